This design comes from an exercise in tuning for small area, a short achievable clock period and few clock cycles per item on the open sky130 flow, not from production work.
At most, simulation tests tie the RTL to the original design; equivalence was not proved.
Runs are listed by start time; runs that overlapped did not see each other's results, and the first one shown may already differ from the original design.
Not every run is shown, and edits may drop behaviour that the tests do not exercise.
Function not checked in runs 3 and 5: the RTL went through the layout flow alone.

==> flow/constraint.sdc <==
create_clock -name core_clock -period 10.0 [get_ports {clk_i}]
set_input_delay 2.0000 -clock core_clock [delete_from_list [all_inputs] [get_ports {clk_i}]]
set_output_delay 2.0000 -clock core_clock [all_outputs]
set_load 0.01 [all_outputs]
==> flow/design.v <==
package fra_pkg;
  localparam int OPERAND_BITS_DEF = 16;   
  localparam int FIELD_W          = 16;   
  localparam int RES_NUM_W        = 33;
  localparam int RES_DEN_W        = 32;
  typedef enum logic [1:0] {
    OP_ADD = 2'd0,
    OP_SUB = 2'd1,
    OP_MUL = 2'd2,
    OP_DIV = 2'd3
  } fra_op_e;
  typedef enum logic {
    STATUS_OK   = 1'b0,
    STATUS_ZERO = 1'b1
  } fra_status_e;
  typedef enum logic [3:0] {
    ST_IDLE,   
    ST_MA,     
    ST_MB,     
    ST_MC,     
    ST_MD,     
    ST_CHK,    
    ST_LOOP,   
    ST_GCD,    
    ST_DIVN,   
    ST_DIVD,   
    ST_WR      
  } fra_state_e;
  typedef struct packed {
    fra_op_e            opcode;
    logic signed [15:0] num_a;
    logic signed [15:0] den_a;
    logic signed [15:0] num_b;
    logic signed [15:0] den_b;
  } fra_in_t;
  typedef struct packed {
    logic signed [RES_NUM_W-1:0] res_num;
    logic signed [RES_DEN_W-1:0] res_den;
    fra_status_e                 status;
  } fra_out_t;
endpackage
module fra_mul #(
  parameter int OPERAND_BITS = 16
) (
  input  logic                      clk_i,
  input  logic                      en_i,
  input  logic                      x_neg_i,
  input  logic [OPERAND_BITS-1:0]   x_mag_i,
  input  logic                      y_neg_i,
  input  logic [OPERAND_BITS-1:0]   y_mag_i,
  output logic                      p_neg_o,
  output logic [2*OPERAND_BITS-1:0] p_mag_o
);
  logic                      p_neg_q;
  logic [2*OPERAND_BITS-1:0] p_mag_q;
  always_ff @(posedge clk_i) begin
    if (en_i) begin
      p_mag_q <= (2*OPERAND_BITS)'(x_mag_i) * (2*OPERAND_BITS)'(y_mag_i);
      p_neg_q <= (x_neg_i != y_neg_i) && (x_mag_i != '0) && (y_mag_i != '0);
    end
  end
  assign p_neg_o = p_neg_q;
  assign p_mag_o = p_mag_q;
endmodule
module fra_div #(
  parameter int W = 33
) (
  input  logic         clk_i,
  input  logic         rst_ni,
  input  logic         start_i,
  input  logic [W-1:0] dividend_i,
  input  logic [W-1:0] divisor_i,
  output logic         done_o,
  output logic [W-1:0] quo_o,
  output logic [W-1:0] rem_o
);
  localparam int CW = $clog2(W + 1);
  logic          busy_q, done_q;
  logic [CW-1:0] cnt_q;
  logic [W-1:0]  quo_q, rem_q, dvs_q;
  logic [W:0]    shifted;
  logic [W+1:0]  diff;
  logic          fits;
  assign shifted = {rem_q, quo_q[W-1]};
  assign diff    = {1'b0, shifted} - {2'b00, dvs_q};
  assign fits    = !diff[W+1];
  always_ff @(posedge clk_i or negedge rst_ni) begin
    if (!rst_ni) begin
      busy_q <= 1'b0;
      done_q <= 1'b0;
      cnt_q  <= '0;
    end else begin
      done_q <= 1'b0;
      if (start_i) begin
        busy_q <= 1'b1;
        cnt_q  <= CW'(W);
      end else if (busy_q) begin
        cnt_q <= cnt_q - 1'b1;
        if (cnt_q == CW'(1)) begin
          busy_q <= 1'b0;
          done_q <= 1'b1;
        end
      end
    end
  end
  always_ff @(posedge clk_i) begin
    if (start_i) begin
      quo_q <= dividend_i;
      rem_q <= '0;
      dvs_q <= divisor_i;
    end else if (busy_q) begin
      rem_q <= fits ? diff[W-1:0] : shifted[W-1:0];
      quo_q <= {quo_q[W-2:0], fits};
    end
  end
  assign done_o = done_q;
  assign quo_o  = quo_q;
  assign rem_o  = rem_q;
endmodule
module fraction_arith_reduce #(
  parameter int OPERAND_BITS = fra_pkg::OPERAND_BITS_DEF
) (
  input  logic             clk_i,
  input  logic             rst_ni,
  input  logic             in_valid_i,
  output logic             in_stall_o,
  input  fra_pkg::fra_in_t in_data_i,
  output logic             out_valid_o,
  input  logic             out_stall_i,
  output fra_pkg::fra_out_t out_data_o
);
  localparam int OB  = OPERAND_BITS;
  localparam int PW  = 2 * OB;        
  localparam int W   = 2 * OB + 1;    
  localparam int NW  = fra_pkg::RES_NUM_W;
  localparam int DW  = fra_pkg::RES_DEN_W;
  localparam int FW  = fra_pkg::FIELD_W;
  fra_pkg::fra_state_e state_q, state_d;
  logic [FW-1:0]  fld   [4];
  logic [OB-1:0]  raw   [4];
  logic [OB-1:0]  mag_in[4];
  logic           neg_in[4];
  logic [OB+FW-1:0] ext [4];
  assign fld[0] = in_data_i.num_a;
  assign fld[1] = in_data_i.den_a;
  assign fld[2] = in_data_i.num_b;
  assign fld[3] = in_data_i.den_b;
  always_comb begin
    for (int i = 0; i < 4; i++) begin
      ext[i]    = {{OB{1'b0}}, fld[i]};
      raw[i]    = ext[i][OB-1:0];
      neg_in[i] = raw[i][OB-1];
      mag_in[i] = neg_in[i] ? OB'(-raw[i]) : raw[i];
    end
  end
  fra_pkg::fra_op_e op_q;
  logic          a_neg_q, b_neg_q, c_neg_q, d_neg_q;
  logic [OB-1:0] a_mag_q, b_mag_q, c_mag_q, d_mag_q;
  logic         num_neg_q, den_neg_q;
  logic [W-1:0] num_mag_q, den_mag_q, x_mag_q, y_mag_q;
  logic [W-1:0] rn_mag_q;
  logic         err_q;
  logic      in_xfer;
  logic      out_load;
  assign in_xfer = in_valid_i && !in_stall_o;
  logic          mul_en;
  logic          mx_neg, my_neg, p_neg;
  logic [OB-1:0] mx_mag, my_mag;
  logic [PW-1:0] p_mag;
  fra_mul #(.OPERAND_BITS(OB)) u_mul (
    .clk_i   (clk_i),
    .en_i    (mul_en),
    .x_neg_i (mx_neg),
    .x_mag_i (mx_mag),
    .y_neg_i (my_neg),
    .y_mag_i (my_mag),
    .p_neg_o (p_neg),
    .p_mag_o (p_mag)
  );
  logic         div_start, div_done;
  logic [W-1:0] div_n, div_d, div_quo, div_rem;
  fra_div #(.W(W)) u_div (
    .clk_i      (clk_i),
    .rst_ni     (rst_ni),
    .start_i    (div_start),
    .dividend_i (div_n),
    .divisor_i  (div_d),
    .done_o     (div_done),
    .quo_o      (div_quo),
    .rem_o      (div_rem)
  );
  logic addsub;
  assign addsub = (op_q == fra_pkg::OP_ADD) || (op_q == fra_pkg::OP_SUB);
  always_comb begin
    state_d = state_q;
    unique case (state_q)
      fra_pkg::ST_IDLE: if (in_xfer) state_d = fra_pkg::ST_MA;
      fra_pkg::ST_MA:   state_d = fra_pkg::ST_MB;
      fra_pkg::ST_MB:   state_d = addsub ? fra_pkg::ST_MC : fra_pkg::ST_MD;
      fra_pkg::ST_MC:   state_d = fra_pkg::ST_MD;
      fra_pkg::ST_MD:   state_d = fra_pkg::ST_CHK;
      fra_pkg::ST_CHK: begin
        if (num_mag_q == '0 && den_mag_q == '0) state_d = fra_pkg::ST_WR;
        else                                    state_d = fra_pkg::ST_LOOP;
      end
      fra_pkg::ST_LOOP: state_d = (y_mag_q == '0) ? fra_pkg::ST_DIVN : fra_pkg::ST_GCD;
      fra_pkg::ST_GCD:  if (div_done) state_d = fra_pkg::ST_LOOP;
      fra_pkg::ST_DIVN: if (div_done) state_d = fra_pkg::ST_DIVD;
      fra_pkg::ST_DIVD: if (div_done) state_d = fra_pkg::ST_WR;
      fra_pkg::ST_WR:   if (out_load) state_d = fra_pkg::ST_IDLE;
      default:          state_d = fra_pkg::ST_IDLE;
    endcase
  end
  always_comb begin
    in_stall_o = 1'b1;
    mul_en     = 1'b0;
    mx_neg     = a_neg_q;
    mx_mag     = a_mag_q;
    my_neg     = d_neg_q;
    my_mag     = d_mag_q;
    div_start  = 1'b0;
    div_n      = x_mag_q;
    div_d      = y_mag_q;
    out_load   = 1'b0;
    unique case (state_q)
      fra_pkg::ST_IDLE: in_stall_o = 1'b0;
      fra_pkg::ST_MA: begin
        mul_en = 1'b1;
        if (op_q == fra_pkg::OP_MUL) begin
          my_neg = c_neg_q;
          my_mag = c_mag_q;
        end
      end
      fra_pkg::ST_MB: begin
        mul_en = 1'b1;
        if (addsub) begin
          mx_neg = c_neg_q;  mx_mag = c_mag_q;
          my_neg = b_neg_q;  my_mag = b_mag_q;
        end else begin
          mx_neg = b_neg_q;  mx_mag = b_mag_q;
          if (op_q == fra_pkg::OP_DIV) begin
            my_neg = c_neg_q;  my_mag = c_mag_q;
          end
        end
      end
      fra_pkg::ST_MC: begin
        mul_en = 1'b1;
        mx_neg = b_neg_q;
        mx_mag = b_mag_q;
      end
      fra_pkg::ST_LOOP: begin
        div_start = 1'b1;
        if (y_mag_q == '0) begin
          div_n = num_mag_q;
          div_d = x_mag_q;
        end
      end
      fra_pkg::ST_DIVN: begin
        div_start = div_done;
        div_n     = den_mag_q;
        div_d     = x_mag_q;
      end
      fra_pkg::ST_WR: out_load = !out_valid_o || !out_stall_i;
      default: ;
    endcase
  end
  logic         q_neg, s_neg;
  logic [W-1:0] q_mag, s_mag;
  always_comb begin
    q_mag = W'(p_mag);
    q_neg = (op_q == fra_pkg::OP_SUB && p_mag != '0) ? !p_neg : p_neg;
    if (num_neg_q == q_neg) begin
      s_mag = num_mag_q + q_mag;
      s_neg = num_neg_q;
    end else if (num_mag_q >= q_mag) begin
      s_mag = num_mag_q - q_mag;
      s_neg = num_neg_q;
    end else begin
      s_mag = q_mag - num_mag_q;
      s_neg = q_neg;
    end
    if (s_mag == '0) s_neg = 1'b0;
  end
  logic            rn_neg, rd_neg;
  logic [W+NW-1:0] rn_ext;
  logic [W+DW-1:0] rd_ext;
  fra_pkg::fra_out_t res;
  always_comb begin
    rn_neg = (rn_mag_q != '0) && (num_neg_q != den_neg_q);
    rd_neg = 1'b0;
    rn_ext = {{NW{1'b0}}, rn_mag_q};
    rd_ext = {{DW{1'b0}}, div_quo};
    if (rn_neg) rn_ext = -rn_ext;
    if (rd_neg) rd_ext = -rd_ext;
    if (err_q) begin
      res.res_num = '0;
      res.res_den = '0;
      res.status  = fra_pkg::STATUS_ZERO;
    end else begin
      res.res_num = rn_ext[NW-1:0];
      res.res_den = rd_ext[DW-1:0];
      res.status  = fra_pkg::STATUS_OK;
    end
  end
  logic out_valid_q;
  fra_pkg::fra_out_t out_data_q;
  always_ff @(posedge clk_i or negedge rst_ni) begin
    if (!rst_ni) begin
      state_q     <= fra_pkg::ST_IDLE;
      out_valid_q <= 1'b0;
    end else begin
      state_q <= state_d;
      if (out_load)          out_valid_q <= 1'b1;
      else if (!out_stall_i) out_valid_q <= 1'b0;
    end
  end
  always_ff @(posedge clk_i) begin
    if (in_xfer) begin
      op_q    <= in_data_i.opcode;
      a_neg_q <= neg_in[0];  a_mag_q <= mag_in[0];
      b_neg_q <= neg_in[1];  b_mag_q <= mag_in[1];
      c_neg_q <= neg_in[2];  c_mag_q <= mag_in[2];
      d_neg_q <= neg_in[3];  d_mag_q <= mag_in[3];
    end
    unique case (state_q)
      fra_pkg::ST_MB: begin
        num_mag_q <= W'(p_mag);
        num_neg_q <= p_neg;
        den_mag_q <= W'(p_mag);   
        den_neg_q <= p_neg;
      end
      fra_pkg::ST_MC: begin
        num_mag_q <= s_mag;
        num_neg_q <= s_neg;
      end
      fra_pkg::ST_MD: begin
        den_mag_q <= W'(p_mag);
        den_neg_q <= p_neg;
      end
      fra_pkg::ST_CHK: begin
        err_q   <= (num_mag_q == '0) && (den_mag_q == '0);
        x_mag_q <= num_mag_q;
        y_mag_q <= den_mag_q;
      end
      fra_pkg::ST_GCD: begin
        if (div_done) begin
          x_mag_q <= y_mag_q;
          y_mag_q <= div_rem;
        end
      end
      fra_pkg::ST_DIVN: if (div_done) rn_mag_q <= div_quo;
      default: ;
    endcase
    if (out_load) out_data_q <= res;
  end
  assign out_valid_o = out_valid_q;
  assign out_data_o  = out_data_q;
endmodule
module fra_top (
  input  logic        clk_i,
  input  logic        rst_ni,
  input  logic        in_valid_i,
  output logic        in_stall_o,
  input  logic [1:0]  in_op_i,
  input  logic [15:0] in_num_a_i,
  input  logic [15:0] in_den_a_i,
  input  logic [15:0] in_num_b_i,
  input  logic [15:0] in_den_b_i,
  output logic        out_valid_o,
  input  logic        out_stall_i,
  output logic [32:0] out_num_o,
  output logic [31:0] out_den_o,
  output logic        out_status_o
);
  fra_pkg::fra_in_t  in_data;
  fra_pkg::fra_out_t out_data;
  assign in_data.opcode = fra_pkg::fra_op_e'(in_op_i);
  assign in_data.num_a  = in_num_a_i;
  assign in_data.den_a  = in_den_a_i;
  assign in_data.num_b  = in_num_b_i;
  assign in_data.den_b  = in_den_b_i;
  fraction_arith_reduce u_core (
    .clk_i       (clk_i),
    .rst_ni      (rst_ni),
    .in_valid_i  (in_valid_i),
    .in_stall_o  (in_stall_o),
    .in_data_i   (in_data),
    .out_valid_o (out_valid_o),
    .out_stall_i (out_stall_i),
    .out_data_o  (out_data)
  );
  assign out_num_o    = out_data.res_num;
  assign out_den_o    = out_data.res_den;
  assign out_status_o = out_data.status;
endmodule
==> flow/config.mk <==
export PLATFORM = sky130hd
export DESIGN_NAME = fra_top
export DESIGN_NICKNAME = fra_top
export VERILOG_FILES = /design/flow/design.v
export SDC_FILE = /design/flow/constraint.sdc
export NUM_CORES = 4
export LEC_CHECK = 0
export CAP_MARGIN = 20
export CORE_MARGIN = 2
export CORE_UTILIZATION = 40
export SLEW_MARGIN = 20
==> flow/run.sh <==
#!/bin/bash
# synth_recipe.tcl (not shown) runs the flow's synth.tcl, then flattens the netlist and writes it again
# the make line also repeats each setting of config.mk as NAME=value (left out here)
make -C /OpenROAD-flow-scripts/flow DESIGN_CONFIG=/design/flow/config.mk WORK_HOME=/design/flow/orfs CLKGATE_MAP_FILE= SYNTH_SCRIPT=/design/flow/synth_recipe.tcl finish
==> run notes, run 1 <==
The run finished with no timing, DRC or antenna violations. The iteration-0 DRC count of the detailed router came out at 2282. Setup violations remaining at the end of the flow were counted as 0. In the final layout, the multi-input gates occupy 20000 um^2. After filler insertion, the fill cell instance count of the layout stands at between 8000 and 9000. The overall routed net length came out at 106000 um. The number of nets in the final layout is 4275. The layout overhead on the synthesized area came out at 12.5%.

The number of antenna violations at the first check in global routing came out at 0. The highest attainable clock frequency is 107 MHz. The total die area came out at approximately 90000 um^2.

The number of violations of the max-capacitance limit came out at 0. The floorplan has between 100 and 150 rows. The element type at the critical path end is a flip-flop. The minimum setup slack in the final design is between 600 and 700 ps. The final number of hold-violating endpoints came out at 0. sky130_fd_sc_hd__nand2_1 is the most common cell in the netlist. The worst max-slew margin expressed relative to the limit is about a third. Of all nets on the critical path, the largest fanout is 20.

In the post-synthesis netlist, the biggest area contributors are sky130_fd_sc_hd__edfxtp_1 (34%), sky130_fd_sc_hd__fa_1 (11%), sky130_fd_sc_hd__ha_1 (8.6%), sky130_fd_sc_hd__nand2_1 (5.1%), sky130_fd_sc_hd__inv_1 (4.2%). The number of clock buffers added by TritonCTS is 50. The worst hold path belongs to the class reg -> reg. Setup repair after global routing left no endpoint under its margin. The starting density of the core is 40.4%. The sequential area share after synthesis came out at 37.2%. The half-perimeter wire length of the detailed placement result came out at 83000 um. The async set or reset register ratio after synthesis is 2.90%. In the final layout, flip-flops and latches occupy ~13000 um^2.

STA classifies the critical path startpoint as a flip-flop. The cell taking the most area after synthesis is sky130_fd_sc_hd__edfxtp_1. The count of unique library cells instantiated by Yosys came out at 86. The post-layout minimum cycle time came out at approximately 9400 ps.

The arrival time at the worst endpoint is 9720 ps. A synthesized cell averages 9.55 um^2. The number of max-slew violations in the final report is 0. The worst hold path begins at u_core.u_div.quo_q[31]$_DFFE_PP_. The number of synthesized register bits came out at 448. The number of nets handed over by synthesis was 4184.

The number of vias after detailed routing is ~27000. The clock skew came out at between 15 and 20 ps. The total number of clock tree sinks is between 400 and 500. The area of the mapped netlist came out at between 30000 and 40000 um^2. By count the netlist is led by sky130_fd_sc_hd__nand2_1 (476), sky130_fd_sc_hd__edfxtp_1 (402), sky130_fd_sc_hd__inv_1 (390).

The most numerous cell on the critical path is sky130_fd_sc_hd__fa_1. The number of synthesized flops with an enable pin came out at 402. The placeable core region is approximately 87000 um^2. The number of buffers on the longest clock path came out at 3. Routability-driven placement finished with a final weighted congestion of just under 1. Cells with a size suffix above 1 make up 6.64% of the layout. In this run, post-CTS hold repair placed 0 buffers. The clock tree from TritonCTS is done.

The width of the chip came out at 300 um. The synthesis warning total came out at 8. The post-CTS setup repair buffer count is 0. The wire length of the first global-routing pass came out at 163000 um.

The via count of the first global-routing pass came out at 27400. The per-cell routed wire length came out at 21.3 um. The critical register-to-register path startpoint is u_core.state_q[1]$_DFFE_PN0P_.

The proportion of netlist area held by the largest area contributor is 34.4%. The number of top-level pins is 138. For this run, the total global-route usage over all layers was measured as about a quarter. Entering global routing, the biggest net connects 88 pins. For this run, design rule violations remaining after detail routing come to 0. The worst slack after detailed placement came out at about 640 ps. The actual transition at the worst max-transition pin came out at 1010 ps. The final setup TNS came out at 0 ps.

The total number of H-tree levels is 2. The critical path starts at u_core.state_q[1]$_DFFE_PN0P_. The number of standard cells after synthesis came out at roughly 3700.

The post-detailed-route via-to-cell ratio came out at 5.52. The cell with the biggest individual delay on the critical path is sky130_fd_sc_hd__and2_1. The clock slew at the register clock pins of the worst setup and hold paths is 60 ps. The quantity of I/O buffers inserted on ports came out at 137. STA puts the critical path data required time at 10360 ps.

Clock tree synthesis selected as its root buffer the cell sky130_fd_sc_hd__clkbuf_16. By startpoint and endpoint, the worst setup path is classified as reg -> reg. The post-route clock period utilization came out at 93.6%.

The number of nets still failing antenna checks after routing came out at 0. The count of TritonRoute iterations in the first routing pass came out at 5. The largest single stage delay on the critical path is 720 ps.

The number of cells upsized or downsized after cts came out at 0. The die outline height came out at 300 um. For this run the aggregate overflow at the end of global routing stands at 0. Among all flip-flop cells after synthesis, the most frequent one is sky130_fd_sc_hd__edfxtp_1. The clock insertion delay at the later pin of the skew report came out at 620 ps.
==> flip-flops by register name, indices dropped and copies added (netlist names), 32 cells and up <==
register,flops
u_core.out_data_q,66
u_core.u_div.quo_q,33
u_core.u_div.dvs_q,33
u_core.u_mul.p_mag_q,32
u_core.x_mag_q,33
u_core.rn_mag_q,33
u_core.num_mag_q,33
u_core.den_mag_q,32
u_core.u_div.rem_q,33
u_core.y_mag_q,33
==> cell usage in the layout, fill, tap and decap left out, types with 22 or more instances in the layout <==
cell                                n
sky130_fd_sc_hd__o21ai_0          204
sky130_fd_sc_hd__or3_1             35
sky130_fd_sc_hd__nand4_1           30
sky130_fd_sc_hd__nand2_1          476
sky130_fd_sc_hd__nand3_1           29
sky130_fd_sc_hd__fa_1             198
sky130_fd_sc_hd__ha_1             241
sky130_fd_sc_hd__clkbuf_16         51
sky130_fd_sc_hd__dfxtp_1           33
sky130_fd_sc_hd__nor3_1            46
sky130_fd_sc_hd__a221oi_1          49
sky130_fd_sc_hd__nor2b_1           54
sky130_fd_sc_hd__o21a_1            33
sky130_fd_sc_hd__clkdlybuf4s50_1  137
sky130_fd_sc_hd__and2_1            22
sky130_fd_sc_hd__nand2b_1          28
sky130_fd_sc_hd__xor2_1            42
sky130_fd_sc_hd__mux2i_1           47
sky130_fd_sc_hd__nor4_1            57
sky130_fd_sc_hd__buf_4             64
sky130_fd_sc_hd__a21oi_1          220
sky130_fd_sc_hd__xnor2_1          126
sky130_fd_sc_hd__nor2_1           317
sky130_fd_sc_hd__inv_1            389
sky130_fd_sc_hd__o31ai_1           34
sky130_fd_sc_hd__a21o_1            40
sky130_fd_sc_hd__a211oi_1          37
sky130_fd_sc_hd__edfxtp_1         402
sky130_fd_sc_hd__mux2_2            44
==> cells by family after synthesis <==
logic type	Yosys count	share of synthesized area [%]
and+or+nand+nor	1182	15.4
AOI/OAI and AO/OA	792	14.4
buffers and inverters	553	6.12
DFF	448	37.2
adders and majority gates	439	19.9
xor gates and xnor gates	170	4.24
muxes	91	2.75
==> final timing paths <==
check	to	slack, ps	depth (start not counted)
setup / recovery	u_core.u_mul.p_mag_q[30]$_DFFE_PP_	640	28
hold / removal	u_core.rn_mag_q[31]$_DFFE_PP_	480	0
setup reg to reg	u_core.u_mul.p_mag_q[30]$_DFFE_PP_	640	28
hold reg to reg	u_core.rn_mag_q[31]$_DFFE_PP_	480	0
max in group asynchronous	u_core.u_div.done_q$_DFF_PN0_	7550	1
min in group asynchronous	u_core.u_div.cnt_q[3]$_DFFE_PN0P_	1890	1
==> area by class of cell <==
cell class / instances / area share (%)
Antenna cell: 1 / 0.00634
Inverter: 391 / 3.72
Clock inverter: 35 / 0.814
Multi-Input combinational cell: 2674 / 50.7
Tap cell: 1155 / 3.66
Clock buffer: 59 / 3.36
Sequential cell: 448 / 33.1
Timing Repair Buffer: 201 / 4.69
==> stage by stage <==
step / instance area (um^2) / hold slack [ps] / std cells / utilization [%]
floorplan: 35100 / 442 / 3675 / -
global placement: 37800 / 481 / 4869 / 43.6
detailed placement: 37800 / 482 / 4869 / 43.6
CTS: 39500 / 494 / 4963 / 45.5
global route: 39500 / 496 / 4963 / 45.5
finish: 39500 / 483 / 4964 / 45.5
==> critical path, delay by kind of cell, from the launching register on <==
| kind | cells | cell delay [ps] |
|---|---|---|
| xor+xnor | 1 | 150 |
| buf+inv | 4 | 400 |
| fa+ha+maj | 7 | 3400 |
| flops | 1 | 510 |
| simple gates | 5 | 1820 |
| compound gates | 11 | 2790 |
==> layer usage <==
metal / vias up / GRT usage (%) / part of all wire, %
li1: 13000 / - / -
met1: 13200 / 29.8 / 42
met2: 946 / 40.5 / 48
met3: 213 / 2.44 / 5.4
met4: 0 / 9.13 / 4.4
met5: - / 0 / 0
Testbench counts, summed over its fixed seeds: cycles 925,293, items 3,200.
Power of run 1 is not shown: the default activity estimate is doubtful for this run.
==> inputs of run 2 (changes only) <==
==> flow/design.v (replaced) <==
package fra_pkg;
  localparam int OPERAND_BITS_DEF = 16;   
  localparam int FIELD_W          = 16;   
  localparam int RES_NUM_W        = 33;
  localparam int RES_DEN_W        = 32;
  typedef enum logic [1:0] {
    OP_ADD = 2'd0,
    OP_SUB = 2'd1,
    OP_MUL = 2'd2,
    OP_DIV = 2'd3
  } fra_op_e;
  typedef enum logic {
    STATUS_OK   = 1'b0,
    STATUS_ZERO = 1'b1
  } fra_status_e;
  typedef struct packed {
    fra_op_e            opcode;
    logic signed [15:0] num_a;
    logic signed [15:0] den_a;
    logic signed [15:0] num_b;
    logic signed [15:0] den_b;
  } fra_in_t;
  typedef struct packed {
    logic signed [RES_NUM_W-1:0] res_num;
    logic signed [RES_DEN_W-1:0] res_den;
    fra_status_e                 status;
  } fra_out_t;
endpackage
module fraction_arith_reduce (
  input  logic              clk_i,
  input  logic              rst_ni,
  input  logic              in_valid_i,
  output logic              in_stall_o,
  input  fra_pkg::fra_in_t  in_data_i,
  output logic              out_valid_o,
  input  logic              out_stall_i,
  output fra_pkg::fra_out_t out_data_o
);
  typedef enum logic [2:0] {
    S_IDLE = 3'd0,
    S_PREP = 3'd1,
    S_MUL  = 3'd2,
    S_COMB = 3'd3,
    S_GCD  = 3'd4,
    S_OUT  = 3'd5
  } state_e;
  state_e state_q;
  logic [32:0] x_q, y_q, k00_q, k01_q;
  logic [31:0] k10_q, k11_q;
  logic [1:0]  op_q;
  logic        sp_q, sr_q, st_q;
  logic [4:0]  cnt_q;
  logic in_xfer, out_xfer;
  assign out_valid_o = (state_q == S_OUT);
  assign out_xfer    = out_valid_o && !out_stall_i;
  assign in_stall_o  = !((state_q == S_IDLE) || out_xfer);
  assign in_xfer     = in_valid_i && !in_stall_o;
  logic [32:0] dxy, dyx, s0;
  logic [32:0] s1;
  assign dxy = x_q - y_q;
  assign dyx = y_q - x_q;
  assign s0  = k00_q + k01_q;
  assign s1  = {1'b0, k10_q} + {1'b0, k11_q};
  logic [15:0] ia, ib, ic, id;
  logic        sa, sb, sc, sd, tau, addsub_in;
  assign ia = in_data_i.num_a;
  assign ib = in_data_i.den_a;
  assign ic = in_data_i.num_b;
  assign id = in_data_i.den_b;
  assign sa = ia[15];
  assign sb = ib[15];
  assign sc = ic[15];
  assign sd = id[15];
  assign addsub_in = !in_data_i.opcode[1];
  assign tau = addsub_in ? (sa ^ sb ^ sd ^ in_data_i.opcode[0]) : sc;
  logic [15:0] mag_a, mag_b, mag_d;
  logic [16:0] tc;
  logic        addsub;
  assign mag_d  = s0[15:0];
  assign tc     = s0[32:16];
  assign mag_a  = s1[15:0];
  assign mag_b  = s1[31:16];
  assign addsub = !op_q[1];
  logic [15:0] m00, m10, mx, mor;
  logic [4:0]  mlen;
  assign m00 = (op_q == 2'd2) ? tc[15:0] : mag_d;
  assign m10 = (op_q == 2'd3) ? tc[15:0] : mag_d;
  assign mx  = addsub ? mag_b : 16'd0;
  assign mor = m00 | m10 | mx;
  always_comb begin
    mlen = 5'd0;
    for (int i = 0; i < 16; i++) if (mor[i]) mlen = 5'(i + 1);
  end
  logic yneg, nz, dz, sgn;
  assign yneg = dyx[32];
  assign nz   = (x_q == y_q);
  assign dz   = (k10_q == 32'd0);
  assign sgn  = sp_q ^ yneg ^ (sr_q & !dz);
  logic x0, y0, xgt;
  assign x0  = x_q[0];
  assign y0  = y_q[0];
  assign xgt = dyx[32];
  always_ff @(posedge clk_i) begin
    if (in_xfer) begin
      k00_q <= {{17{tau}} ^ {ic[15], ic}, {16{sd}} ^ id};
      k01_q <= {16'd0, tau, 15'd0, sd};
      k10_q <= {{16{sb}} ^ ib, {16{sa}} ^ ia};
      k11_q <= {15'd0, sb, 15'd0, sa};
      op_q  <= in_data_i.opcode;
      sp_q  <= (in_data_i.opcode == 2'd2) ? (sa ^ sc) : (sa ^ sd);
      sr_q  <= (in_data_i.opcode == 2'd3) ? (sb ^ sc) : (sb ^ sd);
    end else begin
      unique case (state_q)
        S_PREP: begin
          k01_q <= {1'b0, mag_a, 16'd0};
          k11_q <= {mag_b, 16'd0};
          k00_q <= {17'd0, m00};
          k10_q <= {16'd0, m10};
          x_q   <= {17'd0, mx};
          y_q   <= {tc, 16'd0};
          cnt_q <= mlen;
        end
        S_MUL: begin
          k00_q <= k00_q[0] ? {1'b0, s0[32:1]} : {1'b0, k00_q[32:1]};
          k10_q <= k10_q[0] ? s1[32:1] : {1'b0, k10_q[31:1]};
          x_q   <= x_q[0] ? {dxy[32], dxy[32:1]} : {x_q[32], x_q[32:1]};
          cnt_q <= cnt_q - 5'd1;
          if (cnt_q <= 5'd1)
            y_q <= k00_q[0] ? {1'b0, s0[32:1]} : {1'b0, k00_q[32:1]};
        end
        S_COMB: begin
          x_q   <= yneg ? dxy : dyx;
          y_q   <= nz ? 33'd0 : {1'b0, k10_q};
          k00_q <= nz ? 33'd0 : (sgn ? {33{1'b1}} : 33'd1);
          k01_q <= 33'd0;
          k10_q <= {31'd0, nz & !dz};
          k11_q <= 32'd1;
          st_q  <= nz & dz;
        end
        S_GCD: begin
          if (!x0 && !y0) begin
            if (x_q[1] || y_q[1]) begin
              x_q <= x_q >> 1;
              y_q <= y_q >> 1;
            end else begin
              x_q <= x_q >> 2;
              y_q <= y_q >> 2;
            end
          end else if (!x0) begin
            if (x_q[1]) begin
              x_q   <= x_q >> 1;
              k00_q <= k00_q << 1;
              k10_q <= k10_q << 1;
            end else begin
              x_q   <= x_q >> 2;
              k00_q <= k00_q << 2;
              k10_q <= k10_q << 2;
            end
          end else if (!y0) begin
            if (y_q[1]) begin
              y_q   <= y_q >> 1;
              k01_q <= k01_q << 1;
              k11_q <= k11_q << 1;
            end else begin
              y_q   <= y_q >> 2;
              k01_q <= k01_q << 2;
              k11_q <= k11_q << 2;
            end
          end else if (xgt) begin
            k01_q <= s0;
            k11_q <= s1[31:0];
            if (dxy[1]) begin
              x_q   <= dxy >> 1;
              k00_q <= k00_q << 1;
              k10_q <= k10_q << 1;
            end else begin
              x_q   <= dxy >> 2;
              k00_q <= k00_q << 2;
              k10_q <= k10_q << 2;
            end
          end else begin
            k00_q <= s0;
            k10_q <= s1[31:0];
            if (dyx[1]) begin
              y_q   <= dyx >> 1;
              k01_q <= k01_q << 1;
              k11_q <= k11_q << 1;
            end else begin
              y_q   <= dyx >> 2;
              k01_q <= k01_q << 2;
              k11_q <= k11_q << 2;
            end
          end
        end
        default: ;
      endcase
    end
  end
  always_ff @(posedge clk_i or negedge rst_ni) begin
    if (!rst_ni) begin
      state_q <= S_IDLE;
    end else begin
      unique case (state_q)
        S_IDLE: if (in_xfer) state_q <= S_PREP;
        S_PREP: state_q <= S_MUL;
        S_MUL:  if (cnt_q <= 5'd1) state_q <= S_COMB;
        S_COMB: state_q <= (nz || dz) ? S_OUT : S_GCD;
        S_GCD:  if (x0 && y0 && !xgt && nz) state_q <= S_OUT;
        S_OUT:  if (out_xfer) state_q <= in_xfer ? S_PREP : S_IDLE;
        default: state_q <= S_IDLE;
      endcase
    end
  end
  assign out_data_o.res_num = k00_q;
  assign out_data_o.res_den = k10_q;
  assign out_data_o.status  = fra_pkg::fra_status_e'(st_q);
endmodule
module fra_top (
  input  logic        clk_i,
  input  logic        rst_ni,
  input  logic        in_valid_i,
  output logic        in_stall_o,
  input  logic [1:0]  in_op_i,
  input  logic [15:0] in_num_a_i,
  input  logic [15:0] in_den_a_i,
  input  logic [15:0] in_num_b_i,
  input  logic [15:0] in_den_b_i,
  output logic        out_valid_o,
  input  logic        out_stall_i,
  output logic [32:0] out_num_o,
  output logic [31:0] out_den_o,
  output logic        out_status_o
);
  fra_pkg::fra_in_t  in_data;
  fra_pkg::fra_out_t out_data;
  assign in_data.opcode = fra_pkg::fra_op_e'(in_op_i);
  assign in_data.num_a  = in_num_a_i;
  assign in_data.den_a  = in_den_a_i;
  assign in_data.num_b  = in_num_b_i;
  assign in_data.den_b  = in_den_b_i;
  fraction_arith_reduce u_core (
    .clk_i       (clk_i),
    .rst_ni      (rst_ni),
    .in_valid_i  (in_valid_i),
    .in_stall_o  (in_stall_o),
    .in_data_i   (in_data),
    .out_valid_o (out_valid_o),
    .out_stall_i (out_stall_i),
    .out_data_o  (out_data)
  );
  assign out_num_o    = out_data.res_num;
  assign out_den_o    = out_data.res_den;
  assign out_status_o = out_data.status;
endmodule
==> run notes, run 2 <==
The worst setup path is of the reg -> reg kind. The synthesized net count was 3556 (-15%). The starting density of the core is 40.5% (+0.088 points). STA classifies the critical path endpoint as a flip-flop.

The iteration-0 DRC count of the detailed router is 3511 (+54%). The final setup TNS is 0 ps (unchanged). The width of the chip is 260 um (-14%). The sequential area share after synthesis came out at 21.6% (-16 points). The number of placed instances with taps included is 4150 (-15%). The quantity of I/O buffers inserted on ports came out at 137 (unchanged).

The worst hold slack came out at 464 ps (-19.2 ps). The total die area is 67400 um^2 (-25%). The number of vias after detailed routing came out at 27900 (+2.0%).

The highest attainable clock frequency is 162 MHz (+52%). The number of nets in the final layout is 3531 (-17%). The root buffer cell is sky130_fd_sc_hd__clkbuf_16. The number of antenna violations at the first check in global routing came to 1 (+1). The most used flip-flop cell after synthesis is sky130_fd_sc_hd__edfxtp_1. The post-route clock period utilization was 61.8% (-32 points). The final global-route overflow total is 0 (unchanged). By area the synthesized netlist is led by sky130_fd_sc_hd__edfxtp_1 (17%), sky130_fd_sc_hd__mux2i_1 (9.7%), sky130_fd_sc_hd__ha_1 (6.4%), sky130_fd_sc_hd__a21oi_1 (6.1%), sky130_fd_sc_hd__o21ai_0 (5.4%). The layout overhead on the synthesized area came out at 11.0%. The worst max-slew margin expressed relative to the limit is 18.5% (-14 points).

The final count of negative-setup-slack endpoints is 0 (unchanged). The synthesis warning total is 1 (-7). The run finished with no timing, DRC or antenna violations. The per-cell routed wire length is 27.2 um (+28%). The kind of launch point of the worst setup path is a flip-flop. The number of top-level pins came out at 138 (unchanged). The number of synthesized flops with an enable pin came out at 145 (-64%). The total number of H-tree levels is 1 (-1).

The global placer's final weighted congestion came out at 0.956 (-2.4%). The synthesized design spends more area on one cell type than any other, namely sky130_fd_sc_hd__edfxtp_1. In the post-synthesis netlist, the cell with the most instances is sky130_fd_sc_hd__nand2_1. The overall track demand over capacity in global routing came out at 32.5% (+9.2 points). TritonCTS built the clock tree.

The TritonCTS buffer count came out at 27 (-46%). The placeable core region is 64600 um^2 (-26%). The via count of the first global-routing pass is 25600 (-6.4%). In the layout the commonest cells are sky130_fd_sc_hd__nand2_1 (348), sky130_fd_sc_hd__a21oi_1 (320), sky130_fd_sc_hd__o21ai_0 (281). The async set or reset register ratio after synthesis is 1.44% (-1.5 points). The critical-path maximum fanout came out at 70 (+250%). The half-perimeter wire length of the detailed placement result came out at 82300 um (-0.85%). The library cell used most frequently in the layout, excluding fill and tap cells, is sky130_fd_sc_hd__nand2_1. The post-layout minimum cycle time is 6180 ps (-3190 ps). The die outline height was 260 um (-14%). The number of synthesized register bits is 209 (-53%). The actual transition at the worst max-transition pin is 1220 ps (+212 ps). The fraction of final layout cells with drive strength greater than 1 is 8.46% (+1.8 points). The post-CTS setup repair buffer count is 0 (unchanged). Setup repair after global routing left no endpoint under its margin. The count of TritonRoute iterations in the first routing pass is 7 (+2). The number of nets still failing antenna checks after routing is 0 (unchanged). The number of cells upsized or downsized after cts is 0 (unchanged).

The path class of the tightest hold or removal check is reg -> reg. The count of hold buffers inserted by post-cts repair came to 0 (unchanged). The number of buffers on the longest clock path is 3 (unchanged). The wire length of the first global-routing pass is 168000 um (+3.3%). The number of standard cells after synthesis came out at 3349 (-8.9%).

The clock insertion delay at the later pin of the skew report is 570 ps (-50 ps). The number of violations of the max-capacitance limit is 0 (unchanged). The maximum number of pins on one net before global-route repair came out at 71 (-19%). The clock skew was 18.5 ps (-0.978 ps).

The final number of hold-violating endpoints was 0 (unchanged). The commonest cells after synthesis are sky130_fd_sc_hd__nand2_1 (352), sky130_fd_sc_hd__a21oi_1 (320), sky130_fd_sc_hd__o21ai_0 (281). The cell row count came out at 93 (-14%). The post-detailed-route via-to-cell ratio was 6.65 (+21%). The arrival time at the worst endpoint came out at 6540 ps (-3180 ps). The area of the mapped netlist came out at 26200 um^2 (-26%). The required time of the worst setup path came to 10360 ps (about the same). The average footprint of a synthesized cell came to 7.81 um^2 (-18%).

The count of unique library cells instantiated by Yosys came out at 104 (+21%). The number of max-slew violations in the final report is 0 (unchanged). The total number of clock tree sinks came out at 209 (-53%).

The clock slew at the register clock pins of the worst setup and hold paths came out at 60 ps (about the same). The overall routed net length is 114000 um (+8.0%). The final cell count without fillers is 4200 (-15%). The post-route DRC violation count is 0 (unchanged).

The proportion of netlist area held by the largest area contributor came out at 16.7% (-18 points).
run 2: critical path: stages, from the launching register on:
cell and delay [ps]:
sky130_fd_sc_hd__edfxtp_1 380, sky130_fd_sc_hd__inv_1 780, sky130_fd_sc_hd__ha_1 330, sky130_fd_sc_hd__inv_1 80, sky130_fd_sc_hd__fa_4 470, sky130_fd_sc_hd__a21o_1 190, sky130_fd_sc_hd__a21o_1 200, sky130_fd_sc_hd__a21oi_1 170
sky130_fd_sc_hd__a31oi_1 220, sky130_fd_sc_hd__o21ai_1 340, sky130_fd_sc_hd__o21ai_2 220, sky130_fd_sc_hd__xor2_4 290, sky130_fd_sc_hd__buf_4 710, sky130_fd_sc_hd__xnor2_1 210, sky130_fd_sc_hd__and2_1 970, sky130_fd_sc_hd__nor2_1 190
sky130_fd_sc_hd__o311ai_0 150
run 2: logic make-up after synthesis:
family,share of synthesized area (%)
simple gates,14.1
fa+ha+maj,6.67
xor+xnor,6.66
mux,14.2
flops,21.6
compound gates,31.0
buf+inv,5.71
run 2: through the flow:
stage	instance area, um^2	util (%)	worst slack (ps)
detailed placement	28200	43.7	4040
CTS	29000	45.0	4020
finish	29000	45.0	3820
global placement	28200	43.7	4120
global route	29000	45.0	3510
floorplan	26200	-	3960
run 2: routing by layer:
| metal | vias to the layer above | routed length, um | track usage (%) |
|---|---|---|---|
| li1 | 12500 | - | - |
| met1 | 13300 | 46400 | 43.6 |
| met2 | 1719 | 48500 | 48.7 |
| met3 | 341 | 11700 | 6.07 |
| met4 | 0 | 7620 | 19.0 |
| met5 | - | 0 | 0 |
run 2: area by class of cell:
type | count | area, um^2
fill | 6538 | 35500
multi-input combinational | 2762 | 19100
sequential | 209 | 5650
timing repair buffer | 210 | 1920
tap | 855 | 1070
clock buffer | 44 | 801
inverter | 114 | 428
clock inverter | 5 | 32.5
antenna | 1 | 2.50
run 2: worst paths after layout:
check / startpoint / to / slack (ps) / depth (start not counted)
min in group asynchronous: rst_ni / u_core.state_q[1]$_DFFE_PN0P_ / 1670 / 1
max reg2reg: u_core.y_q[0]$_DFFE_PP_ / u_core.k00_q[32]$_DFFE_PP_ / 3820 / 16
min: u_core.k11_q[31]$_SDFFE_PP0P_ / u_core.k11_q[31]$_SDFFE_PP0P_ / 460 / 2
min reg2reg: u_core.k11_q[31]$_SDFFE_PP0P_ / u_core.k11_q[31]$_SDFFE_PP0P_ / 460 / 2
max: u_core.y_q[0]$_DFFE_PP_ / u_core.k00_q[32]$_DFFE_PP_ / 3820 / 16
max in group asynchronous: rst_ni / u_core.state_q[0]$_DFFE_PN0P_ / 8120 / 1
Testbench counts for the RTL of run 2, summed over its fixed seeds: cycles 87,517, items 3,200.
Power of run 2 is not shown: the default activity estimate is doubtful for this run.
==> inputs of run 3 (changes only) <==
==> flow/design.v (replaced) <==
package fra_pkg;
  localparam int OPERAND_BITS_DEF = 16;   
  localparam int FIELD_W          = 16;   
  localparam int RES_NUM_W        = 33;
  localparam int RES_DEN_W        = 32;
  typedef enum logic [1:0] {
    OP_ADD = 2'd0,
    OP_SUB = 2'd1,
    OP_MUL = 2'd2,
    OP_DIV = 2'd3
  } fra_op_e;
  typedef enum logic {
    STATUS_OK   = 1'b0,
    STATUS_ZERO = 1'b1
  } fra_status_e;
  typedef struct packed {
    fra_op_e            opcode;
    logic signed [15:0] num_a;
    logic signed [15:0] den_a;
    logic signed [15:0] num_b;
    logic signed [15:0] den_b;
  } fra_in_t;
  typedef struct packed {
    logic signed [RES_NUM_W-1:0] res_num;
    logic signed [RES_DEN_W-1:0] res_den;
    fra_status_e                 status;
  } fra_out_t;
endpackage
module fraction_arith_reduce (
  input  logic              clk_i,
  input  logic              rst_ni,
  input  logic              in_valid_i,
  output logic              in_stall_o,
  input  fra_pkg::fra_in_t  in_data_i,
  output logic              out_valid_o,
  input  logic              out_stall_i,
  output fra_pkg::fra_out_t out_data_o
);
  typedef enum logic [2:0] {
    S_IDLE = 3'd0,
    S_MUL  = 3'd1,
    S_COMB = 3'd2,
    S_GCD  = 3'd3,
    S_OUT  = 3'd4
  } state_e;
  state_e state_q;
  logic [32:0] x_q, y_q, k00_q, k01_q;
  logic [31:0] k10_q, k11_q;
  logic        sp_q, sr_q, st_q;
  logic [4:0]  cnt_q;
  logic in_xfer, out_xfer;
  assign out_valid_o = (state_q == S_OUT);
  assign out_xfer    = out_valid_o && !out_stall_i;
  assign in_stall_o  = !((state_q == S_IDLE) || out_xfer);
  assign in_xfer     = in_valid_i && !in_stall_o;
  logic st_mul, st_comb, st_gcd;
  assign st_mul  = (state_q == S_MUL);
  assign st_comb = (state_q == S_COMB);
  assign st_gcd  = (state_q == S_GCD);
  logic [32:0] dxy, dyx, s0, s1;
  assign dxy = x_q - y_q;
  assign dyx = y_q - x_q;
  assign s0  = k00_q + k01_q;
  assign s1  = {1'b0, k10_q} + {1'b0, k11_q};
  logic [15:0] ia, ib, ic, id;
  logic [1:0]  iop;
  logic        sa, sb, sc, sd, tau;
  logic [15:0] mag_a, mag_b, mag_d;
  logic [16:0] tc;
  assign ia  = in_data_i.num_a;
  assign ib  = in_data_i.den_a;
  assign ic  = in_data_i.num_b;
  assign id  = in_data_i.den_b;
  assign iop = in_data_i.opcode;
  assign sa  = ia[15];
  assign sb  = ib[15];
  assign sc  = ic[15];
  assign sd  = id[15];
  assign tau   = iop[1] ? sc : (sa ^ sb ^ sd ^ iop[0]);
  assign mag_a = sa ? 16'(-ia) : ia;
  assign mag_b = sb ? 16'(-ib) : ib;
  assign mag_d = sd ? 16'(-id) : id;
  assign tc    = tau ? 17'(-{ic[15], ic}) : {ic[15], ic};
  logic [32:0] acc_k00, acc_k01, acc_x, acc_y;
  logic [31:0] acc_k10, acc_k11;
  assign acc_k00 = {17'd0, (iop == 2'd2) ? tc[15:0] : mag_d};
  assign acc_k01 = {1'b0, mag_a, 16'd0};
  assign acc_k10 = {16'd0, (iop == 2'd3) ? tc[15:0] : mag_d};
  assign acc_k11 = {mag_b, 16'd0};
  assign acc_x   = {17'd0, iop[1] ? 16'd0 : mag_b};
  assign acc_y   = {tc, 16'd0};
  logic [15:0] mor;
  logic [4:0]  mlen, mrem;
  logic        mul_last;
  assign mor = k00_q[15:0] | k10_q[15:0] | x_q[15:0];
  always_comb begin
    mlen = 5'd0;
    for (int i = 0; i < 16; i++) if (mor[i]) mlen = 5'(i + 1);
  end
  assign mrem     = (cnt_q == 5'd0) ? mlen : cnt_q;
  assign mul_last = (mrem <= 5'd1);
  logic yneg, nz, dz, sgn;
  assign yneg = dyx[32];
  assign nz   = (x_q == y_q);
  assign dz   = (k10_q == 32'd0);
  assign sgn  = sp_q ^ yneg ^ (sr_q & !dz);
  logic x0, y0, xgt, t2xy, t2x, t2y, t2d;
  assign x0   = x_q[0];
  assign y0   = y_q[0];
  assign xgt  = dyx[32];
  assign t2xy = !x_q[1] && !y_q[1];
  assign t2x  = !x_q[1];
  assign t2y  = !y_q[1];
  assign t2d  = !(x_q[1] ^ y_q[1]);   
  logic       x_sum, y_sum, k0_sum, k1_sum;    
  logic [1:0] x_sh, y_sh, k0_sh, k1_sh;
  always_comb begin
    x_sum = 1'b0; y_sum = 1'b0; k0_sum = 1'b0; k1_sum = 1'b0;
    x_sh = 2'd0; y_sh = 2'd0; k0_sh = 2'd0; k1_sh = 2'd0;
    if (st_mul) begin
      x_sum = x_q[0];
      x_sh  = 2'd1;
      k0_sh = 2'd1;
    end else if (st_gcd) begin
      if (!x0 && !y0) begin
        x_sh = t2xy ? 2'd2 : 2'd1;
        y_sh = t2xy ? 2'd2 : 2'd1;
      end else if (!x0) begin
        x_sh  = t2x ? 2'd2 : 2'd1;
        k0_sh = t2x ? 2'd3 : 2'd2;
      end else if (!y0) begin
        y_sh  = t2y ? 2'd2 : 2'd1;
        k1_sh = t2y ? 2'd3 : 2'd2;
      end else if (xgt) begin
        x_sum  = 1'b1;
        x_sh   = t2d ? 2'd2 : 2'd1;
        k1_sum = 1'b1;
        k0_sh  = t2d ? 2'd3 : 2'd2;
      end else begin
        y_sum  = 1'b1;
        y_sh   = t2d ? 2'd2 : 2'd1;
        k0_sum = 1'b1;
        k1_sh  = t2d ? 2'd3 : 2'd2;
      end
    end
  end
  logic [32:0] x_src, y_src, x_nx, y_nx, k00_src, k01_src, k00_nx, k01_nx;
  logic [31:0] k10_src, k11_src, k10_nx, k11_nx;
  logic        k00_mb, k10_mb;
  assign k00_mb  = st_mul ? k00_q[0] : k0_sum;
  assign k10_mb  = st_mul ? k10_q[0] : k0_sum;
  assign x_src   = x_sum  ? dxy : x_q;
  assign y_src   = y_sum  ? dyx : y_q;
  assign k00_src = k00_mb ? s0  : k00_q;
  assign k10_src = k10_mb ? s1[31:0] : k10_q;
  assign k01_src = k1_sum ? s0  : k01_q;
  assign k11_src = k1_sum ? s1[31:0] : k11_q;
  always_comb begin
    unique case (x_sh)
      2'd1:    x_nx = {x_src[32], x_src[32:1]};
      2'd2:    x_nx = {{2{x_src[32]}}, x_src[32:2]};
      default: x_nx = x_src;
    endcase
    unique case (y_sh)
      2'd1:    y_nx = {y_src[32], y_src[32:1]};
      2'd2:    y_nx = {{2{y_src[32]}}, y_src[32:2]};
      default: y_nx = y_src;
    endcase
    unique case (k0_sh)
      2'd1: begin
        k00_nx = {1'b0, k00_src[32:1]};
        k10_nx = {(k10_mb & s1[32]), k10_src[31:1]};
      end
      2'd2: begin
        k00_nx = {k00_src[31:0], 1'b0};
        k10_nx = {k10_src[30:0], 1'b0};
      end
      2'd3: begin
        k00_nx = {k00_src[30:0], 2'b0};
        k10_nx = {k10_src[29:0], 2'b0};
      end
      default: begin
        k00_nx = k00_src;
        k10_nx = k10_src;
      end
    endcase
    unique case (k1_sh)
      2'd2: begin
        k01_nx = {k01_src[31:0], 1'b0};
        k11_nx = {k11_src[30:0], 1'b0};
      end
      2'd3: begin
        k01_nx = {k01_src[30:0], 2'b0};
        k11_nx = {k11_src[29:0], 2'b0};
      end
      default: begin
        k01_nx = k01_src;
        k11_nx = k11_src;
      end
    endcase
  end
  always_ff @(posedge clk_i) begin
    if (in_xfer) begin
      k00_q <= acc_k00;
      k01_q <= acc_k01;
      k10_q <= acc_k10;
      k11_q <= acc_k11;
      x_q   <= acc_x;
      y_q   <= acc_y;
      cnt_q <= 5'd0;
      sp_q  <= (iop == 2'd2) ? (sa ^ sc) : (sa ^ sd);
      sr_q  <= (iop == 2'd3) ? (sb ^ sc) : (sb ^ sd);
    end else if (st_comb) begin
      x_q   <= yneg ? dxy : dyx;
      y_q   <= nz ? 33'd0 : {1'b0, k10_q};
      k00_q <= nz ? 33'd0 : (sgn ? {33{1'b1}} : 33'd1);
      k01_q <= 33'd0;
      k10_q <= {31'd0, nz & !dz};
      k11_q <= 32'd1;
      st_q  <= nz & dz;
    end else begin
      x_q   <= x_nx;
      y_q   <= (st_mul && mul_last) ? k00_nx : y_nx;
      k00_q <= k00_nx;
      k01_q <= k01_nx;
      k10_q <= k10_nx;
      k11_q <= k11_nx;
      if (st_mul) cnt_q <= mul_last ? 5'd0 : mrem - 5'd1;
    end
  end
  always_ff @(posedge clk_i or negedge rst_ni) begin
    if (!rst_ni) begin
      state_q <= S_IDLE;
    end else begin
      unique case (state_q)
        S_IDLE: if (in_xfer) state_q <= S_MUL;
        S_MUL:  if (mul_last) state_q <= S_COMB;
        S_COMB: state_q <= (nz || dz) ? S_OUT : S_GCD;
        S_GCD:  if (x0 && y0 && !xgt && nz) state_q <= S_OUT;
        S_OUT:  if (out_xfer) state_q <= in_xfer ? S_MUL : S_IDLE;
        default: state_q <= S_IDLE;
      endcase
    end
  end
  assign out_data_o.res_num = k00_q;
  assign out_data_o.res_den = k10_q;
  assign out_data_o.status  = fra_pkg::fra_status_e'(st_q);
endmodule
module fra_top (
  input  logic        clk_i,
  input  logic        rst_ni,
  input  logic        in_valid_i,
  output logic        in_stall_o,
  input  logic [1:0]  in_op_i,
  input  logic [15:0] in_num_a_i,
  input  logic [15:0] in_den_a_i,
  input  logic [15:0] in_num_b_i,
  input  logic [15:0] in_den_b_i,
  output logic        out_valid_o,
  input  logic        out_stall_i,
  output logic [32:0] out_num_o,
  output logic [31:0] out_den_o,
  output logic        out_status_o
);
  fra_pkg::fra_in_t  in_data;
  fra_pkg::fra_out_t out_data;
  assign in_data.opcode = fra_pkg::fra_op_e'(in_op_i);
  assign in_data.num_a  = in_num_a_i;
  assign in_data.den_a  = in_den_a_i;
  assign in_data.num_b  = in_num_b_i;
  assign in_data.den_b  = in_den_b_i;
  fraction_arith_reduce u_core (
    .clk_i       (clk_i),
    .rst_ni      (rst_ni),
    .in_valid_i  (in_valid_i),
    .in_stall_o  (in_stall_o),
    .in_data_i   (in_data),
    .out_valid_o (out_valid_o),
    .out_stall_i (out_stall_i),
    .out_data_o  (out_data)
  );
  assign out_num_o    = out_data.res_num;
  assign out_den_o    = out_data.res_den;
  assign out_status_o = out_data.status;
endmodule
--- a/flow/config.mk
+++ b/flow/config.mk
@@ -5,7 +5,9 @@
 export SDC_FILE = /design/flow/constraint.sdc
 export NUM_CORES = 4
 export LEC_CHECK = 0
+export ABC_CLOCK_PERIOD_IN_PS = 5000
 export CAP_MARGIN = 20
 export CORE_MARGIN = 2
 export CORE_UTILIZATION = 40
+export SETUP_SLACK_MARGIN = 5
 export SLEW_MARGIN = 20
==> run notes, run 3 <==
The clock tree from TritonCTS is done. The number of nets in the final layout came to 3265 (-7.5%). The arrival time at the worst endpoint is 5540 ps (-1000 ps).

The number of top-level pins is 138 (unchanged). The async set or reset register ratio after synthesis is 1.45% (+0.014 points). The post-layout minimum cycle time came to 5100 ps (-1070 ps). The placed standard-cell area is 24500 um^2 (-13%). The detailed route wirelength on metal2 is 43700 um (-9.8%).

The minimum setup slack among reg-to-reg paths is 4900 ps (+1070 ps). Setup repair after global routing could not meet its margin everywhere. The post-route clock period utilization came out at 51.0% (-11 points). The required time of the worst setup path came out at 10440 ps (+80 ps).

Ranked by total cell area, the synthesized netlist is headed by sky130_fd_sc_hd__dfxtp_1 (18%), sky130_fd_sc_hd__mux2i_1 (8.6%), sky130_fd_sc_hd__ha_1 (7.8%), sky130_fd_sc_hd__nand2_1 (6.2%), sky130_fd_sc_hd__a21oi_1 (5.3%). The post-detailed-route via-to-cell ratio came to 6.63 (-0.38%). The clock insertion delay at the later pin of the skew report was 600 ps (+30 ps).

The number of synthesized register bits is 207 (-0.96%). In this run the worst hold path is classified as reg -> reg. The number of max-slew violations in the final report came out at 0 (unchanged). The number of vias after detailed routing came out at 25400 (-9.3%).

The number of placed instances with taps included came out at 3767 (-9.2%). The final number of hold-violating endpoints is 0 (unchanged). The flow ran to the end and the layout has no timing, DRC or antenna violations. The number of violations of the max-capacitance limit came to 0 (unchanged). The final count of negative-setup-slack endpoints was 0 (unchanged). The iteration-0 DRC count of the detailed router is 3474 (-1.1%). The number of antenna violations at the first check in global routing came out at 3 (+2). The placeable core region came to 56200 um^2 (-13%). The global placer's final weighted congestion came to 1.05 (+9.9%). The final setup TNS came to 0 ps (unchanged). By startpoint and endpoint, the worst setup path is classified as reg -> reg. The total die area is 58600 um^2 (-13%). The worst register-to-register path begins at u_core.y_q[0]$_SDFFE_PP0P_. The overall track demand over capacity in global routing is 34.0% (+1.5 points). The wire length on met3 came out at 11300 um (-3.2%). The starting density of the core came out at 40.4% (-0.14 points). Signal routing reaches up to met4. The detailed-route wire length on metal 1 is 44000 um (-5.3%).

The via count of the first global-routing pass is 23500 (-8.2%). By instance count, the leading cell after synthesis is sky130_fd_sc_hd__nand2_1. The number of nets still failing antenna checks after routing came out at 0 (unchanged). The final standard cell area without fillers came out at 25600 um^2 (-12%). In the layout the commonest cells are sky130_fd_sc_hd__nand2_1 (365), sky130_fd_sc_hd__a21oi_1 (236), sky130_fd_sc_hd__dfxtp_1 (198). The worst max-slew margin expressed relative to the limit is 16.9% (-1.6 points). The average footprint of a synthesized cell came out at 7.48 um^2 (-4.2%).

The fraction of final layout cells with drive strength greater than 1 is 6.94% (-1.5 points). The total number of clock tree sinks is 207 (-0.96%). The number of buffers on the longest clock path is 3 (unchanged). The count of hold buffers inserted by post-cts repair is 0 (unchanged).

The width of the chip came to 242 um (-6.8%). The actual transition at the worst max-transition pin was 1230 ps (+11.1 ps). The quantity of I/O buffers inserted on ports is 137 (unchanged). The per-cell routed wire length came to 27.4 um (+0.62%). The number of standard cells after synthesis came out at 3029 (-9.6%). The area of the mapped netlist came out at 22700 um^2 (-13%).

Leaving out fill and tap cells, the most frequent cell in the layout is sky130_fd_sc_hd__nand2_1. The clock slew at the register clock pins of the worst setup and hold paths came to 70 ps (about the same). The half-perimeter wire length of the detailed placement result is 79500 um (-3.4%).

The element type at the critical path end is a flip-flop. The count of unique library cells instantiated by Yosys is 95 (-8.7%). The critical-path maximum fanout came out at 16 (-77%). The sequential area share after synthesis came out at 18.6% (-3.0 points). The most critical setup path has its startpoint at u_core.y_q[0]$_SDFFE_PP0P_. The worst setup path is launched from a flip-flop. The post-route DRC violation count is 0 (unchanged). The count of TritonRoute iterations in the first routing pass came out at 7 (unchanged). The cell row count was 87 (-6.5%). The worst hold slack is 501 ps (+37.4 ps). The total number of H-tree levels is 1 (unchanged). The highest attainable clock frequency is 196 MHz (+21%). The dominant register cell in the synthesized netlist is sky130_fd_sc_hd__dfxtp_1. Following the worst setup path forward leads to its endpoint at u_core.k00_q[8]$_DFF_P_. The number of synthesized flops with an enable pin came out at 5 (-97%). The cell taking the most area after synthesis is sky130_fd_sc_hd__dfxtp_1. The synthesis warning total is 1 (unchanged). The maximum number of pins on one net before global-route repair is 67 (-5.6%). The final global-route overflow total is 0 (unchanged). The final cell count without fillers was 3825 (-8.9%). The layout overhead on the synthesized area came out at 13.1%.

The overall routed net length came to 105000 um (-8.4%). The TritonCTS buffer count came out at 28 (+3.7%). The logic depth of the worst register-to-register path came to 14 (-2). The die outline height was 242 um (-6.8%).

The clock skew came out at 19.9 ps (+1.39 ps). The proportion of netlist area held by the largest area contributor is 17.6% (+0.93 points). In the synthesized netlist, the cells that appear most often are sky130_fd_sc_hd__nand2_1 (374), sky130_fd_sc_hd__a21oi_1 (238), sky130_fd_sc_hd__dfxtp_1 (199). Clock tree synthesis selected as its root buffer the cell sky130_fd_sc_hd__clkbuf_16. The worst register-to-register path ends at u_core.k00_q[8]$_DFF_P_.

The synthesized net count came out at 3244 (-8.8%). The wire length of the first global-routing pass was 154000 um (-8.7%).
-- run 3: cell count changes after synthesis, moves of 58 or more --
cell,previous run,this run
sky130_fd_sc_hd__mux2_2,105,31
sky130_fd_sc_hd__clkbuf_1,187,117
sky130_fd_sc_hd__edfxtp_1,145,5
sky130_fd_sc_hd__a21oi_1,320,238
sky130_fd_sc_hd__dfxtp_1,61,199
sky130_fd_sc_hd__mux2i_1,253,195
sky130_fd_sc_hd__o21ai_0,281,194
-- run 3: cells by family (layout without fill, tap and decap cells) --
group | count (synthesis) | count (layout) | synth area share (%)
AOI/OAI and AO/OA | 1014 | 1014 | 30.3
and+or+nand+nor | 931 | 932 | 19.0
adders and majority gates | 145 | 145 | 8.14
buffers and inverters | 313 | 350 | 5.88
xor gates and xnor gates | 185 | 185 | 7.15
other | 0 | 2 | 0
DFF | 207 | 207 | 18.6
muxes | 234 | 234 | 10.9
-- run 3: metal layers --
layer  vias to the layer above  global-route usage (%)
li1                      11300                       -
met2                      1568                    50.6
met3                       271                    6.84
met5                         -                       0
met1                     12200                    47.0
met4                         0                    15.7
-- run 3: stage by stage --
stage          util [%]  worst slack [ps]
6_report           45.6              4900
3_3_place_gp       43.6              3940
2_1_floorplan         -              5480
5_1_grt            45.6              5000
4_1_cts            45.4              5030
3_5_place_dp       43.6              3810
-- run 3: worst max-delay path, stage by stage, from the launching register on --
cell and delay, ps:
sky130_fd_sc_hd__dfxtp_2 390, sky130_fd_sc_hd__clkinvlp_4 190, sky130_fd_sc_hd__ha_1 210, sky130_fd_sc_hd__inv_1 70
sky130_fd_sc_hd__fa_1 450, sky130_fd_sc_hd__nand3_1 160, sky130_fd_sc_hd__a21oi_2 100, sky130_fd_sc_hd__o21ba_4 250
sky130_fd_sc_hd__o21a_1 240, sky130_fd_sc_hd__o21ai_1 720, sky130_fd_sc_hd__nand3_2 710, sky130_fd_sc_hd__mux2i_1 550
sky130_fd_sc_hd__mux2i_1 140, sky130_fd_sc_hd__mux2i_1 510, sky130_fd_sc_hd__o221ai_1 230
-- run 3: worst min-delay path by stage --
stage,from,endpoint,slack [ps],cells after the start
floorplan,u_core.cnt_q[2]$_SDFFE_PP0P_,u_core.cnt_q[2]$_SDFFE_PP0P_,470,2
global placement,u_core.k01_q[0]$_SDFF_PP0_,u_core.k01_q[0]$_SDFF_PP0_,480,2
detailed placement,u_core.k01_q[0]$_SDFF_PP0_,u_core.k01_q[0]$_SDFF_PP0_,500,2
CTS,u_core.k01_q[0]$_SDFF_PP0_,u_core.k01_q[0]$_SDFF_PP0_,500,2
global route,u_core.k01_q[0]$_SDFF_PP0_,u_core.k01_q[0]$_SDFF_PP0_,530,2
finish,u_core.k01_q[0]$_SDFF_PP0_,u_core.k01_q[0]$_SDFF_PP0_,500,2
-- run 3: final cells by class --
type / instances / area [um^2]
multi-input cells: 2510 / 17300
fillers: 5765 / 30500
diodes: 2 / 5.00
repair buffers: 187 / 1780
inverters: 116 / 442
clock inverters: 8 / 130
well taps: 756 / 946
flip-flops and latches: 207 / 4210
clock buffers: 39 / 782
-- run 3: repair_timing --
| action | CTS | global route |
|---|---|---|
| endpoints found under the setup margin | 112 | 69 |
| resized for setup | 30 | 21 |
| pin swaps | 2 | 4 |
| setup buffers | 2 | 6 |
| cloned | 0 | 1 |
Power of run 3 is not shown: the default activity estimate is doubtful for this run.
==> inputs of run 4 (changes only) <==
--- a/flow/design.v
+++ b/flow/design.v
@@ -26,6 +26,46 @@
     fra_status_e                 status;
   } fra_out_t;
 endpackage
+module fra_add #(
+  parameter int W  = 33,
+  parameter int KB = 15
+) (
+  input  logic [W-1:0] a_i,
+  input  logic [W-1:0] b_i,
+  input  logic         cin_i,
+  input  logic         kill_i,
+  input  logic         gen_i,
+  output logic [W-1:0] s_o,
+  output logic         cout_o
+);
+  localparam int L = $clog2(W);
+  logic [W-1:0] p, g;
+  logic [W-1:0] gg [L+1];
+  logic [W-1:0] pp [L+1];
+  always_comb begin
+    p = a_i ^ b_i;
+    g = a_i & b_i;
+    pp[0] = p;
+    gg[0] = g;
+    gg[0][0] = g[0] | (p[0] & cin_i);
+    pp[0][KB] = p[KB] & !kill_i;
+    gg[0][KB] = (g[KB] | gen_i) & !kill_i;
+    for (int l = 0; l < L; l++) begin
+      for (int i = 0; i < W; i++) begin
+        if (((i >> l) & 1) == 1) begin
+          gg[l+1][i] = gg[l][i] | (pp[l][i] & gg[l][((i >> l) << l) - 1]);
+          pp[l+1][i] = pp[l][i] & pp[l][((i >> l) << l) - 1];
+        end else begin
+          gg[l+1][i] = gg[l][i];
+          pp[l+1][i] = pp[l][i];
+        end
+      end
+    end
+    s_o[0] = p[0] ^ cin_i;
+    for (int i = 1; i < W; i++) s_o[i] = p[i] ^ gg[L][i-1];
+    cout_o = gg[L][W-1];
+  end
+endmodule
 module fraction_arith_reduce (
   input  logic              clk_i,
   input  logic              rst_ni,
@@ -47,6 +87,8 @@
   logic [32:0] x_q, y_q, k00_q, k01_q;
   logic [31:0] k10_q, k11_q;
   logic        sp_q, sr_q, st_q;
+  logic        sa_q, sb_q, tau_q;       
+  logic        c00_q, c10_q, cx_q;      
   logic [4:0]  cnt_q;
   logic in_xfer, out_xfer;
   assign out_valid_o = (state_q == S_OUT);
@@ -58,10 +100,24 @@
   assign st_comb = (state_q == S_COMB);
   assign st_gcd  = (state_q == S_GCD);
   logic [32:0] dxy, dyx, s0, s1;
-  assign dxy = x_q - y_q;
-  assign dyx = y_q - x_q;
-  assign s0  = k00_q + k01_q;
-  assign s1  = {1'b0, k10_q} + {1'b0, k11_q};
+  logic        s1_c;
+  fra_add #(.W(33)) u_dxy (
+    .a_i(x_q), .b_i(~y_q), .cin_i(1'b1),
+    .kill_i(st_mul && tau_q), .gen_i(1'b0), .s_o(dxy), .cout_o()
+  );
+  fra_add #(.W(33)) u_dyx (
+    .a_i(y_q), .b_i(~x_q), .cin_i(1'b1),
+    .kill_i(1'b0), .gen_i(1'b0), .s_o(dyx), .cout_o()
+  );
+  fra_add #(.W(33)) u_s0 (
+    .a_i(k00_q), .b_i(k01_q), .cin_i(1'b0),
+    .kill_i(1'b0), .gen_i(st_mul && sa_q), .s_o(s0), .cout_o()
+  );
+  fra_add #(.W(32)) u_s1 (
+    .a_i(k10_q), .b_i(k11_q), .cin_i(1'b0),
+    .kill_i(1'b0), .gen_i(st_mul && sb_q), .s_o(s1[31:0]), .cout_o(s1_c)
+  );
+  assign s1[32] = s1_c;
   logic [15:0] ia, ib, ic, id;
   logic [1:0]  iop;
   logic        sa, sb, sc, sd, tau;
@@ -77,10 +133,10 @@
   assign sc  = ic[15];
   assign sd  = id[15];
   assign tau   = iop[1] ? sc : (sa ^ sb ^ sd ^ iop[0]);
-  assign mag_a = sa ? 16'(-ia) : ia;
-  assign mag_b = sb ? 16'(-ib) : ib;
-  assign mag_d = sd ? 16'(-id) : id;
-  assign tc    = tau ? 17'(-{ic[15], ic}) : {ic[15], ic};
+  assign mag_a = ia ^ {16{sa}};
+  assign mag_b = ib ^ {16{sb}};
+  assign mag_d = id ^ {16{sd}};
+  assign tc    = {ic[15], ic} ^ {17{tau}};
   logic [32:0] acc_k00, acc_k01, acc_x, acc_y;
   logic [31:0] acc_k10, acc_k11;
   assign acc_k00 = {17'd0, (iop == 2'd2) ? tc[15:0] : mag_d};
@@ -97,7 +153,7 @@
     mlen = 5'd0;
     for (int i = 0; i < 16; i++) if (mor[i]) mlen = 5'(i + 1);
   end
-  assign mrem     = (cnt_q == 5'd0) ? mlen : cnt_q;
+  assign mrem     = (cnt_q == 5'd0) ? mlen + 5'(c00_q | c10_q | cx_q) : cnt_q;
   assign mul_last = (mrem <= 5'd1);
   logic yneg, nz, dz, sgn;
   assign yneg = dyx[32];
@@ -118,7 +174,6 @@
     x_sum = 1'b0; y_sum = 1'b0; k0_sum = 1'b0; k1_sum = 1'b0;
     x_sh = 2'd0; y_sh = 2'd0; k0_sh = 2'd0; k1_sh = 2'd0;
     if (st_mul) begin
-      x_sum = x_q[0];
       x_sh  = 2'd1;
       k0_sh = 2'd1;
     end else if (st_gcd) begin
@@ -147,9 +202,11 @@
   logic [32:0] x_src, y_src, x_nx, y_nx, k00_src, k01_src, k00_nx, k01_nx;
   logic [31:0] k10_src, k11_src, k10_nx, k11_nx;
   logic        k00_mb, k10_mb;
-  assign k00_mb  = st_mul ? k00_q[0] : k0_sum;
-  assign k10_mb  = st_mul ? k10_q[0] : k0_sum;
-  assign x_src   = x_sum  ? dxy : x_q;
+  logic x_mb;
+  assign k00_mb  = st_mul ? (k00_q[0] ^ c00_q) : k0_sum;
+  assign k10_mb  = st_mul ? (k10_q[0] ^ c10_q) : k0_sum;
+  assign x_mb    = st_mul ? (x_q[0] ^ cx_q) : x_sum;
+  assign x_src   = x_mb   ? dxy : x_q;
   assign y_src   = y_sum  ? dyx : y_q;
   assign k00_src = k00_mb ? s0  : k00_q;
   assign k10_src = k10_mb ? s1[31:0] : k10_q;
@@ -208,6 +265,12 @@
       x_q   <= acc_x;
       y_q   <= acc_y;
       cnt_q <= 5'd0;
+      sa_q  <= sa;
+      sb_q  <= sb;
+      tau_q <= tau;
+      c00_q <= (iop == 2'd2) ? sc : sd;
+      c10_q <= (iop == 2'd3) ? sc : sd;
+      cx_q  <= !iop[1] && sb;
       sp_q  <= (iop == 2'd2) ? (sa ^ sc) : (sa ^ sd);
       sr_q  <= (iop == 2'd3) ? (sb ^ sc) : (sb ^ sd);
     end else if (st_comb) begin
@@ -225,7 +288,12 @@
       k01_q <= k01_nx;
       k10_q <= k10_nx;
       k11_q <= k11_nx;
-      if (st_mul) cnt_q <= mul_last ? 5'd0 : mrem - 5'd1;
+      if (st_mul) begin
+        cnt_q <= mul_last ? 5'd0 : mrem - 5'd1;
+        c00_q <= c00_q & k00_q[0];
+        c10_q <= c10_q & k10_q[0];
+        cx_q  <= cx_q & x_q[0];
+      end
     end
   end
   always_ff @(posedge clk_i or negedge rst_ni) begin
--- a/flow/config.mk
+++ b/flow/config.mk
@@ -5,7 +5,6 @@
 export SDC_FILE = /design/flow/constraint.sdc
 export NUM_CORES = 4
 export LEC_CHECK = 0
-export ABC_CLOCK_PERIOD_IN_PS = 5000
 export CAP_MARGIN = 20
 export CORE_MARGIN = 2
 export CORE_UTILIZATION = 40
==> run notes, run 4 <==
The overall routed net length is 89200 um (-15%). The via count of the first global-routing pass came to 20800 (-12%). The complex-gate fraction of the synthesized area is 28.6% (-1.7 points). In the synthesized netlist, the cells that appear most often are sky130_fd_sc_hd__nand2_1 (288), sky130_fd_sc_hd__nor2_1 (205), sky130_fd_sc_hd__dfxtp_1 (199).

The count of TritonRoute iterations in the first routing pass is 6 (-1). The synthesis warning total came to 7 (+6). The half-perimeter wire length of the detailed placement result is 67000 um (-16%). The number of nets still failing antenna checks after routing was 0 (unchanged).

The synthesized net count is 2878 (-11%). In this run the clock root is driven by a sky130_fd_sc_hd__clkbuf_16. The clock slew at the register clock pins of the worst setup and hold paths came to 70 ps (about the same).

The final setup TNS is 0 ps (unchanged). The hold-critical path depth was 2 (unchanged). The async set or reset register ratio after synthesis is 1.41% (-0.041 points). The highest attainable clock frequency came to 201 MHz (+2.7%).

The xor and xnor area share after synthesis was 6.97% (-0.18 points). The commonest non-fill, non-tap cell in the layout is sky130_fd_sc_hd__nand2_1. The wire length of the first global-routing pass is 133000 um (-14%). The fraction of final layout cells with drive strength greater than 1 came out at 8.53% (+1.6 points). The logic depth of the worst register-to-register path came out at 15 (+1). The number of top-level pins came to 138 (unchanged).

The arrival time at the worst endpoint is 5380 ps (-160 ps). The average footprint of a synthesized cell is 7.82 um^2 (+4.5%). The number of filler cells placed in the layout came to 5129 (-11%).

In this run the worst hold path is classified as reg -> reg. The run finished with no timing, DRC or antenna violations. The number of violations of the max-capacitance limit came to 0 (unchanged).

The cell row count is 83 (-4.6%). The final count of negative-setup-slack endpoints came to 0 (unchanged). The clock insertion delay at the later pin of the skew report is 610 ps (about the same). TritonCTS built the clock tree. The per-cell routed wire length is 26.2 um (-4.0%). The quantity of I/O buffers inserted on ports came out at 137 (unchanged).

The number of buffers on the longest clock path came out at 3 (unchanged). The total number of clock tree sinks is 213 (+2.9%). The post-layout minimum cycle time is 4970 ps (-133 ps). The final global-route overflow total came to 0 (unchanged). The count of unique library cells instantiated by Yosys was 101 (+6.3%). The post-route DRC violation count came out at 0 (unchanged). The global placer's final weighted congestion came out at 1.01 (-3.8%). The width of the chip came to 232 um (-4.3%). The actual transition at the worst max-transition pin came out at 1060 ps (-176 ps). By area, the combinational part of the netlist is dominated by compound AO/OA/AOI/OAI gates. The maximum number of pins on one net before global-route repair was 68 (+1.5%). The number of standard cells after synthesis is 2650 (-13%). The TritonCTS buffer count is 28 (unchanged). The number of nets in the final layout is 2931 (-10%).

The critical-path maximum fanout was 18 (+2). Setup repair after global routing could not meet its margin everywhere. The element type at the critical path end is a flip-flop. The area of the mapped netlist came out at 20700 um^2 (-8.6%).

Summed over all instances, the cell type with the most area after synthesis is sky130_fd_sc_hd__dfxtp_1. The worst max-slew margin expressed relative to the limit is 29.1% (+12 points). The number of synthesized flops with an enable pin was 11 (+6). By instance count, the leading cell after synthesis is sky130_fd_sc_hd__nand2_1.

Sorting the synthesized cells by area gives the leading types as sky130_fd_sc_hd__dfxtp_1 (19%), sky130_fd_sc_hd__ha_1 (8.3%), sky130_fd_sc_hd__mux2i_1 (6.8%), sky130_fd_sc_hd__nand2_1 (5.2%), sky130_fd_sc_hd__xnor2_1 (4.1%). The total die area is 53600 um^2 (-8.4%). The most used flip-flop cell after synthesis is sky130_fd_sc_hd__dfxtp_1. The number of antenna violations at the first check in global routing came out at 3 (unchanged). The post-route clock period utilization was 49.7% (-1.3 points). The setup path with the least slack is of type reg -> reg. The number of max-slew violations in the final report is 0 (unchanged). The required time of the worst setup path is 10410 ps (-30 ps). The layout overhead on the synthesized area is 14.4%. The sequential area share after synthesis came out at 21.2% (+2.6 points). The final number of hold-violating endpoints is 0 (unchanged). The die outline height came to 232 um (-4.3%). The number of synthesized register bits is 213 (+2.9%). The overall track demand over capacity in global routing came out at 32.2% (-1.8 points). The starting density of the core is 40.4% (+0.043 points).

The share of synthesized cell area in and, or, nand and nor gates is 16.9% (-2.1 points). The worst setup path is launched from a flip-flop. The total number of H-tree levels came to 1 (unchanged).

The clock skew is 38.5 ps (+18.6 ps). The placeable core region came out at 51300 um^2 (-8.7%). The proportion of netlist area held by the largest area contributor is 19.2% (+1.6 points). The number of antenna diodes was 0 (-2). The mux contribution to synthesized area is 10.1% (-0.80 points). The number of vias after detailed routing was 22200 (-12%). The adder-cell area share of the yosys netlist came out at 10.3% (+2.1 points).

The iteration-0 DRC count of the detailed router came to 2815 (-19%). The post-detailed-route via-to-cell ratio is 6.54 (-1.3%). In the layout the commonest cells are sky130_fd_sc_hd__nand2_1 (285), sky130_fd_sc_hd__nor2_1 (197), sky130_fd_sc_hd__dfxtp_1 (196).
[run 4: timing repair]
action | 4_1_cts | 5_1_grt
setup buffers | 5 | 4
gates cloned | 1 | 0
resized for setup | 21 | 28
setup endpoints to repair | 82 | 78
hold buffers | 0 | 0
pin swaps | 2 | 2
[run 4: metal layers]
metal | share of wire, % | vias up | GRT usage, %
li1 | - | 9973 | -
met1 | 42 | 10700 | 43.6
met2 | 42 | 1321 | 49.4
met3 | 11 | 242 | 6.62
met4 | 5.1 | 0 | 13.8
met5 | 0 | - | 0
[run 4: cell families after synthesis]
| logic type | count (synthesis) |
|---|---|
| and+or+nand+nor | 771 |
| xor gates and xnor gates | 165 |
| buffers and inverters | 294 |
| muxes | 200 |
| DFF | 213 |
| AOI/OAI and AO/OA | 849 |
| adders and majority gates | 158 |
[run 4: layout make-up]
type / count / area (um^2) / area share [%]
multi-input cells: 2144 / 15300 / 64.7
repair buffers: 190 / 1800 / 7.61
clock buffers: 36 / 751 / 3.17
inverters: 126 / 479 / 2.02
clock inverters: 10 / 73.8 / 0.311
well taps: 680 / 851 / 3.59
flip-flops and latches: 213 / 4400 / 18.5
[run 4: metrics by stage]
stage | instance area [um^2] | std cells | setup slack [ps] | utilization [%] | hold WS [ps]
final | 23700 | 3399 | 5030 | 46.2 | 479
after global routing | 23700 | 3399 | 4980 | 46.2 | 508
after CTS | 23600 | 3395 | 4960 | 45.9 | 480
after detailed placement | 22600 | 3343 | 4130 | 44.1 | 474
after global placement | 22600 | 3343 | 4390 | 44.1 | 458
after floorplan | 20700 | 2650 | 5070 | - | 440
[run 4: path summary, 6_finish.rpt]
path                                                      end  slack [ps]                         start
worst max-delay path                   u_core.y_q[25]$_DFF_P_        5030    u_core.y_q[0]$_SDFFE_PP0P_
worst min-delay path             u_core.cnt_q[0]$_SDFFE_PP0P_         480  u_core.cnt_q[0]$_SDFFE_PP0P_
worst max register to register         u_core.y_q[25]$_DFF_P_        5030    u_core.y_q[0]$_SDFFE_PP0P_
worst min register to register   u_core.cnt_q[0]$_SDFFE_PP0P_         480  u_core.cnt_q[0]$_SDFFE_PP0P_
max in group asynchronous       u_core.state_q[1]$_DFFE_PN0P_        8260                        rst_ni
min in group asynchronous       u_core.state_q[2]$_DFFE_PN0P_        1600                        rst_ni
[run 4: worst max-delay path: stages (launching register included)]
cell and delay (ps):
sky130_fd_sc_hd__dfxtp_4 410, sky130_fd_sc_hd__clkinvlp_4 160, sky130_fd_sc_hd__ha_1 160, sky130_fd_sc_hd__inv_1 50
sky130_fd_sc_hd__fa_1 480, sky130_fd_sc_hd__a211oi_1 280, sky130_fd_sc_hd__o31ai_2 150, sky130_fd_sc_hd__and3_1 240
sky130_fd_sc_hd__o31a_1 400, sky130_fd_sc_hd__buf_4 180, sky130_fd_sc_hd__o211ai_4 490, sky130_fd_sc_hd__nand3_4 440
sky130_fd_sc_hd__mux2i_2 550, sky130_fd_sc_hd__nor2_1 70, sky130_fd_sc_hd__nor3_1 490, sky130_fd_sc_hd__o221ai_1 210
Testbench counts for the RTL of run 4, summed over its fixed seeds: cycles 85,620, items 3,200.
Power of run 4 is not shown: the default activity estimate is doubtful for this run.
==> inputs of run 5 (changes only) <==
--- a/flow/design.v
+++ b/flow/design.v
@@ -66,6 +66,48 @@
     cout_o = gg[L][W-1];
   end
 endmodule
+module fra_sub2 #(
+  parameter int W  = 33,
+  parameter int KB = 15
+) (
+  input  logic [W-1:0] a_i,
+  input  logic [W-1:0] b_i,
+  input  logic         kill_i,
+  output logic [W-1:0] dxy_o,
+  output logic [W-1:0] dyx_o,
+  output logic         eq_o
+);
+  localparam int L = $clog2(W);
+  logic [W-1:0] p, g, pk;
+  logic [W-1:0] gg [L+1];
+  logic [W-1:0] pp [L+1];
+  always_comb begin
+    p = a_i ^ ~b_i;
+    g = a_i & ~b_i;
+    pp[0] = p;
+    gg[0] = g;
+    pp[0][KB] = p[KB] & !kill_i;
+    gg[0][KB] = g[KB] & !kill_i;
+    for (int l = 0; l < L; l++) begin
+      for (int i = 0; i < W; i++) begin
+        if (((i >> l) & 1) == 1) begin
+          gg[l+1][i] = gg[l][i] | (pp[l][i] & gg[l][((i >> l) << l) - 1]);
+          pp[l+1][i] = pp[l][i] & pp[l][((i >> l) << l) - 1];
+        end else begin
+          gg[l+1][i] = gg[l][i];
+          pp[l+1][i] = pp[l][i];
+        end
+      end
+    end
+    dxy_o[0] = !p[0];
+    dyx_o[0] = !p[0];
+    for (int i = 1; i < W; i++) begin
+      dxy_o[i] = p[i] ^ (gg[L][i-1] | pp[L][i-1]);
+      dyx_o[i] = !(p[i] ^ gg[L][i-1]);
+    end
+    eq_o = pp[L][W-1];
+  end
+endmodule
 module fraction_arith_reduce (
   input  logic              clk_i,
   input  logic              rst_ni,
@@ -81,7 +123,8 @@
     S_MUL  = 3'd1,
     S_COMB = 3'd2,
     S_GCD  = 3'd3,
-    S_OUT  = 3'd4
+    S_FIN  = 3'd4,
+    S_OUT  = 3'd5
   } state_e;
   state_e state_q;
   logic [32:0] x_q, y_q, k00_q, k01_q;
@@ -93,21 +136,19 @@
   logic in_xfer, out_xfer;
   assign out_valid_o = (state_q == S_OUT);
   assign out_xfer    = out_valid_o && !out_stall_i;
-  assign in_stall_o  = !((state_q == S_IDLE) || out_xfer);
+  assign in_stall_o  = (state_q != S_IDLE);
   assign in_xfer     = in_valid_i && !in_stall_o;
-  logic st_mul, st_comb, st_gcd;
+  logic st_mul, st_comb, st_gcd, st_fin;
   assign st_mul  = (state_q == S_MUL);
   assign st_comb = (state_q == S_COMB);
   assign st_gcd  = (state_q == S_GCD);
+  assign st_fin  = (state_q == S_FIN);
   logic [32:0] dxy, dyx, s0, s1;
   logic        s1_c;
-  fra_add #(.W(33)) u_dxy (
-    .a_i(x_q), .b_i(~y_q), .cin_i(1'b1),
-    .kill_i(st_mul && tau_q), .gen_i(1'b0), .s_o(dxy), .cout_o()
-  );
-  fra_add #(.W(33)) u_dyx (
-    .a_i(y_q), .b_i(~x_q), .cin_i(1'b1),
-    .kill_i(1'b0), .gen_i(1'b0), .s_o(dyx), .cout_o()
+  logic xy_eq;
+  fra_sub2 #(.W(33)) u_sub (
+    .a_i(x_q), .b_i(y_q), .kill_i(st_mul && tau_q),
+    .dxy_o(dxy), .dyx_o(dyx), .eq_o(xy_eq)
   );
   fra_add #(.W(33)) u_s0 (
     .a_i(k00_q), .b_i(k01_q), .cin_i(1'b0),
@@ -157,7 +198,7 @@
   assign mul_last = (mrem <= 5'd1);
   logic yneg, nz, dz, sgn;
   assign yneg = dyx[32];
-  assign nz   = (x_q == y_q);
+  assign nz   = xy_eq;
   assign dz   = (k10_q == 32'd0);
   assign sgn  = sp_q ^ yneg ^ (sr_q & !dz);
   logic x0, y0, xgt, t2xy, t2x, t2y, t2d;
@@ -170,35 +211,49 @@
   assign t2d  = !(x_q[1] ^ y_q[1]);   
   logic       x_sum, y_sum, k0_sum, k1_sum;    
   logic [1:0] x_sh, y_sh, k0_sh, k1_sh;
+  logic       gk0_sum, gk1_sum;
+  logic [1:0] gk0_sh, gk1_sh;
+  logic [5:0] kd_q;
   always_comb begin
-    x_sum = 1'b0; y_sum = 1'b0; k0_sum = 1'b0; k1_sum = 1'b0;
-    x_sh = 2'd0; y_sh = 2'd0; k0_sh = 2'd0; k1_sh = 2'd0;
+    x_sum = 1'b0; y_sum = 1'b0; gk0_sum = 1'b0; gk1_sum = 1'b0;
+    x_sh = 2'd0; y_sh = 2'd0; gk0_sh = 2'd0; gk1_sh = 2'd0;
     if (st_mul) begin
       x_sh  = 2'd1;
-      k0_sh = 2'd1;
     end else if (st_gcd) begin
       if (!x0 && !y0) begin
         x_sh = t2xy ? 2'd2 : 2'd1;
         y_sh = t2xy ? 2'd2 : 2'd1;
       end else if (!x0) begin
         x_sh  = t2x ? 2'd2 : 2'd1;
-        k0_sh = t2x ? 2'd3 : 2'd2;
+        gk0_sh = t2x ? 2'd3 : 2'd2;
       end else if (!y0) begin
         y_sh  = t2y ? 2'd2 : 2'd1;
-        k1_sh = t2y ? 2'd3 : 2'd2;
+        gk1_sh = t2y ? 2'd3 : 2'd2;
       end else if (xgt) begin
         x_sum  = 1'b1;
         x_sh   = t2d ? 2'd2 : 2'd1;
-        k1_sum = 1'b1;
-        k0_sh  = t2d ? 2'd3 : 2'd2;
+        gk1_sum = 1'b1;
+        gk0_sh  = t2d ? 2'd3 : 2'd2;
       end else begin
         y_sum  = 1'b1;
         y_sh   = t2d ? 2'd2 : 2'd1;
-        k0_sum = 1'b1;
-        k1_sh  = t2d ? 2'd3 : 2'd2;
+        gk0_sum = 1'b1;
+        gk1_sh  = t2d ? 2'd3 : 2'd2;
       end
     end
   end
+  always_comb begin
+    k0_sum = 1'b0; k1_sum = 1'b0; k0_sh = 2'd0; k1_sh = 2'd0;
+    if (st_mul) begin
+      k0_sh = 2'd1;
+    end else if (st_gcd || st_fin) begin
+      {k0_sum, k0_sh, k1_sum, k1_sh} = kd_q;
+    end
+  end
+  always_ff @(posedge clk_i) begin
+    if (st_gcd) kd_q <= {gk0_sum, gk0_sh, gk1_sum, gk1_sh};
+    else        kd_q <= 6'd0;
+  end
   logic [32:0] x_src, y_src, x_nx, y_nx, k00_src, k01_src, k00_nx, k01_nx;
   logic [31:0] k10_src, k11_src, k10_nx, k11_nx;
   logic        k00_mb, k10_mb;
@@ -304,8 +359,9 @@
         S_IDLE: if (in_xfer) state_q <= S_MUL;
         S_MUL:  if (mul_last) state_q <= S_COMB;
         S_COMB: state_q <= (nz || dz) ? S_OUT : S_GCD;
-        S_GCD:  if (x0 && y0 && !xgt && nz) state_q <= S_OUT;
-        S_OUT:  if (out_xfer) state_q <= in_xfer ? S_MUL : S_IDLE;
+        S_GCD:  if (x0 && y0 && !xgt && nz) state_q <= S_FIN;
+        S_FIN:  state_q <= S_OUT;
+        S_OUT:  if (out_xfer) state_q <= S_IDLE;
         default: state_q <= S_IDLE;
       endcase
     end
==> run notes, run 5 <==
The run finished with no timing, DRC or antenna violations. The final number of hold-violating endpoints came out at 0 (unchanged). The die outline height is 231 um (-0.29%). The arrival time at the worst endpoint came out at 5460 ps (+80 ps). The number of nets in the final layout is 2943 (+0.41%). The number of max-slew violations in the final report came out at 0 (unchanged).

The cell row count is 83 (unchanged). The root buffer cell is sky130_fd_sc_hd__clkbuf_16. The total number of H-tree levels is 1 (unchanged). The post-route DRC violation count is 0 (unchanged). The clock slew at the register clock pins of the worst setup and hold paths is 60 ps (about the same). The area of the mapped netlist came out at 20600 um^2 (-0.59%).

The number of top-level pins came out at 138 (unchanged). The number of standard cells after synthesis is 2704 (+2.0%). The critical register-to-register path startpoint is u_core.y_q[0]$_SDFFE_PP0P_.

The number of antenna violations at the first check in global routing came to 5 (+2). The number of buffers on the longest clock path came out at 3 (unchanged). The TritonCTS buffer count came out at 29 (+3.6%). In the synthesized netlist the dominant register cell turns out to be sky130_fd_sc_hd__dfxtp_1.

The wire length of the first global-routing pass is 134000 um (+0.98%). The number of filler cells placed in the layout came to 5054 (-1.5%). The overall routed net length is 91400 um (+2.4%). The per-cell routed wire length came to 26.5 um (+0.88%).

The number of violations of the max-capacitance limit came to 0 (unchanged). The number of synthesized register bits is 219 (+2.8%). The post-layout minimum cycle time is 4910 ps (-60.4 ps). For this design, the slowest cell found on the critical path is sky130_fd_sc_hd__mux2i_1. The complex-gate fraction of the synthesized area came out at 30.5% (+1.8 points). The worst hold path terminates at u_core.cnt_q[4]$_SDFFE_PP0P_. The global placer's final weighted congestion is 1.03 (+1.8%). The count of TritonRoute iterations in the first routing pass was 6 (unchanged). The overall track demand over capacity in global routing is 32.8% (+0.61 points). The share of synthesized cell area in and, or, nand and nor gates is 17.1% (+0.14 points). The cell taking the most area after synthesis is sky130_fd_sc_hd__dfxtp_1.

The area growth from synthesis to layout is 15.5%. The final global-route overflow total is 0 (unchanged). The endpoint of the lowest-slack register-to-register path is u_core.y_q[15]$_SDFF_PP0_. The worst setup path is of the reg -> reg kind. The quantity of I/O buffers inserted on ports is 137 (unchanged).

After synthesis, the largest family of logic cells by area is compound AO/OA/AOI/OAI gates. The hold-critical path depth was 2 (unchanged). The element type at the critical path end is a flip-flop. The commonest non-fill, non-tap cell in the layout is sky130_fd_sc_hd__nand2_1. The synthesis warning total is 10 (+3). The width of the chip came out at 231 um (-0.29%). The proportion of netlist area held by the largest area contributor came out at 19.9% (+0.70 points). TritonCTS built the clock tree. STA classifies the critical path startpoint as a flip-flop. Traced cell by cell, the critical path runs through inv_1, ha_1, inv_1, fa_1, nand2b_1, a21oi_2, o21ai_2, inv_2, buf_4, a211o_1, mux2i_1, nor2_4, buf_4, mux2i_1, a221oi_1, o21ai_0, a22o_1. The final setup TNS came out at 0 ps (unchanged). The clock skew is 16.6 ps (-21.9 ps). The final count of negative-setup-slack endpoints came to 0 (unchanged). The adder-cell area share of the yosys netlist is 8.02% (-2.2 points). In the post-synthesis netlist, the biggest area contributors are sky130_fd_sc_hd__dfxtp_1 (20%), sky130_fd_sc_hd__ha_1 (6.6%), sky130_fd_sc_hd__mux2i_1 (6.6%), sky130_fd_sc_hd__a21oi_1 (5.8%), sky130_fd_sc_hd__nand2_1 (5.1%).

The worst max-slew margin expressed relative to the limit is 18.9% (-10 points). The number of vias after detailed routing was 22400 (+0.69%). The worst hold path begins at u_core.cnt_q[4]$_SDFFE_PP0P_. The clock insertion delay at the later pin of the skew report came to 610 ps (about the same). The total die area came to 53300 um^2 (-0.57%).

The worst hold slack is 509 ps (+30.0 ps). Setup repair after global routing could not meet its margin everywhere. The worst stage delay on the critical path is 700 ps (+150 ps). The placeable core region came out at 51100 um^2 (-0.40%). The placed standard-cell area is 22300 um^2 (-1.2%). The final standard cell area without fillers came out at 23800 um^2 (+0.42%). The xor and xnor area share after synthesis came out at 8.32% (+1.3 points).

The number of nets still failing antenna checks after routing came out at 0 (unchanged). The minimum setup slack among reg-to-reg paths came to 5090 ps (+60 ps). The fraction of final layout cells with drive strength greater than 1 is 8.74% (+0.20 points). The post-detailed-route via-to-cell ratio came out at 6.49 (-0.83%). The highest attainable clock frequency came out at 204 MHz (+1.2%). The via count of the first global-routing pass came out at 20500 (-1.3%).

The logic depth of the worst register-to-register path came out at 17 (+2). The count of unique library cells instantiated by Yosys is 100 (-0.99%). The critical-path maximum fanout is 40 (+22).

The async set or reset register ratio after synthesis came to 1.37% (-0.039 points). The gate family responsible for the most delay along the worst path is compound AO/OA/AOI/OAI gates. The iteration-0 DRC count of the detailed router came out at 2740 (-2.7%). The top cell types in the final layout, fill and taps aside, are sky130_fd_sc_hd__nand2_1 (275), sky130_fd_sc_hd__a21oi_1 (236), sky130_fd_sc_hd__nor2_1 (213). The maximum number of pins on one net before global-route repair is 73 (+7.4%). The synthesized net count came to 2897 (+0.66%). The actual transition at the worst max-transition pin is 1210 ps (+151 ps). The starting density of the core was 40.3% (-0.073 points). The required time of the worst setup path came out at 10550 ps (+140 ps). The post-route clock period utilization is 49.1% (-0.60 points). The half-perimeter wire length of the detailed placement result came out at 68300 um (+1.9%). In this run the worst hold path is classified as reg -> reg. The number of buffers and inverters on the critical path is 5 (+2). The sequential area share after synthesis is 21.9% (+0.71 points).

In the post-synthesis netlist, the cell with the most instances is sky130_fd_sc_hd__nand2_1. The number of synthesized flops with an enable pin is 11 (unchanged). The total number of clock tree sinks came to 219 (+2.8%). The mux contribution to synthesized area came to 8.32% (-1.8 points). The average footprint of a synthesized cell is 7.62 um^2 (-2.6%). Ranked by instance count, the synthesized netlist is headed by sky130_fd_sc_hd__nand2_1 (280), sky130_fd_sc_hd__a21oi_1 (238), sky130_fd_sc_hd__nor2_1 (216).
==> run 5: cell types whose count changed after synthesis, sizes merged, moves of 23 or more <==
| cell | before | now |
|---|---|---|
| a21oi | 168 | 239 |
| o22ai | 37 | 85 |
| o21ai | 168 | 213 |
| inv | 125 | 94 |
| ha | 138 | 108 |
| nand3 | 82 | 55 |
| buf | 51 | 74 |
==> run 5: timing repair <==
item	4_1_cts	5_1_grt
hold buffers	0	0
endpoints found under the setup margin	68	71
cloned	0	1
setup buffers	4	22
pin swaps	0	14
gates resized for setup	18	37
==> run 5: per-stage QoR <==
step	instances	setup slack, ps	utilization [%]
detailed placement	3372	3940	43.7
floorplan	2704	5300	-
global placement	3372	4090	43.7
finish	3451	5090	46.6
CTS	3427	5010	46.0
global route	3450	4910	46.6
==> run 5: tightest hold or removal path: cells and delay by family (launching register included) <==
kind	cells	cell delay, ps
compound gates	1	70
flops	1	330
simple gates	1	60
==> run 5: cell families after synthesis <==
| family | after synthesis |
|---|---|
| compound gates | 955 |
| xor+xnor | 194 |
| fa+ha+maj | 123 |
| buf+inv | 286 |
| flops | 219 |
| mux | 167 |
| simple gates | 760 |
==> run 5: how the worst max path moves through the flow <==
stage | from | endpoint | depth (start not counted)
2_1_floorplan | u_core.y_q[0]$_SDFFE_PP0P_ | u_core.y_q[18]$_DFF_P_ | 23
3_3_place_gp | u_core.x_q[0]$_DFFE_PP_ | u_core.y_q[18]$_DFF_P_ | 20
3_5_place_dp | u_core.x_q[0]$_DFFE_PP_ | u_core.y_q[18]$_DFF_P_ | 20
4_1_cts | u_core.k10_q[1]$_DFF_P_ | u_core.y_q[26]$_DFF_P_ | 20
5_1_grt | u_core.k10_q[3]$_DFF_P_ | u_core.y_q[18]$_DFF_P_ | 20
6_report | u_core.y_q[0]$_SDFFE_PP0P_ | u_core.y_q[15]$_SDFF_PP0_ | 17
==> run 5: final cells by class <==
type / count / area [um^2] / share of cell area (%)
tap: 680 / 851 / 3.58
antenna: 1 / 2.50 / 0.0105
timing repair buffer: 206 / 1910 / 8.02
clock inverter: 10 / 149 / 0.626
sequential: 219 / 4520 / 19.0
inverter: 94 / 367 / 1.54
timing repair inverter: 1 / 5.00 / 0.0210
clock buffer: 41 / 893 / 3.75
multi-input combinational: 2199 / 15100 / 63.4
==> run 5: layer usage <==
metal	routed length (um)	track usage [%]	vias up
li1	-	-	10100
met1	37400	44.0	10600
met2	40000	51.2	1395
met3	9500	6.67	260
met4	4410	13.5	6
met5	42	0	-
Power of run 5 is not shown: the default activity estimate is doubtful for this run.
==> inputs of run 6 (changes only) <==
--- a/flow/design.v
+++ b/flow/design.v
@@ -123,8 +123,7 @@
     S_MUL  = 3'd1,
     S_COMB = 3'd2,
     S_GCD  = 3'd3,
-    S_FIN  = 3'd4,
-    S_OUT  = 3'd5
+    S_OUT  = 3'd4
   } state_e;
   state_e state_q;
   logic [32:0] x_q, y_q, k00_q, k01_q;
@@ -136,13 +135,12 @@
   logic in_xfer, out_xfer;
   assign out_valid_o = (state_q == S_OUT);
   assign out_xfer    = out_valid_o && !out_stall_i;
-  assign in_stall_o  = (state_q != S_IDLE);
+  assign in_stall_o  = !((state_q == S_IDLE) || out_xfer);
   assign in_xfer     = in_valid_i && !in_stall_o;
-  logic st_mul, st_comb, st_gcd, st_fin;
+  logic st_mul, st_comb, st_gcd;
   assign st_mul  = (state_q == S_MUL);
   assign st_comb = (state_q == S_COMB);
   assign st_gcd  = (state_q == S_GCD);
-  assign st_fin  = (state_q == S_FIN);
   logic [32:0] dxy, dyx, s0, s1;
   logic        s1_c;
   logic xy_eq;
@@ -211,49 +209,35 @@
   assign t2d  = !(x_q[1] ^ y_q[1]);   
   logic       x_sum, y_sum, k0_sum, k1_sum;    
   logic [1:0] x_sh, y_sh, k0_sh, k1_sh;
-  logic       gk0_sum, gk1_sum;
-  logic [1:0] gk0_sh, gk1_sh;
-  logic [5:0] kd_q;
   always_comb begin
-    x_sum = 1'b0; y_sum = 1'b0; gk0_sum = 1'b0; gk1_sum = 1'b0;
-    x_sh = 2'd0; y_sh = 2'd0; gk0_sh = 2'd0; gk1_sh = 2'd0;
+    x_sum = 1'b0; y_sum = 1'b0; k0_sum = 1'b0; k1_sum = 1'b0;
+    x_sh = 2'd0; y_sh = 2'd0; k0_sh = 2'd0; k1_sh = 2'd0;
     if (st_mul) begin
       x_sh  = 2'd1;
+      k0_sh = 2'd1;
     end else if (st_gcd) begin
       if (!x0 && !y0) begin
         x_sh = t2xy ? 2'd2 : 2'd1;
         y_sh = t2xy ? 2'd2 : 2'd1;
       end else if (!x0) begin
         x_sh  = t2x ? 2'd2 : 2'd1;
-        gk0_sh = t2x ? 2'd3 : 2'd2;
+        k0_sh = t2x ? 2'd3 : 2'd2;
       end else if (!y0) begin
         y_sh  = t2y ? 2'd2 : 2'd1;
-        gk1_sh = t2y ? 2'd3 : 2'd2;
+        k1_sh = t2y ? 2'd3 : 2'd2;
       end else if (xgt) begin
         x_sum  = 1'b1;
         x_sh   = t2d ? 2'd2 : 2'd1;
-        gk1_sum = 1'b1;
-        gk0_sh  = t2d ? 2'd3 : 2'd2;
+        k1_sum = 1'b1;
+        k0_sh  = t2d ? 2'd3 : 2'd2;
       end else begin
         y_sum  = 1'b1;
         y_sh   = t2d ? 2'd2 : 2'd1;
-        gk0_sum = 1'b1;
-        gk1_sh  = t2d ? 2'd3 : 2'd2;
+        k0_sum = 1'b1;
+        k1_sh  = t2d ? 2'd3 : 2'd2;
       end
     end
   end
-  always_comb begin
-    k0_sum = 1'b0; k1_sum = 1'b0; k0_sh = 2'd0; k1_sh = 2'd0;
-    if (st_mul) begin
-      k0_sh = 2'd1;
-    end else if (st_gcd || st_fin) begin
-      {k0_sum, k0_sh, k1_sum, k1_sh} = kd_q;
-    end
-  end
-  always_ff @(posedge clk_i) begin
-    if (st_gcd) kd_q <= {gk0_sum, gk0_sh, gk1_sum, gk1_sh};
-    else        kd_q <= 6'd0;
-  end
   logic [32:0] x_src, y_src, x_nx, y_nx, k00_src, k01_src, k00_nx, k01_nx;
   logic [31:0] k10_src, k11_src, k10_nx, k11_nx;
   logic        k00_mb, k10_mb;
@@ -359,9 +343,8 @@
         S_IDLE: if (in_xfer) state_q <= S_MUL;
         S_MUL:  if (mul_last) state_q <= S_COMB;
         S_COMB: state_q <= (nz || dz) ? S_OUT : S_GCD;
-        S_GCD:  if (x0 && y0 && !xgt && nz) state_q <= S_FIN;
-        S_FIN:  state_q <= S_OUT;
-        S_OUT:  if (out_xfer) state_q <= S_IDLE;
+        S_GCD:  if (x0 && y0 && !xgt && nz) state_q <= S_OUT;
+        S_OUT:  if (out_xfer) state_q <= in_xfer ? S_MUL : S_IDLE;
         default: state_q <= S_IDLE;
       endcase
     end
==> flow/flow/run.sh (new file) <==
#!/bin/bash
# The standard layout (standard.sh: same synthesis, floorplan, power grid,
# clock and constraints), with three layout choices passed to ORFS's make:
#  - timing repair aims at a setup margin of 5.5 ns,
#  - the repairs may swap a cell for one of another footprint,
#  - ports are buffered with sky130_fd_sc_hd__buf_1 (every port still gets
#    its buffer; the resizer may upsize it).
# ORFS's full output goes to standard.log.
set -euo pipefail
bash standard.sh SETUP_SLACK_MARGIN=5.5 MATCH_CELL_FOOTPRINT=0 \
  "BUFFER_PORTS_ARGS=-buffer_cell sky130_fd_sc_hd__buf_1" finish > standard.log 2>&1
==> flow/standard.sh (new file) <==
#!/bin/bash
# synth_recipe.tcl (not shown) runs the flow's synth.tcl, then flattens the netlist and writes it again
# the make line also repeats each setting of config.mk as NAME=value (left out here)
make -C /OpenROAD-flow-scripts/flow DESIGN_CONFIG=/design/flow/config.mk WORK_HOME=/design/flow/orfs CLKGATE_MAP_FILE= SYNTH_SCRIPT=/design/flow/synth_recipe.tcl "${@:-finish}"
--- a/flow/config.mk
+++ b/flow/config.mk
@@ -8,5 +8,4 @@
 export CAP_MARGIN = 20
 export CORE_MARGIN = 2
 export CORE_UTILIZATION = 40
-export SETUP_SLACK_MARGIN = 5
 export SLEW_MARGIN = 20
removed: flow/run.sh
==> run notes, run 6 <==
The run finished with no timing, DRC or antenna violations. In the post-synthesis netlist, the biggest area contributors are sky130_fd_sc_hd__dfxtp_1 (20%), sky130_fd_sc_hd__nand2_1 (7.8%), sky130_fd_sc_hd__ha_1 (6.9%), sky130_fd_sc_hd__mux2i_1 (5.9%), sky130_fd_sc_hd__o21ai_0 (5.0%). The cell with the biggest individual delay on the critical path is sky130_fd_sc_hd__a221oi_4.

Among all cell types in the netlist, the one instantiated most often is sky130_fd_sc_hd__nand2_1. The worst hold slack is 496 ps (-13.2 ps). The signal on the critical path passes through buf_4, ha_1, inv_1, fa_2, nand2b_4, a211o_4, a21oi_4, o2111ai_4, a21o_4, buf_4, a31oi_4, buf_6, nand2_1, o21ai_0, a221o_1, o21ai_0, a221oi_4.

The number of top-level pins came out at 138 (unchanged). The area growth from synthesis to layout is 15.7%. The area occupied by registers is 4400 um^2 (-2.7%).

The tightest min-delay check is of the reg -> reg type. The post-layout minimum cycle time is 4530 ps (-380 ps). The count of unique library cells instantiated by Yosys is 96 (-4.0%). The per-cell routed wire length was 26.1 um (-1.3%). The overall routed net length came to 87400 um (-4.3%). The worst stage delay on the critical path is 470 ps (-230 ps). The worst setup path is captured at a flip-flop. Setup repair after global routing could not meet its margin everywhere.

The number of buffers on the longest clock path is 3 (unchanged). The fraction of final layout cells with drive strength greater than 1 is 10.6% (+1.9 points). The worst setup path is of the reg -> reg kind. The multi-input gate area in the final layout is 14600 um^2 (-3.3%). The TritonCTS buffer count came to 28 (-3.4%). The proportion of netlist area held by the largest area contributor was 20.4% (+0.53 points). The average footprint of a synthesized cell came out at 7.46 um^2 (-2.0%).

The total die area is 50500 um^2 (-5.3%). The cell row count came to 80 (-3.6%). The final global-route overflow total came out at 0 (unchanged). The clock insertion delay at the later pin of the skew report is 590 ps (-20 ps). The number of synthesized register bits is 213 (-2.7%). The clock skew came out at 15.8 ps (-0.798 ps). The clock slew at the register clock pins of the worst setup and hold paths came out at 60 ps (about the same).

The final count of negative-setup-slack endpoints came out at 0 (unchanged). The required time of the worst setup path is 10450 ps (-100 ps). The final number of hold-violating endpoints is 0 (unchanged). The synthesis warning total is 10 (unchanged). CTS placed an instance of sky130_fd_sc_hd__clkbuf_16 at the clock tree root. The number of antenna violations at the first check in global routing was 4 (-1). The area of the mapped netlist is 19500 um^2 (-5.4%). The number of filler cells placed in the layout is 4746 (-6.1%). The number of nets in the final layout came out at 2902 (-1.4%). The wire length of the first global-routing pass came out at 126000 um (-5.7%). The number of nets still failing antenna checks after routing is 0 (unchanged).

The width of the chip was 225 um (-2.7%). The number of synthesized flops with an enable pin is 11 (unchanged). The commonest non-fill, non-tap cell in the layout is sky130_fd_sc_hd__nand2_1. The number of vias after detailed routing came out at 21600 (-3.5%). The maximum number of pins on one net before global-route repair came out at 72 (-1.4%). The cell taking the most area after synthesis is sky130_fd_sc_hd__dfxtp_1. The actual transition at the worst max-transition pin is 1130 ps (-78.9 ps).

By count the netlist is led by sky130_fd_sc_hd__nand2_1 (407), sky130_fd_sc_hd__nor2_1 (203), sky130_fd_sc_hd__dfxtp_1 (199). The total number of clock tree sinks came to 213 (-2.7%). The arrival time at the worst endpoint came out at 4980 ps (-480 ps). The iteration-0 DRC count of the detailed router is 2589 (-5.5%). The worst max-slew margin expressed relative to the limit came to 24.1% (+5.1 points). The kind of launch point of the worst setup path is a flip-flop. The synthesized net count is 2803 (-3.2%). The number of max-slew violations in the final report is 0 (unchanged). The via count of the first global-routing pass came to 19800 (-3.6%). The starting density of the core came out at 40.6% (+0.31 points).

The count of TritonRoute iterations in the first routing pass is 6 (unchanged). The async set or reset register ratio after synthesis is 1.41% (+0.039 points). The final setup TNS is 0 ps (unchanged). The number of violations of the max-capacitance limit came to 0 (unchanged). The post-route clock period utilization is 45.3% (-3.8 points). The placeable core region came out at 47900 um^2 (-6.2%).

The total number of H-tree levels came out at 1 (unchanged). The post-detailed-route via-to-cell ratio came to 6.46 (-0.39%). The critical-path maximum fanout is 27 (-33%). The global placer's final weighted congestion came out at 0.986 (-4.2%). The overall track demand over capacity in global routing came out at 32.8% (about the same). The die outline height came out at 225 um (-2.7%). The quantity of I/O buffers inserted on ports is 137 (unchanged).

The number of standard cells after synthesis is 2610 (-3.5%). TritonCTS built the clock tree. The post-route DRC violation count came out at 0 (unchanged).

The library cells used most frequently in the layout, excluding fill and tap cells, are sky130_fd_sc_hd__nand2_1 (393), sky130_fd_sc_hd__dfxtp_1 (194), sky130_fd_sc_hd__nor2_1 (191). The sequential area share after synthesis came out at 22.5% (+0.64 points). The highest attainable clock frequency came out at 221 MHz (+8.4%). For this run, the leading register cell type out of synthesis is sky130_fd_sc_hd__dfxtp_1. The half-perimeter wire length of the detailed placement result came to 63300 um (-7.3%).
-- run 6: worst max-delay path: cells and delay by family (launching register included) --
kind                     cells  cell delay (ps)
adder cells (fa/ha/maj)      2              560
AND/OR/NAND/NOR              2              270
buffers and inverters        4              630
flip-flops                   1              420
AO/OA/AOI/OAI                9             2490
-- run 6: final timing paths --
check	slack, ps	cells after the start	startpoint	endpoint
setup / recovery	5470	17	u_core.x_q[0]$_DFFE_PP_	u_core.y_q[17]$_DFF_P_
hold / removal	500	2	u_core.k01_q[0]$_SDFF_PP0_	u_core.k01_q[0]$_SDFF_PP0_
setup reg to reg	5470	17	u_core.x_q[0]$_DFFE_PP_	u_core.y_q[17]$_DFF_P_
hold reg to reg	500	2	u_core.k01_q[0]$_SDFF_PP0_	u_core.k01_q[0]$_SDFF_PP0_
max in group asynchronous	8650	1	rst_ni	u_core.state_q[1]$_DFFE_PN0P_
min in group asynchronous	1210	1	rst_ni	u_core.state_q[0]$_DFFE_PN0P_
-- run 6: per-layer routing --
metal  vias to the layer above  routed length, um  global-route usage (%)  share of wire (%)
li1                       9707                  -                       -                  -
met1                     10400              35700                    44.0                 41
met2                      1266              37700                    50.6                 43
met3                       246               8390                    5.17                9.6
met5                         -                 38                       0              0.043
met4                         6               5490                    17.8                6.3
-- run 6: final cells by class --
| cell class | instances | area share [%] |
|---|---|---|
| Inverter | 90 | 1.53 |
| Timing Repair Buffer | 246 | 6.94 |
| Antenna cell | 3 | 0.0333 |
| Clock buffer | 45 | 3.66 |
| Clock inverter | 2 | 0.155 |
| Sequential cell | 213 | 19.5 |
| Multi-Input combinational cell | 2130 | 64.7 |
| Tap cell | 615 | 3.41 |
-- run 6: kinds of logic after synthesis --
logic type | share of synthesized area (%)
multiplexers | 6.99
flip-flops | 22.5
XOR/XNOR | 8.77
AO/OA/AOI/OAI | 28.1
AND/OR/NAND/NOR | 19.5
adder cells (fa/ha/maj) | 8.48
buffers and inverters | 5.63
-- run 6: what timing repair did --
action / in CTS / in global routing
setup endpoints to repair: 155 / 116
resized for setup: 97 / 54
hold buffers: 0 / 0
setup buffers: 26 / 24
cloned: 1 / 4
pin swaps: 19 / 26
hold endpoints to repair: 0 / 0
-- run 6: metrics by stage --
stage                     worst slack (ps)  cells  util, %  instance area (um^2)
after floorplan                       5490   2610        -                 19500
after global placement                4450   3239     42.8                 20500
after detailed placement              4390   3239     42.8                 20500
after CTS                             5480   3313     45.9                 22000
after global routing                  5340   3341     47.0                 22500
final                                 5470   3344     47.0                 22500
Testbench counts for the RTL of run 6, summed over its fixed seeds: cycles 85,620, items 3,200.
Power of run 6 is not shown: the default activity estimate is doubtful for this run.
==> inputs of run 7 (changes only) <==
--- a/flow/design.v
+++ b/flow/design.v
@@ -192,13 +192,18 @@
     mlen = 5'd0;
     for (int i = 0; i < 16; i++) if (mor[i]) mlen = 5'(i + 1);
   end
-  assign mrem     = (cnt_q == 5'd0) ? mlen + 5'(c00_q | c10_q | cx_q) : cnt_q;
-  assign mul_last = (mrem <= 5'd1);
+  logic mcarry;
+  assign mrem     = (cnt_q == 5'd0) ? mlen : cnt_q;
+  assign mcarry   = (c00_q & k00_q[0]) | (c10_q & k10_q[0]) | (cx_q & x_q[0]);
+  assign mul_last = (mrem <= 5'd1) && !mcarry;
   logic yneg, nz, dz, sgn;
   assign yneg = dyx[32];
   assign nz   = xy_eq;
   assign dz   = (k10_q == 32'd0);
   assign sgn  = sp_q ^ yneg ^ (sr_q & !dz);
+  logic cb_even, cb_t2;
+  assign cb_even = !dyx[0] && !k10_q[0];
+  assign cb_t2   = !dyx[1] && !k10_q[1];
   logic x0, y0, xgt, t2xy, t2x, t2y, t2d;
   assign x0   = x_q[0];
   assign y0   = y_q[0];
@@ -215,6 +220,11 @@
     if (st_mul) begin
       x_sh  = 2'd1;
       k0_sh = 2'd1;
+    end else if (st_comb) begin
+      if (cb_even) begin
+        x_sh = cb_t2 ? 2'd2 : 2'd1;
+        y_sh = cb_t2 ? 2'd2 : 2'd1;
+      end
     end else if (st_gcd) begin
       if (!x0 && !y0) begin
         x_sh = t2xy ? 2'd2 : 2'd1;
@@ -245,8 +255,8 @@
   assign k00_mb  = st_mul ? (k00_q[0] ^ c00_q) : k0_sum;
   assign k10_mb  = st_mul ? (k10_q[0] ^ c10_q) : k0_sum;
   assign x_mb    = st_mul ? (x_q[0] ^ cx_q) : x_sum;
-  assign x_src   = x_mb   ? dxy : x_q;
-  assign y_src   = y_sum  ? dyx : y_q;
+  assign x_src   = st_comb ? (yneg ? dxy : dyx) : x_mb ? dxy : x_q;
+  assign y_src   = st_comb ? (nz ? 33'd0 : {1'b0, k10_q}) : y_sum ? dyx : y_q;
   assign k00_src = k00_mb ? s0  : k00_q;
   assign k10_src = k10_mb ? s1[31:0] : k10_q;
   assign k01_src = k1_sum ? s0  : k01_q;
@@ -313,8 +323,8 @@
       sp_q  <= (iop == 2'd2) ? (sa ^ sc) : (sa ^ sd);
       sr_q  <= (iop == 2'd3) ? (sb ^ sc) : (sb ^ sd);
     end else if (st_comb) begin
-      x_q   <= yneg ? dxy : dyx;
-      y_q   <= nz ? 33'd0 : {1'b0, k10_q};
+      x_q   <= x_nx;
+      y_q   <= y_nx;
       k00_q <= nz ? 33'd0 : (sgn ? {33{1'b1}} : 33'd1);
       k01_q <= 33'd0;
       k10_q <= {31'd0, nz & !dz};
@@ -328,7 +338,7 @@
       k10_q <= k10_nx;
       k11_q <= k11_nx;
       if (st_mul) begin
-        cnt_q <= mul_last ? 5'd0 : mrem - 5'd1;
+        cnt_q <= mul_last ? 5'd0 : (mrem <= 5'd1) ? 5'd1 : mrem - 5'd1;
         c00_q <= c00_q & k00_q[0];
         c10_q <= c10_q & k10_q[0];
         cx_q  <= cx_q & x_q[0];
==> flow/flow/run.sh (replaced) <==
#!/bin/bash
# The standard layout (standard.sh: same synthesis, floorplan, power grid,
# clock and constraints), with three layout choices passed to ORFS's make:
#  - timing repair aims at a setup margin of 5.5 ns,
#  - the repairs may swap a cell for one of another footprint,
#  - ports are buffered with sky130_fd_sc_hd__buf_1 (every port still gets
#    its buffer; the resizer may upsize it),
#  - global placement packs cells to a density of 0.75.
# ORFS's full output goes to standard.log.
set -euo pipefail
bash standard.sh SETUP_SLACK_MARGIN=5.5 MATCH_CELL_FOOTPRINT=0 PLACE_DENSITY=0.75 \
  "BUFFER_PORTS_ARGS=-buffer_cell sky130_fd_sc_hd__buf_1" finish > standard.log 2>&1
==> run notes, run 7 <==
The run finished with no timing, DRC or antenna violations. The number of buffers on the longest clock path came out at 3 (unchanged). The share of the core filled with cells in the final layout is 45.8% (-1.3 points). The final count of negative-setup-slack endpoints is 0 (unchanged). The iteration-0 DRC count of the detailed router came to 3056 (+18%). The min-delay analysis places its worst path in the category reg -> reg. The minimum setup slack among reg-to-reg paths is 5470 ps (about the same). The TritonCTS buffer count came out at 27 (-3.6%). The via count of the first global-routing pass is 19900 (+0.67%). In this run the clock root is driven by a sky130_fd_sc_hd__clkbuf_16. In the layout the commonest cells are sky130_fd_sc_hd__nand2_1 (327), sky130_fd_sc_hd__a21oi_1 (201), sky130_fd_sc_hd__nor2_1 (199). The clock skew is 30.1 ps (+14.3 ps). The final setup TNS came out at 0 ps (unchanged).

Sorting the synthesized cells by area gives the leading types as sky130_fd_sc_hd__dfxtp_1 (20%), sky130_fd_sc_hd__ha_1 (6.7%), sky130_fd_sc_hd__nand2_1 (6.3%), sky130_fd_sc_hd__mux2i_1 (5.4%), sky130_fd_sc_hd__a21oi_1 (5.1%). The synthesis warning total is 10 (unchanged). The number of vias after detailed routing is 22200 (+2.6%).

The worst stage delay on the critical path came to 510 ps (+40 ps). The post-route DRC violation count is 0 (unchanged). The number of max-slew violations in the final report came out at 0 (unchanged). The hold-critical path depth is 1 (-1). The number of violations of the max-capacitance limit was 0 (unchanged). The total number of clock tree sinks is 213 (unchanged).

The post-layout minimum cycle time is 4530 ps (-1.89 ps). The number of nets still failing antenna checks after routing is 0 (unchanged). The final global-route overflow total is 0 (unchanged). The clock slew at the register clock pins of the worst setup and hold paths came to 70 ps (about the same). The actual transition at the worst max-transition pin is 1360 ps (+229 ps).

The overall track demand over capacity in global routing was 31.6% (-1.2 points). The placeable core region came out at 49000 um^2 (+2.1%). The die outline height came to 227 um (+0.92%).

The worst register-to-register path ends at u_core.y_q[24]$_DFF_P_. For hold timing, the worst endpoint is u_core.cnt_q[3]$_SDFFE_PP0P_. By count the netlist is led by sky130_fd_sc_hd__nand2_1 (334), sky130_fd_sc_hd__nor2_1 (209), sky130_fd_sc_hd__a21oi_1 (204). The fraction of final layout cells with drive strength greater than 1 was 8.80% (-1.8 points).

The number of filler cells placed in the layout is 4850 (+2.2%). The clock tree from TritonCTS is done. The critical path starts at u_core.x_q[11]$_DFF_P_. The number of standard cells after synthesis came to 2639 (+1.1%).

The number of nets in the final layout is 2886 (-0.55%). The synthesized net count is 2830 (+0.96%). The per-cell routed wire length came out at 25.1 um (-4.1%). The critical register-to-register path startpoint is u_core.x_q[11]$_DFF_P_.

Among all flip-flop cells after synthesis, the most frequent one is sky130_fd_sc_hd__dfxtp_1. The quantity of I/O buffers inserted on ports was 137 (unchanged). The startpoint identified for the worst hold timing path is u_core.cnt_q[3]$_SDFFE_PP0P_.

Summed over all instances, the cell type with the most area after synthesis is sky130_fd_sc_hd__dfxtp_1. The count of hold buffers inserted by post-cts repair came out at 0 (unchanged). The number of synthesized flops with an enable pin is 11 (unchanged). The count of TritonRoute iterations in the first routing pass is 7 (+1). The minimum setup slack in the final design came out at 5470 ps (+1.89 ps). The arrival time at the worst endpoint is 4930 ps (-50 ps). The worst slack after detailed placement is 3460 ps (-938 ps). The maximum number of pins on one net before global-route repair came to 72 (unchanged). The half-perimeter wire length of the detailed placement result came out at 60100 um (-5.0%). The setup path with the least slack is of type reg -> reg. The post-route clock period utilization came out at 45.3% (about the same). The layout overhead on the synthesized area came out at 12.9%. The clock insertion delay at the later pin of the skew report is 580 ps (about the same).

STA classifies the critical path endpoint as a flip-flop. The overall routed net length is 84700 um (-3.1%). The area of the mapped netlist came to 19800 um^2 (+1.9%).

The worst max-slew margin expressed relative to the limit is 8.80% (-15 points). The cell row count came out at 81 (+1.3%). The post-detailed-route via-to-cell ratio is 6.56 (+1.5%). The worst hold slack is 522 ps (+26.3 ps). The highest attainable clock frequency came out at 221 MHz (about the same). The sequential area share after synthesis is 22.1% (-0.42 points). The number of synthesized register bits is 213 (unchanged).

The number of top-level pins came to 138 (unchanged). The required time of the worst setup path came out at 10400 ps (-50 ps). The width of the chip is 227 um (+0.92%). The starting density of the core came out at 40.5% (-0.085 points). Setup repair after global routing could not meet its margin everywhere. The cell with the biggest individual delay on the critical path is sky130_fd_sc_hd__a311o_2. The wire length of the first global-routing pass is 124000 um (-1.6%). The library cell used most frequently in the layout, excluding fill and tap cells, is sky130_fd_sc_hd__nand2_1.

The total number of H-tree levels came out at 1 (unchanged). The most common cell in the synthesized netlist is sky130_fd_sc_hd__nand2_1. The kind of launch point of the worst setup path is a flip-flop. Traced cell by cell, the critical path runs through ha_2, a211o_1, a221o_1, a21oi_2, o21a_4, a31oi_4, xnor2_4, buf_4, a311o_2, buf_6, nand2_1, o21ai_1, o221ai_1. The count of unique library cells instantiated by Yosys is 97 (+1.0%). The global placer's final weighted congestion came out at 1.04 (+5.4%). The number of antenna violations at the first check in global routing came out at 3 (-1). The async set or reset register ratio after synthesis is 1.41% (unchanged). The total die area came to 51400 um^2 (+1.8%).

The average footprint of a synthesized cell is 7.52 um^2 (+0.76%). The final number of hold-violating endpoints came out at 0 (unchanged). The logic depth of the worst register-to-register path is 13 (-4). The critical-path maximum fanout came out at 57 (+110%).

The proportion of netlist area held by the largest area contributor is 20.1% (-0.38 points).
==> run 7: layout make-up <==
type	instances	area (um^2)	share of cell area (%)
multi-input combinational	2153	14700	65.5
clock buffer	35	726	3.24
inverter	89	349	1.56
antenna	1	2.50	0.0112
sequential	213	4390	19.6
timing repair buffer	211	1260	5.65
clock inverter	14	154	0.687
tap	664	831	3.71
==> run 7: repair_timing <==
action / 4_1_cts / 5_1_grt
endpoints found under the hold margin: 0 / 0
endpoints found under the setup margin: 200 / 104
gates resized for setup: 66 / 40
pin swaps: 4 / 5
cloned: 5 / 2
setup buffers: 24 / 5
==> run 7: per-layer routing <==
metal	wire (um)	GRT usage, %	vias to the layer above
li1	-	-	9911
met1	32600	41.9	10400
met2	34800	46.0	1545
met3	10900	7.06	343
met4	6450	20.5	2
met5	13	0	-
==> run 7: worst max path at each step <==
stage | to | slack, ps | cells after the start
2_1_floorplan | u_core.y_q[29]$_DFF_P_ | 5520 | 21
3_3_place_gp | u_core.y_q[30]$_DFF_P_ | 3540 | 20
3_5_place_dp | u_core.y_q[30]$_DFF_P_ | 3460 | 20
4_1_cts | u_core.x_q[26]$_SDFF_PP0_ | 5490 | 20
5_1_grt | u_core.x_q[0]$_DFFE_PP_ | 5390 | 22
6_report | u_core.y_q[24]$_DFF_P_ | 5470 | 13
==> run 7: per-stage QoR <==
stage / cell area [um^2] / cells
final: 22400 / 3380
after CTS: 22100 / 3372
after global routing: 22400 / 3379
after detailed placement: 20700 / 3294
after global placement: 20700 / 3294
after floorplan: 19800 / 2639
==> run 7: worst max-delay path, delay by kind of cell, from the launching register on <==
family / cells / cell delay [ps]
AOI/OAI and AO/OA: 8 / 2290
adders and majority gates: 1 / 380
and+or+nand+nor: 1 / 150
DFF: 1 / 500
xor gates and xnor gates: 1 / 230
buffers and inverters: 2 / 750
==> run 7: logic make-up (layout without fill, tap and decap cells) <==
family | after synthesis | in the layout | synth area share, %
flip-flops | 213 | 213 | 22.1
buffers and inverters | 276 | 349 | 6.03
XOR/XNOR | 154 | 154 | 6.89
multiplexers | 120 | 122 | 6.43
AO/OA/AOI/OAI | 887 | 888 | 30.6
other | 0 | 1 | 0
adder cells (fa/ha/maj) | 121 | 121 | 8.19
AND/OR/NAND/NOR | 868 | 868 | 19.8
Testbench counts for the RTL of run 7, summed over its fixed seeds: cycles 81,800, items 3,200.
Power of run 7 is not shown: the default activity estimate is doubtful for this run.
==> inputs of run 8 (changes only) <==
==> flow/flow/run.sh (replaced) <==
#!/bin/bash
# The standard layout (standard.sh: same synthesis, floorplan, power grid,
# clock and constraints), with these layout choices passed to ORFS's make:
#  - timing repair aims at a setup margin of 5.5 ns,
#  - the repairs may swap a cell for one of another footprint,
#  - ports are buffered with sky130_fd_sc_hd__buf_1 (every port still gets
#    its buffer; the resizer may upsize it),
#  - global placement packs cells to a density of 0.75,
#  - the clock tree is built from sky130_fd_sc_hd__clkbuf_4 / _8, 20 sinks a cluster.
# ORFS's full output goes to standard.log.
set -euo pipefail
bash standard.sh SETUP_SLACK_MARGIN=5.5 MATCH_CELL_FOOTPRINT=0 PLACE_DENSITY=0.75 "CTS_BUF_LIST=sky130_fd_sc_hd__clkbuf_4 sky130_fd_sc_hd__clkbuf_8" CTS_CLUSTER_SIZE=20 \
  "BUFFER_PORTS_ARGS=-buffer_cell sky130_fd_sc_hd__buf_1" finish > standard.log 2>&1
==> run notes, run 8 <==
The highest attainable clock frequency is 223 MHz (+1.2%). The post-layout minimum cycle time is 4480 ps (-52.9 ps). The total number of clock tree sinks was 213 (unchanged). The critical register-to-register path startpoint is u_core.y_q[0]$_SDFF_PP0_. The post-detailed-route via-to-cell ratio came out at 6.54 (-0.27%). The library cells used most frequently in the layout, excluding fill and tap cells, are sky130_fd_sc_hd__nand2_1 (326), sky130_fd_sc_hd__a21oi_1 (200), sky130_fd_sc_hd__nor2_1 (199). The number of vias after detailed routing is 22300 (+0.67%). The layout overhead on the synthesized area is 13.5%. The overall routed net length came out at 84700 um (about the same). The final global-route overflow total came to 0 (unchanged). The number of synthesized register bits is 213 (unchanged). The width of the chip came out at 227 um (unchanged).

sky130_fd_sc_hd__dfxtp_1 takes more of the synthesized area than any other cell. The flow ran to the end and the layout has no timing, DRC or antenna violations. The number of buffers on the longest clock path was 3 (unchanged). The number of nets in the final layout came out at 2907 (+0.73%). The arrival time at the worst endpoint was 4970 ps (+40 ps). The number of antenna diodes came out at 0 (-1). After synthesis, the cell types taking the most area are sky130_fd_sc_hd__dfxtp_1 (20%), sky130_fd_sc_hd__ha_1 (6.7%), sky130_fd_sc_hd__nand2_1 (6.3%), sky130_fd_sc_hd__mux2i_1 (5.4%), sky130_fd_sc_hd__a21oi_1 (5.1%).

The cell row count is 81 (unchanged). The worst stage delay on the critical path is 500 ps (about the same). The synthesized net count came out at 2830 (unchanged). The iteration-0 DRC count of the detailed router came out at 2992 (-2.1%). The sequential area share after synthesis is 22.1% (unchanged). The worst max-slew margin expressed relative to the limit was 12.4% (+3.6 points). The critical path is of the reg -> reg type. The cell sitting at the root of the clock tree is a sky130_fd_sc_hd__clkbuf_8. The number of antenna violations at the first check in global routing is 1 (-2). The number of filler cells placed in the layout is 4846 (-0.082%). The count of hold buffers inserted by post-cts repair is 0 (unchanged). The worst setup path is launched from a flip-flop. The TritonCTS buffer count is 43 (+59%). The number of buffers and inverters on the critical path was 4 (+2). The worst hold path begins at u_core.cnt_q[3]$_SDFFE_PP0P_. The placeable core region came to 49000 um^2 (unchanged).

The number of nets still failing antenna checks after routing is 0 (unchanged). The proportion of netlist area held by the largest area contributor is 20.1% (unchanged). Setup repair after global routing could not meet its margin everywhere. The gate family responsible for the most delay along the worst path is compound AO/OA/AOI/OAI gates. The clock skew came out at 34.2 ps (+4.15 ps). The count of TritonRoute iterations in the first routing pass was 8 (+1).

The starting density of the core is 40.5% (unchanged). The overall track demand over capacity in global routing was 31.9% (+0.28 points). The final number of hold-violating endpoints came out at 0 (unchanged). The count of unique library cells instantiated by Yosys is 97 (unchanged).

The final setup TNS came out at 0 ps (unchanged). The average footprint of a synthesized cell came out at 7.52 um^2 (unchanged). The quantity of I/O buffers inserted on ports came out at 137 (unchanged). The required time of the worst setup path was 10490 ps (+90 ps).

The global placer's final weighted congestion came out at 1.04 (unchanged). The total number of H-tree levels came out at 2 (+1). In this run the worst setup path begins at u_core.y_q[0]$_SDFF_PP0_. The maximum number of pins on one net before global-route repair is 72 (unchanged).

The path class of the tightest hold or removal check is reg -> reg. After synthesis, the most frequently instantiated cells are sky130_fd_sc_hd__nand2_1 (334), sky130_fd_sc_hd__nor2_1 (209), sky130_fd_sc_hd__a21oi_1 (204). The worst setup path is captured at a flip-flop.

The per-cell routed wire length is 24.8 um (-1.0%). The number of top-level pins came out at 138 (unchanged). The wire length of the first global-routing pass came out at 125000 um (+0.45%). The area occupied by registers is 4390 um^2 (unchanged). The final count of negative-setup-slack endpoints came out at 0 (unchanged). The async set or reset register ratio after synthesis came out at 1.41% (unchanged).

The fraction of final layout cells with drive strength greater than 1 is 10.5% (+1.7 points). In the synthesized netlist the dominant register cell turns out to be sky130_fd_sc_hd__dfxtp_1. Among the stages of the critical path, the cell type that occurs most often is sky130_fd_sc_hd__buf_4. The die outline height came out at 227 um (unchanged). The clock slew at the register clock pins of the worst setup and hold paths is 60 ps (about the same). The critical-path maximum fanout came out at 57 (unchanged).

The via count of the first global-routing pass came out at 20100 (+0.87%). TritonCTS built the clock tree. The library cell used most frequently in the layout, excluding fill and tap cells, is sky130_fd_sc_hd__nand2_1. The number of synthesized flops with an enable pin is 11 (unchanged).

The post-route DRC violation count came out at 0 (unchanged). The post-route clock period utilization came to 44.8% (-0.53 points). The number of violations of the max-capacitance limit is 0 (unchanged).

The minimum setup slack in the final design came out at 5520 ps (+52.9 ps). The synthesis warning total is 10 (unchanged). The actual transition at the worst max-transition pin came out at 1300 ps (-54.2 ps). The area of the mapped netlist is 19800 um^2 (unchanged). The worst slack after detailed placement is 3460 ps (unchanged). The half-perimeter wire length of the detailed placement result came out at 60100 um (unchanged).

The number of standard cells after synthesis is 2639 (unchanged). By instance count, the leading cell after synthesis is sky130_fd_sc_hd__nand2_1. The number of max-slew violations in the final report came out at 0 (unchanged). The multi-input gate area in the final layout was 14700 um^2 (+0.27%). The clock insertion delay at the later pin of the skew report came out at 650 ps (+70 ps). The cell with the biggest individual delay on the critical path is sky130_fd_sc_hd__a311o_2. Walking the worst path, the cells encountered are clkinvlp_4, ha_2, fa_2, a211oi_2, o211a_1, o31a_1, o21a_4, a31oi_4, xnor2_4, buf_4, a311o_2, buf_6, nor2_2, buf_4, o21ai_0, nand4_1. The total die area is 51400 um^2 (unchanged).
## run 8: cell counts after synthesis
No cell type changed its count.
## run 8: repair_timing
item | 4_1_cts | 5_1_grt
pin swaps | 5 | 9
cloned | 5 | 1
resized for setup | 73 | 41
setup buffers | 20 | 15
setup endpoints to repair | 200 | 96
## run 8: worst paths after layout
check                                                endpoint  slack (ps)  cells past startpoint
worst min register to register   u_core.cnt_q[3]$_SDFFE_PP0P_         530                      1
max in group asynchronous       u_core.state_q[2]$_DFFE_PN0P_        8680                      1
worst max-delay path                 u_core.k00_q[14]$_DFF_P_        5520                     16
min in group asynchronous       u_core.state_q[1]$_DFFE_PN0P_        1170                      1
worst min-delay path             u_core.cnt_q[3]$_SDFFE_PP0P_         530                      1
worst max register to register       u_core.k00_q[14]$_DFF_P_        5520                     16
## run 8: cells by family after synthesis
kind of cell | synth area share [%]
compound gates | 30.6
simple gates | 19.8
buf+inv | 6.03
flops | 22.1
xor+xnor | 6.89
fa+ha+maj | 8.19
mux | 6.43
## run 8: layout make-up
| cell class | instances | area share [%] |
|---|---|---|
| clock buffers | 67 | 3.73 |
| repair buffers | 216 | 5.80 |
| clock inverters | 10 | 0.400 |
| well taps | 664 | 3.69 |
| inverters | 89 | 1.55 |
| flip-flops and latches | 213 | 19.5 |
| multi-input cells | 2153 | 65.3 |
## run 8: routing by layer
metal  GRT usage [%]  wire length, um
met5               0               11
met4            21.7             6670
met3            6.89            10600
met2            46.1            34800
met1            42.3            32500
## run 8: through the flow
| step | utilization (%) | instance area [um^2] | hold slack, ps | instances |
|---|---|---|---|---|
| after global placement | 42.3 | 20700 | 494 | 3294 |
| after CTS | 45.3 | 22200 | 512 | 3396 |
| after detailed placement | 42.3 | 20700 | 491 | 3294 |
| after global routing | 46.0 | 22500 | 553 | 3412 |
| after floorplan | - | 19800 | 456 | 2639 |
| final | 46.0 | 22500 | 532 | 3412 |
Power of run 8 is not shown: the default activity estimate is doubtful for this run.
==> inputs of run 9 (changes only) <==
==> flow/flow/run.sh (replaced) <==
#!/bin/bash
# The standard layout (standard.sh: same synthesis, floorplan, power grid,
# clock and constraints), with these layout choices passed to ORFS's make:
#  - timing repair aims at a setup margin of 5.5 ns,
#  - the repairs may swap a cell for one of another footprint,
#  - ports are buffered with sky130_fd_sc_hd__buf_1 (every port still gets
#    its buffer; the resizer may upsize it),
#  - global placement packs cells to a density of 0.75,
#  - the clock tree is built from sky130_fd_sc_hd__clkbuf_8.
# ORFS's full output goes to standard.log.
set -euo pipefail
bash standard.sh SETUP_SLACK_MARGIN=5.5 MATCH_CELL_FOOTPRINT=0 PLACE_DENSITY=0.75 "CTS_BUF_LIST=sky130_fd_sc_hd__clkbuf_8" \
  "BUFFER_PORTS_ARGS=-buffer_cell sky130_fd_sc_hd__buf_1" finish > standard.log 2>&1
==> run notes, run 9 <==
The clock slew at the register clock pins of the worst setup and hold paths came out at 60 ps (about the same). The startpoint identified for the worst hold timing path is u_core.cnt_q[3]$_SDFFE_PP0P_. The clock insertion delay at the later pin of the skew report came out at 650 ps (about the same). The number of max-slew violations in the final report came out at 0 (unchanged). The width of the chip is 227 um (unchanged). The total number of clock tree sinks is 213 (unchanged). The via count of the first global-routing pass is 20100 (-0.015%). The path with the worst hold slack has its endpoint at u_core.cnt_q[3]$_SDFFE_PP0P_. The iteration-0 DRC count of the detailed router is 3070 (+2.6%). The number of violations of the max-capacitance limit is 0 (unchanged).

The count of hold buffers inserted by post-cts repair came out at 0 (unchanged). The per-cell routed wire length was 24.9 um (+0.19%). The placeable core region is 49000 um^2 (unchanged). The global placer's final weighted congestion came out at 1.04 (unchanged). The sequential area share after synthesis is 22.1% (unchanged). The worst setup path is launched from a flip-flop. The worst register-to-register path ends at u_core.y_q[24]$_DFF_P_.

The hold-critical path depth came to 1 (unchanged). Counting instances in the post-synthesis netlist gives the leading cell types as sky130_fd_sc_hd__nand2_1 (334), sky130_fd_sc_hd__nor2_1 (209), sky130_fd_sc_hd__a21oi_1 (204). The synthesized net count came out at 2830 (unchanged). The final number of hold-violating endpoints came out at 0 (unchanged). The actual transition at the worst max-transition pin is 1400 ps (+96.6 ps). The post-detailed-route via-to-cell ratio came out at 6.52 (-0.29%). The proportion of netlist area held by the largest area contributor came out at 20.1% (unchanged). The number of standard cells after synthesis came out at 2639 (unchanged). After synthesis, the cell types taking the most area are sky130_fd_sc_hd__dfxtp_1 (20%), sky130_fd_sc_hd__ha_1 (6.7%), sky130_fd_sc_hd__nand2_1 (6.3%), sky130_fd_sc_hd__mux2i_1 (5.4%), sky130_fd_sc_hd__a21oi_1 (5.1%). The maximum number of pins on one net before global-route repair came out at 72 (unchanged). The post-route DRC violation count was 0 (unchanged).

The starting density of the core was 40.5% (unchanged). The flow ran to the end and the layout has no timing, DRC or antenna violations. The clock skew is 31.6 ps (-2.61 ps). The arrival time at the worst endpoint is 4940 ps (-30 ps). The cell sitting at the root of the clock tree is a sky130_fd_sc_hd__clkbuf_8.

The final setup TNS came out at 0 ps (unchanged). The half-perimeter wire length of the detailed placement result came out at 60100 um (unchanged). The number of top-level pins is 138 (unchanged). The number of buffers on the longest clock path was 3 (unchanged). The number of nets in the final layout is 2907 (unchanged). The count of TritonRoute iterations in the first routing pass is 6 (-2). In this run the critical register-to-register path is launched from u_core.y_q[0]$_SDFF_PP0_. The number of antenna diodes came to 0 (unchanged). The synthesis warning total was 10 (unchanged). The post-layout minimum cycle time came to 4460 ps (-12.2 ps).

The required time of the worst setup path is 10480 ps (about the same). The die outline height is 227 um (unchanged). The placed standard-cell area was 20700 um^2 (unchanged). The layout overhead on the synthesized area came out at 13.3%. STA classifies the critical path endpoint as a flip-flop. The number of vias after detailed routing is 22200 (-0.29%). The quantity of I/O buffers inserted on ports came out at 137 (unchanged). The cell row count is 81 (unchanged). The fraction of final layout cells with drive strength greater than 1 is 9.93% (-0.55 points). The area of the mapped netlist was 19800 um^2 (unchanged). The number of antenna violations at the first check in global routing came out at 2 (+1).

The dominant register cell in the synthesized netlist is sky130_fd_sc_hd__dfxtp_1. The number of synthesized register bits came out at 213 (unchanged). Setup repair after global routing could not meet its margin everywhere. The number of filler cells placed in the layout came out at 4849 (+0.062%).

The number of nets still failing antenna checks after routing is 0 (unchanged). The TritonCTS buffer count is 43 (unchanged). The critical-path maximum fanout came out at 57 (unchanged). The total number of H-tree levels is 2 (unchanged). The post-route clock period utilization is 44.6% (-0.12 points). The cell taking the most area after synthesis is sky130_fd_sc_hd__dfxtp_1. The final global-route overflow total is 0 (unchanged).

The worst max-slew margin expressed relative to the limit is 5.96% (-6.5 points). The async set or reset register ratio after synthesis came out at 1.41% (unchanged). The final count of negative-setup-slack endpoints is 0 (unchanged).

TritonCTS built the clock tree. In the layout the commonest cells are sky130_fd_sc_hd__nand2_1 (326), sky130_fd_sc_hd__a21oi_1 (200), sky130_fd_sc_hd__nor2_1 (199). The total die area is 51400 um^2 (unchanged). The average footprint of a synthesized cell came out at 7.52 um^2 (unchanged). The worst setup path is of the reg -> reg kind. The minimum setup slack among reg-to-reg paths was 5540 ps (about the same). The logic depth of the worst register-to-register path came out at 15 (-1). The path class of the tightest hold or removal check is reg -> reg.

The number of synthesized flops with an enable pin is 11 (unchanged). The wire length of the first global-routing pass came out at 125000 um (about the same). Among all cell types in the netlist, the one instantiated most often is sky130_fd_sc_hd__nand2_1.

The overall routed net length came to 84800 um (+0.19%). The minimum setup slack in the final design is 5540 ps (+12.2 ps). The highest attainable clock frequency came out at 224 MHz (+0.27%). The worst slack after detailed placement was 3460 ps (unchanged).

The final standard cell area without fillers came out at 22500 um^2 (-0.22%). Leaving out fill and tap cells, the most frequent cell in the layout is sky130_fd_sc_hd__nand2_1. The count of unique library cells instantiated by Yosys is 97 (unchanged). The overall track demand over capacity in global routing is 31.9% (about the same).
## run 9: worst max-delay path, stage by stage (launching register included)
cell	delay, ps
sky130_fd_sc_hd__dfxtp_4	370
sky130_fd_sc_hd__clkinvlp_4	130
sky130_fd_sc_hd__ha_2	220
sky130_fd_sc_hd__fa_2	390
sky130_fd_sc_hd__a211oi_2	270
sky130_fd_sc_hd__o211a_1	270
sky130_fd_sc_hd__o31a_1	170
sky130_fd_sc_hd__o21a_4	190
sky130_fd_sc_hd__a31oi_4	150
sky130_fd_sc_hd__xnor2_4	260
sky130_fd_sc_hd__buf_4	310
sky130_fd_sc_hd__a311o_2	500
sky130_fd_sc_hd__buf_6	450
sky130_fd_sc_hd__nand2_1	130
sky130_fd_sc_hd__o21ai_1	250
sky130_fd_sc_hd__o221ai_1	210
## run 9: routing by layer
layer / GRT usage (%) / vias to the layer above / wire (um) / part of all wire, %
met1: 42.1 / 10400 / 32900 / 39
met3: 7.00 / 327 / 10500 / 12
met5: 0 / - / 12 / 0.014
li1: - / 9948 / - / -
met4: 21.4 / 2 / 6590 / 7.8
met2: 46.3 / 1550 / 34800 / 41
## run 9: kinds of logic (layout without fill, tap and decap cells)
family / Yosys count / in the layout / share of synthesized area [%]
adder cells (fa/ha/maj): 121 / 121 / 8.19
flip-flops: 213 / 213 / 22.1
AO/OA/AOI/OAI: 887 / 888 / 30.6
buffers and inverters: 276 / 382 / 6.03
multiplexers: 120 / 122 / 6.43
AND/OR/NAND/NOR: 868 / 868 / 19.8
XOR/XNOR: 154 / 154 / 6.89
## run 9: how the worst max path moves through the flow
| stage | endpoint | start | cells past startpoint | slack (ps) |
|---|---|---|---|---|
| finish | u_core.y_q[24]$_DFF_P_ | u_core.y_q[0]$_SDFF_PP0_ | 15 | 5540 |
| global route | u_core.x_q[5]$_DFF_P_ | u_core.y_q[16]$_DFF_P_ | 15 | 5440 |
| CTS | u_core.y_q[11]$_SDFF_PP0_ | u_core.x_q[0]$_DFFE_PP_ | 14 | 5510 |
| detailed placement | u_core.y_q[30]$_DFF_P_ | u_core.y_q[0]$_SDFF_PP0_ | 20 | 3460 |
| global placement | u_core.y_q[30]$_DFF_P_ | u_core.y_q[0]$_SDFF_PP0_ | 20 | 3540 |
| floorplan | u_core.y_q[29]$_DFF_P_ | u_core.y_q[0]$_SDFF_PP0_ | 21 | 5520 |
## run 9: layout make-up
type                            count  area, um^2  area share [%]
Tap cell                          664         831            3.70
Multi-Input combinational cell   2153       14700            65.5
Sequential cell                   213        4390            19.5
Timing Repair Buffer              216        1310            5.81
Clock inverter                     23         139           0.618
Inverter                           89         349            1.55
Clock buffer                       54         743            3.31
## run 9: per-stage QoR
stage	std cells	hold slack (ps)	utilization, %
floorplan	2639	456	-
global placement	3294	494	42.3
detailed placement	3294	491	42.3
CTS	3396	512	45.2
global route	3412	553	45.9
finish	3412	534	45.9
## run 9: timing repair
action,4_1_cts,5_1_grt
pin swaps,5,9
resized for setup,72,41
setup buffers,20,15
hold endpoints to repair,0,0
cloned,5,1
endpoints found under the setup margin,200,97
Power of run 9 is not shown: the default activity estimate is doubtful for this run.
==> inputs of run 10 (changes only) <==
==> flow/flow/run.sh (replaced) <==
#!/bin/bash
# The standard layout (standard.sh: same synthesis, floorplan, power grid,
# clock and constraints), with these layout choices passed to ORFS's make:
#  - timing repair aims at a setup margin of 5.25 ns,
#  - the repairs may swap a cell for one of another footprint,
#  - ports are buffered with sky130_fd_sc_hd__buf_1 (every port still gets
#    its buffer; the resizer may upsize it),
#  - global placement packs cells to a density of 0.75,
#  - the clock tree is built from sky130_fd_sc_hd__clkbuf_8.
# ORFS's full output goes to standard.log.
set -euo pipefail
bash standard.sh SETUP_SLACK_MARGIN=5.25 MATCH_CELL_FOOTPRINT=0 PLACE_DENSITY=0.75 "CTS_BUF_LIST=sky130_fd_sc_hd__clkbuf_8" \
  "BUFFER_PORTS_ARGS=-buffer_cell sky130_fd_sc_hd__buf_1" finish > standard.log 2>&1
==> run notes, run 10 <==
The most used flip-flop cell after synthesis is sky130_fd_sc_hd__dfxtp_1. The critical path starts at u_core.y_q[9]$_SDFF_PP0_. The logic depth of the worst register-to-register path is 13 (-2). The count of TritonRoute iterations in the first routing pass came out at 8 (+2). The maximum number of pins on one net before global-route repair came to 72 (unchanged).

TritonCTS built the clock tree. The overall track demand over capacity in global routing was 31.0% (-0.91 points). The minimum setup slack in the final design came out at 5350 ps (-182 ps).

The synthesis warning total is 10 (unchanged). The total die area was 51400 um^2 (unchanged). The final global-route overflow total is 0 (unchanged). The number of max-slew violations in the final report came out at 0 (unchanged).

The worst max-slew margin expressed relative to the limit is 10.3% (+4.3 points). Leaving out fill and tap cells, the most frequent cells in the layout are sky130_fd_sc_hd__nand2_1 (328), sky130_fd_sc_hd__a21oi_1 (202), sky130_fd_sc_hd__nor2_1 (201). The die outline height came out at 227 um (unchanged). The fraction of final layout cells with drive strength greater than 1 is 8.35% (-1.6 points). The count of hold buffers inserted by post-cts repair is 0 (unchanged). The worst slack after detailed placement came out at 3170 ps (-286 ps).

The placeable core region came out at 49000 um^2 (unchanged). The final number of hold-violating endpoints is 0 (unchanged). The highest attainable clock frequency came out at 215 MHz (-3.9%). The endpoint identified for the worst register-to-register timing path is u_core.k10_q[27]$_SDFF_PP0_. STA classifies the critical path endpoint as a flip-flop. The number of buffers on the longest clock path came to 3 (unchanged).

The number of violations of the max-capacitance limit came out at 0 (unchanged). The global placer's final weighted congestion is 1.06 (+1.6%). The worst hold slack came out at 528 ps (-5.92 ps). The kind of critical path is reg -> reg. The number of buffers and inverters on the critical path is 2 (-1).

The proportion of netlist area held by the largest area contributor came to 20.1% (unchanged). The iteration-0 DRC count of the detailed router came out at 3447 (+12%). The worst register-to-register path begins at u_core.y_q[9]$_SDFF_PP0_. The count of unique library cells instantiated by Yosys is 97 (unchanged). Yosys attributes the largest share of cell area to sky130_fd_sc_hd__dfxtp_1 (20%), sky130_fd_sc_hd__ha_1 (6.7%), sky130_fd_sc_hd__nand2_1 (6.3%), sky130_fd_sc_hd__mux2i_1 (5.4%), sky130_fd_sc_hd__a21oi_1 (5.1%). The starting density of the core came to 40.5% (unchanged). The average footprint of a synthesized cell came out at 7.52 um^2 (unchanged). The critical path goes through inv_1, ha_1, and2_1, o2111ai_1, o31a_1, o21a_4, a31o_4, xnor2_2, a211oi_4, buf_4, nor2_2, o21ai_0, o22ai_1.

The TritonCTS buffer count is 42 (-2.3%). The worst stage delay on the critical path came out at 960 ps (+460 ps). The number of synthesized register bits is 213 (unchanged). By instance count, the leading cell after synthesis is sky130_fd_sc_hd__nand2_1.

The overall routed net length was 82500 um (-2.8%). The number of antenna diodes is 0 (unchanged). The half-perimeter wire length of the detailed placement result came out at 59000 um (-1.8%). The number of antenna violations at the first check in global routing is 2 (unchanged). The clock skew came out at 20.8 ps (-10.8 ps). The number of standard cells after synthesis was 2639 (unchanged). The actual transition at the worst max-transition pin is 1340 ps (-64.2 ps).

The layout overhead on the synthesized area came out at 11.1%. The required time of the worst setup path is 10540 ps (+60 ps). The number of nets in the final layout was 2890 (-0.58%). The quantity of I/O buffers inserted on ports came out at 137 (unchanged).

The post-detailed-route via-to-cell ratio is 6.48 (-0.62%). The flow ran to the end and the layout has no timing, DRC or antenna violations. The arrival time at the worst endpoint is 5190 ps (+250 ps). The number of synthesized flops with an enable pin is 11 (unchanged). The async set or reset register ratio after synthesis is 1.41% (unchanged).

The clock slew at the register clock pins of the worst setup and hold paths is 70 ps (about the same). The library cell used most frequently in the layout, excluding fill and tap cells, is sky130_fd_sc_hd__nand2_1. The post-layout minimum cycle time came out at 4650 ps (+182 ps). The slowest stage of the critical path is the sky130_fd_sc_hd__nor2_2 cell. The critical-path maximum fanout is 71 (+25%). The post-route clock period utilization is 46.5% (+1.8 points). The number of nets still failing antenna checks after routing came out at 0 (unchanged). The post-route DRC violation count came out at 0 (unchanged).

The minimum setup slack among reg-to-reg paths is 5350 ps (-180 ps). The via count of the first global-routing pass is 19600 (-2.3%). The width of the chip is 227 um (unchanged). The wire length of the first global-routing pass is 121000 um (-2.7%). The final setup TNS came out at 0 ps (unchanged). In the synthesized netlist, the cells that appear most often are sky130_fd_sc_hd__nand2_1 (334), sky130_fd_sc_hd__nor2_1 (209), sky130_fd_sc_hd__a21oi_1 (204). The number of top-level pins is 138 (unchanged). The sequential area share after synthesis is 22.1% (unchanged). The logic depth of the worst path, buffers included is 13 (-2).

The per-cell routed wire length is 24.3 um (-2.3%). The number of vias after detailed routing was 22000 (-1.1%). The largest total area in the synthesized netlist belongs to sky130_fd_sc_hd__dfxtp_1. The area of the mapped netlist is 19800 um^2 (unchanged). On the critical path the largest part of the delay comes from compound AO/OA/AOI/OAI gates. In this run the worst hold path is classified as reg -> reg. The total number of clock tree sinks is 213 (unchanged). In this run the worst setup path terminates at u_core.k10_q[27]$_SDFF_PP0_. The synthesized net count is 2830 (unchanged).

The kind of launch point of the worst setup path is a flip-flop. The cell row count came out at 81 (unchanged). The final count of negative-setup-slack endpoints came to 0 (unchanged). The clock insertion delay at the later pin of the skew report came out at 620 ps (-30 ps). The total number of H-tree levels came to 2 (unchanged). The root buffer cell is sky130_fd_sc_hd__clkbuf_8. Setup repair after global routing could not meet its margin everywhere.
run 10: cell counts after synthesis:
No cell type changed its count.
run 10: metal layers:
layer	global-route usage [%]	routed length (um)	up-vias
met1	40.7	31800	10200
met5	0	0	-
met4	19.1	6270	0
met3	7.72	10500	326
met2	45.4	33900	1534
li1	-	-	9920
run 10: kinds of logic after synthesis:
family          share of synthesized area (%)
flops                                    22.1
simple gates                             19.8
buf+inv                                  6.03
mux                                      6.43
xor+xnor                                 6.89
compound gates                           30.6
fa+ha+maj                                8.19
run 10: through the flow:
stage	instance area, um^2	utilization, %	cells
CTS	21900	44.7	3387
global route	22000	45.0	3395
finish	22000	45.0	3395
floorplan	19800	-	2639
detailed placement	20700	42.3	3292
global placement	20700	42.3	3292
run 10: layout make-up:
cell class              instances  area (um^2)
fillers                      4884        26900
repair buffers                202         1100
clock buffers                  53          729
clock inverters                23          125
well taps                     664          831
flip-flops and latches        213         4390
inverters                      89          345
multi-input cells            2151        14500
run 10: worst min path at each step:
stage / slack [ps] / start / to / cells after the start
finish: 530 / u_core.cnt_q[3]$_SDFFE_PP0P_ / u_core.cnt_q[3]$_SDFFE_PP0P_ / 1
global route: 550 / u_core.cnt_q[2]$_SDFFE_PP0P_ / u_core.cnt_q[2]$_SDFFE_PP0P_ / 1
CTS: 520 / u_core.cnt_q[3]$_SDFFE_PP0P_ / u_core.cnt_q[3]$_SDFFE_PP0P_ / 1
detailed placement: 500 / u_core.cnt_q[3]$_SDFFE_PP0P_ / u_core.cnt_q[3]$_SDFFE_PP0P_ / 1
global placement: 500 / u_core.cnt_q[3]$_SDFFE_PP0P_ / u_core.cnt_q[3]$_SDFFE_PP0P_ / 1
floorplan: 460 / u_core.cnt_q[3]$_SDFFE_PP0P_ / u_core.cnt_q[3]$_SDFFE_PP0P_ / 1
run 10: repair_timing:
action,CTS,global route
setup buffers,17,7
setup endpoints to repair,194,141
cloned,2,1
gates resized for setup,41,16
pin swaps,3,1
run 10: worst register-to-register path, delay by kind of cell (launching register included):
family                   cells  cell delay (ps)
buffers and inverters        2              420
XOR/XNOR                     1              410
AND/OR/NAND/NOR              2             1340
adder cells (fa/ha/maj)      1              440
AO/OA/AOI/OAI                7             1550
flip-flops                   1              410
Power of run 10 is not shown: the default activity estimate is doubtful for this run.
==> inputs of run 11 (changes only) <==
==> flow/flow/run.sh (replaced) <==
#!/bin/bash
# The standard layout (standard.sh: same synthesis, floorplan, power grid,
# clock and constraints), with these layout choices passed to ORFS's make:
#  - timing repair aims at a setup margin of 5.75 ns,
#  - the repairs may swap a cell for one of another footprint,
#  - ports are buffered with sky130_fd_sc_hd__buf_1 (every port still gets
#    its buffer; the resizer may upsize it),
#  - global placement packs cells to a density of 0.75,
#  - the clock tree is built from sky130_fd_sc_hd__clkbuf_8.
# ORFS's full output goes to standard.log.
set -euo pipefail
bash standard.sh SETUP_SLACK_MARGIN=5.75 MATCH_CELL_FOOTPRINT=0 PLACE_DENSITY=0.75 "CTS_BUF_LIST=sky130_fd_sc_hd__clkbuf_8" \
  "BUFFER_PORTS_ARGS=-buffer_cell sky130_fd_sc_hd__buf_1" finish > standard.log 2>&1
==> run notes, run 11 <==
The number of synthesized register bits is 213 (unchanged). The number of placed instances with taps included came out at 3297 (+0.15%). Compared with the post-synthesis result, the final layout area differs by 16.2%. The number of antenna diodes came out at 0 (unchanged). The count of TritonRoute iterations in the first routing pass came to 6 (-2). The overall routed net length is 84900 um (+3.0%). The placeable core region was 49000 um^2 (unchanged). The final global-route overflow total came to 0 (unchanged). The number of synthesized flops with an enable pin is 11 (unchanged).

The clock slew at the register clock pins of the worst setup and hold paths came out at 60 ps (about the same). The placed standard-cell area is 20800 um^2 (+0.22%). The die outline height is 227 um (unchanged). The async set or reset register ratio after synthesis is 1.41% (unchanged). The per-cell routed wire length is 24.8 um (+1.9%). The sequential area share after synthesis came out at 22.1% (unchanged). The post-layout minimum cycle time is 4360 ps (-288 ps). The average footprint of a synthesized cell is 7.52 um^2 (unchanged).

The cell row count came to 81 (unchanged). The number of standard cells after synthesis came out at 2639 (unchanged). The worst stage delay on the critical path came out at 140 ps (-820 ps). The final count of negative-setup-slack endpoints is 0 (unchanged). The count of unique library cells instantiated by Yosys is 97 (unchanged). For this design, the slowest cell found on the critical path is sky130_fd_sc_hd__buf_6. The synthesis warning total is 10 (unchanged). The number of filler cells placed in the layout was 4767 (-2.4%). The area of the mapped netlist came out at 19800 um^2 (unchanged). The tightest min-delay check is of the reg -> reg type.

The most numerous cell on the critical path is sky130_fd_sc_hd__nand2_4. The flow ran to the end and the layout has no timing, DRC or antenna violations. In the synthesized netlist, the cells that appear most often are sky130_fd_sc_hd__nand2_1 (334), sky130_fd_sc_hd__nor2_1 (209), sky130_fd_sc_hd__a21oi_1 (204). TritonCTS built the clock tree. The post-route clock period utilization is 43.6% (-2.9 points). The half-perimeter wire length of the detailed placement result came to 58400 um (-1.1%). The clock insertion delay at the later pin of the skew report came out at 640 ps (+20 ps). The number of max-slew violations in the final report is 0 (unchanged). The number of top-level pins came out at 138 (unchanged). The actual transition at the worst max-transition pin is 1270 ps (-69.4 ps). The via count of the first global-routing pass came out at 20400 (+4.1%). The final standard cell area without fillers came to 23100 um^2 (+4.6%). The maximum number of pins on one net before global-route repair was 76 (+5.6%).

The proportion of netlist area held by the largest area contributor is 20.1% (unchanged). The kind of launch point of the worst setup path is an input port. The signal on the critical path passes through buf_8, nand2_4, nand2_4, buf_6. The kind of cell with the highest combined delay along the critical path is buffers and inverters. The required time of the worst setup path was 8000 ps (-2540 ps). The TritonCTS buffer count is 41 (-2.4%). The kind of critical path is in -> out.

The fraction of final layout cells with drive strength greater than 1 came out at 12.0% (+3.7 points). The final setup TNS came out at 0 ps (unchanged). The cell with the most instances after synthesis is sky130_fd_sc_hd__nand2_1. The highest attainable clock frequency came out at 229 MHz (+6.6%). The overall track demand over capacity in global routing came out at 31.4% (+0.42 points). The tree is rooted in a sky130_fd_sc_hd__clkbuf_8.

The total die area came out at 51400 um^2 (unchanged). The dominant register cell in the synthesized netlist is sky130_fd_sc_hd__dfxtp_1. The iteration-0 DRC count of the detailed router came out at 3125 (-9.3%).

The width of the chip is 227 um (unchanged). The critical-path maximum fanout is 2 (-97%). The count of hold buffers inserted by post-cts repair is 0 (unchanged). Setup repair after global routing could not meet its margin everywhere.

Summed over all instances, the cell type with the most area after synthesis is sky130_fd_sc_hd__dfxtp_1. The number of nets still failing antenna checks after routing is 0 (unchanged). The number of antenna violations at the first check in global routing is 0 (-2). The total number of clock tree sinks came to 213 (unchanged).

In the layout the commonest cells are sky130_fd_sc_hd__nand2_1 (326), sky130_fd_sc_hd__nor2_1 (201), sky130_fd_sc_hd__a21oi_1 (199). The global placer's final weighted congestion came out at 1.04 (-1.2%). The wire length of the first global-routing pass is 123000 um (+1.5%). The post-route DRC violation count is 0 (unchanged). The synthesized net count came to 2830 (unchanged).

The worst max-slew margin expressed relative to the limit came to 15.0% (+4.7 points). The number of buffers on the longest clock path came out at 3 (unchanged). The final cell count without fillers came out at 3431 (+1.1%).

The number of violations of the max-capacitance limit was 0 (unchanged). In the post-synthesis netlist, the biggest area contributors are sky130_fd_sc_hd__dfxtp_1 (20%), sky130_fd_sc_hd__ha_1 (6.7%), sky130_fd_sc_hd__nand2_1 (6.3%), sky130_fd_sc_hd__mux2i_1 (5.4%), sky130_fd_sc_hd__a21oi_1 (5.1%). The number of vias after detailed routing is 22400 (+2.0%).

The arrival time at the worst endpoint came out at 2360 ps (-2830 ps). The clock skew came out at 33.8 ps (+12.9 ps). The number of nets in the final layout is 2929 (+1.3%). The total number of H-tree levels is 2 (unchanged). The worst setup path is captured at an output port. The post-detailed-route via-to-cell ratio is 6.54 (+0.96%). The final number of hold-violating endpoints came out at 0 (unchanged). The starting density of the core is 40.5% (unchanged).

The commonest non-fill, non-tap cell in the layout is sky130_fd_sc_hd__nand2_1. The quantity of I/O buffers inserted on ports is 137 (unchanged). The number of buffers and inverters on the critical path came out at 2 (unchanged).
==> run 11: cell counts after synthesis <==
No cell type changed its count.
==> run 11: cell families (layout without fill, tap and decap cells) <==
group	count (synthesis)	after routing	synth area share, %
buffers and inverters	276	404	6.03
flip-flops	213	213	22.1
XOR/XNOR	154	154	6.89
AO/OA/AOI/OAI	887	887	30.6
AND/OR/NAND/NOR	868	868	19.8
adder cells (fa/ha/maj)	121	121	8.19
multiplexers	120	120	6.43
==> run 11: worst paths after layout <==
| path | cells after the start | to | slack, ps | startpoint |
|---|---|---|---|---|
| setup / recovery | 4 | in_stall_o | 5640 | out_stall_i |
| hold / removal | 1 | u_core.cnt_q[2]$_SDFFE_PP0P_ | 520 | u_core.cnt_q[2]$_SDFFE_PP0P_ |
| setup reg to reg | 17 | u_core.k11_q[29]$_DFF_P_ | 5650 | u_core.y_q[0]$_SDFF_PP0_ |
| hold reg to reg | 1 | u_core.cnt_q[2]$_SDFFE_PP0P_ | 520 | u_core.cnt_q[2]$_SDFFE_PP0P_ |
| max in group asynchronous | 1 | u_core.state_q[1]$_DFFE_PN0P_ | 8670 | rst_ni |
| min in group asynchronous | 1 | u_core.state_q[0]$_DFFE_PN0P_ | 1180 | rst_ni |
==> run 11: stage by stage <==
step	setup slack (ps)	hold slack, ps	utilization (%)
after floorplan	5780	456	-
after global placement	3800	494	42.4
after detailed placement	3700	500	42.4
after CTS	5630	515	45.4
after global routing	5550	552	47.1
final	5640	521	47.1
==> run 11: per-layer routing <==
metal | track usage, % | vias up | part of all wire, %
met2 | 45.6 | 1616 | 41
met5 | 0 | - | 0
li1 | - | 10000 | -
met3 | 8.99 | 413 | 13
met4 | 22.1 | 0 | 8.6
met1 | 39.8 | 10400 | 38
==> run 11: cell type report <==
type	count	area, um^2	share of cell area, %
Sequential cell	213	4400	19.1
Timing Repair Buffer	243	1630	7.07
Inverter	89	349	1.51
Clock buffer	54	743	3.22
Clock inverter	18	109	0.472
Multi-Input combinational cell	2150	15000	65.0
Tap cell	664	831	3.60
==> run 11: worst reg2reg max path: stages (launching register included) <==
cell and delay (ps):
sky130_fd_sc_hd__dfxtp_4 370, sky130_fd_sc_hd__clkinvlp_4 140, sky130_fd_sc_hd__ha_4 200, sky130_fd_sc_hd__fa_2 430, sky130_fd_sc_hd__a211oi_4 290, sky130_fd_sc_hd__o211a_4 200
sky130_fd_sc_hd__o31a_1 150, sky130_fd_sc_hd__o21a_4 190, sky130_fd_sc_hd__a31oi_4 160, sky130_fd_sc_hd__xnor2_4 190, sky130_fd_sc_hd__nand2_2 180, sky130_fd_sc_hd__nand2_4 80
sky130_fd_sc_hd__buf_12 160, sky130_fd_sc_hd__buf_4 180, sky130_fd_sc_hd__buf_4 140, sky130_fd_sc_hd__nand2_1 670, sky130_fd_sc_hd__o22ai_1 210, sky130_fd_sc_hd__a221o_1 300
==> run 11: repair_timing <==
item,CTS,global route
cloned,3,6
resized for setup,86,108
setup endpoints to repair,198,127
pin swaps,10,27
setup buffers,27,26
Power of run 11 is not shown: the default activity estimate is doubtful for this run.
==> inputs of run 12 (changes only) <==
--- a/flow/flow/run.sh
+++ b/flow/flow/run.sh
@@ -6,8 +6,8 @@
 #  - ports are buffered with sky130_fd_sc_hd__buf_1 (every port still gets
 #    its buffer; the resizer may upsize it),
 #  - global placement packs cells to a density of 0.75,
-#  - the clock tree is built from sky130_fd_sc_hd__clkbuf_8.
+#  - the clock tree is built from sky130_fd_sc_hd__clkbuf_4 / _8, 20 sinks a cluster.
 # ORFS's full output goes to standard.log.
 set -euo pipefail
-bash standard.sh SETUP_SLACK_MARGIN=5.75 MATCH_CELL_FOOTPRINT=0 PLACE_DENSITY=0.75 "CTS_BUF_LIST=sky130_fd_sc_hd__clkbuf_8" \
+bash standard.sh SETUP_SLACK_MARGIN=5.75 MATCH_CELL_FOOTPRINT=0 PLACE_DENSITY=0.75 "CTS_BUF_LIST=sky130_fd_sc_hd__clkbuf_4 sky130_fd_sc_hd__clkbuf_8" CTS_CLUSTER_SIZE=20 \
   "BUFFER_PORTS_ARGS=-buffer_cell sky130_fd_sc_hd__buf_1" finish > standard.log 2>&1
==> run notes, run 12 <==
The post-route clock period utilization is 43.6% (about the same). The via count of the first global-routing pass is 20400 (-0.044%). The final setup TNS came to 0 ps (unchanged).

The required time of the worst setup path is 8000 ps (about the same). The placeable core region came out at 49000 um^2 (unchanged). The most numerous cell on the critical path is sky130_fd_sc_hd__nand2_4. The total die area is 51400 um^2 (unchanged). The path class of the tightest hold or removal check is reg -> reg.

TritonCTS built the clock tree. The count of unique library cells instantiated by Yosys is 97 (unchanged). The worst max-slew margin expressed relative to the limit came out at 13.6% (-1.4 points).

The global placer's final weighted congestion is 1.04 (unchanged). The area of the mapped netlist is 19800 um^2 (unchanged). sky130_fd_sc_hd__nand2_1 is the most common cell in the netlist.

The final number of hold-violating endpoints is 0 (unchanged). The clock skew is 42.5 ps (+8.69 ps). The cell taking the most area after synthesis is sky130_fd_sc_hd__dfxtp_1.

The TritonCTS buffer count is 41 (unchanged). The half-perimeter wire length of the detailed placement result came out at 58400 um (unchanged). The fraction of final layout cells with drive strength greater than 1 was 12.2% (+0.15 points). The number of violations of the max-capacitance limit came out at 0 (unchanged).

In the synthesized netlist, the cells that appear most often are sky130_fd_sc_hd__nand2_1 (334), sky130_fd_sc_hd__nor2_1 (209), sky130_fd_sc_hd__a21oi_1 (204). The number of max-slew violations in the final report came to 0 (unchanged). The post-detailed-route via-to-cell ratio came to 6.55 (about the same). Setup repair after global routing could not meet its margin everywhere.

The minimum setup slack in the final design is 5640 ps (-4.06 ps). Sorting the synthesized cells by area gives the leading types as sky130_fd_sc_hd__dfxtp_1 (20%), sky130_fd_sc_hd__ha_1 (6.7%), sky130_fd_sc_hd__nand2_1 (6.3%), sky130_fd_sc_hd__mux2i_1 (5.4%), sky130_fd_sc_hd__a21oi_1 (5.1%). The library cell used most frequently in the layout, excluding fill and tap cells, is sky130_fd_sc_hd__nand2_1. The layout overhead on the synthesized area came out at 16.2% (about the same). The number of top-level pins came to 138 (unchanged). The width of the chip came out at 227 um (unchanged). The worst slack after detailed placement is 3700 ps (unchanged). The iteration-0 DRC count of the detailed router came to 3038 (-2.8%). The count of hold buffers inserted by post-cts repair is 0 (unchanged). Traced cell by cell, the critical path runs through buf_8, nand2_4, nand2_4, buf_6. The kind of critical path is in -> out. The starting density of the core is 40.5% (unchanged).

The sequential area share after synthesis is 22.1% (unchanged). The overall routed net length came out at 84800 um (-0.11%). The number of synthesized register bits was 213 (unchanged). The clock slew at the register clock pins of the worst setup and hold paths is 60 ps (about the same).

The cell row count is 81 (unchanged). The element type at the critical path end is an output port. The number of buffers and inverters on the critical path is 2 (unchanged). The number of vias after detailed routing is 22500 (+0.031%). The number of buffers on the longest clock path is 3 (unchanged). The highest attainable clock frequency came out at 229 MHz (about the same). The post-layout minimum cycle time came out at 4360 ps (+4.06 ps). The maximum number of pins on one net before global-route repair is 76 (unchanged). The flow ran to the end and the layout has no timing, DRC or antenna violations. The final global-route overflow total came to 0 (unchanged). For this run, the leading register cell type out of synthesis is sky130_fd_sc_hd__dfxtp_1. The number of nets still failing antenna checks after routing came out at 0 (unchanged). The count of TritonRoute iterations in the first routing pass came to 7 (+1). The final count of negative-setup-slack endpoints came out at 0 (unchanged). The quantity of I/O buffers inserted on ports is 137 (unchanged). The number of nets in the final layout is 2928 (-0.034%). The die outline height is 227 um (unchanged).

On the critical path the largest part of the delay comes from buffers and inverters. The proportion of netlist area held by the largest area contributor came out at 20.1% (unchanged). The number of antenna violations at the first check in global routing was 0 (unchanged).

The logic depth of the worst path, buffers included came out at 4 (unchanged). The clock insertion delay at the later pin of the skew report was 650 ps (about the same). STA classifies the critical path startpoint as an input port. The total number of H-tree levels is 2 (unchanged). The async set or reset register ratio after synthesis came out at 1.41% (unchanged).

The number of synthesized flops with an enable pin came out at 11 (unchanged). The critical-path maximum fanout came to 2 (unchanged). The number of standard cells after synthesis is 2639 (unchanged).

The overall track demand over capacity in global routing came out at 31.4% (about the same). The synthesis warning total came out at 10 (unchanged). In the layout the commonest cells are sky130_fd_sc_hd__nand2_1 (326), sky130_fd_sc_hd__nor2_1 (201), sky130_fd_sc_hd__a21oi_1 (199).

The logic depth of the worst register-to-register path came out at 15 (-2). The root buffer cell chosen for the clock tree is sky130_fd_sc_hd__clkbuf_8. The wire length of the first global-routing pass came out at 123000 um (about the same). The total number of clock tree sinks is 213 (unchanged).

The synthesized net count is 2830 (unchanged). The average footprint of a synthesized cell is 7.52 um^2 (unchanged). The actual transition at the worst max-transition pin is 1290 ps (+21.0 ps). The worst stage delay on the critical path came out at 140 ps (about the same).

The per-cell routed wire length was 24.7 um (about the same). The cell with the biggest individual delay on the critical path is sky130_fd_sc_hd__buf_6. The hold-critical path depth is 1 (unchanged).

The number of antenna diodes came out at 0 (unchanged). The arrival time at the worst endpoint came to 2360 ps (about the same). The post-route DRC violation count is 0 (unchanged).
-- run 12: metrics by stage --
step           utilization, %  hold slack [ps]  std cells  area, um^2
2_1_floorplan               -              456       2639       19900
3_3_place_gp             42.4              494       3297       20800
3_5_place_dp             42.4              500       3297       20800
4_1_cts                  45.4              515       3399       22200
5_1_grt                  47.1              552       3430       23100
6_report                 47.1              525       3430       23100
-- run 12: repair_timing --
action                     4_1_cts  5_1_grt
resized for setup               86      104
setup endpoints to repair      198      127
setup buffers                   27       26
gates cloned                     3        5
pin swaps                       10       28
-- run 12: logic make-up after synthesis --
family	count (synthesis)	synth area share [%]
xor+xnor	154	6.89
simple gates	868	19.8
fa+ha+maj	121	8.19
flops	213	22.1
buf+inv	276	6.03
compound gates	887	30.6
mux	120	6.43
-- run 12: layout make-up --
type / count / area [um^2]
timing repair buffer: 242 / 1610
clock buffer: 63 / 811
fill: 4758 / 25900
inverter: 89 / 349
sequential: 213 / 4400
clock inverter: 9 / 75.1
tap: 664 / 831
multi-input combinational: 2150 / 15000
-- run 12: per-layer routing --
metal	GRT usage, %	vias up	wire length [um]
li1	-	9969	-
met2	45.6	1621	34400
met3	9.01	406	11400
met4	22.1	0	7170
met5	0	-	0
met1	39.8	10500	31900
-- run 12: path summary, 6_finish.rpt --
path / from / end / slack [ps]
worst max-delay path: out_stall_i / in_stall_o / 5640
worst min register to register: u_core.cnt_q[2]$_SDFFE_PP0P_ / u_core.cnt_q[2]$_SDFFE_PP0P_ / 530
worst min-delay path: u_core.cnt_q[2]$_SDFFE_PP0P_ / u_core.cnt_q[2]$_SDFFE_PP0P_ / 530
min in group asynchronous: rst_ni / u_core.state_q[0]$_DFFE_PN0P_ / 1180
worst max register to register: u_core.y_q[0]$_SDFF_PP0_ / u_core.y_q[6]$_SDFF_PP0_ / 5710
max in group asynchronous: rst_ni / u_core.state_q[1]$_DFFE_PN0P_ / 8660
Power of run 12 is not shown: the default activity estimate is doubtful for this run.
==> inputs of run 13 (changes only) <==
==> flow/flow/run.sh (replaced) <==
#!/bin/bash
# The standard layout (standard.sh: same synthesis, floorplan, power grid,
# clock and constraints), with these layout choices passed to ORFS's make:
#  - timing repair aims at a setup margin of 5.85 ns,
#  - the repairs may swap a cell for one of another footprint,
#  - ports are buffered with sky130_fd_sc_hd__buf_1 (every port still gets
#    its buffer; the resizer may upsize it),
#  - global placement packs cells to a density of 0.75,
#  - the clock tree is built from sky130_fd_sc_hd__clkbuf_4 / _8, 20 sinks a cluster.
# ORFS's full output goes to standard.log.
set -euo pipefail
bash standard.sh SETUP_SLACK_MARGIN=5.85 MATCH_CELL_FOOTPRINT=0 PLACE_DENSITY=0.75 "CTS_BUF_LIST=sky130_fd_sc_hd__clkbuf_4 sky130_fd_sc_hd__clkbuf_8" CTS_CLUSTER_SIZE=20 \
  "BUFFER_PORTS_ARGS=-buffer_cell sky130_fd_sc_hd__buf_1" finish > standard.log 2>&1
==> run notes, run 13 <==
The area occupied by registers was 4410 um^2 (+0.26%). The sink of the worst hold path is u_core.cnt_q[2]$_SDFFE_PP0P_. The number of top-level pins came to 138 (unchanged). The overall routed net length came to 91100 um (+7.4%). The critical path is of the in -> out type. The iteration-0 DRC count of the detailed router is 3225 (+6.2%).

The proportion of netlist area held by the largest area contributor is 20.1% (unchanged). The synthesized net count came out at 2830 (unchanged). The TritonCTS buffer count came out at 43 (+4.9%).

The arrival time at the worst endpoint is 2360 ps (about the same). The worst register-to-register path begins at u_core.x_q[0]$_DFFE_PP_. The global placer's final weighted congestion came to 1.01 (-2.9%). Walking the worst path, the cells encountered are buf_8, nand2_4, nand2_2, buf_6. The run finished with no timing, DRC or antenna violations.

The maximum number of pins on one net before global-route repair is 77 (+1.3%). The required time of the worst setup path came out at 8000 ps (about the same). By count the netlist is led by sky130_fd_sc_hd__nand2_1 (334), sky130_fd_sc_hd__nor2_1 (209), sky130_fd_sc_hd__a21oi_1 (204).

The worst hold path begins at u_core.cnt_q[2]$_SDFFE_PP0P_. The total number of clock tree sinks came out at 213 (unchanged). The layout overhead on the synthesized area came out at 20.8%. The sequential area share after synthesis is 22.1% (unchanged). The number of vias after detailed routing came out at 23000 (+2.7%). The number of buffers on the longest clock path is 3 (unchanged). The logic depth of the worst register-to-register path was 15 (unchanged).

The cell sitting at the root of the clock tree is a sky130_fd_sc_hd__clkbuf_8. The clock skew was 34.4 ps (-8.01 ps). The hold-critical path depth came out at 1 (unchanged). The most used flip-flop cell after synthesis is sky130_fd_sc_hd__dfxtp_1. The number of synthesized register bits came to 213 (unchanged). The number of filler cells placed in the layout is 4695 (-1.3%). The total number of H-tree levels is 2 (unchanged). The post-route DRC violation count is 0 (unchanged). The share of synthesized cell area in and, or, nand and nor gates is 19.8% (unchanged). The worst max-slew margin expressed relative to the limit is 20.2% (+6.6 points). TritonCTS built the clock tree. The kind of launch point of the worst setup path is an input port.

The count of unique library cells instantiated by Yosys came out at 97 (unchanged). The final count of negative-setup-slack endpoints came to 0 (unchanged). The cell row count is 81 (unchanged). The placeable core region is 49000 um^2 (unchanged). The count of TritonRoute iterations in the first routing pass is 9 (+2). The actual transition at the worst max-transition pin is 1180 ps (-107 ps). The number of synthesized flops with an enable pin is 11 (unchanged). The clock insertion delay at the later pin of the skew report came out at 640 ps (about the same).

The count of hold buffers inserted by post-cts repair came out at 0 (unchanged). The post-layout minimum cycle time is 4360 ps (+2.08 ps). The fraction of final layout cells with drive strength greater than 1 came out at 16.2% (+4.1 points). The starting density of the core came to 40.5% (unchanged). The worst hold slack came out at 519 ps (-6.23 ps). The post-route clock period utilization came out at 43.6% (about the same). The half-perimeter wire length of the detailed placement result is 60300 um (+3.4%). The per-cell routed wire length came out at 26.2 um (+5.9%). The overall track demand over capacity in global routing came out at 32.6% (+1.2 points). Setup repair after global routing could not meet its margin everywhere. The final global-route overflow total came out at 0 (unchanged). The via count of the first global-routing pass is 20300 (-0.58%). The area of the mapped netlist came out at 19800 um^2 (unchanged). The total die area is 51400 um^2 (unchanged). The mux contribution to synthesized area came to 6.43% (unchanged). The width of the chip came out at 227 um (unchanged). The multi-input gate area in the final layout is 15400 um^2 (+2.7%). The highest attainable clock frequency came out at 229 MHz (about the same). The worst stage delay on the critical path is 140 ps (about the same).

The cell with the biggest individual delay on the critical path is sky130_fd_sc_hd__buf_6. After synthesis, the largest family of logic cells by area is compound AO/OA/AOI/OAI gates. The number of nets still failing antenna checks after routing was 0 (unchanged).

The minimum setup slack among reg-to-reg paths is 5670 ps (-40 ps). The average footprint of a synthesized cell came to 7.52 um^2 (unchanged). The number of standard cells after synthesis was 2639 (unchanged).

The min-delay analysis places its worst path in the category reg -> reg. The met2 capacity usage during global routing is 47.8% (+2.2 points). The number of max-slew violations in the final report was 0 (unchanged). In the post-synthesis netlist, the biggest area contributors are sky130_fd_sc_hd__dfxtp_1 (20%), sky130_fd_sc_hd__ha_1 (6.7%), sky130_fd_sc_hd__nand2_1 (6.3%), sky130_fd_sc_hd__mux2i_1 (5.4%), sky130_fd_sc_hd__a21oi_1 (5.1%). The cell with the most instances after synthesis is sky130_fd_sc_hd__nand2_1. The xor and xnor area share after synthesis is 6.89% (unchanged).

The number of violations of the max-capacitance limit came out at 0 (unchanged). The clock slew at the register clock pins of the worst setup and hold paths was 60 ps (about the same). The number of placed instances with taps included is 3299 (+0.061%). The post-detailed-route via-to-cell ratio came out at 6.63 (+1.3%). The final number of hold-violating endpoints is 0 (unchanged). The number of antenna violations at the first check in global routing was 4 (+4). The met1 track utilization from global routing came out at 42.8% (+3.0 points). The final cell count without fillers came to 3477 (+1.4%).

The complex-gate fraction of the synthesized area came to 30.6% (unchanged). The endpoint identified for the worst register-to-register timing path is u_core.y_q[18]$_DFF_P_. Leaving out fill and tap cells, the most frequent cell in the layout is sky130_fd_sc_hd__nand2_1. sky130_fd_sc_hd__dfxtp_1 takes more of the synthesized area than any other cell. Leaving out fill and tap cells, the most frequent cells in the layout are sky130_fd_sc_hd__nand2_1 (323), sky130_fd_sc_hd__nor2_1 (197), sky130_fd_sc_hd__a21oi_1 (194). The final setup TNS came out at 0 ps (unchanged). The number of antenna diodes is 0 (unchanged). The source of the critical timing path is out_stall_i. The worst setup path is captured at an output port.

The adder-cell area share of the yosys netlist came to 8.19% (unchanged). The share of the core filled with cells in the final layout came out at 49.0% (+1.9 points). The async set or reset register ratio after synthesis came out at 1.41% (unchanged). The die outline height came to 227 um (unchanged).

The synthesis warning total came out at 10 (unchanged). The wire length of the first global-routing pass is 127000 um (+3.2%). The number of nets in the final layout is 2972 (+1.5%).

The quantity of I/O buffers inserted on ports is 137 (unchanged). The layer flagged by global routing as most heavily used is met2. The critical-path maximum fanout was 2 (unchanged). The met3 track demand over resource is 7.23% (-1.8 points).
-- run 13: cell types whose count changed in the layout (fill, tap and decap cells not counted), sizes merged, moves of 2 or more --
cell | previous run | this run
clkbuf | 72 | 78
clkinv | 6 | 10
nand2 | 337 | 339
buf | 233 | 266
-- run 13: how the worst max path moves through the flow --
stage	to	slack, ps	cells past startpoint
after floorplan	u_core.y_q[29]$_DFF_P_	5840	21
after global placement	u_core.x_q[0]$_DFFE_PP_	3910	21
after detailed placement	u_core.x_q[0]$_DFFE_PP_	3820	21
after CTS	in_stall_o	5630	4
after global routing	u_core.y_q[16]$_DFF_P_	5620	14
final	in_stall_o	5640	4
-- run 13: repair_timing --
item | 4_1_cts | 5_1_grt
cloned | 6 | 16
pin swaps | 14 | 49
setup endpoints to repair | 202 | 159
gates resized for setup | 121 | 191
setup buffers | 34 | 45
-- run 13: worst max-delay path, delay by kind of cell --
kind,cells,cell delay (ps)
buffers and inverters,2,250
and+or+nand+nor,2,110
-- run 13: logic make-up after synthesis --
kind of cell / after synthesis
xor+xnor: 154
flops: 213
buf+inv: 276
compound gates: 887
simple gates: 868
mux: 120
fa+ha+maj: 121
-- run 13: cell type report --
cell class / count / share of cell area, %
multi-input cells: 2155 / 64.2
flip-flops and latches: 213 / 18.4
repair buffers: 279 / 8.75
well taps: 664 / 3.46
clock buffers: 65 / 3.39
inverters: 89 / 1.50
clock inverters: 12 / 0.313
-- run 13: through the flow --
step | cell area, um^2 | worst slack (ps)
2_1_floorplan | 19900 | 5840
3_3_place_gp | 20800 | 3910
3_5_place_dp | 20800 | 3820
4_1_cts | 22500 | 5630
5_1_grt | 24000 | 5620
6_report | 24000 | 5640
-- run 13: layer usage --
metal	wire, um	share of wire (%)
met2	37600	41
met5	58	0.064
met3	12400	14
met4	7700	8.4
met1	33400	37
Power of run 13 is not shown: the default activity estimate is doubtful for this run.
==> inputs of run 14 (changes only) <==
==> flow/flow/run.sh (replaced) <==
#!/bin/bash
# The standard layout (standard.sh: same synthesis, floorplan, power grid,
# clock and constraints), with these layout choices passed to ORFS's make:
#  - timing repair aims at a setup margin of 5.65 ns,
#  - the repairs may swap a cell for one of another footprint,
#  - ports are buffered with sky130_fd_sc_hd__buf_1 (every port still gets
#    its buffer; the resizer may upsize it),
#  - global placement packs cells to a density of 0.75,
#  - the clock tree is built from sky130_fd_sc_hd__clkbuf_4 / _8, 20 sinks a cluster.
# ORFS's full output goes to standard.log.
set -euo pipefail
bash standard.sh SETUP_SLACK_MARGIN=5.65 MATCH_CELL_FOOTPRINT=0 PLACE_DENSITY=0.75 "CTS_BUF_LIST=sky130_fd_sc_hd__clkbuf_4 sky130_fd_sc_hd__clkbuf_8" CTS_CLUSTER_SIZE=20 \
  "BUFFER_PORTS_ARGS=-buffer_cell sky130_fd_sc_hd__buf_1" finish > standard.log 2>&1
==> run notes, run 14 <==
In the synthesized netlist, the cells that appear most often are sky130_fd_sc_hd__nand2_1 (334), sky130_fd_sc_hd__nor2_1 (209), sky130_fd_sc_hd__a21oi_1 (204). In the layout the commonest cells are sky130_fd_sc_hd__nand2_1 (326), sky130_fd_sc_hd__nor2_1 (201), sky130_fd_sc_hd__a21oi_1 (199). The iteration-0 DRC count of the detailed router came out at 3006 (-6.8%). The highest attainable clock frequency is 229 MHz (about the same). The placeable core region is 49000 um^2 (unchanged). Traced cell by cell, the critical path runs through buf_8, nand2_4, nand2_2, buf_6. The number of nets still failing antenna checks after routing was 0 (unchanged). The quantity of I/O buffers inserted on ports is 137 (unchanged). The kind of critical path is in -> out. The clock tree from TritonCTS is done. The width of the chip is 227 um (unchanged). The wire length of the first global-routing pass came out at 125000 um (-1.9%).

Compared with the post-synthesis result, the final layout area differs by 14.9%. The final count of negative-setup-slack endpoints is 0 (unchanged). The total number of H-tree levels came to 2 (unchanged). The average footprint of a synthesized cell came out at 7.52 um^2 (unchanged). The total number of clock tree sinks came out at 213 (unchanged). STA classifies the critical path startpoint as an input port. The required time of the worst setup path is 8000 ps (about the same). The area of the mapped netlist came out at 19800 um^2 (unchanged). The clock slew at the register clock pins of the worst setup and hold paths is 60 ps (about the same).

The number of max-slew violations in the final report is 0 (unchanged). The commonest non-fill, non-tap cell in the layout is sky130_fd_sc_hd__nand2_1. The number of standard cells after synthesis is 2639 (unchanged).

The element type at the critical path end is an output port. The number of top-level pins is 138 (unchanged). The global placer's final weighted congestion came out at 1.01 (-0.24%). The number of nets in the final layout is 2929 (-1.4%). The cell row count is 81 (unchanged).

The number of vias after detailed routing was 22600 (-2.0%). The die outline height is 227 um (unchanged). The final setup TNS is 0 ps (unchanged). Yosys attributes the largest share of cell area to sky130_fd_sc_hd__dfxtp_1 (20%), sky130_fd_sc_hd__ha_1 (6.7%), sky130_fd_sc_hd__nand2_1 (6.3%), sky130_fd_sc_hd__mux2i_1 (5.4%), sky130_fd_sc_hd__a21oi_1 (5.1%). The minimum setup slack among reg-to-reg paths is 5680 ps (about the same). The fraction of final layout cells with drive strength greater than 1 is 11.4% (-4.9 points). The count of unique library cells instantiated by Yosys is 97 (unchanged). The sequential area share after synthesis came out at 22.1% (unchanged). The actual transition at the worst max-transition pin is 1310 ps (+129 ps). The clock insertion delay at the later pin of the skew report came out at 660 ps (+20 ps). The async set or reset register ratio after synthesis is 1.41% (unchanged). The TritonCTS buffer count came out at 42 (-2.3%). Yosys instantiated no cell more often than sky130_fd_sc_hd__nand2_1. The number of synthesized register bits was 213 (unchanged). The number of synthesized flops with an enable pin was 11 (unchanged). The post-route clock period utilization came out at 43.7% (about the same).

The final number of hold-violating endpoints came to 0 (unchanged). The maximum number of pins on one net before global-route repair is 72 (-6.5%). The number of buffers on the longest clock path came out at 3 (unchanged). The worst max-slew margin expressed relative to the limit is 12.1% (-8.1 points). Setup repair after global routing could not meet its margin everywhere. The starting density of the core came to 40.5% (unchanged).

The final global-route overflow total is 0 (unchanged). The total die area is 51400 um^2 (unchanged). The critical-path maximum fanout came out at 2 (unchanged). The proportion of netlist area held by the largest area contributor came out at 20.1% (unchanged). The synthesis warning total came out at 10 (unchanged). The per-cell routed wire length came out at 25.1 um (-4.3%).

The half-perimeter wire length of the detailed placement result is 59800 um (-0.94%). The overall routed net length came out at 86100 um (-5.5%). The post-detailed-route via-to-cell ratio is 6.58 (-0.72%). In the synthesized netlist the dominant register cell turns out to be sky130_fd_sc_hd__dfxtp_1. Summed over all instances, the cell type with the most area after synthesis is sky130_fd_sc_hd__dfxtp_1.

The overall track demand over capacity in global routing is 32.2% (-0.47 points). The number of placed instances with taps included is 3294 (-0.15%). The synthesized net count came out at 2830 (unchanged).

The flow ran to the end and the layout has no timing, DRC or antenna violations. In this run the clock root is driven by a sky130_fd_sc_hd__clkbuf_8. The clock skew came to 41.6 ps (+7.20 ps). The cell with the biggest individual delay on the critical path is sky130_fd_sc_hd__buf_6. The count of TritonRoute iterations in the first routing pass is 7 (-2). In this run the worst hold path is classified as reg -> reg. The post-route DRC violation count is 0 (unchanged). The number of antenna violations at the first check in global routing is 2 (-2). The final cell count without fillers is 3434 (-1.2%). The post-layout minimum cycle time came to 4370 ps (+3.04 ps). The arrival time at the worst endpoint is 2370 ps (about the same). The via count of the first global-routing pass is 19900 (-1.8%). The worst stage delay on the critical path is 150 ps (about the same). The number of violations of the max-capacitance limit is 0 (unchanged).
run 14: cell counts after synthesis:
No cell type changed its count.
run 14: final timing paths:
kind                                               from                             to  cells past startpoint
max                                         out_stall_i                     in_stall_o                      4
min                        u_core.cnt_q[3]$_SDFFE_PP0P_   u_core.cnt_q[3]$_SDFFE_PP0P_                      1
max reg2reg                       u_core.x_q[9]$_DFF_P_        u_core.x_q[0]$_DFFE_PP_                     20
min reg2reg                u_core.cnt_q[3]$_SDFFE_PP0P_   u_core.cnt_q[3]$_SDFFE_PP0P_                      1
max in group asynchronous                        rst_ni  u_core.state_q[0]$_DFFE_PN0P_                      1
min in group asynchronous                        rst_ni  u_core.state_q[2]$_DFFE_PN0P_                      1
run 14: stage by stage:
| stage | setup WS (ps) | hold slack (ps) | cell area, um^2 | utilization [%] |
|---|---|---|---|---|
| 2_1_floorplan | 5660 | 456 | 19900 | - |
| 3_3_place_gp | 3130 | 497 | 20700 | 42.3 |
| 3_5_place_dp | 3070 | 500 | 20700 | 42.3 |
| 4_1_cts | 5630 | 518 | 22200 | 45.4 |
| 5_1_grt | 5520 | 543 | 22800 | 46.6 |
| 6_report | 5630 | 525 | 22800 | 46.6 |
run 14: routing by layer:
| metal | GRT usage (%) | share of wire, % |
|---|---|---|
| met4 | 21.6 | 8.1 |
| met5 | 0 | 0.016 |
| met3 | 8.63 | 13 |
| met2 | 46.5 | 41 |
| met1 | 41.6 | 38 |
run 14: area by class of cell:
class | count | area [um^2]
fillers | 4845 | 26100
multi-input cells | 2153 | 14800
flip-flops and latches | 213 | 4400
repair buffers | 239 | 1530
clock buffers | 68 | 855
well taps | 664 | 831
inverters | 89 | 345
clock inverters | 6 | 50.0
diodes | 2 | 5.00
run 14: repair_timing:
item                                    4_1_cts  5_1_grt
hold endpoints to repair                      0        0
endpoints found under the setup margin      200      118
pin swaps                                     7       20
setup buffers                                29       26
resized for setup                            77       64
hold buffers                                  0        0
cloned                                        5        4
run 14: worst max-delay path, delay by kind of cell:
kind | cells | cell delay [ps]
buf+inv | 2 | 250
simple gates | 2 | 120
run 14: cells by family (layout without fill, tap and decap cells):
kind of cell / count (synthesis) / after routing / share of synthesized area, %
flip-flops: 213 / 213 / 22.1
XOR/XNOR: 154 / 154 / 6.89
AND/OR/NAND/NOR: 868 / 868 / 19.8
buffers and inverters: 276 / 402 / 6.03
AO/OA/AOI/OAI: 887 / 889 / 30.6
multiplexers: 120 / 121 / 6.43
other: 0 / 2 / 0
adder cells (fa/ha/maj): 121 / 121 / 8.19
Power of run 14 is not shown: the default activity estimate is doubtful for this run.

## what the ideal ports hide
How much do the figures lean on ideal ports? The routed layouts below were timed once more, with nothing changed but the port constraints.
Step 1: set_driving_cell puts a clkbuf_16 on clk_i and a buf_2 on each other input, an assumption about the parent block.
Step 2 adds t to the input delays and takes it off the output delays; t is the mean of the earliest and latest rising clock arrival at the registers after step 1. Input paths then give back, and output paths get back, about the clock's delay inside the block.
a / b / c = ideal ports / drivers / drivers and shift; a / b = the first two.
run | t (ns) | setup slack, ns | clock arrival spread, ns | worst data-port slew with drivers (ns) | pins driven straight from the clock port
run 1 | 0.672 | 0.636 / 0.636 / 0.636 | 0.020 / 0.020 | 0.07 | 1
run 2 | 0.621 | 3.822 / 3.822 / 3.822 | 0.020 / 0.020 | 0.06 | 1
run 3 | 0.641 | 4.896 / 4.896 / 4.633 | 0.020 / 0.019 | 0.05 | 1
run 4 | 0.645 | 5.029 / 5.029 / 4.501 | 0.038 / 0.038 | 0.04 | 1
run 5 | 0.666 | 5.089 / 5.089 / 4.489 | 0.017 / 0.016 | 0.05 | 1
run 6 | 0.645 | 5.469 / 5.469 / 4.920 | 0.015 / 0.016 | 0.05 | 1
run 7 | 0.627 | 5.471 / 5.471 / 5.016 | 0.031 / 0.030 | 0.07 | 1
run 8 | 0.686 | 5.524 / 5.509 / 5.100 | 0.035 / 0.034 | 0.07 | 1
run 9 | 0.690 | 5.536 / 5.511 / 5.101 | 0.031 / 0.031 | 0.07 | 1
run 10 | 0.663 | 5.354 / 5.332 / 5.112 | 0.021 / 0.021 | 0.07 | 1
run 11 | 0.678 | 5.642 / 5.600 / 5.219 | 0.034 / 0.034 | 0.07 | 1
run 12 | 0.679 | 5.638 / 5.596 / 5.160 | 0.043 / 0.042 | 0.07 | 1
run 13 | 0.679 | 5.636 / 5.592 / 5.096 | 0.035 / 0.035 | 0.06 | 1
run 14 | 0.693 | 5.633 / 5.586 / 5.079 | 0.042 / 0.042 | 0.07 | 1
After both steps setup and hold are still met in every run listed. For run 5, which loses most, drivers alone change the setup slack by 0.000 ns; drivers and shift together by -0.600 ns.
